Source: an optimization exercise on an open RTL-to-GDS flow (aim: small area). Production flows keep margins and buffers that such runs may drop. Where RTL was checked, it was by simulation tests only, not by an equivalence proof against the original. Runs are listed by start time; runs that overlapped did not see each other's results, and the first one shown may already differ from the original design. Not every run is shown, and edits may drop behaviour that the tests do not exercise. Only the layout flow was run in runs 2 to 7, 10, 11 and 23; the RTL was not checked for function there. No driver is modelled on the clock port, so clocking that relies on it looks cheaper here than on a real chip. No activity file was given, so power comes from the tool's default toggle rates.

File: design/flow/config.mk
export PLATFORM = sky130hd
export DESIGN_NAME = game_of_life_20
export DESIGN_NICKNAME = game_of_life_20
export VERILOG_FILES = /design/flow/design.v
export SDC_FILE = /design/flow/constraint.sdc
export NUM_CORES = 4
export LEC_CHECK = 0
export CAP_MARGIN = 20
export CORE_MARGIN = 2
export CORE_UTILIZATION = 45
export PLACE_DENSITY = 0.6
export SLEW_MARGIN = 20
File: design/flow/constraint.sdc
create_clock -name core_clock -period 10.0 [get_ports {clk}]
set_input_delay 2.0000 -clock core_clock [delete_from_list [all_inputs] [get_ports {clk}]]
set_output_delay 2.0000 -clock core_clock [all_outputs]
set_load 0.01 [all_outputs]
File: design/flow/design.v
package gol_pkg;
  localparam int GRID_N_DEF = 20;
  localparam int H_VIS   = 640;
  localparam int H_FP    = 16;
  localparam int H_SYNC  = 96;
  localparam int H_BP    = 48;
  localparam int H_TOTAL = H_VIS + H_FP + H_SYNC + H_BP;
  localparam int V_VIS   = 480;
  localparam int V_FP    = 10;
  localparam int V_SYNC  = 2;
  localparam int V_BP    = 33;
  localparam int V_TOTAL = V_VIS + V_FP + V_SYNC + V_BP;
  localparam int CW = 10;
  localparam logic [CW-1:0] H_VIS_END  = CW'(H_VIS);
  localparam logic [CW-1:0] H_SYNC_BEG = CW'(H_VIS + H_FP);
  localparam logic [CW-1:0] H_SYNC_END = CW'(H_VIS + H_FP + H_SYNC);
  localparam logic [CW-1:0] H_LAST     = CW'(H_TOTAL - 1);
  localparam logic [CW-1:0] V_VIS_END  = CW'(V_VIS);
  localparam logic [CW-1:0] V_SYNC_BEG = CW'(V_VIS + V_FP);
  localparam logic [CW-1:0] V_SYNC_END = CW'(V_VIS + V_FP + V_SYNC);
  localparam logic [CW-1:0] V_LAST     = CW'(V_TOTAL - 1);
  localparam logic [CW-1:0] GRID_X0 = CW'(160);
  localparam logic [CW-1:0] GRID_Y0 = CW'(80);
  typedef struct packed {
    logic [3:0] r;
    logic [3:0] g;
    logic [3:0] b;
  } rgb_t;
  localparam rgb_t RGB_LIVE = 12'hFFF;
  localparam rgb_t RGB_DEAD = 12'h002;
  localparam rgb_t RGB_OFF  = 12'h000;
  typedef logic [GRID_N_DEF-1:0][GRID_N_DEF-1:0] grid_t;
  localparam grid_t SEED_GRID = 400'h00000000000000000000000000000000000000000000000e0000000000000000000000000000000000000000070000400002;
endpackage
import gol_pkg::*;
module vga_timing #(
  parameter int PIX_DIV = 2
) (
  input  logic          i_clk,
  input  logic          i_rst,
  output logic [gol_pkg::CW-1:0] o_hcnt,
  output logic [gol_pkg::CW-1:0] o_vcnt,
  output logic          o_hsync,
  output logic          o_vsync,
  output logic          o_vis
);
  localparam int DW = (PIX_DIV > 1) ? $clog2(PIX_DIV) : 1;
  logic [DW-1:0] r_div;
  logic [CW-1:0] r_h, r_v;
  logic          w_tick;
  assign w_tick = (r_div == DW'(PIX_DIV - 1));
  always_ff @(posedge i_clk) begin
    if (i_rst || w_tick) r_div <= '0;
    else                 r_div <= r_div + 1'b1;
  end
  always_ff @(posedge i_clk) begin
    if (i_rst) begin
      r_h <= '0;
      r_v <= '0;
    end else if (w_tick) begin
      if (r_h == H_LAST) begin
        r_h <= '0;
        r_v <= (r_v == V_LAST) ? '0 : r_v + 1'b1;
      end else begin
        r_h <= r_h + 1'b1;
      end
    end
  end
  assign o_hcnt  = r_h;
  assign o_vcnt  = r_v;
  assign o_hsync = !((r_h >= H_SYNC_BEG) && (r_h < H_SYNC_END));
  assign o_vsync = !((r_v >= V_SYNC_BEG) && (r_v < V_SYNC_END));
  assign o_vis   = (r_h < H_VIS_END) && (r_v < V_VIS_END);
endmodule
import gol_pkg::*;
module game_of_life_20 #(
  parameter int GRID_N     = GRID_N_DEF,
  parameter int GEN_PERIOD = 200,
  parameter int PIX_DIV    = 2,
  parameter int CELL_PX    = 16
) (
  input  logic       clk,
  input  logic       rst,
  input  logic       load,
  input  logic       wr_en,
  input  logic [4:0] wr_row,
  input  logic [19:0] wr_data,
  output logic       hsync_out,
  output logic       vsync_out,
  output logic [3:0] red,
  output logic [3:0] green,
  output logic [3:0] blue
);
  localparam int GW = (GEN_PERIOD > 1) ? $clog2(GEN_PERIOD) : 1;
  localparam int IW = $clog2(GRID_N);
  localparam logic [CW-1:0] WIN_X1 = CW'(int'(GRID_X0) + GRID_N * CELL_PX);
  localparam logic [CW-1:0] WIN_Y1 = CW'(int'(GRID_Y0) + GRID_N * CELL_PX);
  localparam bit WRAP = 1'b0;
  logic [GRID_N-1:0][GRID_N-1:0] r_grid, w_next;
  logic [GRID_N+1:0][GRID_N+1:0] w_pad;
  logic [GW-1:0]                 r_gen;
  logic                          w_step;
  logic [CW-1:0]                 w_hcnt, w_vcnt, w_dx, w_dy;
  logic                          w_hs, w_vs, w_vis, w_in_win, w_live;
  logic [IW-1:0]                 w_row, w_col;
  logic [11:0]                   w_rgb;   
  for (genvar pr = 0; pr < GRID_N + 2; pr++) begin : g_pr
    for (genvar pc = 0; pc < GRID_N + 2; pc++) begin : g_pc
      localparam int SR = (pr + GRID_N - 1) % GRID_N;
      localparam int SC = (pc + GRID_N - 1) % GRID_N;
      if (WRAP || (pr >= 1 && pr <= GRID_N && pc >= 1 && pc <= GRID_N)) begin : g_src
        assign w_pad[pr][pc] = r_grid[SR][SC];
      end else begin : g_dead
        assign w_pad[pr][pc] = 1'b0;
      end
    end
  end
  for (genvar r = 0; r < GRID_N; r++) begin : g_row
    for (genvar c = 0; c < GRID_N; c++) begin : g_col
      logic [3:0] w_cnt;
      assign w_cnt = 4'(w_pad[r][c])   + 4'(w_pad[r][c+1])   + 4'(w_pad[r][c+2])
                   + 4'(w_pad[r+1][c])                       + 4'(w_pad[r+1][c+2])
                   + 4'(w_pad[r+2][c]) + 4'(w_pad[r+2][c+1]) + 4'(w_pad[r+2][c+2]);
      assign w_next[r][c] = (w_cnt == 4'd3) || (r_grid[r][c] && (w_cnt == 4'd2));
    end
  end
  assign w_step = (r_gen == GW'(GEN_PERIOD - 1));
  always_ff @(posedge clk) begin
    if (rst) begin
      r_grid <= '0;
      r_gen  <= '0;
    end else if (load) begin
      r_grid <= SEED_GRID;
      r_gen  <= '0;
    end else if (wr_en) begin
      for (int r = 0; r < GRID_N; r++)
        if (wr_row == 5'(r)) r_grid[r] <= wr_data[GRID_N-1:0];
      r_gen  <= '0;
    end else if (w_step) begin
      r_grid <= w_next;
      r_gen  <= '0;
    end else begin
      r_gen  <= r_gen + 1'b1;
    end
  end
  vga_timing #(.PIX_DIV(PIX_DIV)) u_vga (
    .i_clk  (clk),
    .i_rst  (rst),
    .o_hcnt (w_hcnt),
    .o_vcnt (w_vcnt),
    .o_hsync(w_hs),
    .o_vsync(w_vs),
    .o_vis  (w_vis)
  );
  assign w_in_win = w_vis && (w_hcnt >= GRID_X0) && (w_hcnt < WIN_X1)
                          && (w_vcnt >= GRID_Y0) && (w_vcnt < WIN_Y1);
  assign w_dx     = w_hcnt - GRID_X0;
  assign w_dy     = w_vcnt - GRID_Y0;
  assign w_col    = IW'(w_dx / CW'(CELL_PX));
  assign w_row    = IW'(w_dy / CW'(CELL_PX));
  assign w_live   = w_in_win && r_grid[w_row][w_col];
  always_comb begin
    w_rgb = RGB_OFF;
    if (w_in_win) w_rgb = w_live ? RGB_LIVE : RGB_DEAD;
  end
  always_ff @(posedge clk) begin
    if (rst) begin
      hsync_out <= 1'b1;
      vsync_out <= 1'b1;
      red       <= '0;
      green     <= '0;
      blue      <= '0;
    end else begin
      hsync_out <= w_hs;
      vsync_out <= w_vs;
      red       <= w_rgb[11:8];
      green     <= w_rgb[7:4];
      blue      <= w_rgb[3:0];
    end
  end
endmodule
File: design/flow/run.sh
#!/bin/bash
# synth_recipe.tcl (not shown) runs the flow's synth.tcl, then flattens the netlist and writes it again
# the make line also repeats each setting of config.mk as NAME=value (left out here)
make -C /OpenROAD-flow-scripts/flow DESIGN_CONFIG=/design/flow/config.mk WORK_HOME=/design/flow/orfs CLKGATE_MAP_FILE= SYNTH_SCRIPT=/design/flow/synth_recipe.tcl finish
==> flow_summary.yaml, run 1 <==
clock_tree:
  clockBufferDepth: 3
  cts_tree: "built"
  cts_hold_buf: 0
  htreeDepth: 3
  cts_setup_buffers: 0
  cts.sinks: 433
  cts_made_buffers: 67
  clock-root-buffer: "clkbuf_16"
  ctsResizeCount: 0
  clkTransAtPathRegs_ps: 60
  clk_latency_ps: 710
timing:
  fin_skew_ps: 31.7
  fin_crit_sh_pct: 51.0
  worstMarginPinSlew_ps: 1130
  min_period_ps: 5100
  setup_viol: 0
  tns_ps: 0
  hold_viol_final: 0
  rsz0062_at_grt: "false"
  slew_headroom_pct: 24.9
  maxSlewViolCount: 0
  fmax_mhz: 196
setup_path:
  critPathKind: "primary input to flop"
  ff2ff_setup_slack_ps: 5010
  cpPeakStageDelay_ps: 920
  r2r-start: "u_vga.r_h[5]$_SDFFE_PP0P_"
  crit_fanout: 72
  cp_num_buf_inv: 4
  cp-end-kind: "flop"
  crit_slowest_cell: "buf_4"
  critPathRequiredTime_ps: 10550
  crit_family: "buffers and inverters"
  cp.arrival_ps: 5650
  reg2reg_to: "blue[2]$_SDFF_PP0_"
  r2r_cells: 14
  crit_top_cell: "buf_4"
  path_cells: "clkdlybuf4s50_1, buf_4, or2_4, buf_4, buf_4, a21oi_1, a31oi_1, a21oi_1"
  worstSetupStartpointType: "primary input"
cells_and_area:
  final_nets: 10600
  areaGrowthSynthToFinish_pct: 6.84
  fin_cells: 10400
  fin_area_sq_um: 82800
  utilization_pct: 48.3
  drive_gt1_share_pct: 4.01
logic_synthesis:
  yosysWarningCount: 2
  synth_area_sq_um: 77500
  synth_cell_types: 61
  postSynthCellCount: 8140
  synth_ff_type: "dfxtp_1"
  syn_avg_cell_area_sq_um: 9.52
  yosys_register_bits: 433
  yosysSeqAreaShare_pct: 11.2
  async_flop_share_pct: 0
  synth_edf_count: 0
power_and_ir_drop:
  power_density_nw_per_um2: 58.5
  p_leak_nw: 42.1
  power.switching_w: 0.00146
  p_clk_share_pct: 54.3
  p_comb_share_pct: 9.5
  seqPwrFrac_pct: 36.2
  peakVddDrop_mv: 0.106
  p_total_w: 0.00484
  power.internal_w: 0.00338
  switching_share_pct: 30.1
grt:
  grt_pass1_wl_um: 373000
  grt_max_degree: 135
  gr-usage-all-layers_pct: 27.5
  first_global_vias: 62800
  overflow: 0
  antenna_found_initial: 7
die:
  io_pins: 43
  core-area_sq_um: 171000
  row_count: 152
  initial_core_util_pct: 45.2
  die_y_um: 419
  die_x_um: 419
  dieArea_sq_um: 176000
placement:
  dp.cells: 10300
  place.gp.congestion: 0.896
  place_area_sq_um: 80400
  dp_hpwl_um: 175000
  io_buffers: 42
job:
  max-cap-violations: 0
routing:
  drtAntennaViolNets: 0
  drt-initial-drc-count: 4275
  dr_total_vias: 59900
  firstDrtPassIters: 6
  routed_wl_um: 234000
  viasPerCell: 5.76
  post-route-drc-count: 0
  post_drt_wl_per_cell_um: 22.5
min_path:
  min_path_cells: 1
  min-delay-start: "r_gen[0]$_SDFF_PP0_"
  worstHoldEndpoint: "r_gen[0]$_SDFF_PP0_"
  hold_class: "flop to flop"
status:
  status: "finished clean"
-- routing by layer --
layer  share of wire [%]  global-route usage [%]  wire [um]  vias to the layer above
met2                  48                    46.3     112000                     1813
met4                 4.1                    10.1       9680                        0
met3                 6.2                    3.70      14500                      467
li1                    -                       -          -                    26900
met5                   0                       0          0                        -
met1                  42                    36.2      97300                    30700
-- sequential cells by signal (all words and copies together) (netlist names) --
signal	count
hsync_out	1
u_vga.r_v	10
blue	2
r_gen	8
u_vga.r_h	10
r_grid	400
vsync_out	1
u_vga.r_div	1
-- cells by family after synthesis --
logic type / synth area share (%)
simple gates: 3.84
xor+xnor: 0.397
buf+inv: 11.0
compound gates: 15.8
flops: 11.2
mux: 3.18
fa+ha+maj: 54.6
-- cell usage in the layout (no fill, tap or decap), types with 23 or more instances in the layout --
cell type        Yosys  final
inv_1             1935   1934
fa_1              1446   1446
ha_1              1067   1066
a21oi_1            880    880
o21ai_0            722    702
dfxtp_1            433    431
nand3_1            346    346
a31oi_1            345    345
a221oi_1           137    137
mux4_2              80     80
buf_4               20     73
nor2_1              70     67
clkbuf_16            0     67
mux2i_1             52     52
clkdlybuf4s50_1      0     41
nand2_1             51     39
nor3_1              26     26
nand2b_1            24     23
-- through the flow --
| step | hold slack (ps) | worst slack, ps |
|---|---|---|
| after CTS | 447 | 5040 |
| after global routing | 474 | 4870 |
| after global placement | 424 | 4340 |
| after floorplan | 413 | 6240 |
| after detailed placement | 439 | 4310 |
| final | 444 | 4900 |
-- power by group through the flow --
stage / clock [W] / combinational, W / sequential, W
detailed placement: 0 / 0.000452 / 0.00179
floorplan: 0 / 0.000259 / 0.00178
finish: 0.00263 / 0.000461 / 0.00175
global placement: 0 / 0.000443 / 0.00179
CTS: 0.00267 / 0.000454 / 0.00175
global route: 0.00272 / 0.000499 / 0.00175
-- worst max path at each step --
stage                                          from  slack [ps]  cells after the start                  endpoint
after detailed placement                        rst        4310                      8  r_grid[196]$_SDFFE_PP0P_
final                                           rst        4900                      8  r_grid[174]$_SDFFE_PP0P_
after CTS                 u_vga.r_h[5]$_SDFFE_PP0P_        5040                     14        blue[2]$_SDFF_PP0_
after global routing                            rst        4870                      8  r_grid[271]$_SDFFE_PP0P_
after global placement                          rst        4340                      8  r_grid[190]$_SDFFE_PP0P_
after floorplan           u_vga.r_h[5]$_SDFFE_PP0P_        6240                     16        blue[2]$_SDFF_PP0_
-- cells in the mapped netlist (all sizes together) (24+ instances only) --
master  count  area (sq um)
o21ai     722          3610
fa       1446         28900
a221oi    137          1200
a31oi     345          2160
buf        55           350
nand3     346          1730
nor2       70           263
mux2i      52           521
nand2b     24           150
a21oi     880          4400
inv      1935          7260
nand2      51           191
clkbuf    251           942
ha       1067         13400
dfxtp     433          8670
nor3       26           130
mux4       84          1910
-- area by class of cell --
class | instances | area (sq um)
Tap cell | 2310 | 2890
Sequential cell | 433 | 8680
Clock buffer | 99 | 2010
Inverter | 1935 | 7270
Antenna cell | 3 | 7.51
Multi-Input combinational cell | 5466 | 60500
Fill cell | 16000 | 88500
Clock inverter | 20 | 308
Timing Repair Buffer | 121 | 1140
==> inputs of run 2 (changes only) <==
==> design/flow/design.v (replaced) <==
package gol_pkg;
  localparam int GRID_N_DEF = 20;
  localparam int H_VIS   = 640;
  localparam int H_FP    = 16;
  localparam int H_SYNC  = 96;
  localparam int H_BP    = 48;
  localparam int H_TOTAL = H_VIS + H_FP + H_SYNC + H_BP;
  localparam int V_VIS   = 480;
  localparam int V_FP    = 10;
  localparam int V_SYNC  = 2;
  localparam int V_BP    = 33;
  localparam int V_TOTAL = V_VIS + V_FP + V_SYNC + V_BP;
  localparam int CW = 10;
  localparam logic [CW-1:0] H_VIS_END  = CW'(H_VIS);
  localparam logic [CW-1:0] H_SYNC_BEG = CW'(H_VIS + H_FP);
  localparam logic [CW-1:0] H_SYNC_END = CW'(H_VIS + H_FP + H_SYNC);
  localparam logic [CW-1:0] H_LAST     = CW'(H_TOTAL - 1);
  localparam logic [CW-1:0] V_VIS_END  = CW'(V_VIS);
  localparam logic [CW-1:0] V_SYNC_BEG = CW'(V_VIS + V_FP);
  localparam logic [CW-1:0] V_SYNC_END = CW'(V_VIS + V_FP + V_SYNC);
  localparam logic [CW-1:0] V_LAST     = CW'(V_TOTAL - 1);
  localparam logic [CW-1:0] GRID_X0 = CW'(160);
  localparam logic [CW-1:0] GRID_Y0 = CW'(80);
  localparam logic [CW-1:0] GRID_X1 = CW'(480);
  localparam logic [CW-1:0] GRID_Y1 = CW'(400);
  typedef struct packed {
    logic [3:0] r;
    logic [3:0] g;
    logic [3:0] b;
  } rgb_t;
  localparam rgb_t RGB_LIVE = 12'hFFF;
  localparam rgb_t RGB_DEAD = 12'h002;
  localparam rgb_t RGB_OFF  = 12'h000;
  typedef logic [GRID_N_DEF-1:0][GRID_N_DEF-1:0] grid_t;
  localparam grid_t SEED_GRID = 400'h00000000000000000000000000000000000000000000000e0000000000000000000000000000000000000000070000400002;
endpackage
import gol_pkg::*;
module vga_timing (
  input  logic          i_clk,
  input  logic          i_rst,
  output logic [gol_pkg::CW-1:0] o_hcnt,
  output logic [gol_pkg::CW-1:0] o_vcnt,
  output logic          o_hsync,
  output logic          o_vsync,
  output logic          o_in_win
);
  logic          r_div;
  logic [CW-1:0] r_h, r_v;
  always_ff @(posedge i_clk) begin
    if (i_rst) begin
      r_div <= 1'b0;
      r_h   <= '0;
      r_v   <= '0;
    end else begin
      r_div <= !r_div;
      if (r_div) begin
        if (r_h == H_LAST) begin
          r_h <= '0;
          r_v <= (r_v == V_LAST) ? '0 : r_v + 1'b1;
        end else begin
          r_h <= r_h + 1'b1;
        end
      end
    end
  end
  assign o_hcnt   = r_h;
  assign o_vcnt   = r_v;
  assign o_hsync  = !((r_h >= H_SYNC_BEG) && (r_h < H_SYNC_END));
  assign o_vsync  = !((r_v >= V_SYNC_BEG) && (r_v < V_SYNC_END));
  assign o_in_win = (r_h >= GRID_X0) && (r_h < GRID_X1) && (r_v >= GRID_Y0) && (r_v < GRID_Y1);
endmodule
import gol_pkg::*;
module game_of_life_20 (
  input  logic       clk,
  input  logic       rst,
  input  logic       load,
  input  logic       wr_en,
  input  logic [4:0] wr_row,
  input  logic [19:0] wr_data,
  output logic       hsync_out,
  output logic       vsync_out,
  output logic [3:0] red,
  output logic [3:0] green,
  output logic [3:0] blue
);
  localparam int N = GRID_N_DEF;
  logic [N-1:0][N-1:0] r_a, r_b;    
  logic [N-2:0]        r_ok;        
  logic [4:0]          r_lp;        
  logic [7:0]          r_gen;       
  logic [N-1:0]        r_rb, r_nb;  
  logic                w_clr, w_step, w_wr;
  logic [N-1:0]        w_cur0, w_up, w_dn, w_next;
  logic [N-1:0]        w_wsel;
  logic [5:0]          w_tsum;
  logic [4:0]          w_tgt;
  assign w_clr  = rst || load;
  assign w_wr   = wr_en && (wr_row < 5'd20);
  assign w_step = !w_clr && !wr_en && (r_gen == 8'd199);
  assign w_cur0 = (r_ok[0] && !w_step) ? r_a[0] : r_b[0];
  assign w_up = (r_lp == 5'd0)  ? '0 : r_a[N-1];
  assign w_dn = (r_lp == 5'd19) ? '0 : r_a[1];
  for (genvar c = 0; c < N; c++) begin : g_col
    logic [3:0] w_cnt;
    logic       ul, uc, ur, ml, mr, dl, dc, dr;
    assign ul = (c > 0)     ? w_up[c-1]   : 1'b0;
    assign uc = w_up[c];
    assign ur = (c < N - 1) ? w_up[c+1]   : 1'b0;
    assign ml = (c > 0)     ? w_cur0[c-1] : 1'b0;
    assign mr = (c < N - 1) ? w_cur0[c+1] : 1'b0;
    assign dl = (c > 0)     ? w_dn[c-1]   : 1'b0;
    assign dc = w_dn[c];
    assign dr = (c < N - 1) ? w_dn[c+1]   : 1'b0;
    assign w_cnt = 4'(ul) + 4'(uc) + 4'(ur) + 4'(ml) + 4'(mr) + 4'(dl) + 4'(dc) + 4'(dr);
    assign w_next[c] = (w_cnt == 4'd3) || (w_cur0[c] && (w_cnt == 4'd2));
  end
  assign w_tsum = 6'(wr_row) + 6'd19 - 6'(r_lp);
  assign w_tgt  = (w_tsum >= 6'd20) ? 5'(w_tsum - 6'd20) : 5'(w_tsum);
  for (genvar k = 0; k < N; k++) begin : g_wsel
    assign w_wsel[k] = w_wr && (w_tgt == 5'(k));
  end
  always_ff @(posedge clk) begin
    for (int k = 0; k < N; k++) begin
      if (w_clr)
        r_a[k] <= rst ? '0 : SEED_GRID[k];
      else if (w_wsel[k])
        r_a[k] <= wr_data;
      else if (k == N - 1)
        r_a[k] <= w_cur0;
      else
        r_a[k] <= r_a[k+1];
    end
    for (int k = 0; k < N - 1; k++) begin
      if (w_clr || w_wsel[k]) r_ok[k] <= 1'b1;
      else if (w_step)        r_ok[k] <= 1'b0;
      else if (k == N - 2)    r_ok[k] <= 1'b1;
      else                    r_ok[k] <= r_ok[k+1];
    end
    for (int k = 0; k < N - 1; k++) r_b[k] <= r_b[k+1];
    r_b[N-1] <= w_next;
    if (w_clr)                  r_lp <= 5'd0;
    else if (r_lp == 5'd19)     r_lp <= 5'd0;
    else                        r_lp <= r_lp + 5'd1;
    if (w_clr || wr_en || w_step) r_gen <= '0;
    else                          r_gen <= r_gen + 8'd1;
  end
  logic [CW-1:0] w_hcnt, w_vcnt, w_dx, w_dy;
  logic          w_hs, w_vs, w_in_win;
  logic [4:0]    w_vr, w_hc;
  vga_timing u_vga (
    .i_clk   (clk),
    .i_rst   (rst),
    .o_hcnt  (w_hcnt),
    .o_vcnt  (w_vcnt),
    .o_hsync (w_hs),
    .o_vsync (w_vs),
    .o_in_win(w_in_win)
  );
  assign w_dx = w_hcnt - GRID_X0;
  assign w_dy = w_vcnt - GRID_Y0;
  assign w_hc = w_dx[8:4];
  assign w_vr = w_dy[8:4];
  always_ff @(posedge clk) begin
    if (r_lp == w_vr) r_nb <= w_next;
    if (rst)                          r_rb <= '0;
    else if (load)                    r_rb <= (w_vr < 5'd20) ? SEED_GRID[w_vr] : '0;
    else if (wr_en && wr_row == w_vr) r_rb <= wr_data;
    else if (w_step)                  r_rb <= r_nb;
    else if (r_lp == w_vr)            r_rb <= w_cur0;
  end
  logic r_live, r_win;
  always_ff @(posedge clk) begin
    if (rst) begin
      hsync_out <= 1'b1;
      vsync_out <= 1'b1;
      r_live    <= 1'b0;
      r_win     <= 1'b0;
    end else begin
      hsync_out <= w_hs;
      vsync_out <= w_vs;
      r_live    <= w_in_win && r_rb[w_hc];
      r_win     <= w_in_win;
    end
  end
  assign red   = {4{r_live}};
  assign green = {4{r_live}};
  assign blue  = {r_live, r_live, r_win, r_live};
endmodule
==> flow_summary.yaml, run 2 <==
grt:
  gr-usage-all-layers_pct: 17.7
  grt_max_degree: 158
  first_global_vias: 20100
  overflow: 0
  antenna_found_initial: 0
  grt_pass1_wl_um: 105000
logic_synthesis:
  yosys_register_bits: 897
  yosysTopAreaCell: "dfxtp_1"
  synth_area_sq_um: 31700
  synth_ff_type: "dfxtp_1"
  postSynthCellCount: 2806
  yosys.area_share.adder_pct: 7.66
  synth_edf_count: 20
  yosysWarningCount: 4
  synthMuxAreaShare_pct: 14.5
  synth_compound_area_share_pct: 4.38
  async_flop_share_pct: 0
  synth_common_cells: "dfxtp_1, nand2_1, mux2i_1, clkbuf_1, inv_1"
  yosysMostFrequentCell: "dfxtp_1"
  yosysSeqAreaShare_pct: 57.3
  synthTopCellsByArea: "dfxtp_1, mux2i_1, nand2_1"
  synth_comb_area_leader: "multiplexers"
  syn_avg_cell_area_sq_um: 11.3
  yosysTopAreaCellShare_pct: 55.4
  synth_cell_types: 62
  yosys.area_share.simple_pct: 10.1
  synth_xor_area_share_pct: 2.12
power_and_ir_drop:
  p_leak_nw: 16.8
  p_total_w: 0.00703
  power_density_nw_per_um2: 197
  peakVddDrop_mv: 0.191
die:
  die_y_um: 269
  die_x_um: 269
  row_count: 97
  core-area_sq_um: 69900
  initial_core_util_pct: 45.4
  dieArea_sq_um: 72600
  io_pins: 43
clock_tree:
  clk_latency_ps: 630
  cts_setup_buffers: 0
  clkTransAtPathRegs_ps: 60
  ctsResizeCount: 0
  clock-root-buffer: "clkbuf_16"
  cts_hold_buf: 0
  clockBufferDepth: 3
  cts_made_buffers: 86
  htreeDepth: 3
  cts.sinks: 897
  cts_tree: "built"
timing:
  min_period_ps: 6720
  fmax_mhz: 149
  setup_viol: 0
  maxSlewViolCount: 0
  rsz0062_at_grt: "false"
  fin_crit_sh_pct: 67.2
  tns_ps: 0
  hold_viol_final: 0
  fin_hold_ws_ps: 315
  fin_skew_ps: 13.9
  worstMarginPinSlew_ps: 1120
  slew_headroom_pct: 25.1
routing:
  drt-initial-drc-count: 1009
  drtAntennaViolNets: 0
  viasPerCell: 5.09
  post-route-drc-count: 0
  routed_wl_um: 64200
  dr_total_vias: 19300
  post_drt_wl_per_cell_um: 16.9
  firstDrtPassIters: 7
setup_path:
  cp.arrival_ps: 7090
  r2r-start: "r_gen[0]$_SDFF_PP0_"
  crit_fanout: 27
  reg2reg_to: "r_nb[5]$_DFFE_PP_"
  ff2ff_setup_slack_ps: 5130
  worstSetupStartpointType: "primary input"
  critPathKind: "primary input to flop"
  cp-end-kind: "flop"
  critPathRequiredTime_ps: 10370
  r2r_cells: 17
cells_and_area:
  n_antenna_cell: 0
  fillers: 6272
  areaGrowthSynthToFinish_pct: 12.6
  final_nets: 2974
  fin_cells: 3791
  mostFrequentLayoutCells: "dfxtp_1, nand2_1, mux2i_1, inv_1, ha_1"
  layout_commonest_cell: "dfxtp_1"
  utilization_pct: 51.1
  reg_top3: "r_a x400, r_b x400"
  drive_gt1_share_pct: 8.31
placement:
  dp_hpwl_um: 43300
  dp.cells: 3639
  io_buffers: 42
  place.gp.congestion: 0.832
min_path:
  hold_class: "flop to flop"
  worstHoldEndpoint: "r_b[167]$_DFF_P_"
  min_path_cells: 0
  min-delay-start: "r_b[187]$_DFF_P_"
status:
  status: "finished clean"
job:
  max-cap-violations: 0
run 2: routing by layer:
layer	GRT usage (%)	up-vias	wire (um)
met2	29.6	304	30100
met1	23.4	9569	30000
li1	-	9307	-
met3	3.25	128	2480
met5	0	-	0
met4	5.47	0	1680
run 2: worst max path at each step:
stage	end	cells after the start	slack (ps)	start
after floorplan	r_nb[17]$_DFFE_PP_	18	4130	rst
after global placement	r_nb[18]$_DFFE_PP_	16	2710	rst
after detailed placement	r_nb[18]$_DFFE_PP_	16	2690	rst
after CTS	r_nb[18]$_DFFE_PP_	16	3350	rst
after global routing	r_nb[5]$_DFFE_PP_	17	3110	rst
final	r_nb[18]$_DFFE_PP_	16	3280	rst
run 2: cell type report:
type                            instances  area (sq um)  area share, %
Tap cell                              940          1180           3.30
Inverter                              108           405           1.14
Multi-Input combinational cell       1619         12400           34.8
Sequential cell                       897         18200           50.9
Clock inverter                         31           309          0.866
Clock buffer                          121          2510           7.03
Timing Repair Buffer                   75           701           1.96
run 2: critical path: stages:
cell and delay [ps]:
clkdlybuf4s50_1 780, or3_4 570, nor4_4 280, buf_4 370, nor2b_4 200, mux2_2 360, fa_1 510, inv_1 50
fa_1 480, inv_1 60, fa_1 470, ha_1 230, fa_1 390, nand3_1 80, o21ai_0 80, o211a_1 150
run 2: cell families after synthesis:
logic type / count (synthesis)
adder cells (fa/ha/maj): 158
buffers and inverters: 290
multiplexers: 448
XOR/XNOR: 75
flip-flops: 897
AO/OA/AOI/OAI: 206
AND/OR/NAND/NOR: 732
run 2: power breakdown:
part / internal (W) / switching, W
Sequential: 0.00360 / 0.00000660
Combinational: 0.0000684 / 0.000155
Clock: 0.00186 / 0.00134
run 2: stage by stage:
stage                     setup WS [ps]  instance area [sq um]
after floorplan                    4130                  31700
after global placement             2710                  32900
after detailed placement           2690                  32900
after CTS                          3350                  35700
after global routing               3110                  35700
final                              3280                  35700
==> inputs of run 3 (changes only) <==
--- a/design/flow/design.v
+++ b/design/flow/design.v
@@ -97,39 +97,41 @@
   assign w_clr  = rst || load;
   assign w_wr   = wr_en && (wr_row < 5'd20);
   assign w_step = !w_clr && !wr_en && (r_gen == 8'd199);
+  logic [N-1:0][N-1:0] w_ad;
+  for (genvar k = 0; k < N; k++) begin : g_ad
+    assign w_ad[k] = rst ? '0 : load ? SEED_GRID[k] : wr_data;
+  end
   assign w_cur0 = (r_ok[0] && !w_step) ? r_a[0] : r_b[0];
-  assign w_up = (r_lp == 5'd0)  ? '0 : r_a[N-1];
-  assign w_dn = (r_lp == 5'd19) ? '0 : r_a[1];
+  assign w_up = (r_lp == 5'd0)  ? '0 : ~r_a[N-1];
+  assign w_dn = (r_lp == 5'd19) ? '0 : ~r_a[1];
+  logic [N+1:0] w_cs, w_cc;
+  assign w_cs[0] = 1'b0;  assign w_cc[0] = 1'b0;
+  assign w_cs[N+1] = 1'b0;  assign w_cc[N+1] = 1'b0;
+  for (genvar c = 0; c < N; c++) begin : g_csum
+    assign {w_cc[c+1], w_cs[c+1]} = 2'(w_up[c]) + 2'(w_cur0[c]) + 2'(w_dn[c]);
+  end
   for (genvar c = 0; c < N; c++) begin : g_col
-    logic [3:0] w_cnt;
-    logic       ul, uc, ur, ml, mr, dl, dc, dr;
-    assign ul = (c > 0)     ? w_up[c-1]   : 1'b0;
-    assign uc = w_up[c];
-    assign ur = (c < N - 1) ? w_up[c+1]   : 1'b0;
-    assign ml = (c > 0)     ? w_cur0[c-1] : 1'b0;
-    assign mr = (c < N - 1) ? w_cur0[c+1] : 1'b0;
-    assign dl = (c > 0)     ? w_dn[c-1]   : 1'b0;
-    assign dc = w_dn[c];
-    assign dr = (c < N - 1) ? w_dn[c+1]   : 1'b0;
-    assign w_cnt = 4'(ul) + 4'(uc) + 4'(ur) + 4'(ml) + 4'(mr) + 4'(dl) + 4'(dc) + 4'(dr);
-    assign w_next[c] = (w_cnt == 4'd3) || (w_cur0[c] && (w_cnt == 4'd2));
+    logic a0, a1, b1, b2;
+    assign {a1, a0} = 2'(w_cs[c]) + 2'(w_cs[c+1]) + 2'(w_cs[c+2]);
+    assign {b2, b1} = 2'(w_cc[c]) + 2'(w_cc[c+1]) + 2'(w_cc[c+2]);
+    assign w_next[c] = (!b2 && a0 && (a1 ^ b1))
+                    || (w_cur0[c] && !a0 && ((a1 && b1 && !b2) || (!a1 && !b1 && b2)));
   end
   assign w_tsum = 6'(wr_row) + 6'd19 - 6'(r_lp);
   assign w_tgt  = (w_tsum >= 6'd20) ? 5'(w_tsum - 6'd20) : 5'(w_tsum);
   for (genvar k = 0; k < N; k++) begin : g_wsel
     assign w_wsel[k] = w_wr && (w_tgt == 5'(k));
   end
+  for (genvar k = 0; k < N; k++) begin : g_ra
+    gol_ring_row u_row (
+      .i_clk(clk),
+      .i_sel(w_clr || w_wsel[k]),
+      .i_d  ((k % 2 == 0) ? ~w_ad[k] : w_ad[k]),
+      .i_sh ((k == N - 1) ? w_cur0 : r_a[(k+1)%N]),
+      .o_q  (r_a[k])
+    );
+  end
   always_ff @(posedge clk) begin
-    for (int k = 0; k < N; k++) begin
-      if (w_clr)
-        r_a[k] <= rst ? '0 : SEED_GRID[k];
-      else if (w_wsel[k])
-        r_a[k] <= wr_data;
-      else if (k == N - 1)
-        r_a[k] <= w_cur0;
-      else
-        r_a[k] <= r_a[k+1];
-    end
     for (int k = 0; k < N - 1; k++) begin
       if (w_clr || w_wsel[k]) r_ok[k] <= 1'b1;
       else if (w_step)        r_ok[k] <= 1'b0;
@@ -186,3 +188,12 @@
   assign green = {4{r_live}};
   assign blue  = {r_live, r_live, r_win, r_live};
 endmodule
+module gol_ring_row (
+  input  logic        i_clk,
+  input  logic        i_sel,
+  input  logic [19:0] i_d,
+  input  logic [19:0] i_sh,
+  output logic [19:0] o_q
+);
+  always_ff @(posedge i_clk) o_q <= ~(i_sel ? i_d : i_sh);
+endmodule
--- a/design/flow/config.mk
+++ b/design/flow/config.mk
@@ -7,6 +7,11 @@
 export LEC_CHECK = 0
 export CAP_MARGIN = 20
 export CORE_MARGIN = 2
-export CORE_UTILIZATION = 45
-export PLACE_DENSITY = 0.6
+export CORE_UTILIZATION = 60
+export CTS_BUF_LIST = sky130_fd_sc_hd__clkbuf_8
+export CTS_CLUSTER_DIAMETER = 60
+export CTS_CLUSTER_SIZE = 20
+export PLACE_DENSITY = 0.7
 export SLEW_MARGIN = 20
+export SYNTH_HIERARCHICAL = 1
+export SYNTH_MINIMUM_KEEP_SIZE = 0
==> flow_summary.yaml, run 3 <==
status:
  status: "finished clean"
timing:
  setup_viol: 0
  slew_headroom_pct: 38.0
  min_period_ps: 6770
  hold_viol_final: 0
  setup_ws_ps: 3230
  maxSlewViolCount: 0
  fmax_mhz: 148
  fin_crit_sh_pct: 67.7
  fin_skew_ps: 29.1
  worstMarginPinSlew_ps: 927
  tns_ps: 0
  rsz0062_at_grt: "false"
grt:
  overflow: 0
  grt_max_degree: 61
  grt_pass1_wl_um: 89700
  antenna_found_initial: 1
  gr-usage-all-layers_pct: 23.3
  first_global_vias: 15800
setup_path:
  crit_family: "simple AND/OR/NAND/NOR gates"
  crit_slowest_cell: "nand2_2"
  r2r_cells: 14
  worstSetupStartpointType: "primary input"
  cp_num_buf_inv: 4
  cp-end-kind: "flop"
  critPathRequiredTime_ps: 10450
  cp.arrival_ps: 7220
  critPathKind: "primary input to flop"
  path_cells: "clkdlybuf4s50_1, or2_2, nor3_4, buf_4, inv_2, nand2_2, mux2_2, inv_1, fa_1, fa_1, ha_1, mux2_2, a32o_1"
  cpPeakStageDelay_ps: 740
  crit_fanout: 27
  reg2reg_to: "r_nb[5]$_DFFE_PP_"
  ff2ff_setup_slack_ps: 4950
  crit_start: "rst"
  r2r-start: "r_gen[0]$_SDFF_PP0_"
logic_synthesis:
  async_flop_share_pct: 0
  yosysTopAreaCell: "dfxtp_1"
  synth_common_cells: "dfxtp_1, mux2i_1, inv_1, ha_1, fa_1"
  synth_cell_types: 63
  syn_avg_cell_area_sq_um: 13.4
  yosysSeqAreaShare_pct: 62.5
  synthTopCellsByArea: "dfxtp_1, mux2i_1, fa_1"
  synth_ff_type: "dfxtp_1"
  yosysWarningCount: 12
  synth_area_sq_um: 29100
  postSynthCellCount: 2174
  yosysMostFrequentCell: "dfxtp_1"
  synth_edf_count: 20
  yosysTopAreaCellShare_pct: 60.4
  yosys_register_bits: 897
die:
  initial_core_util_pct: 60.8
  io_pins: 43
  die_x_um: 224
  dieArea_sq_um: 50200
  row_count: 80
  core-area_sq_um: 47700
  die_y_um: 224
cells_and_area:
  fin_cells: 2849
  n_antenna_cell: 0
  final_nets: 2359
  mostFrequentLayoutCells: "dfxtp_1, mux2i_1, inv_1, ha_1, clkbuf_8"
  layout_commonest_cell: "dfxtp_1"
  drive_gt1_share_pct: 10.4
  areaGrowthSynthToFinish_pct: 6.65
  reg_top3: "g_ra.u_row.o_q x400, r_b x400"
clock_tree:
  clk_latency_ps: 710
  clockBufferDepth: 3
  clock-root-buffer: "clkbuf_8"
  htreeDepth: 2
  ctsResizeCount: 0
  cts_setup_buffers: 0
  cts_tree: "built"
  clkTransAtPathRegs_ps: 100
  cts.sinks: 897
  cts_hold_buf: 0
  cts_made_buffers: 56
power_and_ir_drop:
  p_leak_nw: 14.1
  peakVddDrop_mv: 0.196
  power_density_nw_per_um2: 206
  p_total_w: 0.00637
min_path:
  worstHoldEndpoint: "r_b[150]$_DFF_P_"
  min-delay-start: "r_b[170]$_DFF_P_"
  hold_class: "flop to flop"
  min_path_cells: 0
routing:
  routed_wl_um: 57500
  post-route-drc-count: 0
  firstDrtPassIters: 5
  drt-initial-drc-count: 929
  viasPerCell: 5.41
  drtAntennaViolNets: 0
  dr_total_vias: 15400
  post_drt_wl_per_cell_um: 20.2
placement:
  dp_hpwl_um: 36200
  io_buffers: 42
  place.gp.congestion: 0.826
  place_ws_ps: 2560
  dp.cells: 2765
job:
  max-cap-violations: 0
[run 3: through the flow]
stage / hold WS, ps / util (%) / instance area (sq um)
finish: 324 / 64.9 / 31000
global route: 331 / 64.9 / 31000
CTS: 328 / 64.9 / 31000
detailed placement: 312 / 62.4 / 29800
global placement: 310 / 62.4 / 29800
floorplan: 310 / - / 29100
[run 3: logic make-up after synthesis]
family | synth area share, %
flops | 62.5
compound gates | 3.94
fa+ha+maj | 6.73
buf+inv | 4.26
simple gates | 5.05
mux | 16.4
xor+xnor | 1.09
[run 3: metal layers]
layer  track usage (%)  vias to the layer above  wire length [um]
met5                 0                        -                 0
met4              8.34                        0              1720
met3              3.37                       97              2940
met2              37.5                      345             26000
met1              32.2                     7589             26800
li1                  -                     7388                 -
[run 3: per-module statistics from Yosys, one instance, submodules excluded]
module           times used  flip-flops and latches  cells inside
vga_timing                1                      21           140
gol_ring_row             20                      20            42
game_of_life_20           1                     476          1194
[run 3: layout make-up]
cell class,count,area [sq um]
flip-flops and latches,897,18200
fillers,3612,16800
multi-input cells,1055,9780
clock buffers,61,840
well taps,615,769
repair buffers,70,631
inverters,128,480
clock inverters,23,329
[run 3: worst max path at each step]
stage	end	slack (ps)	cells after the start
after floorplan	r_nb[4]$_DFFE_PP_	4660	13
after global routing	r_nb[5]$_DFFE_PP_	3020	13
final	r_nb[5]$_DFFE_PP_	3230	13
after global placement	r_nb[4]$_DFFE_PP_	2730	13
after detailed placement	r_nb[5]$_DFFE_PP_	2560	13
after CTS	r_nb[5]$_DFFE_PP_	3320	13
[run 3: power by group]
part,leakage [nW],switching (W),internal [W]
sequential,7.36,0.000109,0.00396
combinational,6.17,0.000277,0.000188
clock,0.604,0.00110,0.000735
total,14.1,0.00148,0.00488
==> inputs of run 4 (changes only) <==
--- a/design/flow/config.mk
+++ b/design/flow/config.mk
@@ -8,9 +8,9 @@
 export CAP_MARGIN = 20
 export CORE_MARGIN = 2
 export CORE_UTILIZATION = 60
-export CTS_BUF_LIST = sky130_fd_sc_hd__clkbuf_8
-export CTS_CLUSTER_DIAMETER = 60
-export CTS_CLUSTER_SIZE = 20
+export CTS_BUF_LIST = sky130_fd_sc_hd__clkbuf_4
+export CTS_CLUSTER_DIAMETER = 50
+export CTS_CLUSTER_SIZE = 10
 export PLACE_DENSITY = 0.7
 export SLEW_MARGIN = 20
 export SYNTH_HIERARCHICAL = 1
==> flow_summary.yaml, run 4 <==
status:
  status: "finished clean"
routing:
  post-route-drc-count: 0
  post_drt_wl_per_cell_um: 19.9
  dr_total_vias: 15700
  drtAntennaViolNets: 0
  firstDrtPassIters: 4
  drt-initial-drc-count: 1046
  routed_wl_um: 57700
  viasPerCell: 5.42
logic_synthesis:
  yosysTopAreaCellShare_pct: 60.4
  yosysMostFrequentCell: "dfxtp_1"
  async_flop_share_pct: 0
  yosys.area_share.adder_pct: 6.73
  synth_compound_area_share_pct: 3.94
  synth_common_cells: "dfxtp_1, mux2i_1, inv_1, ha_1, fa_1"
  synth_edf_count: 20
  yosysSeqAreaShare_pct: 62.5
  synthMuxAreaShare_pct: 16.4
  yosys.area_share.simple_pct: 5.05
  yosys_register_bits: 897
  postSynthCellCount: 2174
  yosysWarningCount: 12
  synth_ff_type: "dfxtp_1"
  synth_cell_types: 63
  synth_comb_area_leader: "multiplexers"
  synth_area_sq_um: 29100
  yosysTopAreaCell: "dfxtp_1"
  synth_xor_area_share_pct: 1.09
  syn_avg_cell_area_sq_um: 13.4
  synthTopCellsByArea: "dfxtp_1, mux2i_1, fa_1"
setup_path:
  critPathKind: "primary input to flop"
  r2r-start: "r_gen[0]$_SDFF_PP0_"
  r2r_cells: 14
  reg2reg_to: "r_nb[4]$_DFFE_PP_"
  crit_fanout: 27
  crit_start: "rst"
  critPathRequiredTime_ps: 10600
  cp-end-kind: "flop"
  ff2ff_setup_slack_ps: 4950
  crit_end: "r_nb[4]$_DFFE_PP_"
  cp.arrival_ps: 7190
  worstSetupStartpointType: "primary input"
clock_tree:
  clock-root-buffer: "clkbuf_4"
  ctsResizeCount: 0
  clkTransAtPathRegs_ps: 100
  cts_hold_buf: 0
  cts_setup_buffers: 0
  cts.sinks: 897
  cts_tree: "built"
  htreeDepth: 3
  clockBufferDepth: 3
  clk_latency_ps: 900
  cts_made_buffers: 102
timing:
  fin_skew_ps: 76.2
  hold_viol_final: 0
  setup_viol: 0
  fmax_mhz: 152
  tns_ps: 0
  min_period_ps: 6590
  fin_crit_sh_pct: 65.9
  rsz0062_at_grt: "false"
  maxSlewViolCount: 0
  setup_ws_ps: 3410
  worstMarginPinSlew_ps: 884
  fin_hold_ws_ps: 287
  slew_headroom_pct: 39.4
min_path:
  hold_class: "flop to flop"
cells_and_area:
  drive_gt1_share_pct: 12.4
  fin_cells: 2896
  final_nets: 2405
  areaGrowthSynthToFinish_pct: 6.29
  fillers: 3656
  register_area_sq_um: 18200
  mostFrequentLayoutCells: "dfxtp_1, mux2i_1, inv_1, clkbuf_4, ha_1"
  multi_input_area_sq_um: 9780
  reg_top3: "g_ra.u_row.o_q x400, r_b x400"
  layout_commonest_cell: "dfxtp_1"
grt:
  grt_pass1_wl_um: 90600
  gr-usage-all-layers_pct: 23.6
  antenna_found_initial: 3
  grt_max_degree: 61
  first_global_vias: 16200
  overflow: 0
die:
  core-area_sq_um: 47700
  dieArea_sq_um: 50200
  die_y_um: 224
  io_pins: 43
  row_count: 80
  die_x_um: 224
  initial_core_util_pct: 60.8
placement:
  place_ws_ps: 2560
  io_buffers: 42
  dp_hpwl_um: 36200
  place.gp.congestion: 0.826
  dp.cells: 2765
job:
  max-cap-violations: 0
power_and_ir_drop:
  p_leak_nw: 14.1
  peakVddDrop_mv: 0.176
  power_density_nw_per_um2: 203
## run 4: cell counts after synthesis
Identical to the previous run, type by type.
## run 4: area by class of cell
class | count | share of cell area [%]
inverters | 128 | 1.56
clock buffers | 116 | 2.82
clock inverters | 13 | 0.604
multi-input cells | 1055 | 31.7
repair buffers | 70 | 2.04
well taps | 615 | 2.49
diodes | 2 | 0.0162
flip-flops and latches | 897 | 58.8
## run 4: Yosys stat by module (local to each module, per instance)
module / cell area [sq um] / flip-flops and latches
game_of_life_20: 15400 / 476
gol_ring_row: 623 / 20
vga_timing: 1180 / 21
## run 4: how the worst min path moves through the flow
stage	startpoint	endpoint	cells past startpoint
CTS	r_b[42]$_DFF_P_	r_b[22]$_DFF_P_	0
finish	r_b[82]$_DFF_P_	r_b[62]$_DFF_P_	0
floorplan	r_b[20]$_DFF_P_	r_b[0]$_DFF_P_	0
global route	r_b[82]$_DFF_P_	r_b[62]$_DFF_P_	0
detailed placement	r_b[340]$_DFF_P_	r_b[320]$_DFF_P_	0
global placement	r_b[127]$_DFF_P_	r_b[107]$_DFF_P_	0
## run 4: logic make-up (layout without fill, tap and decap cells)
| family | count (synthesis) | count (layout) |
|---|---|---|
| flip-flops | 897 | 897 |
| multiplexers | 463 | 463 |
| AND/OR/NAND/NOR | 267 | 267 |
| buffers and inverters | 222 | 327 |
| AO/OA/AOI/OAI | 167 | 167 |
| adder cells (fa/ha/maj) | 122 | 122 |
| XOR/XNOR | 36 | 36 |
| other | 0 | 2 |
## run 4: power by group
group / internal (W) / switching [W] / leakage, nW
sequential: 0.00396 / 0.000109 / 7.36
clock: 0.000645 / 0.00107 / 0.616
combinational: 0.000188 / 0.000276 / 6.17
total: 0.00479 / 0.00146 / 14.1
## run 4: metal layers
metal	share of wire [%]	track usage [%]	vias up
li1	-	-	7516
met1	46	32.3	7687
met2	46	37.8	390
met3	5.6	4.22	91
met4	2.5	8.90	0
met5	0	0	-
## run 4: critical path, cell delays in order
cell,delay (ps)
clkdlybuf4s50_1,700
or2_2,650
nor3_4,230
buf_4,390
inv_2,250
nand2_2,730
mux2_2,450
inv_1,90
fa_1,480
fa_1,470
ha_1,200
mux2_2,260
a32o_1,270
## run 4: metrics by stage
step / utilization [%] / cell area (sq um) / total power (W)
floorplan: - / 29100 / 0.00444
global placement: 62.4 / 29800 / 0.00459
detailed placement: 62.4 / 29800 / 0.00461
CTS: 64.7 / 30900 / 0.00633
global route: 64.7 / 30900 / 0.00654
finish: 64.7 / 30900 / 0.00625
==> inputs of run 5 (changes only) <==
--- a/design/flow/design.v
+++ b/design/flow/design.v
@@ -38,36 +38,43 @@
 module vga_timing (
   input  logic          i_clk,
   input  logic          i_rst,
-  output logic [gol_pkg::CW-1:0] o_hcnt,
-  output logic [gol_pkg::CW-1:0] o_vcnt,
+  output logic [4:0]    o_hc,
+  output logic [4:0]    o_vr,
   output logic          o_hsync,
   output logic          o_vsync,
   output logic          o_in_win
 );
+  localparam logic [CW-1:0] H_RST  = CW'(H_TOTAL - int'(GRID_X0));
+  localparam logic [CW-1:0] H_WRAP = CW'(H_TOTAL - 1);
+  localparam logic [CW-1:0] H_LINE = CW'(H_TOTAL - 1 - int'(GRID_X0));
+  localparam logic [CW-1:0] HS_BEG = CW'(int'(H_SYNC_BEG) - int'(GRID_X0));
+  localparam logic [CW-1:0] HS_END = CW'(int'(H_SYNC_END) - int'(GRID_X0));
+  localparam logic [CW-1:0] H_WIN  = CW'(int'(GRID_X1) - int'(GRID_X0));
+  localparam logic [CW-1:0] V_RST  = CW'(V_TOTAL - int'(GRID_Y0));
+  localparam logic [CW-1:0] V_WRAP = CW'(V_TOTAL - 1);
+  localparam logic [CW-1:0] VS_BEG = CW'(int'(V_SYNC_BEG) - int'(GRID_Y0));
+  localparam logic [CW-1:0] VS_END = CW'(int'(V_SYNC_END) - int'(GRID_Y0));
+  localparam logic [CW-1:0] V_WIN  = CW'(int'(GRID_Y1) - int'(GRID_Y0));
   logic          r_div;
   logic [CW-1:0] r_h, r_v;
   always_ff @(posedge i_clk) begin
     if (i_rst) begin
       r_div <= 1'b0;
-      r_h   <= '0;
-      r_v   <= '0;
+      r_h   <= H_RST;
+      r_v   <= V_RST;
     end else begin
       r_div <= !r_div;
       if (r_div) begin
-        if (r_h == H_LAST) begin
-          r_h <= '0;
-          r_v <= (r_v == V_LAST) ? '0 : r_v + 1'b1;
-        end else begin
-          r_h <= r_h + 1'b1;
-        end
+        r_h <= (r_h == H_WRAP) ? '0 : r_h + 1'b1;
+        if (r_h == H_LINE) r_v <= (r_v == V_WRAP) ? '0 : r_v + 1'b1;
       end
     end
   end
-  assign o_hcnt   = r_h;
-  assign o_vcnt   = r_v;
-  assign o_hsync  = !((r_h >= H_SYNC_BEG) && (r_h < H_SYNC_END));
-  assign o_vsync  = !((r_v >= V_SYNC_BEG) && (r_v < V_SYNC_END));
-  assign o_in_win = (r_h >= GRID_X0) && (r_h < GRID_X1) && (r_v >= GRID_Y0) && (r_v < GRID_Y1);
+  assign o_hc     = r_h[8:4];
+  assign o_vr     = r_v[8:4];
+  assign o_hsync  = !((r_h >= HS_BEG) && (r_h < HS_END));
+  assign o_vsync  = !((r_v >= VS_BEG) && (r_v < VS_END));
+  assign o_in_win = (r_h < H_WIN) && (r_v < V_WIN);
 endmodule
 import gol_pkg::*;
 module game_of_life_20 (
@@ -84,91 +91,89 @@
   output logic [3:0] blue
 );
   localparam int N = GRID_N_DEF;
-  logic [N-1:0][N-1:0] r_a, r_b;    
-  logic [N-2:0]        r_ok;        
+  logic [N-1:0][N-1:0] r_a;         
+  logic [N-1:1][N-1:0] r_bn;        
+  logic [N-2:1]        r_ok;        
   logic [4:0]          r_lp;        
   logic [7:0]          r_gen;       
   logic [N-1:0]        r_rb, r_nb;  
   logic                w_clr, w_step, w_wr;
-  logic [N-1:0]        w_cur0, w_up, w_dn, w_next;
+  logic [N-1:0]        w_up, w_mid, w_dn, w_next;
   logic [N-1:0]        w_wsel;
   logic [5:0]          w_tsum;
   logic [4:0]          w_tgt;
   assign w_clr  = rst || load;
   assign w_wr   = wr_en && (wr_row < 5'd20);
   assign w_step = !w_clr && !wr_en && (r_gen == 8'd199);
-  logic [N-1:0][N-1:0] w_ad;
-  for (genvar k = 0; k < N; k++) begin : g_ad
-    assign w_ad[k] = rst ? '0 : load ? SEED_GRID[k] : wr_data;
-  end
-  assign w_cur0 = (r_ok[0] && !w_step) ? r_a[0] : r_b[0];
-  assign w_up = (r_lp == 5'd0)  ? '0 : ~r_a[N-1];
-  assign w_dn = (r_lp == 5'd19) ? '0 : ~r_a[1];
+  assign w_mid = r_a[0];
+  assign w_up  = (r_lp == 5'd0)  ? '0 : ~r_a[N-1];
+  assign w_dn  = (r_lp == 5'd19) ? '0 : ~r_a[1];
   logic [N+1:0] w_cs, w_cc;
   assign w_cs[0] = 1'b0;  assign w_cc[0] = 1'b0;
   assign w_cs[N+1] = 1'b0;  assign w_cc[N+1] = 1'b0;
   for (genvar c = 0; c < N; c++) begin : g_csum
-    assign {w_cc[c+1], w_cs[c+1]} = 2'(w_up[c]) + 2'(w_cur0[c]) + 2'(w_dn[c]);
+    gol_fa u_fa (.i_a(w_up[c]), .i_b(w_mid[c]), .i_c(w_dn[c]), .o_s(w_cs[c+1]), .o_co(w_cc[c+1]));
   end
   for (genvar c = 0; c < N; c++) begin : g_col
     logic a0, a1, b1, b2;
-    assign {a1, a0} = 2'(w_cs[c]) + 2'(w_cs[c+1]) + 2'(w_cs[c+2]);
-    assign {b2, b1} = 2'(w_cc[c]) + 2'(w_cc[c+1]) + 2'(w_cc[c+2]);
-    assign w_next[c] = (!b2 && a0 && (a1 ^ b1))
-                    || (w_cur0[c] && !a0 && ((a1 && b1 && !b2) || (!a1 && !b1 && b2)));
+    gol_fa   u_fa_s (.i_a(w_cs[c]), .i_b(w_cs[c+1]), .i_c(w_cs[c+2]), .o_s(a0), .o_co(a1));
+    gol_fa   u_fa_c (.i_a(w_cc[c]), .i_b(w_cc[c+1]), .i_c(w_cc[c+2]), .o_s(b1), .o_co(b2));
+    gol_rule u_rule (.i_a0(a0), .i_a1(a1), .i_b1(b1), .i_b2(b2), .i_mid(w_mid[c]), .o_next(w_next[c]));
   end
   assign w_tsum = 6'(wr_row) + 6'd19 - 6'(r_lp);
   assign w_tgt  = (w_tsum >= 6'd20) ? 5'(w_tsum - 6'd20) : 5'(w_tsum);
   for (genvar k = 0; k < N; k++) begin : g_wsel
     assign w_wsel[k] = w_wr && (w_tgt == 5'(k));
   end
+  logic [N-1:0][N-1:0] w_ad;
+  for (genvar k = 0; k < N; k++) begin : g_ad
+    assign w_ad[k] = rst ? '0 : load ? SEED_GRID[k] : wr_data;
+  end
+  logic [N-1:0] w_sh0n, w_sh19;
+  assign w_sh0n = (r_ok[1] && !w_step) ? r_a[1] : r_bn[1];
+  assign w_sh19 = w_step ? w_next : r_a[0];
   for (genvar k = 0; k < N; k++) begin : g_ra
     gol_ring_row u_row (
       .i_clk(clk),
       .i_sel(w_clr || w_wsel[k]),
       .i_d  ((k % 2 == 0) ? ~w_ad[k] : w_ad[k]),
-      .i_sh ((k == N - 1) ? w_cur0 : r_a[(k+1)%N]),
+      .i_sh ((k == 0) ? w_sh0n : (k == N - 1) ? w_sh19 : r_a[k+1]),
       .o_q  (r_a[k])
     );
   end
   always_ff @(posedge clk) begin
-    for (int k = 0; k < N - 1; k++) begin
+    for (int k = 1; k < N - 1; k++) begin
       if (w_clr || w_wsel[k]) r_ok[k] <= 1'b1;
       else if (w_step)        r_ok[k] <= 1'b0;
       else if (k == N - 2)    r_ok[k] <= 1'b1;
       else                    r_ok[k] <= r_ok[k+1];
     end
-    for (int k = 0; k < N - 1; k++) r_b[k] <= r_b[k+1];
-    r_b[N-1] <= w_next;
+    for (int k = 1; k < N - 1; k++) r_bn[k] <= r_bn[k+1];
+    r_bn[N-1] <= ~w_next;
     if (w_clr)                  r_lp <= 5'd0;
     else if (r_lp == 5'd19)     r_lp <= 5'd0;
     else                        r_lp <= r_lp + 5'd1;
     if (w_clr || wr_en || w_step) r_gen <= '0;
     else                          r_gen <= r_gen + 8'd1;
   end
-  logic [CW-1:0] w_hcnt, w_vcnt, w_dx, w_dy;
   logic          w_hs, w_vs, w_in_win;
   logic [4:0]    w_vr, w_hc;
   vga_timing u_vga (
     .i_clk   (clk),
     .i_rst   (rst),
-    .o_hcnt  (w_hcnt),
-    .o_vcnt  (w_vcnt),
+    .o_hc    (w_hc),
+    .o_vr    (w_vr),
     .o_hsync (w_hs),
     .o_vsync (w_vs),
     .o_in_win(w_in_win)
   );
-  assign w_dx = w_hcnt - GRID_X0;
-  assign w_dy = w_vcnt - GRID_Y0;
-  assign w_hc = w_dx[8:4];
-  assign w_vr = w_dy[8:4];
   always_ff @(posedge clk) begin
     if (r_lp == w_vr) r_nb <= w_next;
     if (rst)                          r_rb <= '0;
     else if (load)                    r_rb <= (w_vr < 5'd20) ? SEED_GRID[w_vr] : '0;
     else if (wr_en && wr_row == w_vr) r_rb <= wr_data;
     else if (w_step)                  r_rb <= r_nb;
-    else if (r_lp == w_vr)            r_rb <= w_cur0;
+    else if (r_lp == w_vr)            r_rb <= r_a[0];
   end
   logic r_live, r_win;
   always_ff @(posedge clk) begin
@@ -197,3 +202,25 @@
 );
   always_ff @(posedge i_clk) o_q <= ~(i_sel ? i_d : i_sh);
 endmodule
+module gol_fa (
+  input  logic i_a,
+  input  logic i_b,
+  input  logic i_c,
+  output logic o_s,
+  output logic o_co
+);
+  assign o_s  = i_a ^ i_b ^ i_c;
+  assign o_co = (i_a & i_b) | (i_a & i_c) | (i_b & i_c);
+endmodule
+module gol_rule (
+  input  logic i_a0,
+  input  logic i_a1,
+  input  logic i_b1,
+  input  logic i_b2,
+  input  logic i_mid,
+  output logic o_next
+);
+  logic w_x;
+  assign w_x    = i_a1 ^ i_b1;
+  assign o_next = i_a0 ? (!i_b2 && w_x) : (i_mid && !w_x && (i_a1 ^ i_b2));
+endmodule
--- a/design/flow/config.mk
+++ b/design/flow/config.mk
@@ -9,8 +9,8 @@
 export CORE_MARGIN = 2
 export CORE_UTILIZATION = 60
 export CTS_BUF_LIST = sky130_fd_sc_hd__clkbuf_4
-export CTS_CLUSTER_DIAMETER = 50
-export CTS_CLUSTER_SIZE = 10
+export CTS_CLUSTER_DIAMETER = 30
+export CTS_CLUSTER_SIZE = 8
 export PLACE_DENSITY = 0.7
 export SLEW_MARGIN = 20
 export SYNTH_HIERARCHICAL = 1
==> flow_summary.yaml, run 5 <==
cells_and_area:
  multi_input_area_sq_um: 9340
  final_nets: 2342
  areaGrowthSynthToFinish_pct: 9.33
  fin_cells: 2941
  register_area_sq_um: 17700
  fillers: 3470
  mostFrequentLayoutCells: "dfxtp_1, mux2i_1, clkbuf_4, nor2_1, nand2_1"
  layout_commonest_cell: "dfxtp_1"
  top_register: "g_ra.u_row.o_q"
  drive_gt1_share_pct: 13.6
  reg_top3: "g_ra.u_row.o_q x400, r_bn x380"
  largest_reg_flops: 400
placement:
  place.gp.congestion: 0.792
  dp_hpwl_um: 34900
  dp.cells: 2685
  io_buffers: 42
clock_tree:
  clockBufferDepth: 3
  ctsResizeCount: 0
  cts_tree: "built"
  cts_setup_buffers: 0
  htreeDepth: 4
  cts_hold_buf: 0
  clock-root-buffer: "clkbuf_4"
  cts.sinks: 876
  clk_latency_ps: 1030
  cts_made_buffers: 153
  clkTransAtPathRegs_ps: 90
setup_path:
  crit_fanout: 12
  cp-end-kind: "flop"
  worstSetupStartpointType: "primary input"
  cp.arrival_ps: 6610
  critPathKind: "primary input to flop"
  critPathRequiredTime_ps: 10930
logic_synthesis:
  postSynthCellCount: 2102
  synth_common_cells: "dfxtp_1, mux2i_1, nor2_1, nand2_1, fa_1"
  async_flop_share_pct: 0
  yosysTopAreaCell: "dfxtp_1"
  yosysWarningCount: 12
  synth_ff_type: "dfxtp_1"
  yosysSeqAreaShare_pct: 63.3
  yosys_register_bits: 876
  synth_area_sq_um: 28000
  syn_avg_cell_area_sq_um: 13.3
  yosysMostFrequentCell: "dfxtp_1"
  synth_cell_types: 63
  yosysTopAreaCellShare_pct: 61.2
  synth_edf_count: 20
  synthTopCellsByArea: "dfxtp_1, mux2i_1, fa_1"
routing:
  post_drt_wl_per_cell_um: 19.4
  viasPerCell: 5.33
  post-route-drc-count: 0
  firstDrtPassIters: 5
  drtAntennaViolNets: 0
  dr_total_vias: 15700
  routed_wl_um: 57000
  drt-initial-drc-count: 937
die:
  core-area_sq_um: 46300
  die_y_um: 220
  row_count: 79
  dieArea_sq_um: 48400
  initial_core_util_pct: 60.5
  io_pins: 43
  die_x_um: 220
grt:
  grt_max_degree: 59
  gr-usage-all-layers_pct: 24.7
  first_global_vias: 16400
  antenna_found_initial: 3
  grt_pass1_wl_um: 90200
  overflow: 0
timing:
  setup_viol: 0
  hold_viol_final: 0
  fmax_mhz: 176
  maxSlewViolCount: 0
  fin_skew_ps: 46.0
  fin_crit_sh_pct: 56.8
  slew_headroom_pct: 26.2
  tns_ps: 0
  rsz0062_at_grt: "false"
  worstMarginPinSlew_ps: 1100
  min_period_ps: 5680
power_and_ir_drop:
  p_leak_nw: 14.1
  peakVddDrop_mv: 0.182
  power_density_nw_per_um2: 224
job:
  max-cap-violations: 0
status:
  status: "finished clean"
min_path:
  hold_class: "flop to flop"
run 5: cell count changes in the layout (fill, tap and decap cells not counted), moves of 31 or more:
cell	before	now
clkbuf_4	116	187
nand2_1	42	77
ha_1	65	19
inv_1	127	58
or2_2	44	3
nor2_1	51	86
a21o_1	4	35
run 5: routing by layer:
metal  vias up  part of all wire (%)  global-route usage, %
met5         -                     0                      0
met2       365                    46                   39.5
met1      7684                    46                   31.6
li1       7545                     -                      -
met3        90                   5.8                   7.54
met4         0                   2.1                   9.37
run 5: worst max-delay path: stages:
cell and delay [ps]:
clkdlybuf4s50_1 470, ha_1 330, ha_1 230, fa_1 400, xor2_1 450, inv_1 140
ha_1 240, a21boi_0 180, o32ai_4 390, mux2i_1 250, o21ai_2 840, buf_4 430
mux2i_1 230
run 5: per-module statistics from Yosys (local to each module, per instance):
| module | area [sq um] | flops+latches | cells inside | copies in the design |
|---|---|---|---|---|
| gol_ring_row | 623 | 20 | 42 | 20 |
| gol_rule | 43.8 | 0 | 6 | 20 |
| gol_fa | 20.0 | 0 | 1 | 60 |
| vga_timing | 1200 | 21 | 137 | 1 |
| game_of_life_20 | 12300 | 455 | 945 | 1 |
run 5: area by class of cell:
type	count	share of cell area (%)
multi-input combinational	1075	30.5
sequential	876	57.9
inverter	58	0.711
tap	607	2.48
timing repair buffer	69	2.04
antenna	10	0.0817
clock buffer	187	4.59
clock inverter	59	1.64
run 5: logic make-up (layout without fill, tap and decap cells):
logic type / Yosys count / in the layout / synth area share [%]
flops: 876 / 876 / 63.3
buf+inv: 154 / 373 / 3.67
simple gates: 314 / 314 / 6.00
xor+xnor: 27 / 27 / 0.845
fa+ha+maj: 80 / 80 / 5.21
compound gates: 198 / 198 / 4.43
other cells: 1 / 14 / 0.0134
mux: 452 / 452 / 16.5
run 5: report_power, final:
part | internal (W) | switching, W
registers | 0.00390 | 0.000109
logic | 0.000208 | 0.000288
clock network | 0.00110 | 0.00124
run 5: path summary, 6_finish.rpt:
kind	startpoint	slack (ps)	cells after the start	to
setup / recovery	wr_row[1]	4320	13	g_ra[1].u_row.o_q[0]$_DFF_P_
hold / removal	r_bn[39]$_DFF_P_	300	0	r_bn[19]$_DFF_P_
setup reg to reg	r_lp[1]$_SDFF_PP0_	5330	13	g_ra[1].u_row.o_q[0]$_DFF_P_
hold reg to reg	r_bn[39]$_DFF_P_	300	0	r_bn[19]$_DFF_P_
run 5: metrics by stage:
| step | worst slack [ps] | hold slack [ps] | power, W | utilization (%) | cell area, sq um |
|---|---|---|---|---|---|
| finish | 4320 | 299 | 0.00685 | 66.2 | 30600 |
| global route | 4240 | 325 | 0.00718 | 66.2 | 30600 |
| CTS | 4460 | 310 | 0.00693 | 66.1 | 30600 |
| detailed placement | 3330 | 312 | 0.00458 | 62.0 | 28700 |
| global placement | 3380 | 310 | 0.00455 | 62.0 | 28700 |
| floorplan | 4830 | 310 | 0.00441 | - | 28000 |
==> inputs of run 6 (changes only) <==
--- a/design/flow/config.mk
+++ b/design/flow/config.mk
@@ -8,9 +8,9 @@
 export CAP_MARGIN = 20
 export CORE_MARGIN = 2
 export CORE_UTILIZATION = 60
-export CTS_BUF_LIST = sky130_fd_sc_hd__clkbuf_4
-export CTS_CLUSTER_DIAMETER = 30
-export CTS_CLUSTER_SIZE = 8
+export CTS_BUF_LIST = sky130_fd_sc_hd__clkbuf_8
+export CTS_CLUSTER_DIAMETER = 40
+export CTS_CLUSTER_SIZE = 16
 export PLACE_DENSITY = 0.7
 export SLEW_MARGIN = 20
 export SYNTH_HIERARCHICAL = 1
==> flow_summary.yaml, run 6 <==
timing:
  fin_crit_sh_pct: 60.1
  hold_viol_final: 0
  slew_headroom_pct: 26.6
  fmax_mhz: 166
  maxSlewViolCount: 0
  fin_hold_ws_ps: 322
  min_period_ps: 6010
  tns_ps: 0
  fin_skew_ps: 27.7
  rsz0062_at_grt: "false"
  setup_ws_ps: 3990
  setup_viol: 0
  worstMarginPinSlew_ps: 1100
clock_tree:
  htreeDepth: 3
  clkTransAtPathRegs_ps: 90
  clockBufferDepth: 3
  clock-root-buffer: "clkbuf_8"
  cts_setup_buffers: 0
  cts.sinks: 876
  cts_hold_buf: 0
  cts_made_buffers: 89
  clk_latency_ps: 700
  cts_tree: "built"
  ctsResizeCount: 0
job:
  max-cap-violations: 0
grt:
  first_global_vias: 15900
  overflow: 0
  grt_pass1_wl_um: 88900
  grt_max_degree: 59
  antenna_found_initial: 1
  gr-usage-all-layers_pct: 24.1
die:
  initial_core_util_pct: 60.5
  die_y_um: 220
  core-area_sq_um: 46300
  die_x_um: 220
  io_pins: 43
  dieArea_sq_um: 48400
  row_count: 79
placement:
  io_buffers: 42
  place.gp.congestion: 0.792
  place_ws_ps: 3330
  dp_hpwl_um: 34900
logic_synthesis:
  yosysWarningCount: 12
  synth_xor_area_share_pct: 0.845
  async_flop_share_pct: 0
  synth_edf_count: 20
  syn_avg_cell_area_sq_um: 13.3
  postSynthCellCount: 2102
  synthMuxAreaShare_pct: 16.5
  synth_common_cells: "dfxtp_1, mux2i_1, nor2_1, nand2_1, fa_1"
  synth_area_sq_um: 28000
  yosys.area_share.adder_pct: 5.21
  yosysTopAreaCell: "dfxtp_1"
  yosysTopAreaCellShare_pct: 61.2
  yosysMostFrequentCell: "dfxtp_1"
  synth_ff_type: "dfxtp_1"
  synth_cell_types: 63
  synthTopCellsByArea: "dfxtp_1, mux2i_1, fa_1"
  synth_comb_area_leader: "multiplexers"
  yosys.area_share.simple_pct: 6.00
  yosysSeqAreaShare_pct: 63.3
  synth_compound_area_share_pct: 4.43
  yosys_register_bits: 876
cells_and_area:
  mostFrequentLayoutCells: "dfxtp_1, mux2i_1, clkbuf_8, nor2_1, nand2_1"
  fillers: 3411
  areaGrowthSynthToFinish_pct: 9.80
  drive_gt1_share_pct: 10.8
  layout_commonest_cell: "dfxtp_1"
  n_antenna_cell: 0
  largest_reg_flops: 400
  final_nets: 2278
  top_register: "g_ra.u_row.o_q"
  reg_top3: "g_ra.u_row.o_q x400, r_bn x380"
setup_path:
  path_cells: "clkdlybuf4s50_1, ha_1, ha_1, fa_1, xor2_1, inv_1, ha_1, a21boi_0, o32ai_4, mux2i_1, o21ai_2, buf_4, mux2i_1"
  crit_slowest_cell: "o21ai_2"
  reg2reg_to: "g_ra[1].u_row.o_q[6]$_DFF_P_"
  crit_fanout: 12
  cp-end-kind: "flop"
  ff2ff_setup_slack_ps: 5320
  cpPeakStageDelay_ps: 860
  r2r_cells: 13
  crit_top_cell: "ha_1"
  critPathKind: "primary input to flop"
  critPathRequiredTime_ps: 10630
  worstSetupStartpointType: "primary input"
  r2r-start: "r_lp[1]$_SDFF_PP0_"
  cp.arrival_ps: 6630
routing:
  post-route-drc-count: 0
  drt-initial-drc-count: 994
  viasPerCell: 5.38
  post_drt_wl_per_cell_um: 19.7
  drtAntennaViolNets: 0
  firstDrtPassIters: 5
  dr_total_vias: 15300
  routed_wl_um: 56100
power_and_ir_drop:
  power_density_nw_per_um2: 228
  p_leak_nw: 14.1
  peakVddDrop_mv: 0.187
min_path:
  min-delay-start: "r_bn[135]$_DFF_P_"
  min_path_cells: 0
  worstHoldEndpoint: "r_bn[115]$_DFF_P_"
  hold_class: "flop to flop"
status:
  status: "finished clean"
run 6: how the worst max path moves through the flow:
stage	start	end	slack (ps)
after floorplan	wr_row[1]	g_ra[15].u_row.o_q[10]$_DFF_P_	4830
after global placement	wr_row[2]	g_ra[15].u_row.o_q[19]$_DFF_P_	3380
after detailed placement	wr_row[1]	g_ra[1].u_row.o_q[6]$_DFF_P_	3330
after CTS	wr_row[1]	g_ra[1].u_row.o_q[0]$_DFF_P_	4100
after global routing	wr_row[1]	g_ra[1].u_row.o_q[6]$_DFF_P_	3840
final	wr_row[1]	g_ra[1].u_row.o_q[6]$_DFF_P_	3990
run 6: through the flow:
step / cell area (sq um) / power, W / utilization, % / std cells
2_1_floorplan: 28000 / 0.00441 / - / 2105
3_3_place_gp: 28700 / 0.00455 / 62.0 / 2685
3_5_place_dp: 28700 / 0.00458 / 62.0 / 2685
4_1_cts: 30700 / 0.00707 / 66.5 / 2846
5_1_grt: 30700 / 0.00729 / 66.5 / 2846
6_report: 30700 / 0.00700 / 66.5 / 2846
run 6: power by group:
part / internal, W / switching [W] / leakage (nW) / total, W
clock network: 0.00120 / 0.00130 / 1.07 / 0.00250
logic: 0.000207 / 0.000286 / 5.80 / 0.000493
registers: 0.00390 / 0.000109 / 7.23 / 0.00401
total: 0.00531 / 0.00169 / 14.1 / 0.00700
run 6: per-module statistics from Yosys, one instance, submodules excluded:
module | flops+latches | cell area, sq um | cells | times used
gol_rule | 0 | 43.8 | 6 | 20
game_of_life_20 | 455 | 12300 | 945 | 1
gol_ring_row | 20 | 623 | 42 | 20
vga_timing | 21 | 1200 | 137 | 1
gol_fa | 0 | 20.0 | 1 | 60
run 6: cell type report:
cell class | instances | area, sq um | area share (%)
multi-input cells | 1075 | 9340 | 30.4
repair buffers | 69 | 623 | 2.03
clock buffers | 98 | 1350 | 4.39
flip-flops and latches | 876 | 17700 | 57.7
clock inverters | 63 | 712 | 2.32
inverters | 58 | 218 | 0.708
well taps | 607 | 759 | 2.47
run 6: cells by family (layout without fill, tap and decap cells):
| kind of cell | after synthesis | after routing |
|---|---|---|
| adder cells (fa/ha/maj) | 80 | 80 |
| flip-flops | 876 | 876 |
| XOR/XNOR | 27 | 27 |
| buffers and inverters | 154 | 288 |
| AO/OA/AOI/OAI | 198 | 198 |
| other | 1 | 4 |
| AND/OR/NAND/NOR | 314 | 314 |
| multiplexers | 452 | 452 |
run 6: metal layers:
metal | share of wire, % | routed length [um] | track usage [%]
met1 | 46 | 25800 | 31.9
met2 | 46 | 25900 | 39.1
met3 | 5.0 | 2780 | 5.12
met4 | 2.8 | 1570 | 8.30
met5 | 0.16 | 91 | 1.46
run 6: critical path, delay by kind of cell:
kind / cells / cell delay, ps
mux: 2 / 500
buf+inv: 3 / 1040
fa+ha+maj: 4 / 1200
compound gates: 3 / 1430
xor+xnor: 1 / 450
==> inputs of run 7 (changes only) <==
--- a/design/flow/design.v
+++ b/design/flow/design.v
@@ -91,6 +91,7 @@
   output logic [3:0] blue
 );
   localparam int N = GRID_N_DEF;
+  localparam logic [7:0] GEN_LAST = 8'h05;
   logic [N-1:0][N-1:0] r_a;         
   logic [N-1:1][N-1:0] r_bn;        
   logic [N-2:1]        r_ok;        
@@ -104,7 +105,7 @@
   logic [4:0]          w_tgt;
   assign w_clr  = rst || load;
   assign w_wr   = wr_en && (wr_row < 5'd20);
-  assign w_step = !w_clr && !wr_en && (r_gen == 8'd199);
+  assign w_step = !w_clr && !wr_en && (r_gen == GEN_LAST);
   assign w_mid = r_a[0];
   assign w_up  = (r_lp == 5'd0)  ? '0 : ~r_a[N-1];
   assign w_dn  = (r_lp == 5'd19) ? '0 : ~r_a[1];
@@ -154,7 +155,7 @@
     else if (r_lp == 5'd19)     r_lp <= 5'd0;
     else                        r_lp <= r_lp + 5'd1;
     if (w_clr || wr_en || w_step) r_gen <= '0;
-    else                          r_gen <= r_gen + 8'd1;
+    else                          r_gen <= {r_gen[6:0], !(r_gen[7] ^ r_gen[5] ^ r_gen[4] ^ r_gen[3])};
   end
   logic          w_hs, w_vs, w_in_win;
   logic [4:0]    w_vr, w_hc;
@@ -169,8 +170,7 @@
   );
   always_ff @(posedge clk) begin
     if (r_lp == w_vr) r_nb <= w_next;
-    if (rst)                          r_rb <= '0;
-    else if (load)                    r_rb <= (w_vr < 5'd20) ? SEED_GRID[w_vr] : '0;
+    if (load)                    r_rb <= (w_vr < 5'd20) ? SEED_GRID[w_vr] : '0;
     else if (wr_en && wr_row == w_vr) r_rb <= wr_data;
     else if (w_step)                  r_rb <= r_nb;
     else if (r_lp == w_vr)            r_rb <= r_a[0];
==> design/flow/flow/run.sh (new file) <==
#!/bin/bash
# Layout: the standard flow (standard.sh, standard synthesis included) with
# two changes to how buffers are placed: the clock tree gets no dummy loads
# added for balancing, and each port's buffer is the smallest buffer cell.
# The whole make output goes to standard.log; ORFS keeps each step's own log
# under orfs/logs/.
set -euo pipefail
export BUFFER_PORTS_ARGS="-buffer_cell sky130_fd_sc_hd__buf_1"
export CTS_ARGS="-sink_clustering_enable -repair_clock_nets -dont_use_dummy_load -sink_clustering_size 8 -sink_clustering_max_diameter 30 -buf_list sky130_fd_sc_hd__clkbuf_4"
bash standard.sh > standard.log 2>&1
==> design/flow/standard.sh (new file) <==
#!/bin/bash
# synth_recipe.tcl (not shown) runs the flow's synth.tcl, then flattens the netlist and writes it again
# the make line also repeats each setting of config.mk as NAME=value (left out here)
make -C /OpenROAD-flow-scripts/flow DESIGN_CONFIG=/design/flow/config.mk WORK_HOME=/design/flow/orfs CLKGATE_MAP_FILE= SYNTH_SCRIPT=/design/flow/synth_recipe.tcl "${@:-finish}"
--- a/design/flow/config.mk
+++ b/design/flow/config.mk
@@ -8,9 +8,9 @@
 export CAP_MARGIN = 20
 export CORE_MARGIN = 2
 export CORE_UTILIZATION = 60
-export CTS_BUF_LIST = sky130_fd_sc_hd__clkbuf_8
-export CTS_CLUSTER_DIAMETER = 40
-export CTS_CLUSTER_SIZE = 16
+export CTS_BUF_LIST = sky130_fd_sc_hd__clkbuf_4
+export CTS_CLUSTER_DIAMETER = 30
+export CTS_CLUSTER_SIZE = 8
 export PLACE_DENSITY = 0.7
 export SLEW_MARGIN = 20
 export SYNTH_HIERARCHICAL = 1
removed: design/flow/run.sh
==> flow_summary.yaml, run 7 <==
timing:
  worstMarginPinSlew_ps: 1090
  fmax_mhz: 182
  fin_crit_sh_pct: 55.0
  setup_viol: 0
  maxSlewViolCount: 0
  hold_viol_final: 0
  tns_ps: 0
  fin_skew_ps: 101
  slew_headroom_pct: 27.6
  rsz0062_at_grt: "false"
  fin_hold_ws_ps: 268
  min_period_ps: 5500
clock_tree:
  clk_latency_ps: 1000
  clkTransAtPathRegs_ps: 70
  clockBufferDepth: 3
  cts_setup_buffers: 0
  cts_tree: "built"
  ctsResizeCount: 0
  cts_hold_buf: 0
  cts_made_buffers: 151
  clock-root-buffer: "clkbuf_4"
  cts.sinks: 876
  htreeDepth: 4
setup_path:
  cp.arrival_ps: 6360
  worstSetupStartpointType: "primary input"
  path_cells: "buf_1, buf_4, or2_0, nor2_2, and2_1, inv_2, buf_4, and2_1, buf_4, mux2_2, mux2i_1"
  cp-end-kind: "flop"
  ff2ff_setup_slack_ps: 5360
  r2r_cells: 13
  critPathKind: "primary input to flop"
  crit_top_cell: "buf_4"
  reg2reg_to: "g_ra[2].u_row.o_q[11]$_DFF_P_"
  crit_family: "simple AND/OR/NAND/NOR gates"
  critPathRequiredTime_ps: 10860
  cpPeakStageDelay_ps: 680
  crit_slowest_cell: "and2_1"
  crit_fanout: 35
  r2r-start: "r_lp[1]$_SDFF_PP0_"
  cp_num_buf_inv: 5
cells_and_area:
  mostFrequentLayoutCells: "dfxtp_1, mux2i_1, clkbuf_4, nand2_1, nor2_1"
  reg_top3: "g_ra.u_row.o_q x400, r_bn x380"
  fin_cells: 2801
  fillers: 3546
  final_nets: 2303
  top_register: "g_ra.u_row.o_q"
  drive_gt1_share_pct: 10.9
  layout_commonest_cell: "dfxtp_1"
  largest_reg_flops: 400
  areaGrowthSynthToFinish_pct: 5.73
min_path:
  min_path_cells: 0
  hold_class: "flop to flop"
  worstHoldEndpoint: "r_bn[78]$_DFF_P_"
  min-delay-start: "r_bn[98]$_DFF_P_"
logic_synthesis:
  synth_edf_count: 40
  yosysTopAreaCellShare_pct: 59.9
  yosysSeqAreaShare_pct: 64.2
  synth_common_cells: "dfxtp_1, mux2i_1, nand2_1, nor2_1, fa_1"
  postSynthCellCount: 2063
  syn_avg_cell_area_sq_um: 13.5
  yosysTopAreaCell: "dfxtp_1"
  yosys_register_bits: 876
  yosysMostFrequentCell: "dfxtp_1"
  synth_cell_types: 69
  async_flop_share_pct: 0
  synth_area_sq_um: 27900
  synth_ff_type: "dfxtp_1"
  synthTopCellsByArea: "dfxtp_1, mux2i_1, fa_1"
  yosysWarningCount: 12
die:
  initial_core_util_pct: 60.4
  row_count: 79
  io_pins: 43
  dieArea_sq_um: 48300
  die_x_um: 220
  core-area_sq_um: 46300
  die_y_um: 220
placement:
  dp_hpwl_um: 35700
  dp.cells: 2649
  place.gp.congestion: 0.875
  io_buffers: 42
routing:
  post-route-drc-count: 0
  drt-initial-drc-count: 1031
  viasPerCell: 5.57
  firstDrtPassIters: 5
  dr_total_vias: 15600
  drtAntennaViolNets: 0
  post_drt_wl_per_cell_um: 20.5
  routed_wl_um: 57400
grt:
  first_global_vias: 16000
  antenna_found_initial: 4
  gr-usage-all-layers_pct: 25.0
  grt_pass1_wl_um: 90000
  grt_max_degree: 42
  overflow: 0
status:
  status: "finished clean"
power_and_ir_drop:
  power_density_nw_per_um2: 214
  peakVddDrop_mv: 0.157
  p_leak_nw: 13.5
job:
  max-cap-violations: 0
[run 7: changes by cell type in the layout (fill, tap and decap cells not counted), moves of 9 or more]
cell             before  now
bufinv_16             9    0
clkbuf_4              0  151
edfxtp_1             20   40
clkdlybuf4s50_1      42    0
o21ai_1              21    0
and2_1                2   11
clkbuf_8             98    0
dfxtp_1             856  836
inv_6                15    0
inv_1                67   57
mux2i_1             425  405
a21oi_1              49   36
a311oi_1             20   40
buf_1                 0   42
[run 7: worst max path at each step]
stage                     startpoint                        endpoint  slack [ps]  depth (start not counted)
after floorplan            wr_row[1]  g_ra[10].u_row.o_q[10]$_DFF_P_        4770                         12
after global placement          load   g_ra[0].u_row.o_q[18]$_DFF_P_        3720                         11
after detailed placement        load    g_ra[0].u_row.o_q[9]$_DFF_P_        3550                         11
after CTS                       load    g_ra[0].u_row.o_q[9]$_DFF_P_        4600                         11
after global routing            load   g_ra[0].u_row.o_q[11]$_DFF_P_        4320                         11
final                           load   g_ra[0].u_row.o_q[12]$_DFF_P_        4500                         11
[run 7: area by class of cell]
class                           count  area [sq um]  area share, %
Multi-Input combinational cell   1038          9120           30.9
Clock buffer                      151          1130           3.84
Timing Repair Buffer               70           368           1.25
Tap cell                          607           759           2.57
Inverter                           58           218          0.737
Antenna cell                        1          2.50        0.00847
Sequential cell                   876         17900           60.7
[run 7: kinds of logic (layout without fill, tap and decap cells)]
logic type / after synthesis / count (layout) / share of synthesized area [%]
buf+inv: 152 / 279 / 3.49
compound gates: 178 / 178 / 4.34
mux: 431 / 431 / 15.8
xor+xnor: 24 / 24 / 0.752
flops: 876 / 876 / 64.2
fa+ha+maj: 79 / 79 / 5.18
other cells: 1 / 5 / 0.0134
simple gates: 322 / 322 / 6.27
[run 7: stage by stage]
| step | power, W | instance area (sq um) | utilization, % | worst slack (ps) |
|---|---|---|---|---|
| final | 0.00631 | 29500 | 63.9 | 4500 |
| after global routing | 0.00663 | 29500 | 63.9 | 4320 |
| after CTS | 0.00639 | 29500 | 63.8 | 4600 |
| after detailed placement | 0.00462 | 28400 | 61.4 | 3550 |
| after global placement | 0.00459 | 28400 | 61.4 | 3720 |
| after floorplan | 0.00444 | 27900 | - | 4770 |
[run 7: worst register-to-register path: stages (launching register included)]
cell and delay [ps]:
dfxtp_1 380, inv_1 100, ha_1 280, ha_1 240
fa_1 410, xor2_1 390, inv_1 120, ha_1 230
a21boi_0 170, o32ai_2 550, mux2i_1 340, o21ai_2 780
buf_4 420, mux2i_1 220
[run 7: power breakdown]
part | internal [W] | switching, W | leakage [nW]
Clock | 0.000691 | 0.00108 | 0.695
Sequential | 0.00392 | 0.000108 | 7.28
Combinational | 0.000203 | 0.000315 | 5.53
Total | 0.00481 | 0.00150 | 13.5
[run 7: Yosys stat by module (local to each module, per instance)]
module / copies in the design / area [sq um] / cells / flip-flops and latches
gol_ring_row: 20 / 623 / 42 / 20
gol_fa: 60 / 20.0 / 1 / 0
game_of_life_20: 1 / 12200 / 906 / 455
gol_rule: 20 / 43.8 / 6 / 0
vga_timing: 1 / 1200 / 137 / 21
[run 7: metal layers]
metal / track usage [%] / share of wire [%] / up-vias
met2: 39.0 / 46 / 458
li1: - / - / 7360
met1: 32.7 / 45 / 7661
met3: 7.47 / 6.3 / 111
met4: 9.82 / 2.7 / 2
met5: 0 / 0.023 / -
==> inputs of run 8 (changes only) <==
--- a/design/flow/design.v
+++ b/design/flow/design.v
@@ -126,9 +126,18 @@
   for (genvar k = 0; k < N; k++) begin : g_wsel
     assign w_wsel[k] = w_wr && (w_tgt == 5'(k));
   end
+  localparam logic [N*N-1:0] SEED_FLAT = SEED_GRID;
+  logic [31:0][N-1:0] w_seed;
+  for (genvar k = 0; k < 32; k++) begin : g_seed
+    if (k < N) begin : g_row
+      assign w_seed[k] = SEED_FLAT[k*N +: N];
+    end else begin : g_none
+      assign w_seed[k] = '0;
+    end
+  end
   logic [N-1:0][N-1:0] w_ad;
   for (genvar k = 0; k < N; k++) begin : g_ad
-    assign w_ad[k] = rst ? '0 : load ? SEED_GRID[k] : wr_data;
+    assign w_ad[k] = rst ? '0 : load ? w_seed[k] : wr_data;
   end
   logic [N-1:0] w_sh0n, w_sh19;
   assign w_sh0n = (r_ok[1] && !w_step) ? r_a[1] : r_bn[1];
@@ -170,7 +179,7 @@
   );
   always_ff @(posedge clk) begin
     if (r_lp == w_vr) r_nb <= w_next;
-    if (load)                    r_rb <= (w_vr < 5'd20) ? SEED_GRID[w_vr] : '0;
+    if (load)                         r_rb <= w_seed[w_vr];
     else if (wr_en && wr_row == w_vr) r_rb <= wr_data;
     else if (w_step)                  r_rb <= r_nb;
     else if (r_lp == w_vr)            r_rb <= r_a[0];
==> flow_summary.yaml, run 8 <==
logic_synthesis:
  syn_avg_cell_area_sq_um: 13.5
  yosysSeqAreaShare_pct: 64.0
  synth_common_cells: "dfxtp_1, mux2i_1, nor2_1, nand2_1, fa_1"
  yosysMostFrequentCell: "dfxtp_1"
  yosysWarningCount: 9
  yosysTopAreaCellShare_pct: 59.7
  async_flop_share_pct: 0
  yosysTopAreaCell: "dfxtp_1"
  yosys_register_bits: 876
  synth_ff_type: "dfxtp_1"
  synth_area_sq_um: 28000
  synth_edf_count: 40
  synth_cell_types: 69
  postSynthCellCount: 2070
  synthTopCellsByArea: "dfxtp_1, mux2i_1, fa_1"
setup_path:
  path_cells: "buf_1, ha_1, ha_1, fa_1, xor2_1, inv_1, ha_1, a21boi_0, o32ai_4, mux2i_1, o21ai_2, buf_4, mux2i_1"
  critPathRequiredTime_ps: 10860
  worstSetupStartpointType: "primary input"
  ff2ff_setup_slack_ps: 5300
  r2r_cells: 13
  cpPeakStageDelay_ps: 930
  cp-end-kind: "flop"
  crit_top_cell: "ha_1"
  crit_slowest_cell: "o21ai_2"
  critPathKind: "primary input to flop"
  crit_fanout: 11
  cp.arrival_ps: 6270
routing:
  routed_wl_um: 57500
  wl_met2_um: 26700
  viasPerCell: 5.51
  post-route-drc-count: 0
  dr_total_vias: 15500
  met1Wirelength_um: 26000
  post_drt_wl_per_cell_um: 20.5
  drt-initial-drc-count: 837
  firstDrtPassIters: 5
  drtAntennaViolNets: 0
  wl_met3_um: 3210
  highest_layer: "met4"
cells_and_area:
  top_register: "g_ra.u_row.o_q"
  fin_cells: 2810
  reg_top3: "g_ra.u_row.o_q x400, r_bn x380"
  utilization_pct: 63.9
  areaGrowthSynthToFinish_pct: 5.72
  largest_reg_flops: 400
  layout_commonest_cell: "dfxtp_1"
  final_nets: 2311
  drive_gt1_share_pct: 11.3
  mostFrequentLayoutCells: "dfxtp_1, mux2i_1, clkbuf_4, nor2_1, nand2_1"
die:
  die_y_um: 220
  row_count: 79
  dieArea_sq_um: 48500
  core-area_sq_um: 46400
  initial_core_util_pct: 60.5
  io_pins: 43
  die_x_um: 220
clock_tree:
  clock-root-buffer: "clkbuf_4"
  htreeDepth: 4
  clockBufferDepth: 3
  cts_tree: "built"
  cts_hold_buf: 0
  cts_made_buffers: 149
  clk_latency_ps: 1000
  ctsResizeCount: 0
  cts.sinks: 876
  cts_setup_buffers: 0
  clkTransAtPathRegs_ps: 80
placement:
  io_buffers: 42
  dp.cells: 2658
  place.gp.congestion: 0.863
  dp_hpwl_um: 36800
min_path:
  hold_class: "flop to flop"
  min_path_cells: 0
timing:
  fin_hold_ws_ps: 239
  setup_viol: 0
  rsz0062_at_grt: "false"
  maxSlewViolCount: 0
  fin_skew_ps: 105
  hold_viol_final: 0
  min_period_ps: 5410
  worstMarginPinSlew_ps: 1120
  tns_ps: 0
  fmax_mhz: 185
  fin_crit_sh_pct: 54.1
  slew_headroom_pct: 25.4
grt:
  first_global_vias: 16300
  overflow: 0
  grt_pass1_wl_um: 90100
  antenna_found_initial: 2
  grt_max_degree: 36
  gr-usage-all-layers_pct: 24.8
status:
  status: "finished clean"
job:
  max-cap-violations: 0
power_and_ir_drop:
  peakVddDrop_mv: 0.139
  p_leak_nw: 13.6
  power_density_nw_per_um2: 215
[run 8: cell types whose count changed in the layout (fill, tap and decap cells not counted), moves of 4 or more]
cell | previous run | this run
a311oi_1 | 40 | 34
a311o_1 | 0 | 6
a21oi_1 | 36 | 30
nand3b_2 | 0 | 4
o21bai_1 | 2 | 7
[run 8: path summary, 6_finish.rpt]
kind / startpoint / end
worst min-delay path: r_bn[40]$_DFF_P_ / r_bn[20]$_DFF_P_
worst min register to register: r_bn[40]$_DFF_P_ / r_bn[20]$_DFF_P_
worst max register to register: r_lp[1]$_SDFF_PP0_ / g_ra[0].u_row.o_q[5]$_DFF_P_
worst max-delay path: wr_row[1] / g_ra[0].u_row.o_q[5]$_DFF_P_
[run 8: critical path, delay by kind of cell]
kind	cells	cell delay (ps)
buffers and inverters	3	640
xor gates and xnor gates	1	400
muxes	2	500
adders and majority gates	4	1180
AOI/OAI and AO/OA	3	1540
[run 8: logic make-up (layout without fill, tap and decap cells)]
logic type / Yosys count / after routing / synth area share [%]
AO/OA/AOI/OAI: 183 / 183 / 4.52
XOR/XNOR: 24 / 24 / 0.750
adder cells (fa/ha/maj): 80 / 80 / 5.20
buffers and inverters: 156 / 283 / 3.57
flip-flops: 876 / 876 / 64.0
multiplexers: 432 / 432 / 15.8
other: 1 / 7 / 0.0134
AND/OR/NAND/NOR: 318 / 318 / 6.20
[run 8: final cells by class]
| type | instances | area (sq um) |
|---|---|---|
| Timing Repair Buffer | 73 | 392 |
| Sequential cell | 876 | 17900 |
| Multi-Input combinational cell | 1041 | 9200 |
| Tap cell | 607 | 759 |
| Inverter | 61 | 229 |
| Fill cell | 3577 | 16700 |
| Clock buffer | 149 | 1120 |
| Antenna cell | 3 | 7.51 |
[run 8: power by group]
part	internal [W]	switching, W	total (W)
combinational	0.000214	0.000308	0.000522
clock	0.000683	0.00109	0.00177
sequential	0.00396	0.000116	0.00407
[run 8: per-stage QoR]
stage	power [W]	area, sq um	setup slack (ps)
after floorplan	0.00449	28000	4760
after global placement	0.00464	28500	3800
after detailed placement	0.00467	28500	3660
after CTS	0.00644	29600	4730
after global routing	0.00668	29600	4490
final	0.00636	29600	4590
[run 8: modules after synthesis (local to each module, per instance)]
module / cells / cell area, sq um
game_of_life_20: 913 / 12300
gol_fa: 1 / 20.0
vga_timing: 137 / 1200
gol_rule: 6 / 43.8
gol_ring_row: 42 / 623
[run 8: layer usage]
| layer | vias to the layer above | global-route usage (%) |
|---|---|---|
| met2 | 386 | 39.0 |
| met1 | 7605 | 32.3 |
| met5 | - | 0 |
| li1 | 7368 | - |
| met3 | 113 | 6.63 |
| met4 | 0 | 11.1 |
==> inputs of run 9 (changes only) <==
==> design/flow/run.sh (new file) <==
#!/bin/bash
# synth_recipe.tcl (not shown) runs the flow's synth.tcl, then flattens the netlist and writes it again
# the make line also repeats each setting of config.mk as NAME=value (left out here)
make -C /OpenROAD-flow-scripts/flow DESIGN_CONFIG=/design/flow/config.mk WORK_HOME=/design/flow/orfs CLKGATE_MAP_FILE= SYNTH_SCRIPT=/design/flow/synth_recipe.tcl finish
removed: design/flow/flow/run.sh
removed: design/flow/standard.sh
==> flow_summary.yaml, run 9 <==
job:
  max-cap-violations: 0
routing:
  post-route-drc-count: 0
  drtAntennaViolNets: 0
  post_drt_wl_per_cell_um: 20.2
  drt-initial-drc-count: 987
  firstDrtPassIters: 7
  viasPerCell: 5.42
  dr_total_vias: 15700
  routed_wl_um: 58700
clock_tree:
  clockBufferDepth: 3
  cts.sinks: 876
  htreeDepth: 4
  cts_made_buffers: 149
  ctsResizeCount: 0
  cts_setup_buffers: 0
  clkTransAtPathRegs_ps: 80
  clk_latency_ps: 1030
  cts_tree: "built"
  cts_hold_buf: 0
  clock-root-buffer: "clkbuf_4"
power_and_ir_drop:
  p_leak_nw: 14.1
  peakVddDrop_mv: 0.167
  p_total_w: 0.00711
  power_density_nw_per_um2: 231
min_path:
  worstHoldEndpoint: "r_bn[123]$_DFF_P_"
  min-delay-start: "r_bn[143]$_DFF_P_"
  hold_class: "flop to flop"
  min_path_cells: 0
setup_path:
  critPathRequiredTime_ps: 10920
  ff2ff_setup_slack_ps: 5230
  worstSetupStartpointType: "primary input"
  cp-end-kind: "flop"
  critPathKind: "primary input to flop"
  reg2reg_to: "g_ra[19].u_row.o_q[15]$_DFF_P_"
  r2r_cells: 14
  crit_fanout: 12
  r2r-start: "r_lp[1]$_SDFF_PP0_"
  cp.arrival_ps: 6690
cells_and_area:
  reg_top3: "g_ra.u_row.o_q x400, r_bn x380"
  final_nets: 2309
  layout_commonest_cell: "dfxtp_1"
  largest_reg_flops: 400
  areaGrowthSynthToFinish_pct: 9.91
  drive_gt1_share_pct: 13.8
  utilization_pct: 66.5
  top_register: "g_ra.u_row.o_q"
  mostFrequentLayoutCells: "dfxtp_1, mux2i_1, clkbuf_4, nor2_1, nand2_1"
logic_synthesis:
  yosysSeqAreaShare_pct: 64.0
  synth_edf_count: 40
  yosysTopAreaCell: "dfxtp_1"
  synth_ff_type: "dfxtp_1"
  synth_compound_area_share_pct: 4.52
  postSynthCellCount: 2070
  syn_avg_cell_area_sq_um: 13.5
  synthMuxAreaShare_pct: 15.8
  yosys.area_share.adder_pct: 5.20
  synth_comb_area_leader: "multiplexers"
  yosysMostFrequentCell: "dfxtp_1"
  yosys_register_bits: 876
  synth_xor_area_share_pct: 0.750
  yosysWarningCount: 9
  yosysTopAreaCellShare_pct: 59.7
  synthTopCellsByArea: "dfxtp_1, mux2i_1, fa_1"
  synth_cell_types: 69
  async_flop_share_pct: 0
  synth_area_sq_um: 28000
  synth_common_cells: "dfxtp_1, mux2i_1, nor2_1, nand2_1, fa_1"
  yosys.area_share.simple_pct: 6.20
timing:
  fmax_mhz: 173
  setup_viol: 0
  fin_skew_ps: 60.9
  maxSlewViolCount: 0
  fin_hold_ws_ps: 297
  fin_crit_sh_pct: 57.7
  hold_viol_final: 0
  tns_ps: 0
  worstMarginPinSlew_ps: 954
  slew_headroom_pct: 36.4
  rsz0062_at_grt: "false"
  min_period_ps: 5770
grt:
  grt_max_degree: 42
  first_global_vias: 16300
  overflow: 0
  gr-usage-all-layers_pct: 25.3
  grt_pass1_wl_um: 91500
  antenna_found_initial: 2
die:
  initial_core_util_pct: 60.5
  dieArea_sq_um: 48500
  die_y_um: 220
  row_count: 79
  io_pins: 43
  core-area_sq_um: 46400
  die_x_um: 220
placement:
  io_buffers: 42
  place.gp.congestion: 0.836
  dp_hpwl_um: 36600
status:
  status: "finished clean"
==> run 9: cell counts after synthesis <==
No cell type changed its count.
==> run 9: layout make-up <==
class | count | area (sq um)
antenna | 7 | 17.5
clock buffer | 183 | 1370
clock inverter | 54 | 659
fill | 3442 | 15500
inverter | 61 | 229
multi-input combinational | 1041 | 9200
sequential | 876 | 17900
tap | 607 | 759
timing repair buffer | 71 | 638
==> run 9: cells by family (layout without fill, tap and decap cells) <==
family,count (synthesis),count (layout)
buf+inv,156,369
compound gates,183,183
xor+xnor,24,24
fa+ha+maj,80,80
mux,432,432
simple gates,318,318
other cells,1,11
flops,876,876
==> run 9: metal layers <==
layer  vias to the layer above  part of all wire [%]  GRT usage (%)
met5                         -                     0              0
li1                       7448                     -              -
met3                        92                   5.5           5.91
met2                       447                    47           40.3
met1                      7740                    46           33.6
met4                         0                   2.3           9.89
==> run 9: where the power goes <==
| group | total [W] | internal (W) | switching (W) |
|---|---|---|---|
| combinational | 0.000532 | 0.000221 | 0.000311 |
| sequential | 0.00407 | 0.00395 | 0.000118 |
| clock | 0.00251 | 0.00128 | 0.00122 |
==> run 9: worst max-delay path, stage by stage <==
cell	delay (ps)
clkdlybuf4s50_1	550
inv_1	70
ha_1	270
inv_1	60
fa_1	450
xor2_1	410
inv_1	130
ha_1	220
a21boi_0	410
o21a_1	210
nor4b_1	290
a21oi_1	230
o21ai_2	770
buf_4	390
mux2i_1	210
==> run 9: metrics by stage <==
stage	instance area, sq um	setup slack, ps	cells
floorplan	28000	4760	2073
global placement	28800	3430	2656
detailed placement	28800	3270	2656
CTS	30800	4360	2893
global route	30800	3970	2896
finish	30800	4230	2900
==> run 9: how the worst max path moves through the flow <==
stage | from | to | slack (ps) | cells past startpoint
after floorplan | wr_row[1] | g_ra[15].u_row.o_q[12]$_DFF_P_ | 4760 | 13
after global placement | wr_row[2] | g_ra[19].u_row.o_q[19]$_DFF_P_ | 3430 | 15
after detailed placement | wr_row[2] | g_ra[19].u_row.o_q[12]$_DFF_P_ | 3270 | 15
after CTS | wr_row[2] | g_ra[19].u_row.o_q[12]$_DFF_P_ | 4360 | 15
after global routing | wr_row[2] | g_ra[16].u_row.o_q[6]$_DFF_P_ | 3970 | 15
final | wr_row[2] | g_ra[19].u_row.o_q[15]$_DFF_P_ | 4230 | 15
==> run 9: modules after synthesis (local to each module, per instance) <==
module,cells inside,times used,flops+latches
game_of_life_20,913,1,455
vga_timing,137,1,21
gol_ring_row,42,20,20
gol_rule,6,20,0
gol_fa,1,60,0
==> inputs of run 10 (changes only) <==
--- a/design/flow/design.v
+++ b/design/flow/design.v
@@ -116,9 +116,10 @@
     gol_fa u_fa (.i_a(w_up[c]), .i_b(w_mid[c]), .i_c(w_dn[c]), .o_s(w_cs[c+1]), .o_co(w_cc[c+1]));
   end
   for (genvar c = 0; c < N; c++) begin : g_col
-    logic a0, a1, b1, b2;
-    gol_fa   u_fa_s (.i_a(w_cs[c]), .i_b(w_cs[c+1]), .i_c(w_cs[c+2]), .o_s(a0), .o_co(a1));
-    gol_fa   u_fa_c (.i_a(w_cc[c]), .i_b(w_cc[c+1]), .i_c(w_cc[c+2]), .o_s(b1), .o_co(b2));
+    logic h0, h1, a0, a1, b1, b2;
+    gol_ha   u_ha   (.i_a(w_up[c]), .i_b(w_dn[c]), .o_s(h0), .o_co(h1));
+    gol_fa   u_fa_s (.i_a(w_cs[c]), .i_b(w_cs[c+2]), .i_c(h0), .o_s(a0), .o_co(a1));
+    gol_fa   u_fa_c (.i_a(w_cc[c]), .i_b(w_cc[c+2]), .i_c(h1), .o_s(b1), .o_co(b2));
     gol_rule u_rule (.i_a0(a0), .i_a1(a1), .i_b1(b1), .i_b2(b2), .i_mid(w_mid[c]), .o_next(w_next[c]));
   end
   assign w_tsum = 6'(wr_row) + 6'd19 - 6'(r_lp);
@@ -221,6 +222,15 @@
   assign o_s  = i_a ^ i_b ^ i_c;
   assign o_co = (i_a & i_b) | (i_a & i_c) | (i_b & i_c);
 endmodule
+module gol_ha (
+  input  logic i_a,
+  input  logic i_b,
+  output logic o_s,
+  output logic o_co
+);
+  assign o_s  = i_a ^ i_b;
+  assign o_co = i_a & i_b;
+endmodule
 module gol_rule (
   input  logic i_a0,
   input  logic i_a1,
@@ -229,7 +239,5 @@
   input  logic i_mid,
   output logic o_next
 );
-  logic w_x;
-  assign w_x    = i_a1 ^ i_b1;
-  assign o_next = i_a0 ? (!i_b2 && w_x) : (i_mid && !w_x && (i_a1 ^ i_b2));
-endmodule
+  assign o_next = (i_a0 || i_mid) && (i_a1 ^ i_b1) && !i_b2;
+endmodule
==> design/flow/flow/run.sh (new file) <==
#!/bin/bash
# Layout: the standard flow (standard.sh, standard synthesis included) with
# two changes to how buffers are placed: the clock tree gets no dummy loads
# added for balancing, and each port's buffer is the smallest buffer cell.
# The whole make output goes to standard.log; ORFS keeps each step's own log
# under orfs/logs/.
set -euo pipefail
export BUFFER_PORTS_ARGS="-buffer_cell sky130_fd_sc_hd__buf_1"
export CTS_ARGS="-sink_clustering_enable -repair_clock_nets -dont_use_dummy_load -sink_clustering_size 10 -sink_clustering_max_diameter 35 -buf_list sky130_fd_sc_hd__clkbuf_4"
bash standard.sh > standard.log 2>&1
==> design/flow/standard.sh (new file) <==
#!/bin/bash
# synth_recipe.tcl (not shown) runs the flow's synth.tcl, then flattens the netlist and writes it again
# the make line also repeats each setting of config.mk as NAME=value (left out here)
make -C /OpenROAD-flow-scripts/flow DESIGN_CONFIG=/design/flow/config.mk WORK_HOME=/design/flow/orfs CLKGATE_MAP_FILE= SYNTH_SCRIPT=/design/flow/synth_recipe.tcl "${@:-finish}"
removed: design/flow/run.sh
==> flow_summary.yaml, run 10 <==
clock_tree:
  cts_setup_buffers: 0
  cts.sinks: 876
  ctsResizeCount: 0
  clockBufferDepth: 3
  clock-root-buffer: "clkbuf_4"
  htreeDepth: 3
  cts_tree: "built"
  clkTransAtPathRegs_ps: 100
  cts_made_buffers: 117
  clk_latency_ps: 900
  cts_hold_buf: 0
cells_and_area:
  mostFrequentLayoutCells: "dfxtp_1, mux2i_1, clkbuf_4, nor2_1, nand2_1"
  areaGrowthSynthToFinish_pct: 4.73
  final_nets: 2255
  layout_commonest_cell: "dfxtp_1"
  top_register: "g_ra.u_row.o_q"
  drive_gt1_share_pct: 11.0
  reg_top3: "g_ra.u_row.o_q x400, r_bn x380"
  fin_area_sq_um: 29200
  largest_reg_flops: 400
min_path:
  min_path_cells: 0
  min-delay-start: "r_bn[28]$_DFF_P_"
  hold_class: "flop to flop"
  worstHoldEndpoint: "r_bn[8]$_DFF_P_"
logic_synthesis:
  synth_cell_types: 70
  yosys.area_share.adder_pct: 6.13
  yosysMostFrequentCell: "dfxtp_1"
  synth_common_cells: "dfxtp_1, mux2i_1, nor2_1, nand2_1, fa_1"
  synth_compound_area_share_pct: 3.02
  yosys_register_bits: 876
  synthMuxAreaShare_pct: 15.9
  synth_edf_count: 40
  syn_avg_cell_area_sq_um: 13.7
  yosysWarningCount: 9
  synth_comb_area_leader: "multiplexers"
  synthTopCellsByArea: "dfxtp_1, mux2i_1, fa_1"
  synth_ff_type: "dfxtp_1"
  yosys.area_share.simple_pct: 5.61
  yosysTopAreaCell: "dfxtp_1"
  yosysTopAreaCellShare_pct: 60.1
  postSynthCellCount: 2030
  synth_area_sq_um: 27900
  async_flop_share_pct: 0
  yosysSeqAreaShare_pct: 64.4
  synth_xor_area_share_pct: 1.38
timing:
  rsz0062_at_grt: "false"
  setup_viol: 0
  maxSlewViolCount: 0
  fin_crit_sh_pct: 55.3
  hold_viol_final: 0
  tns_ps: 0
  fin_skew_ps: 84.4
  min_period_ps: 5530
  fmax_mhz: 181
  worstMarginPinSlew_ps: 1030
  slew_headroom_pct: 31.4
  fin_hold_ws_ps: 262
routing:
  drtAntennaViolNets: 0
  met1Wirelength_um: 25200
  firstDrtPassIters: 5
  drt-initial-drc-count: 753
  routed_wl_um: 54700
  post_drt_wl_per_cell_um: 20.1
  post-route-drc-count: 0
  viasPerCell: 5.41
  wl_met2_um: 25000
  wl_met3_um: 2920
  highest_layer: "met4"
  dr_total_vias: 14800
grt:
  antenna_found_initial: 2
  grt_pass1_wl_um: 85400
  gr-usage-all-layers_pct: 23.4
  overflow: 0
  grt_max_degree: 42
  first_global_vias: 15200
setup_path:
  critPathKind: "primary input to flop"
  r2r-start: "r_lp[1]$_SDFF_PP0_"
  path_cells: "buf_1, ha_1, ha_1, fa_1, xor2_1, inv_1, ha_1, a21boi_0, o21a_1, nor4b_1, a21oi_1, o21ai_2, buf_4, mux2i_1"
  ff2ff_setup_slack_ps: 5240
  cpPeakStageDelay_ps: 780
  cp-end-kind: "flop"
  reg2reg_to: "g_ra[19].u_row.o_q[18]$_DFF_P_"
  crit_slowest_cell: "o21ai_2"
  worstSetupStartpointType: "primary input"
  crit_fanout: 11
  cp.arrival_ps: 6290
  crit_top_cell: "ha_1"
  r2r_cells: 14
  critPathRequiredTime_ps: 10760
power_and_ir_drop:
  switching_share_pct: 23.3
  p_total_w: 0.00597
  seqPwrFrac_pct: 66.6
  p_comb_share_pct: 7.2
  p_leak_nw: 13.4
  p_clk_share_pct: 26.2
  peakVddDrop_mv: 0.135
  power.switching_w: 0.00139
  power_density_nw_per_um2: 205
  power.internal_w: 0.00458
placement:
  place_area_sq_um: 28300
  io_buffers: 42
  dp_hpwl_um: 34800
  place.gp.congestion: 0.822
die:
  row_count: 78
  initial_core_util_pct: 61.1
  dieArea_sq_um: 48200
  die_y_um: 219
  core-area_sq_um: 45600
  die_x_um: 219
  io_pins: 43
job:
  max-cap-violations: 0
status:
  status: "finished clean"
-- run 10: cell types whose count changed after synthesis --
cell      delta
a21o_1      -20
a21oi_1     -20
a311oi_1    -20
ha_1        +20
nand2b_1    -20
nand3b_1    -20
nor2_1      +20
nor3_2      +20
nor4b_1     -20
xnor2_1     +20
-- run 10: power by group through the flow --
stage	clock network, W	registers, W	logic [W]
floorplan	0	0.00402	0.000324
global placement	0	0.00405	0.000414
detailed placement	0	0.00406	0.000431
CTS	0.00163	0.00399	0.000433
global route	0.00177	0.00401	0.000471
finish	0.00156	0.00398	0.000430
-- run 10: worst max-delay path, delay by kind of cell --
family | cells | cell delay, ps
xor+xnor | 1 | 420
fa+ha+maj | 4 | 1160
buf+inv | 3 | 640
compound gates | 4 | 1550
simple gates | 1 | 250
mux | 1 | 220
-- run 10: layout make-up --
cell class,count,area (sq um)
well taps,600,751
repair buffers,69,362
flip-flops and latches,876,17900
diodes,3,7.51
clock buffers,117,878
inverters,61,229
fillers,3511,16400
multi-input cells,1001,9020
-- run 10: through the flow --
stage / std cells / setup WS (ps) / utilization [%]
floorplan: 2033 / 4760 / -
global placement: 2607 / 3870 / 62.1
detailed placement: 2607 / 3680 / 62.1
CTS: 2724 / 4620 / 64.0
global route: 2727 / 4240 / 64.0
finish: 2727 / 4470 / 64.0
-- run 10: kinds of logic after synthesis --
logic type / Yosys count
and+or+nand+nor: 298
DFF: 876
AOI/OAI and AO/OA: 123
adders and majority gates: 100
xor gates and xnor gates: 44
muxes: 432
other: 1
buffers and inverters: 156
-- run 10: how the worst max path moves through the flow --
stage	from	to	slack, ps	cells after the start
3_5_place_dp	wr_row[2]	g_ra[19].u_row.o_q[18]$_DFF_P_	3680	15
4_1_cts	wr_row[2]	g_ra[19].u_row.o_q[18]$_DFF_P_	4620	15
6_report	wr_row[1]	g_ra[19].u_row.o_q[18]$_DFF_P_	4470	14
5_1_grt	wr_row[2]	g_ra[19].u_row.o_q[18]$_DFF_P_	4240	15
3_3_place_gp	wr_row[2]	g_ra[18].u_row.o_q[17]$_DFF_P_	3870	15
2_1_floorplan	wr_row[1]	g_ra[15].u_row.o_q[12]$_DFF_P_	4760	13
-- run 10: per-module statistics from Yosys (local to each module, per instance) --
| module | cells inside | flip-flops and latches | copies in the design | area, sq um |
|---|---|---|---|---|
| gol_ring_row | 42 | 20 | 20 | 623 |
| game_of_life_20 | 913 | 455 | 1 | 12300 |
| vga_timing | 137 | 21 | 1 | 1200 |
| gol_ha | 1 | 0 | 20 | 12.5 |
| gol_fa | 1 | 0 | 60 | 20.0 |
| gol_rule | 3 | 0 | 20 | 22.5 |
-- run 10: layer usage --
| metal | track usage, % | vias to the layer above |
|---|---|---|
| li1 | - | 7062 |
| met1 | 32.1 | 7255 |
| met2 | 37.1 | 337 |
| met3 | 4.38 | 107 |
| met4 | 8.92 | 0 |
| met5 | 0 | - |
==> inputs of run 11 (changes only) <==
==> design/flow/config.mk (replaced) <==
export PLATFORM = sky130hd
export DESIGN_NAME = game_of_life_20
export DESIGN_NICKNAME = game_of_life_20
export VERILOG_FILES = /design/flow/design.v
export SDC_FILE = /design/flow/constraint.sdc
export NUM_CORES = 4
export LEC_CHECK = 0
export CAP_MARGIN = 0
export CORE_MARGIN = 2
export CORE_UTILIZATION = 60
export PLACE_DENSITY = 0.7
export SLEW_MARGIN = 0
export SYNTH_HIERARCHICAL = 1
export SYNTH_MINIMUM_KEEP_SIZE = 0
==> flow_summary.yaml, run 11 <==
timing:
  tns_ps: 0
  min_period_ps: 5530
  setup_viol: 0
  fmax_mhz: 181
  slew_headroom_pct: 31.4
  maxSlewViolCount: 0
  fin_skew_ps: 84.4
  hold_viol_final: 0
  rsz0062_at_grt: "false"
  worstMarginPinSlew_ps: 1030
  fin_crit_sh_pct: 55.3
placement:
  place.gp.congestion: 0.822
  dp_hpwl_um: 34800
  dp.cells: 2607
  io_buffers: 42
die:
  initial_core_util_pct: 61.1
  core-area_sq_um: 45600
  die_y_um: 219
  die_x_um: 219
  io_pins: 43
  row_count: 78
  dieArea_sq_um: 48200
power_and_ir_drop:
  peakVddDrop_mv: 0.135
  p_leak_nw: 13.4
  p_total_w: 0.00597
  power_density_nw_per_um2: 205
clock_tree:
  clock-root-buffer: "clkbuf_4"
  cts_setup_buffers: 0
  ctsResizeCount: 0
  clockBufferDepth: 3
  cts_made_buffers: 117
  clkTransAtPathRegs_ps: 100
  htreeDepth: 3
  clk_latency_ps: 900
  cts.sinks: 876
  cts_hold_buf: 0
  cts_tree: "built"
grt:
  antenna_found_initial: 2
  grt_pass1_wl_um: 85400
  grt_max_degree: 42
  overflow: 0
  gr-usage-all-layers_pct: 23.4
  first_global_vias: 15200
setup_path:
  r2r-start: "r_lp[1]$_SDFF_PP0_"
  worstSetupPathDepth: 14
  critPathKind: "primary input to flop"
  reg2reg_to: "g_ra[19].u_row.o_q[18]$_DFF_P_"
  cp-end-kind: "flop"
  critPathRequiredTime_ps: 10760
  crit_fanout: 11
  r2r_cells: 14
  cp_num_buf_inv: 3
  cpPeakStageDelay_ps: 780
  crit_slowest_cell: "o21ai_2"
  crit_top_cell: "ha_1"
  worstSetupStartpointType: "primary input"
  ff2ff_setup_slack_ps: 5240
  crit_family: "compound AO/OA/AOI/OAI gates"
  cp.arrival_ps: 6290
  path_cells: "buf_1, ha_1, ha_1, fa_1, xor2_1, inv_1, ha_1, a21boi_0, o21a_1, nor4b_1, a21oi_1, o21ai_2, buf_4, mux2i_1"
logic_synthesis:
  synth_common_cells: "dfxtp_1, mux2i_1, nor2_1, nand2_1, fa_1"
  yosysSeqAreaShare_pct: 64.4
  synth_area_sq_um: 27900
  async_flop_share_pct: 0
  synth_ff_type: "dfxtp_1"
  synthTopCellsByArea: "dfxtp_1, mux2i_1, fa_1"
  syn_avg_cell_area_sq_um: 13.7
  synth_cell_types: 70
  yosys_register_bits: 876
  yosysTopAreaCellShare_pct: 60.1
  synth_edf_count: 40
  postSynthCellCount: 2030
  yosysTopAreaCell: "dfxtp_1"
  yosysWarningCount: 9
  yosysMostFrequentCell: "dfxtp_1"
cells_and_area:
  register_area_sq_um: 17900
  fillers: 3511
  final_nets: 2255
  top_register: "g_ra.u_row.o_q"
  mostFrequentLayoutCells: "dfxtp_1, mux2i_1, clkbuf_4, nor2_1, nand2_1"
  reg_top3: "g_ra.u_row.o_q x400, r_bn x380"
  largest_reg_flops: 400
  multi_input_area_sq_um: 9020
  utilization_pct: 64.0
  drive_gt1_share_pct: 11.0
  layout_commonest_cell: "dfxtp_1"
  areaGrowthSynthToFinish_pct: 4.73
  fin_cells: 2727
min_path:
  worstHoldEndpoint: "r_bn[8]$_DFF_P_"
  min-delay-start: "r_bn[28]$_DFF_P_"
  hold_class: "flop to flop"
  min_path_cells: 0
routing:
  drtAntennaViolNets: 0
  drt-initial-drc-count: 753
  routed_wl_um: 54700
  viasPerCell: 5.41
  dr_total_vias: 14800
  firstDrtPassIters: 5
  post-route-drc-count: 0
  post_drt_wl_per_cell_um: 20.1
status:
  status: "finished clean"
job:
  max-cap-violations: 0
-- run 11: cell counts in the layout (fill, tap and decap cells not counted) --
Identical to the previous run, type by type.
-- run 11: logic make-up (layout without fill, tap and decap cells) --
logic type / Yosys count / in the layout / synth area share (%)
XOR/XNOR: 44 / 44 / 1.38
AO/OA/AOI/OAI: 123 / 123 / 3.02
AND/OR/NAND/NOR: 298 / 298 / 5.61
adder cells (fa/ha/maj): 100 / 100 / 6.13
multiplexers: 432 / 432 / 15.9
buffers and inverters: 156 / 247 / 3.60
flip-flops: 876 / 876 / 64.4
other: 1 / 7 / 0.0135
-- run 11: metrics by stage --
step | hold WS [ps] | setup WS, ps | cell area (sq um)
after floorplan | 310 | 4760 | 27900
after global placement | 310 | 3870 | 28300
after detailed placement | 312 | 3680 | 28300
after CTS | 282 | 4620 | 29200
after global routing | 269 | 4240 | 29200
final | 262 | 4470 | 29200
-- run 11: modules after synthesis (local to each module, per instance) --
module           flip-flops and latches  times used
game_of_life_20                     455           1
gol_ha                                0          20
gol_ring_row                         20          20
gol_rule                              0          20
vga_timing                           21           1
gol_fa                                0          60
-- run 11: routing by layer --
layer	wire length (um)	vias up	global-route usage (%)	share of wire (%)
li1	-	7062	-	-
met1	25200	7255	32.1	46
met2	25000	337	37.1	46
met3	2920	107	4.38	5.3
met4	1560	0	8.92	2.8
met5	0	-	0	0
-- run 11: area by class of cell --
cell class / instances / area share, %
Sequential cell: 876 / 61.5
Multi-Input combinational cell: 1001 / 30.9
Clock buffer: 117 / 3.01
Tap cell: 600 / 2.57
Timing Repair Buffer: 69 / 1.24
Inverter: 61 / 0.785
Antenna cell: 3 / 0.0257
-- run 11: power breakdown --
part | internal (W) | switching, W | total, W
registers | 0.00388 | 0.0000986 | 0.00398
clock network | 0.000532 | 0.00103 | 0.00156
logic | 0.000169 | 0.000261 | 0.000430
total | 0.00458 | 0.00139 | 0.00597
-- run 11: worst max-delay path by stage --
stage / start / endpoint / slack (ps)
2_1_floorplan: wr_row[1] / g_ra[15].u_row.o_q[12]$_DFF_P_ / 4760
3_3_place_gp: wr_row[2] / g_ra[18].u_row.o_q[17]$_DFF_P_ / 3870
3_5_place_dp: wr_row[2] / g_ra[19].u_row.o_q[18]$_DFF_P_ / 3680
4_1_cts: wr_row[2] / g_ra[19].u_row.o_q[18]$_DFF_P_ / 4620
5_1_grt: wr_row[2] / g_ra[19].u_row.o_q[18]$_DFF_P_ / 4240
6_report: wr_row[1] / g_ra[19].u_row.o_q[18]$_DFF_P_ / 4470
==> inputs of run 12 (changes only) <==
--- a/design/flow/design.v
+++ b/design/flow/design.v
@@ -147,6 +147,7 @@
     gol_ring_row u_row (
       .i_clk(clk),
       .i_sel(w_clr || w_wsel[k]),
+      .i_seln(!(w_clr || w_wsel[k])),
       .i_d  ((k % 2 == 0) ? ~w_ad[k] : w_ad[k]),
       .i_sh ((k == 0) ? w_sh0n : (k == N - 1) ? w_sh19 : r_a[k+1]),
       .o_q  (r_a[k])
@@ -206,11 +207,12 @@
 module gol_ring_row (
   input  logic        i_clk,
   input  logic        i_sel,
+  input  logic        i_seln,
   input  logic [19:0] i_d,
   input  logic [19:0] i_sh,
   output logic [19:0] o_q
 );
-  always_ff @(posedge i_clk) o_q <= ~(i_sel ? i_d : i_sh);
+  always_ff @(posedge i_clk) o_q <= ~(({20{i_sel}} & i_d) | ({20{i_seln}} & i_sh));
 endmodule
 module gol_fa (
   input  logic i_a,
--- a/design/flow/config.mk
+++ b/design/flow/config.mk
@@ -5,10 +5,13 @@
 export SDC_FILE = /design/flow/constraint.sdc
 export NUM_CORES = 4
 export LEC_CHECK = 0
-export CAP_MARGIN = 0
+export CAP_MARGIN = 20
 export CORE_MARGIN = 2
 export CORE_UTILIZATION = 60
+export CTS_BUF_LIST = sky130_fd_sc_hd__clkbuf_4
+export CTS_CLUSTER_DIAMETER = 30
+export CTS_CLUSTER_SIZE = 8
 export PLACE_DENSITY = 0.7
-export SLEW_MARGIN = 0
+export SLEW_MARGIN = 20
 export SYNTH_HIERARCHICAL = 1
 export SYNTH_MINIMUM_KEEP_SIZE = 0
==> flow_summary.yaml, run 12 <==
status:
  status: "finished clean"
grt:
  grt_pass1_wl_um: 96800
  first_global_vias: 16800
  overflow: 0
  gr-usage-all-layers_pct: 27.2
  grt_max_degree: 59
  antenna_found_initial: 3
setup_path:
  reg2reg_to: "g_ra[1].u_row.o_q[4]$_DFF_P_"
  cp-end-kind: "flop"
  critPathKind: "primary input to flop"
  r2r-start: "r_lp[1]$_SDFF_PP0_"
  cpPeakStageDelay_ps: 830
  crit_slowest_cell: "o21ai_2"
  r2r_cells: 12
  crit_top_cell: "ha_1"
  cp.arrival_ps: 6770
  ff2ff_setup_slack_ps: 4700
  crit_fanout: 22
  worstSetupStartpointType: "primary input"
  critPathRequiredTime_ps: 10730
  path_cells: "buf_1, ha_1, ha_1, fa_1, xnor2_1, ha_1, a21boi_0, o32ai_4, mux2_4, o21ai_2, inv_1, a22oi_1"
logic_synthesis:
  yosysTopAreaCellShare_pct: 61.4
  synth_ff_type: "dfxtp_1"
  syn_avg_cell_area_sq_um: 13.0
  yosysTopAreaCell: "dfxtp_1"
  yosysSeqAreaShare_pct: 65.8
  synth_cell_types: 72
  yosysWarningCount: 9
  synthTopCellsByArea: "dfxtp_1, a22oi_1, fa_1"
  yosysMostFrequentCell: "dfxtp_1"
  synth_edf_count: 40
  yosys_register_bits: 876
  postSynthCellCount: 2098
  synth_common_cells: "dfxtp_1, a22oi_1, nor2_1, nand2_1, inv_1"
  synth_area_sq_um: 27300
  async_flop_share_pct: 0
clock_tree:
  clock-root-buffer: "clkbuf_4"
  cts_made_buffers: 115
  clkTransAtPathRegs_ps: 100
  ctsResizeCount: 0
  clockBufferDepth: 3
  clk_latency_ps: 920
  cts.sinks: 876
  cts_tree: "built"
  cts_hold_buf: 0
  cts_setup_buffers: 0
  htreeDepth: 3
cells_and_area:
  fin_cells: 2759
  final_nets: 2286
  largest_reg_flops: 400
  top_register: "g_ra.u_row.o_q"
  fin_area_sq_um: 28400
  drive_gt1_share_pct: 11.1
  reg_top3: "g_ra.u_row.o_q x400, r_bn x380"
  utilization_pct: 62.9
  areaGrowthSynthToFinish_pct: 4.02
  mostFrequentLayoutCells: "dfxtp_1, a22oi_1, clkbuf_4, nor2_1, nand2_1"
  layout_commonest_cell: "dfxtp_1"
timing:
  rsz0062_at_grt: "false"
  worstMarginPinSlew_ps: 1050
  hold_viol_final: 0
  fin_crit_sh_pct: 60.5
  tns_ps: 0
  fmax_mhz: 165
  setup_viol: 0
  slew_headroom_pct: 29.8
  maxSlewViolCount: 0
  min_period_ps: 6050
  fin_skew_ps: 106
die:
  io_pins: 43
  core-area_sq_um: 45100
  die_x_um: 217
  row_count: 78
  die_y_um: 217
  dieArea_sq_um: 47200
  initial_core_util_pct: 60.5
power_and_ir_drop:
  p_leak_nw: 11.3
  power_density_nw_per_um2: 229
  peakVddDrop_mv: 0.158
job:
  max-cap-violations: 0
placement:
  dp.cells: 2640
  place_area_sq_um: 27500
  io_buffers: 42
  place.gp.congestion: 0.915
  dp_hpwl_um: 40700
routing:
  drtAntennaViolNets: 0
  highest_layer: "met4"
  post_drt_wl_per_cell_um: 22.8
  wl_met3_um: 5620
  post-route-drc-count: 0
  firstDrtPassIters: 10
  routed_wl_um: 63000
  viasPerCell: 6.02
  drt-initial-drc-count: 1635
  dr_total_vias: 16600
  wl_met2_um: 29000
  met1Wirelength_um: 25800
min_path:
  min-delay-start: "r_bn[169]$_DFF_P_"
  hold_class: "flop to flop"
  min_path_cells: 0
  worstHoldEndpoint: "r_bn[149]$_DFF_P_"
[run 12: changes by cell type in the layout (fill, tap and decap cells not counted), moves of 10 or more]
cell     before  now
mux2i_1     405    5
a22oi_1       2  382
a22oi_2       0   20
inv_1        60   75
o21ai_2      19    8
o21ai_1       0   10
[run 12: routing by layer]
layer	track usage [%]	up-vias
li1	-	7501
met1	35.8	8137
met2	42.9	783
met3	5.94	193
met4	12.7	0
met5	0	-
[run 12: per-stage QoR]
stage / setup WS, ps / total power, W / hold slack [ps]
5_1_grt: 3870 / 0.00682 / 283
3_3_place_gp: 3550 / 0.00500 / 310
4_1_cts: 4200 / 0.00656 / 281
6_report: 3950 / 0.00650 / 258
2_1_floorplan: 4780 / 0.00481 / 310
3_5_place_dp: 3290 / 0.00503 / 312
[run 12: where the power goes]
part           internal (W)  switching [W]  total [W]
Clock              0.000524        0.00102    0.00154
Sequential          0.00419       0.000199    0.00438
Combinational      0.000214       0.000362   0.000576
Total               0.00492        0.00158    0.00650
[run 12: worst max path at each step]
stage | start | to | slack (ps) | cells past startpoint
after global placement | wr_row[1] | g_ra[1].u_row.o_q[15]$_DFF_P_ | 3550 | 12
after global routing | wr_row[1] | g_ra[1].u_row.o_q[19]$_DFF_P_ | 3870 | 12
after floorplan | wr_row[1] | g_ra[0].u_row.o_q[12]$_DFF_P_ | 4780 | 12
after detailed placement | wr_row[1] | g_ra[1].u_row.o_q[4]$_DFF_P_ | 3290 | 12
final | wr_row[1] | g_ra[1].u_row.o_q[4]$_DFF_P_ | 3950 | 12
after CTS | wr_row[1] | g_ra[1].u_row.o_q[4]$_DFF_P_ | 4200 | 12
[run 12: modules after synthesis, one instance, submodules excluded]
module / cell area (sq um) / flip-flops and latches / times used / cells
vga_timing: 1200 / 21 / 1 / 137
game_of_life_20: 12400 / 455 / 1 / 941
gol_rule: 22.5 / 0 / 20 / 3
gol_ring_row: 588 / 20 / 20 / 44
gol_ha: 12.5 / 0 / 20 / 1
gol_fa: 20.0 / 0 / 60 / 1
[run 12: area by class of cell]
class / count / area [sq um]
multi-input cells: 1014 / 8130
repair buffers: 74 / 398
diodes: 4 / 10.0
well taps: 600 / 751
flip-flops and latches: 876 / 17900
inverters: 76 / 285
fillers: 3547 / 16700
clock buffers: 115 / 863
[run 12: worst max-delay path: cells and delay by family]
kind / cells / cell delay, ps
XOR/XNOR: 1 / 490
buffers and inverters: 2 / 780
multiplexers: 1 / 380
adder cells (fa/ha/maj): 4 / 1290
AO/OA/AOI/OAI: 4 / 1830
[run 12: kinds of logic (layout without fill, tap and decap cells)]
family          count (synthesis)  count (layout)  share of synthesized area, %
flops                         876             876                          65.8
compound gates                528             528                          14.7
simple gates                  306             306                          5.74
buf+inv                       211             265                          4.56
fa+ha+maj                     100             100                          6.27
xor+xnor                       44              44                          1.41
mux                            32              32                          1.53
other cells                     1               8                        0.0138
==> inputs of run 13 (changes only) <==
==> design/flow/config.mk (replaced) <==
export PLATFORM = sky130hd
export DESIGN_NAME = game_of_life_20
export DESIGN_NICKNAME = game_of_life_20
export VERILOG_FILES = /design/flow/design.v
export SDC_FILE = /design/flow/constraint.sdc
export NUM_CORES = 4
export LEC_CHECK = 0
export CAP_MARGIN = 20
export CORE_MARGIN = 2
export CORE_UTILIZATION = 75
export PLACE_DENSITY = 0.85
export SLEW_MARGIN = 20
export SYNTH_HIERARCHICAL = 1
export SYNTH_MINIMUM_KEEP_SIZE = 0
==> flow_summary.yaml, run 13 <==
logic_synthesis:
  yosysWarningCount: 9
  yosysTopAreaCellShare_pct: 61.4
  yosysSeqAreaShare_pct: 65.8
  yosys_register_bits: 876
  synth_edf_count: 40
  syn_avg_cell_area_sq_um: 13.0
  synthTopCellsByArea: "dfxtp_1, a22oi_1, fa_1"
  synth_ff_type: "dfxtp_1"
  async_flop_share_pct: 0
  synth_area_sq_um: 27300
  synth_cell_types: 72
  yosysMostFrequentCell: "dfxtp_1"
  synth_common_cells: "dfxtp_1, a22oi_1, nor2_1, nand2_1, inv_1"
  yosysTopAreaCell: "dfxtp_1"
  postSynthCellCount: 2098
setup_path:
  crit_fanout: 22
  critPathRequiredTime_ps: 10750
  worstSetupStartpointType: "primary input"
  cp.arrival_ps: 6660
  crit_top_cell: "ha_1"
  cp-end-kind: "flop"
  crit_slowest_cell: "o21ai_2"
  cpPeakStageDelay_ps: 900
  critPathKind: "primary input to flop"
  path_cells: "buf_1, ha_1, ha_1, fa_1, xnor2_1, ha_1, a21boi_0, o32ai_4, mux2i_2, o21ai_2, inv_1, a22oi_1"
timing:
  hold_viol_final: 0
  slew_headroom_pct: 25.5
  worstMarginPinSlew_ps: 1120
  fin_crit_sh_pct: 59.1
  setup_viol: 0
  setup_ws_ps: 4090
  maxSlewViolCount: 0
  tns_ps: 0
  rsz0062_at_grt: "false"
  fmax_mhz: 169
  fin_skew_ps: 83.4
  min_period_ps: 5910
placement:
  io_buffers: 42
  place.gp.congestion: 0.942
  place_area_sq_um: 27300
  dp_hpwl_um: 40000
  place_ws_ps: 3320
clock_tree:
  cts_setup_buffers: 0
  clockBufferDepth: 3
  cts.sinks: 876
  clk_latency_ps: 890
  cts_made_buffers: 109
  clock-root-buffer: "clkbuf_4"
  clkTransAtPathRegs_ps: 100
  cts_tree: "built"
  htreeDepth: 3
  ctsResizeCount: 0
  cts_hold_buf: 0
die:
  row_count: 69
  die_y_um: 195
  die_x_um: 195
  core-area_sq_um: 35700
  io_pins: 43
  dieArea_sq_um: 37900
  initial_core_util_pct: 76.5
routing:
  wl_met2_um: 29300
  viasPerCell: 6.46
  post_drt_wl_per_cell_um: 23.5
  firstDrtPassIters: 6
  met1Wirelength_um: 23200
  post-route-drc-count: 0
  wl_met3_um: 5690
  routed_wl_um: 61200
  dr_total_vias: 16900
  drtAntennaViolNets: 0
  drt-initial-drc-count: 1927
  highest_layer: "met5"
power_and_ir_drop:
  power.switching_w: 0.00160
  p_clk_share_pct: 23.3
  power.internal_w: 0.00490
  power_density_nw_per_um2: 231
  peakVddDrop_mv: 0.186
  seqPwrFrac_pct: 67.7
  p_leak_nw: 11.3
  p_comb_share_pct: 9.0
  switching_share_pct: 24.6
grt:
  overflow: 0
  grt_pass1_wl_um: 95500
  gr-usage-all-layers_pct: 32.8
  grt_max_degree: 60
  antenna_found_initial: 2
  first_global_vias: 17500
cells_and_area:
  final_nets: 2275
  top_register: "g_ra.u_row.o_q"
  areaGrowthSynthToFinish_pct: 3.08
  multi_input_area_sq_um: 8130
  largest_reg_flops: 400
  drive_gt1_share_pct: 10.7
  reg_top3: "g_ra.u_row.o_q x400, r_bn x380"
  register_area_sq_um: 17900
  layout_commonest_cell: "dfxtp_1"
  mostFrequentLayoutCells: "dfxtp_1, a22oi_1, clkbuf_4, nor2_1, nand2_1"
  fillers: 2119
  fin_area_sq_um: 28100
min_path:
  hold_class: "flop to flop"
job:
  max-cap-violations: 0
status:
  status: "finished clean"
==> run 13: cell type report <==
type                       count  share of cell area (%)
sequential                   876                    63.8
inverter                      76                    1.01
multi-input combinational   1014                    28.9
antenna                        4                  0.0356
timing repair buffer          69                    1.28
clock buffer                 109                    2.91
tap                          461                    2.05
==> run 13: worst max-delay path: cells and delay by family <==
family / cells / cell delay (ps)
fa+ha+maj: 4 / 1260
xor+xnor: 1 / 480
compound gates: 4 / 1850
buf+inv: 2 / 790
mux: 1 / 280
==> run 13: Yosys stat by module (local to each module, per instance) <==
module           flip-flops and latches  times used  area, sq um  cells
game_of_life_20                     455           1        12400    941
gol_fa                                0          60         20.0      1
gol_ha                                0          20         12.5      1
gol_ring_row                         20          20          588     44
gol_rule                              0          20         22.5      3
vga_timing                           21           1         1200    137
==> run 13: final timing paths <==
kind / start / end / slack (ps) / depth (start not counted)
worst min register to register: r_bn[52]$_DFF_P_ / r_bn[32]$_DFF_P_ / 290 / 0
worst max register to register: r_lp[1]$_SDFF_PP0_ / g_ra[13].u_row.o_q[11]$_DFF_P_ / 4920 / 12
worst min-delay path: r_bn[52]$_DFF_P_ / r_bn[32]$_DFF_P_ / 290 / 0
worst max-delay path: wr_row[1] / g_ra[13].u_row.o_q[11]$_DFF_P_ / 4090 / 12
==> run 13: layer usage <==
metal,track usage [%],vias to the layer above
met2,54.4,941
met3,8.00,242
met4,16.7,2
li1,-,7465
met1,40.3,8214
met5,0,-
==> run 13: stage by stage <==
step	hold slack [ps]	total power [W]	instances	util [%]
after floorplan	310	0.00481	2101	-
after global placement	311	0.00499	2496	76.5
after detailed placement	312	0.00504	2496	76.5
after CTS	304	0.00652	2605	78.8
after global routing	305	0.00677	2606	78.8
final	293	0.00650	2609	78.8
==> run 13: cells by family (layout without fill, tap and decap cells) <==
logic type / Yosys count / in the layout / synth area share [%]
XOR/XNOR: 44 / 44 / 1.41
multiplexers: 32 / 32 / 1.53
flip-flops: 876 / 876 / 65.8
other: 1 / 8 / 0.0138
AND/OR/NAND/NOR: 306 / 306 / 5.74
AO/OA/AOI/OAI: 528 / 528 / 14.7
buffers and inverters: 211 / 254 / 4.56
adder cells (fa/ha/maj): 100 / 100 / 6.27
==> run 13: power groups by stage <==
| stage | clock (W) | sequential (W) | combinational, W |
|---|---|---|---|
| final | 0.00152 | 0.00440 | 0.000585 |
| after floorplan | 0 | 0.00436 | 0.000444 |
| after global placement | 0 | 0.00445 | 0.000541 |
| after global routing | 0.00168 | 0.00445 | 0.000636 |
| after detailed placement | 0 | 0.00447 | 0.000572 |
| after CTS | 0.00154 | 0.00440 | 0.000575 |
==> inputs of run 14 (changes only) <==
--- a/design/flow/flow/run.sh
+++ b/design/flow/flow/run.sh
@@ -6,5 +6,5 @@
 # under orfs/logs/.
 set -euo pipefail
 export BUFFER_PORTS_ARGS="-buffer_cell sky130_fd_sc_hd__buf_1"
-export CTS_ARGS="-sink_clustering_enable -repair_clock_nets -dont_use_dummy_load -sink_clustering_size 10 -sink_clustering_max_diameter 35 -buf_list sky130_fd_sc_hd__clkbuf_4"
+export CTS_ARGS="-sink_clustering_enable -repair_clock_nets -dont_use_dummy_load -sink_clustering_size 12 -sink_clustering_max_diameter 30 -buf_list sky130_fd_sc_hd__clkbuf_4"
 bash standard.sh > standard.log 2>&1
==> flow_summary.yaml, run 14 <==
logic_synthesis:
  synth_ff_type: "dfxtp_1"
  synth_common_cells: "dfxtp_1, a22oi_1, nor2_1, nand2_1, inv_1"
  syn_avg_cell_area_sq_um: 13.0
  yosysTopAreaCellShare_pct: 61.4
  async_flop_share_pct: 0
  synthTopCellsByArea: "dfxtp_1, a22oi_1, fa_1"
  synth_area_sq_um: 27300
  synth_cell_types: 72
  yosys_register_bits: 876
  synth_edf_count: 40
  yosysMostFrequentCell: "dfxtp_1"
  yosysTopAreaCell: "dfxtp_1"
  yosysWarningCount: 9
  yosysSeqAreaShare_pct: 65.8
  postSynthCellCount: 2098
setup_path:
  cp-end-kind: "flop"
  critPathRequiredTime_ps: 10760
  critPathKind: "primary input to flop"
  r2r_cells: 12
  cp.arrival_ps: 6680
  ff2ff_setup_slack_ps: 4900
  crit_fanout: 22
  reg2reg_to: "g_ra[13].u_row.o_q[11]$_DFF_P_"
  worstSetupStartpointType: "primary input"
  r2r-start: "r_lp[1]$_SDFF_PP0_"
cells_and_area:
  utilization_pct: 79.0
  largest_reg_flops: 400
  register_area_sq_um: 17900
  top_register: "g_ra.u_row.o_q"
  layout_commonest_cell: "dfxtp_1"
  reg_top3: "g_ra.u_row.o_q x400, r_bn x380"
  drive_gt1_share_pct: 11.0
  final_nets: 2283
  mostFrequentLayoutCells: "dfxtp_1, a22oi_1, clkbuf_4, nor2_1, nand2_1"
  multi_input_area_sq_um: 8130
  areaGrowthSynthToFinish_pct: 3.29
  fillers: 2106
clock_tree:
  cts_made_buffers: 117
  clockBufferDepth: 3
  clk_latency_ps: 890
  htreeDepth: 3
  clkTransAtPathRegs_ps: 100
  ctsResizeCount: 0
  cts_tree: "built"
  clock-root-buffer: "clkbuf_4"
  cts_setup_buffers: 0
  cts.sinks: 876
  cts_hold_buf: 0
routing:
  dr_total_vias: 17000
  drt-initial-drc-count: 2016
  viasPerCell: 6.50
  routed_wl_um: 61500
  drtAntennaViolNets: 0
  post_drt_wl_per_cell_um: 23.5
  post-route-drc-count: 0
  firstDrtPassIters: 24
die:
  dieArea_sq_um: 37900
  die_x_um: 195
  core-area_sq_um: 35700
  initial_core_util_pct: 76.5
  io_pins: 43
  row_count: 69
  die_y_um: 195
min_path:
  hold_class: "flop to flop"
  min_path_cells: 0
  worstHoldEndpoint: "r_bn[186]$_DFF_P_"
  min-delay-start: "r_bn[206]$_DFF_P_"
status:
  status: "finished clean"
placement:
  dp_hpwl_um: 40000
  place.gp.congestion: 0.942
  io_buffers: 42
timing:
  fmax_mhz: 169
  worstMarginPinSlew_ps: 1120
  tns_ps: 0
  slew_headroom_pct: 25.2
  min_period_ps: 5920
  hold_viol_final: 0
  setup_viol: 0
  fin_crit_sh_pct: 59.2
  maxSlewViolCount: 0
  fin_skew_ps: 97.7
  rsz0062_at_grt: "false"
job:
  max-cap-violations: 0
power_and_ir_drop:
  power_density_nw_per_um2: 232
  peakVddDrop_mv: 0.225
  p_leak_nw: 11.3
grt:
  grt_max_degree: 60
  grt_pass1_wl_um: 95900
  antenna_found_initial: 2
  first_global_vias: 17500
  overflow: 0
  gr-usage-all-layers_pct: 33.0
==> run 14: cell counts after synthesis <==
Identical to the previous run, type by type.
==> run 14: layout make-up <==
type	instances	share of cell area, %
sequential	876	63.7
timing repair buffer	69	1.28
multi-input combinational	1014	28.8
inverter	76	1.01
clock buffer	117	3.12
tap	461	2.05
antenna	3	0.0266
==> run 14: worst max-delay path, cell delays in order <==
cell	delay, ps
buf_1	100
ha_1	310
ha_1	250
fa_1	410
xnor2_1	470
ha_1	290
a21boi_0	430
o32ai_4	180
mux2i_2	280
o21ai_2	900
inv_1	700
a22oi_1	360
==> run 14: routing by layer <==
| metal | part of all wire, % | vias to the layer above | global-route usage, % |
|---|---|---|---|
| li1 | - | 7478 | - |
| met1 | 38 | 8314 | 41.2 |
| met2 | 48 | 1001 | 54.8 |
| met3 | 8.9 | 224 | 6.89 |
| met4 | 4.9 | 0 | 16.7 |
| met5 | 0 | - | 0 |
==> run 14: modules after synthesis, one instance, submodules excluded <==
module | area (sq um) | cells inside | times used
vga_timing | 1200 | 137 | 1
gol_ring_row | 588 | 44 | 20
gol_fa | 20.0 | 1 | 60
game_of_life_20 | 12400 | 941 | 1
gol_ha | 12.5 | 1 | 20
gol_rule | 22.5 | 3 | 20
==> run 14: kinds of logic (layout without fill, tap and decap cells) <==
logic type               after synthesis  in the layout  share of synthesized area (%)
flip-flops                           876            876                           65.8
AO/OA/AOI/OAI                        528            528                           14.7
AND/OR/NAND/NOR                      306            306                           5.74
buffers and inverters                211            262                           4.56
adder cells (fa/ha/maj)              100            100                           6.27
XOR/XNOR                              44             44                           1.41
multiplexers                          32             32                           1.53
other                                  1              7                         0.0138
==> run 14: how the worst max path moves through the flow <==
stage	from	endpoint	slack, ps	cells after the start
6_report	wr_row[1]	g_ra[13].u_row.o_q[11]$_DFF_P_	4080	12
5_1_grt	wr_row[1]	g_ra[1].u_row.o_q[1]$_DFF_P_	3830	12
4_1_cts	wr_row[1]	g_ra[13].u_row.o_q[11]$_DFF_P_	4270	12
3_5_place_dp	wr_row[1]	g_ra[13].u_row.o_q[11]$_DFF_P_	3320	12
3_3_place_gp	wr_row[1]	g_ra[1].u_row.o_q[1]$_DFF_P_	3620	12
2_1_floorplan	wr_row[1]	g_ra[0].u_row.o_q[12]$_DFF_P_	4780	12
==> run 14: power by group <==
part,switching (W),internal [W],leakage (nW)
registers,0.000209,0.00419,7.33
logic,0.000374,0.000215,3.47
clock network,0.00102,0.000533,0.538
==> run 14: metrics by stage <==
stage	std cells	total power, W	instance area (sq um)	setup WS [ps]	hold WS (ps)
after floorplan	2101	0.00481	27300	4780	310
after global placement	2496	0.00499	27300	3620	311
after detailed placement	2496	0.00504	27300	3320	312
after CTS	2613	0.00657	28200	4270	272
after global routing	2616	0.00681	28200	3830	278
final	2616	0.00654	28200	4080	274
==> inputs of run 15 (changes only) <==
--- a/design/flow/design.v
+++ b/design/flow/design.v
@@ -140,19 +140,40 @@
   for (genvar k = 0; k < N; k++) begin : g_ad
     assign w_ad[k] = rst ? '0 : load ? w_seed[k] : wr_data;
   end
-  logic [N-1:0] w_sh0n, w_sh19;
-  assign w_sh0n = (r_ok[1] && !w_step) ? r_a[1] : r_bn[1];
-  assign w_sh19 = w_step ? w_next : r_a[0];
-  for (genvar k = 0; k < N; k++) begin : g_ra
+  logic [N-1:0] w_sel;
+  logic         w_fromb, w_sel0a, w_sel0b, w_sel19a, w_sel19b;
+  for (genvar k = 0; k < N; k++) begin : g_sel
+    assign w_sel[k] = w_clr || w_wsel[k];
+  end
+  assign w_fromb  = !r_ok[1] || w_step;
+  assign w_sel0a  = !w_sel[0] && !w_fromb;
+  assign w_sel0b  = !w_sel[0] && w_fromb;
+  assign w_sel19a = !w_sel[N-1] && !w_step;
+  assign w_sel19b = !w_sel[N-1] && w_step;
+  gol_ring_row3 u_row0 (
+    .i_clk(clk),
+    .i_s0 (w_sel[0]),  .i_d0(~w_ad[0]),
+    .i_s1 (w_sel0a),   .i_d1(r_a[1]),
+    .i_s2 (w_sel0b),   .i_d2(r_bn[1]),
+    .o_q  (r_a[0])
+  );
+  for (genvar k = 1; k < N - 1; k++) begin : g_ra
     gol_ring_row u_row (
       .i_clk(clk),
-      .i_sel(w_clr || w_wsel[k]),
-      .i_seln(!(w_clr || w_wsel[k])),
+      .i_sel(w_sel[k]),
+      .i_seln(!w_sel[k]),
       .i_d  ((k % 2 == 0) ? ~w_ad[k] : w_ad[k]),
-      .i_sh ((k == 0) ? w_sh0n : (k == N - 1) ? w_sh19 : r_a[k+1]),
+      .i_sh (r_a[k+1]),
       .o_q  (r_a[k])
     );
   end
+  gol_ring_row3 u_row19 (
+    .i_clk(clk),
+    .i_s0 (w_sel[N-1]), .i_d0(w_ad[N-1]),
+    .i_s1 (w_sel19a),   .i_d1(r_a[0]),
+    .i_s2 (w_sel19b),   .i_d2(w_next),
+    .o_q  (r_a[N-1])
+  );
   always_ff @(posedge clk) begin
     for (int k = 1; k < N - 1; k++) begin
       if (w_clr || w_wsel[k]) r_ok[k] <= 1'b1;
@@ -214,6 +235,19 @@
 );
   always_ff @(posedge i_clk) o_q <= ~(({20{i_sel}} & i_d) | ({20{i_seln}} & i_sh));
 endmodule
+module gol_ring_row3 (
+  input  logic        i_clk,
+  input  logic        i_s0,
+  input  logic [19:0] i_d0,
+  input  logic        i_s1,
+  input  logic [19:0] i_d1,
+  input  logic        i_s2,
+  input  logic [19:0] i_d2,
+  output logic [19:0] o_q
+);
+  always_ff @(posedge i_clk)
+    o_q <= ~(({20{i_s0}} & i_d0) | ({20{i_s1}} & i_d1) | ({20{i_s2}} & i_d2));
+endmodule
 module gol_fa (
   input  logic i_a,
   input  logic i_b,
--- a/design/flow/flow/run.sh
+++ b/design/flow/flow/run.sh
@@ -6,5 +6,5 @@
 # under orfs/logs/.
 set -euo pipefail
 export BUFFER_PORTS_ARGS="-buffer_cell sky130_fd_sc_hd__buf_1"
-export CTS_ARGS="-sink_clustering_enable -repair_clock_nets -dont_use_dummy_load -sink_clustering_size 12 -sink_clustering_max_diameter 30 -buf_list sky130_fd_sc_hd__clkbuf_4"
+export CTS_ARGS="-sink_clustering_enable -repair_clock_nets -dont_use_dummy_load -sink_clustering_size 10 -sink_clustering_max_diameter 35 -buf_list sky130_fd_sc_hd__clkbuf_4"
 bash standard.sh > standard.log 2>&1
--- a/design/flow/config.mk
+++ b/design/flow/config.mk
@@ -8,6 +8,7 @@
 export CAP_MARGIN = 20
 export CORE_MARGIN = 2
 export CORE_UTILIZATION = 75
+export GPL_TIMING_DRIVEN = 0
 export PLACE_DENSITY = 0.85
 export SLEW_MARGIN = 20
 export SYNTH_HIERARCHICAL = 1
==> flow_summary.yaml, run 15 <==
placement:
  dp.cells: 2562
  dp_hpwl_um: 43100
  place_ws_ps: 3950
  place.gp.congestion: 0.876
  io_buffers: 42
timing:
  hold_viol_final: 0
  tns_ps: 0
  fin_skew_ps: 64.3
  fmax_mhz: 188
  min_period_ps: 5320
  slew_headroom_pct: 19.2
  worstMarginPinSlew_ps: 1190
  setup_ws_ps: 4680
  fin_crit_sh_pct: 53.2
  maxSlewViolCount: 0
  setup_viol: 0
  rsz0062_at_grt: "false"
grt:
  grt_pass1_wl_um: 95200
  overflow: 0
  antenna_found_initial: 3
  gr-usage-all-layers_pct: 32.7
  grt_max_degree: 21
  first_global_vias: 17300
logic_synthesis:
  async_flop_share_pct: 0
  yosysSeqAreaShare_pct: 66.1
  synth_edf_count: 40
  synthTopCellsByArea: "dfxtp_1, a22oi_1, fa_1"
  postSynthCellCount: 2054
  yosysWarningCount: 10
  yosys_register_bits: 876
  synth_ff_type: "dfxtp_1"
  syn_avg_cell_area_sq_um: 13.2
  yosysTopAreaCellShare_pct: 61.7
  synth_common_cells: "dfxtp_1, a22oi_1, nor2_1, nand2_1, inv_1"
  synth_cell_types: 74
  yosysMostFrequentCell: "dfxtp_1"
  synth_area_sq_um: 27100
  yosysTopAreaCell: "dfxtp_1"
die:
  dieArea_sq_um: 37700
  row_count: 69
  die_y_um: 194
  initial_core_util_pct: 76.3
  io_pins: 43
  core-area_sq_um: 35600
  die_x_um: 194
min_path:
  min-delay-start: "r_bn[209]$_DFF_P_"
  hold_class: "flop to flop"
  min_path_cells: 0
  worstHoldEndpoint: "r_bn[189]$_DFF_P_"
setup_path:
  crit_fanout: 10
  critPathRequiredTime_ps: 10700
  critPathKind: "primary input to flop"
  r2r-start: "r_lp[1]$_SDFF_PP0_"
  cp.arrival_ps: 6030
  cp-end-kind: "flop"
  reg2reg_to: "u_row0.o_q[7]$_DFF_P_"
  ff2ff_setup_slack_ps: 5400
  r2r_cells: 14
  worstSetupStartpointType: "primary input"
routing:
  dr_total_vias: 16800
  firstDrtPassIters: 9
  drt-initial-drc-count: 1512
  post-route-drc-count: 0
  routed_wl_um: 60300
  viasPerCell: 6.27
  post_drt_wl_per_cell_um: 22.6
  drtAntennaViolNets: 0
cells_and_area:
  fin_cells: 2673
  reg_top3: "r_bn x380, g_ra.u_row.o_q x360"
  largest_reg_flops: 380
  drive_gt1_share_pct: 13.3
  mostFrequentLayoutCells: "dfxtp_1, a22oi_1, clkbuf_4, nor2_1, nand2_1"
  areaGrowthSynthToFinish_pct: 5.82
  layout_commonest_cell: "dfxtp_1"
  final_nets: 2339
  top_register: "r_bn"
clock_tree:
  clk_latency_ps: 850
  clkTransAtPathRegs_ps: 100
  htreeDepth: 3
  cts_setup_buffers: 0
  cts_hold_buf: 0
  cts_tree: "built"
  ctsResizeCount: 0
  cts_made_buffers: 107
  clock-root-buffer: "clkbuf_4"
  clockBufferDepth: 3
  cts.sinks: 876
power_and_ir_drop:
  power_density_nw_per_um2: 248
  p_leak_nw: 11.8
  peakVddDrop_mv: 0.232
job:
  max-cap-violations: 0
status:
  status: "finished clean"
[run 15: cell types whose count changed in the layout (fill, tap and decap cells not counted), moves of 20 or more]
cell	delta
mux2_2	-20
clkbuf_1	+21
buf_6	+42
a22oi_1	-38
buf_2	+46
a222oi_1	+40
[run 15: worst max-delay path, cell delays in order]
cell and delay (ps):
buf_1 120, ha_1 310, ha_1 230, fa_1 400, xnor2_1 540, ha_1 370
a21boi_0 310, o32a_1 230, buf_6 150, mux2_4 320, a21oi_2 240, nor2_1 110
buf_2 220, a222oi_1 460
[run 15: final cells by class]
cell class	instances	area (sq um)
buffer	134	966
inverter	76	285
tap	461	577
timing repair buffer	44	173
multi-input combinational	971	7950
antenna	4	10.0
clock buffer	107	803
fill	1981	6870
sequential	876	17900
[run 15: how the worst max path moves through the flow]
stage                              to  startpoint  slack [ps]
6_report        u_row0.o_q[7]$_DFF_P_   wr_row[1]        4680
5_1_grt         u_row0.o_q[7]$_DFF_P_   wr_row[2]        4510
4_1_cts         u_row0.o_q[5]$_DFF_P_   wr_row[1]        4820
3_5_place_dp   u_row0.o_q[17]$_DFF_P_   wr_row[1]        3950
3_3_place_gp    u_row0.o_q[1]$_DFF_P_   wr_row[1]        4080
2_1_floorplan  u_row0.o_q[18]$_DFF_P_   wr_row[1]        4800
[run 15: logic make-up after synthesis]
| group | after synthesis | synth area share [%] |
|---|---|---|
| AND/OR/NAND/NOR | 296 | 5.62 |
| multiplexers | 19 | 1.06 |
| AO/OA/AOI/OAI | 508 | 14.8 |
| buffers and inverters | 210 | 4.61 |
| flip-flops | 876 | 66.1 |
| adder cells (fa/ha/maj) | 100 | 6.30 |
| other | 1 | 0.0138 |
| XOR/XNOR | 44 | 1.42 |
[run 15: per-module statistics from Yosys (local to each module, per instance), excerpt]
module / flops+latches / cells / area [sq um] / times used
gol_ring_row: 20 / 44 / 588 / 18
vga_timing: 21 / 137 / 1200 / 1
gol_ring_row3: 20 / 46 / 646 / 2
game_of_life_20: 455 / 893 / 12100 / 1
gol_ha: 0 / 1 / 12.5 / 20
gol_rule: 0 / 3 / 22.5 / 20
[run 15: per-layer routing]
metal | track usage [%] | part of all wire (%) | up-vias
li1 | - | - | 7608
met1 | 43.4 | 40 | 8148
met2 | 52.6 | 48 | 823
met3 | 5.93 | 8.2 | 187
met4 | 15.3 | 4.2 | 0
met5 | 0 | 0 | -
[run 15: power breakdown]
part,switching [W],internal (W),leakage [nW],total (W)
Clock,0.00101,0.000490,0.492,0.00150
Sequential,0.000266,0.00433,7.34,0.00460
Combinational,0.000641,0.000396,3.93,0.00104
[run 15: through the flow]
step	area (sq um)	total power [W]	hold WS (ps)	utilization, %
CTS	28700	0.00714	298	80.7
floorplan	27100	0.00525	310	-
global placement	27900	0.00553	310	78.3
global route	28700	0.00743	301	80.7
detailed placement	27900	0.00566	312	78.4
finish	28700	0.00713	311	80.7
==> inputs of run 16 (changes only) <==
--- a/design/flow/config.mk
+++ b/design/flow/config.mk
@@ -8,7 +8,6 @@
 export CAP_MARGIN = 20
 export CORE_MARGIN = 2
 export CORE_UTILIZATION = 75
-export GPL_TIMING_DRIVEN = 0
 export PLACE_DENSITY = 0.85
 export SLEW_MARGIN = 20
 export SYNTH_HIERARCHICAL = 1
==> flow_summary.yaml, run 16 <==
setup_path:
  crit_start: "wr_row[1]"
  worstSetupStartpointType: "primary input"
  critPathRequiredTime_ps: 10720
  cp.arrival_ps: 6470
  reg2reg_to: "g_ra[3].u_row.o_q[2]$_DFF_P_"
  crit_top_cell: "ha_1"
  r2r-start: "r_lp[1]$_SDFF_PP0_"
  crit_end: "g_ra[3].u_row.o_q[2]$_DFF_P_"
  cpPeakStageDelay_ps: 670
  crit_slowest_cell: "o21a_1"
  ff2ff_setup_slack_ps: 5010
  critPathKind: "primary input to flop"
  path_cells: "buf_1, ha_1, ha_1, fa_1, xnor2_1, ha_1, a21boi_0, o32a_1, mux2i_1, o21a_1, inv_1, a22oi_1"
  cp-end-kind: "flop"
  crit_fanout: 22
  r2r_cells: 12
logic_synthesis:
  synth_ff_type: "dfxtp_1"
  synthTopCellsByArea: "dfxtp_1, a22oi_1, fa_1"
  synth_cell_types: 74
  yosysSeqAreaShare_pct: 66.1
  async_flop_share_pct: 0
  synth_xor_area_share_pct: 1.42
  yosysTopAreaCellShare_pct: 61.7
  yosys_register_bits: 876
  yosys.area_share.adder_pct: 6.30
  synth_edf_count: 40
  synth_area_sq_um: 27100
  yosys.area_share.simple_pct: 5.62
  yosysWarningCount: 10
  yosysMostFrequentCell: "dfxtp_1"
  synth_common_cells: "dfxtp_1, a22oi_1, nor2_1, nand2_1, inv_1"
  synth_comb_area_leader: "compound AO/OA/AOI/OAI gates"
  syn_avg_cell_area_sq_um: 13.2
  synth_compound_area_share_pct: 14.8
  synthMuxAreaShare_pct: 1.06
  yosysTopAreaCell: "dfxtp_1"
  postSynthCellCount: 2054
die:
  die_x_um: 194
  die_y_um: 194
  row_count: 69
  core-area_sq_um: 35600
  dieArea_sq_um: 37700
  io_pins: 43
  initial_core_util_pct: 76.3
cells_and_area:
  reg_top3: "r_bn x380, g_ra.u_row.o_q x360"
  fin_area_sq_um: 28000
  utilization_pct: 78.6
  mostFrequentLayoutCells: "dfxtp_1, a22oi_1, clkbuf_4, nor2_1, nand2_1"
  layout_commonest_cell: "dfxtp_1"
  largest_reg_flops: 380
  drive_gt1_share_pct: 10.2
  final_nets: 2232
  areaGrowthSynthToFinish_pct: 3.08
  top_register: "r_bn"
clock_tree:
  cts_made_buffers: 109
  cts_hold_buf: 0
  cts.sinks: 876
  clock-root-buffer: "clkbuf_4"
  clk_latency_ps: 850
  clockBufferDepth: 3
  cts_setup_buffers: 0
  ctsResizeCount: 0
  htreeDepth: 3
  clkTransAtPathRegs_ps: 100
  cts_tree: "built"
routing:
  post_drt_wl_per_cell_um: 22.3
  routed_wl_um: 57100
  drtAntennaViolNets: 0
  drt-initial-drc-count: 1676
  post-route-drc-count: 0
  dr_total_vias: 16300
  firstDrtPassIters: 9
  viasPerCell: 6.34
power_and_ir_drop:
  power.internal_w: 0.00518
  peakVddDrop_mv: 0.228
  seqPwrFrac_pct: 65.5
  p_total_w: 0.00704
  switching_share_pct: 26.5
  p_leak_nw: 11.3
  power.switching_w: 0.00186
  power_density_nw_per_um2: 252
  p_clk_share_pct: 21.4
  p_comb_share_pct: 13.1
job:
  max-cap-violations: 0
timing:
  hold_viol_final: 0
  fin_skew_ps: 70.0
  min_period_ps: 5750
  worstMarginPinSlew_ps: 940
  setup_viol: 0
  rsz0062_at_grt: "false"
  slew_headroom_pct: 37.2
  maxSlewViolCount: 0
  tns_ps: 0
  fin_crit_sh_pct: 57.5
  fmax_mhz: 174
placement:
  dp_hpwl_um: 38900
  place_area_sq_um: 27100
  place.gp.congestion: 0.929
  io_buffers: 42
grt:
  antenna_found_initial: 1
  grt_max_degree: 42
  grt_pass1_wl_um: 91100
  first_global_vias: 16500
  overflow: 0
  gr-usage-all-layers_pct: 30.9
status:
  status: "finished clean"
min_path:
  hold_class: "flop to flop"
[run 16: cell counts after synthesis]
Identical to the previous run, type by type.
[run 16: power by group through the flow]
stage	Combinational, W	Clock, W	Sequential, W
finish	0.000923	0.00151	0.00461
global route	0.00103	0.00167	0.00467
CTS	0.000921	0.00153	0.00461
detailed placement	0.000914	0	0.00468
global placement	0.000851	0	0.00463
floorplan	0.000706	0	0.00454
[run 16: worst max-delay path, delay by kind of cell]
kind,cells,cell delay [ps]
compound gates,4,1810
fa+ha+maj,4,1290
xor+xnor,1,450
buf+inv,2,620
mux,1,290
[run 16: per-layer routing]
| layer | share of wire (%) | GRT usage, % | wire length [um] | vias up |
|---|---|---|---|---|
| met5 | 0 | 0 | 0 | - |
| met4 | 3.7 | 13.1 | 2110 | 0 |
| met3 | 8.9 | 6.12 | 5090 | 129 |
| met2 | 46 | 47.7 | 26100 | 797 |
| met1 | 42 | 43.0 | 23800 | 7922 |
| li1 | - | - | - | 7405 |
[run 16: worst min-delay path by stage]
stage	start	endpoint	depth (start not counted)
6_report	r_bn[132]$_DFF_P_	r_bn[112]$_DFF_P_	0
3_5_place_dp	r_bn[189]$_DFF_P_	r_bn[169]$_DFF_P_	0
2_1_floorplan	r_bn[20]$_DFF_P_	r_bn[0]$_DFF_P_	0
5_1_grt	r_bn[29]$_DFF_P_	r_bn[9]$_DFF_P_	0
4_1_cts	r_bn[29]$_DFF_P_	r_bn[9]$_DFF_P_	0
3_3_place_gp	r_bn[49]$_DFF_P_	r_bn[29]$_DFF_P_	0
[run 16: layout make-up]
class                      instances  area (sq um)
sequential                       876         17900
fill                            2142          7610
multi-input combinational        971          7980
timing repair buffer              69           360
tap                              461           577
inverter                          76           285
clock buffer                     109           818
antenna                            1          2.50
[run 16: logic make-up after synthesis]
family	Yosys count
DFF	876
AOI/OAI and AO/OA	508
and+or+nand+nor	296
buffers and inverters	210
adders and majority gates	100
xor gates and xnor gates	44
muxes	19
other	1
[run 16: per-module statistics from Yosys, one instance, submodules excluded]
module | flip-flops and latches | copies in the design | cell area, sq um | cells
game_of_life_20 | 455 | 1 | 12100 | 893
gol_fa | 0 | 60 | 20.0 | 1
gol_ha | 0 | 20 | 12.5 | 1
gol_ring_row | 20 | 18 | 588 | 44
gol_ring_row3 | 20 | 2 | 646 | 46
gol_rule | 0 | 20 | 22.5 | 3
vga_timing | 21 | 1 | 1200 | 137
[run 16: metrics by stage]
| stage | instances | hold WS (ps) | setup slack [ps] |
|---|---|---|---|
| floorplan | 2057 | 310 | 4800 |
| global placement | 2453 | 310 | 3730 |
| CTS | 2562 | 289 | 4430 |
| finish | 2563 | 305 | 4250 |
| global route | 2563 | 274 | 4010 |
| detailed placement | 2453 | 312 | 3590 |
==> inputs of run 17 (changes only) <==
--- a/design/flow/design.v
+++ b/design/flow/design.v
@@ -275,5 +275,5 @@
   input  logic i_mid,
   output logic o_next
 );
-  assign o_next = (i_a0 || i_mid) && (i_a1 ^ i_b1) && !i_b2;
-endmodule
+  assign o_next = !i_b2 && (i_a1 != i_b1) && (i_a0 || i_mid);
+endmodule
==> flow_summary.yaml, run 17 <==
status:
  status: "finished clean"
timing:
  maxSlewViolCount: 0
  fmax_mhz: 167
  tns_ps: 0
  fin_hold_ws_ps: 281
  min_period_ps: 5990
  fin_skew_ps: 83.5
  slew_headroom_pct: 28.9
  hold_viol_final: 0
  setup_viol: 0
  rsz0062_at_grt: "false"
  fin_crit_sh_pct: 59.9
  worstMarginPinSlew_ps: 1070
placement:
  dp_hpwl_um: 39000
  io_buffers: 42
  place.gp.congestion: 0.918
power_and_ir_drop:
  switching_share_pct: 26.0
  p_clk_share_pct: 21.6
  p_total_w: 0.00700
  power.internal_w: 0.00518
  p_comb_share_pct: 11.9
  power.switching_w: 0.00182
  seqPwrFrac_pct: 66.5
  power_density_nw_per_um2: 252
  peakVddDrop_mv: 0.183
  p_leak_nw: 11.2
logic_synthesis:
  yosys.area_share.adder_pct: 6.34
  synth_comb_area_leader: "compound AO/OA/AOI/OAI gates"
  async_flop_share_pct: 0
  syn_avg_cell_area_sq_um: 13.2
  postSynthCellCount: 2034
  synth_compound_area_share_pct: 16.0
  synth_cell_types: 74
  synth_edf_count: 40
  yosys_register_bits: 876
  yosysTopAreaCellShare_pct: 62.1
  yosysMostFrequentCell: "dfxtp_1"
  yosysWarningCount: 10
  synth_ff_type: "dfxtp_1"
  yosys.area_share.simple_pct: 4.63
  synth_xor_area_share_pct: 0.780
  yosysTopAreaCell: "dfxtp_1"
  synthTopCellsByArea: "dfxtp_1, a22oi_1, fa_1"
  synthMuxAreaShare_pct: 1.06
  synth_area_sq_um: 26900
  yosysSeqAreaShare_pct: 66.6
  synth_common_cells: "dfxtp_1, a22oi_1, nor2_1, nand2_1, inv_1"
routing:
  drt-initial-drc-count: 1613
  viasPerCell: 6.52
  post-route-drc-count: 0
  drtAntennaViolNets: 0
  post_drt_wl_per_cell_um: 22.8
  routed_wl_um: 58000
  firstDrtPassIters: 8
  dr_total_vias: 16600
cells_and_area:
  utilization_pct: 78.2
  top_register: "r_bn"
  drive_gt1_share_pct: 9.24
  layout_commonest_cell: "dfxtp_1"
  multi_input_area_sq_um: 7800
  final_nets: 2209
  areaGrowthSynthToFinish_pct: 3.02
  mostFrequentLayoutCells: "dfxtp_1, a22oi_1, clkbuf_4, nand2_1, nor2_1"
  reg_top3: "r_bn x380, g_ra.u_row.o_q x360"
  fillers: 2128
  register_area_sq_um: 17900
  largest_reg_flops: 380
setup_path:
  critPathRequiredTime_ps: 10740
  r2r_cells: 12
  crit_end: "g_ra[1].u_row.o_q[12]$_DFF_P_"
  crit_start: "wr_row[1]"
  cp.arrival_ps: 6730
  cp-end-kind: "flop"
  critPathKind: "primary input to flop"
  r2r-start: "r_lp[1]$_SDFF_PP0_"
  reg2reg_to: "g_ra[1].u_row.o_q[12]$_DFF_P_"
  crit_fanout: 22
  worstSetupStartpointType: "primary input"
  ff2ff_setup_slack_ps: 4820
clock_tree:
  htreeDepth: 3
  clockBufferDepth: 3
  cts.sinks: 876
  clk_latency_ps: 850
  ctsResizeCount: 0
  cts_hold_buf: 0
  clkTransAtPathRegs_ps: 100
  cts_made_buffers: 110
  cts_setup_buffers: 0
  clock-root-buffer: "clkbuf_4"
  cts_tree: "built"
grt:
  first_global_vias: 17100
  antenna_found_initial: 1
  grt_max_degree: 42
  grt_pass1_wl_um: 91800
  overflow: 0
  gr-usage-all-layers_pct: 31.2
die:
  die_x_um: 194
  dieArea_sq_um: 37500
  io_pins: 43
  initial_core_util_pct: 75.9
  core-area_sq_um: 35500
  row_count: 69
  die_y_um: 194
min_path:
  hold_class: "flop to flop"
job:
  max-cap-violations: 0
run 17: cell types whose count changed after synthesis, sizes merged:
cell    previous run  this run
nor3              33        13
nor2              98        78
a211oi             1        21
o22ai              3        23
xnor2             31        11
run 17: worst min-delay path by stage:
| stage | startpoint | end | cells past startpoint |
|---|---|---|---|
| final | r_bn[34]$_DFF_P_ | r_bn[14]$_DFF_P_ | 0 |
| after global routing | r_bn[176]$_DFF_P_ | r_bn[156]$_DFF_P_ | 0 |
| after CTS | r_bn[364]$_DFF_P_ | r_bn[344]$_DFF_P_ | 0 |
| after detailed placement | r_bn[142]$_DFF_P_ | r_bn[122]$_DFF_P_ | 0 |
| after global placement | r_bn[96]$_DFF_P_ | r_bn[76]$_DFF_P_ | 0 |
| after floorplan | r_bn[20]$_DFF_P_ | r_bn[0]$_DFF_P_ | 0 |
run 17: kinds of logic after synthesis:
group | Yosys count
buf+inv | 210
flops | 876
fa+ha+maj | 100
other cells | 1
simple gates | 256
compound gates | 548
mux | 19
xor+xnor | 24
run 17: power groups by stage:
stage	combinational [W]	clock [W]	sequential (W)
4_1_cts	0.000824	0.00155	0.00466
5_1_grt	0.000916	0.00168	0.00472
3_3_place_gp	0.000770	0	0.00470
6_report	0.000836	0.00151	0.00465
2_1_floorplan	0.000636	0	0.00457
3_5_place_dp	0.000818	0	0.00473
run 17: critical path, stage by stage:
cell	delay, ps
buf_1	100
ha_1	290
ha_1	220
fa_1	410
xnor2_1	440
ha_1	380
a21boi_0	270
o32a_1	500
mux2_4	370
a21oi_2	750
inv_1	620
a22oi_1	370
run 17: per-layer routing:
metal,track usage [%],part of all wire [%],vias to the layer above
li1,-,-,7385
met1,39.6,39,8111
met2,50.8,48,867
met3,7.10,8.6,196
met4,15.7,4.3,0
met5,0,0,-
run 17: per-module statistics from Yosys (local to each module, per instance):
module           copies in the design  area, sq um
game_of_life_20                     1        12100
vga_timing                          1         1200
gol_ring_row3                       2          646
gol_ring_row                       18          588
gol_fa                             60         20.0
gol_rule                           20         13.8
gol_ha                             20         12.5
run 17: area by class of cell:
cell class	count	area share (%)
clock buffers	110	2.97
inverters	76	1.03
multi-input cells	951	28.1
flip-flops and latches	876	64.6
diodes	2	0.0180
well taps	461	2.08
repair buffers	65	1.19
run 17: metrics by stage:
| step | cells | cell area (sq um) | setup slack [ps] |
|---|---|---|---|
| floorplan | 2037 | 27000 | 4800 |
| global placement | 2429 | 26900 | 3630 |
| detailed placement | 2429 | 26900 | 3190 |
| CTS | 2539 | 27800 | 4070 |
| global route | 2541 | 27800 | 3690 |
| finish | 2541 | 27800 | 4010 |
==> inputs of run 18 (changes only) <==
==> design/flow/flow/run.sh (replaced) <==
#!/bin/bash
# Layout: the standard flow (standard.sh, standard synthesis included) with
# three changes: the clock tree gets no dummy loads added for balancing, each
# port's buffer is the smallest buffer cell, and between clock tree synthesis
# and routing flow/recover.tcl downsizes cells on paths with timing slack.
# Each tool's output goes to a log of its own here: standard_cts.log (make up
# to the clock tree), recover.log (the resizing step), standard.log (make
# from routing to the end); ORFS keeps each step's log under orfs/logs/.
set -euo pipefail
export BUFFER_PORTS_ARGS="-buffer_cell sky130_fd_sc_hd__buf_1"
export CTS_ARGS="-sink_clustering_enable -repair_clock_nets -dont_use_dummy_load -sink_clustering_size 10 -sink_clustering_max_diameter 35 -buf_list sky130_fd_sc_hd__clkbuf_4"
bash standard.sh cts > standard_cts.log 2>&1
RESULTS=$PWD/orfs/results/sky130hd/game_of_life_20/base openroad -no_init -exit flow/recover.tcl > recover.log 2>&1
bash standard.sh > standard.log 2>&1
==> design/flow/flow/recover.tcl (new file) <==
# Between clock tree synthesis and routing: give back area on paths with
# timing slack (OpenROAD's power recovery downsizes cells there), then repair
# any max slew or capacitance violation that leaves and legalise placement.
set results $::env(RESULTS)
set platform $::env(FLOW_HOME)/platforms/sky130hd
read_db $results/4_cts.odb
read_liberty $platform/lib/sky130_fd_sc_hd__tt_025C_1v80.lib
read_sdc $results/4_cts.sdc
source $platform/setRC.tcl
set_dont_use [get_lib_cells {sky130_fd_sc_hd__probe_p_8 sky130_fd_sc_hd__probec_p_8 sky130_fd_sc_hd__lpflow_*}]
set_propagated_clock [all_clocks]
estimate_parasitics -placement
proc core_area {} {
  set a 0
  foreach inst [[ord::get_db_block] getInsts] {
    set m [$inst getMaster]
    if {[$m getType] eq "CORE"} { set a [expr {$a + [$m getWidth] * [$m getHeight]}] }
  }
  return [expr {$a / 1e6}]
}
puts "recover: before area [core_area] setup [worst_slack -max] hold [worst_slack -min]"
repair_timing -recover_power 100 -verbose
estimate_parasitics -placement
repair_design -slew_margin 20 -cap_margin 20 -verbose
estimate_parasitics -placement
puts "recover: after area [core_area] setup [worst_slack -max] hold [worst_slack -min]"
detailed_placement
check_placement -verbose
estimate_parasitics -placement
repair_timing -setup_margin 0 -hold_margin 0
puts "recover: final area [core_area] setup [worst_slack -max] hold [worst_slack -min]"
report_check_types -max_slew -max_capacitance -violators
write_db $results/4_cts.odb
==> flow_summary.yaml, run 18 <==
status:
  status: "finished clean"
timing:
  rsz0062_at_grt: "false"
  min_period_ps: 6090
  fin_crit_sh_pct: 60.9
  fmax_mhz: 164
  worstMarginPinSlew_ps: 1210
  setup_viol: 0
  fin_hold_ws_ps: 287
  fin_skew_ps: 88.7
  maxSlewViolCount: 0
  tns_ps: 0
  slew_headroom_pct: 19.2
  hold_viol_final: 0
placement:
  dp.cells: 2429
  dp_hpwl_um: 39000
  io_buffers: 42
  place.gp.congestion: 0.918
setup_path:
  ff2ff_setup_slack_ps: 4740
  cpPeakStageDelay_ps: 830
  r2r-start: "r_lp[1]$_SDFF_PP0_"
  crit_fanout: 22
  critPathKind: "primary input to flop"
  path_cells: "buf_1, ha_1, ha_1, fa_1, xnor2_1, ha_1, a21boi_0, o32a_1, mux2i_1, o31ai_2, clkbuf_1, inv_1, a22oi_1"
  crit_top_cell: "ha_1"
  worstSetupStartpointType: "primary input"
  cp-end-kind: "flop"
  critPathRequiredTime_ps: 10700
  crit_slowest_cell: "clkbuf_1"
  cp.arrival_ps: 6790
  r2r_cells: 13
  cp_num_buf_inv: 3
  crit_family: "buffers and inverters"
  reg2reg_to: "g_ra[15].u_row.o_q[1]$_DFF_P_"
grt:
  grt_pass1_wl_um: 91800
  overflow: 0
  grt_max_degree: 42
  antenna_found_initial: 2
  first_global_vias: 17200
  gr-usage-all-layers_pct: 31.3
routing:
  drt-initial-drc-count: 1737
  firstDrtPassIters: 8
  drtAntennaViolNets: 0
  routed_wl_um: 58300
  post_drt_wl_per_cell_um: 22.9
  post-route-drc-count: 0
  dr_total_vias: 16700
  viasPerCell: 6.55
logic_synthesis:
  yosys.area_share.adder_pct: 6.34
  yosys_register_bits: 876
  yosysMostFrequentCell: "dfxtp_1"
  yosys.area_share.simple_pct: 4.63
  synth_common_cells: "dfxtp_1, a22oi_1, nor2_1, nand2_1, inv_1"
  synth_area_sq_um: 26900
  synth_compound_area_share_pct: 16.0
  yosysTopAreaCellShare_pct: 62.1
  yosysWarningCount: 10
  syn_avg_cell_area_sq_um: 13.2
  synth_cell_types: 74
  synth_comb_area_leader: "compound AO/OA/AOI/OAI gates"
  synthMuxAreaShare_pct: 1.06
  yosysTopAreaCell: "dfxtp_1"
  async_flop_share_pct: 0
  synth_ff_type: "dfxtp_1"
  synth_edf_count: 40
  postSynthCellCount: 2034
  yosysSeqAreaShare_pct: 66.6
  synthTopCellsByArea: "dfxtp_1, a22oi_1, fa_1"
  synth_xor_area_share_pct: 0.780
clock_tree:
  clkTransAtPathRegs_ps: 100
  cts_made_buffers: 110
  ctsResizeCount: 0
  clock-root-buffer: "clkbuf_4"
  cts_setup_buffers: 0
  cts_hold_buf: 0
  cts.sinks: 876
  cts_tree: "built"
  clockBufferDepth: 3
  htreeDepth: 3
  clk_latency_ps: 850
cells_and_area:
  layout_commonest_cell: "dfxtp_1"
  top_register: "r_bn"
  final_nets: 2211
  drive_gt1_share_pct: 8.51
  largest_reg_flops: 380
  areaGrowthSynthToFinish_pct: 2.63
  reg_top3: "r_bn x380, g_ra.u_row.o_q x360"
  fin_cells: 2545
  mostFrequentLayoutCells: "dfxtp_1, a22oi_1, clkbuf_4, nand2_1, nor2_1"
min_path:
  hold_class: "flop to flop"
  min-delay-start: "r_bn[34]$_DFF_P_"
  worstHoldEndpoint: "r_bn[14]$_DFF_P_"
  min_path_cells: 0
power_and_ir_drop:
  p_total_w: 0.00699
  p_leak_nw: 11.2
  peakVddDrop_mv: 0.183
  power_density_nw_per_um2: 253
die:
  initial_core_util_pct: 75.9
  dieArea_sq_um: 37500
  core-area_sq_um: 35500
  die_y_um: 194
  die_x_um: 194
  row_count: 69
  io_pins: 43
job:
  max-cap-violations: 0
[run 18: cell counts after synthesis]
Identical to the previous run, type by type.
[run 18: Yosys stat by module (local to each module, per instance)]
module           cells  area (sq um)  times used  flops+latches
gol_ring_row3       46           646           2             20
vga_timing         137          1200           1             21
gol_fa               1          20.0          60              0
game_of_life_20    893         12100           1            455
gol_rule             2          13.8          20              0
gol_ha               1          12.5          20              0
gol_ring_row        44           588          18             20
[run 18: layout make-up]
| type | count | area [sq um] |
|---|---|---|
| repair buffers | 67 | 322 |
| flip-flops and latches | 876 | 17900 |
| inverters | 76 | 285 |
| diodes | 4 | 10.0 |
| well taps | 461 | 577 |
| fillers | 2147 | 7830 |
| clock buffers | 110 | 826 |
| multi-input cells | 951 | 7700 |
[run 18: stage by stage]
step	setup WS, ps	instance area [sq um]	util, %
floorplan	4800	27000	-
finish	3910	27700	77.9
global route	3550	27700	77.9
detailed placement	3190	26900	75.9
global placement	3630	26900	75.9
CTS	4070	27800	78.2
[run 18: cells by family (layout without fill, tap and decap cells)]
| kind of cell | Yosys count | after routing |
|---|---|---|
| other | 1 | 8 |
| buffers and inverters | 210 | 253 |
| AOI/OAI and AO/OA | 548 | 548 |
| and+or+nand+nor | 256 | 256 |
| muxes | 19 | 19 |
| DFF | 876 | 876 |
| adders and majority gates | 100 | 100 |
| xor gates and xnor gates | 24 | 24 |
[run 18: report_power, final]
group / internal [W] / switching, W
Clock: 0.000503 / 0.00101
Sequential: 0.00436 / 0.000294
Combinational: 0.000308 / 0.000515
Total: 0.00517 / 0.00181
[run 18: layer usage]
layer	vias up	part of all wire, %	track usage, %
met5	-	0	0
met4	0	4.6	16.0
met3	210	9.1	6.89
met2	941	48	51.0
met1	8136	38	39.6
li1	7388	-	-
[run 18: worst max-delay path by stage]
stage                     startpoint                        endpoint  slack (ps)  cells after the start
final                      wr_row[1]   g_ra[15].u_row.o_q[1]$_DFF_P_        3910                     13
after CTS                  wr_row[1]           u_row0.o_q[1]$_DFF_P_        4070                     12
after floorplan            wr_row[1]          u_row0.o_q[18]$_DFF_P_        4800                     13
after global routing       wr_row[1]  g_ra[15].u_row.o_q[15]$_DFF_P_        3550                     13
after detailed placement   wr_row[1]          u_row0.o_q[13]$_DFF_P_        3190                     12
after global placement     wr_row[1]          u_row0.o_q[19]$_DFF_P_        3630                     12
==> inputs of run 19 (changes only) <==
--- a/design/flow/flow/recover.tcl
+++ b/design/flow/flow/recover.tcl
@@ -1,6 +1,9 @@
 # Between clock tree synthesis and routing: give back area on paths with
-# timing slack (OpenROAD's power recovery downsizes cells there), then repair
-# any max slew or capacitance violation that leaves and legalise placement.
+# timing slack (OpenROAD's power recovery downsizes cells there), then
+# downsize each remaining logic cell as far as its output slew (at most
+# 1 ns, against the library's 1.5 ns) and the setup slack (above 1 ns)
+# allow, then repair any max slew or capacitance violation that leaves and
+# legalise placement.
 set results $::env(RESULTS)
 set platform $::env(FLOW_HOME)/platforms/sky130hd
 read_db $results/4_cts.odb
@@ -24,6 +27,44 @@
 repair_design -slew_margin 20 -cap_margin 20 -verbose
 estimate_parasitics -placement
 puts "recover: after area [core_area] setup [worst_slack -max] hold [worst_slack -min]"
+# Downsize logic cells (not registers or clock buffers) to the smallest size
+# that keeps the output pin's slew and load within 80% of the library limits
+# and the setup slack above 1 ns.
+proc out_ok {inst} {
+  foreach pin [get_pins -of_objects $inst -filter "direction==output"] {
+    foreach e {rise fall} {
+      set s [get_property $pin slew_max_$e]
+      if {$s > 1.0} { return 0 }
+    }
+  }
+  return 1
+}
+set ndown 0
+foreach inst [get_cells *] {
+  set ref [get_property $inst ref_name]
+  if {![regexp {^(sky130_fd_sc_hd__[a-z0-9]+)_([0-9]+)$} $ref -> base drive]} continue
+  if {$drive <= 1} continue
+  if {[regexp {df|dl|clkbuf|clkinv|conb|tap|fill|decap|diode} $base]} continue
+  set done 0
+  foreach d {0 1 2 4 6 8} {
+    if {$d >= $drive || $done} continue
+    set cand ${base}_$d
+    if {[llength [get_lib_cells -quiet $cand]] == 0} continue
+    if {[string match "*lpflow*" $cand] || [string match "*probe*" $cand]} continue
+    replace_cell $inst $cand
+    estimate_parasitics -placement
+    if {[out_ok $inst] && [worst_slack -max] > 1.0 && [sta::max_slew_violation_count] == 0 && [sta::max_capacitance_violation_count] == 0} {
+      set done 1; incr ndown
+    } else {
+      replace_cell $inst $ref
+      estimate_parasitics -placement
+    }
+  }
+}
+puts "down: resized $ndown, area [core_area] setup [worst_slack -max] hold [worst_slack -min]"
+repair_design -slew_margin 20 -cap_margin 20 -verbose
+estimate_parasitics -placement
+puts "recover: after downsizing area [core_area] setup [worst_slack -max] hold [worst_slack -min]"
 detailed_placement
 check_placement -verbose
 estimate_parasitics -placement
==> flow_summary.yaml, run 19 <==
grt:
  first_global_vias: 17100
  grt_max_degree: 42
  overflow: 0
  gr-usage-all-layers_pct: 31.3
  grt_pass1_wl_um: 91700
  antenna_found_initial: 2
routing:
  post_drt_wl_per_cell_um: 22.9
  drt-initial-drc-count: 1928
  post-route-drc-count: 0
  routed_wl_um: 58300
  dr_total_vias: 16600
  drtAntennaViolNets: 0
  viasPerCell: 6.51
  firstDrtPassIters: 10
setup_path:
  crit_top_cell: "ha_1"
  cpPeakStageDelay_ps: 660
  critPathKind: "primary input to flop"
  crit_fanout: 20
  path_cells: "buf_1, ha_1, ha_1, fa_1, xnor2_1, ha_1, a21boi_0, o32a_1, mux2_1, a21oi_1, buf_1, inv_1, a22oi_1"
  critPathRequiredTime_ps: 10730
  cp-end-kind: "flop"
  cp.arrival_ps: 6820
  crit_slowest_cell: "buf_1"
  worstSetupStartpointType: "primary input"
power_and_ir_drop:
  p_leak_nw: 11.2
  peakVddDrop_mv: 0.183
  power_density_nw_per_um2: 254
logic_synthesis:
  synth_area_sq_um: 26900
  syn_avg_cell_area_sq_um: 13.2
  synth_cell_types: 74
  yosys_register_bits: 876
  yosysWarningCount: 10
  synth_edf_count: 40
  yosysSeqAreaShare_pct: 66.6
  synth_ff_type: "dfxtp_1"
  synth_common_cells: "dfxtp_1, a22oi_1, nor2_1, nand2_1, inv_1"
  yosysMostFrequentCell: "dfxtp_1"
  yosysTopAreaCell: "dfxtp_1"
  synthTopCellsByArea: "dfxtp_1, a22oi_1, fa_1"
  postSynthCellCount: 2034
  async_flop_share_pct: 0
  yosysTopAreaCellShare_pct: 62.1
cells_and_area:
  reg_top3: "r_bn x380, g_ra.u_row.o_q x360"
  largest_reg_flops: 380
  mostFrequentLayoutCells: "dfxtp_1, a22oi_1, clkbuf_4, nand2_1, nor2_1"
  layout_commonest_cell: "dfxtp_1"
  fillers: 2178
  utilization_pct: 77.4
  drive_gt1_share_pct: 6.30
  fin_area_sq_um: 27500
  areaGrowthSynthToFinish_pct: 1.88
  final_nets: 2211
  top_register: "r_bn"
clock_tree:
  cts_hold_buf: 0
  cts.sinks: 876
  cts_tree: "built"
  clk_latency_ps: 850
  htreeDepth: 3
  clkTransAtPathRegs_ps: 100
  cts_made_buffers: 110
  clock-root-buffer: "clkbuf_4"
  cts_setup_buffers: 0
  clockBufferDepth: 3
  ctsResizeCount: 0
die:
  core-area_sq_um: 35500
  dieArea_sq_um: 37500
  die_y_um: 194
  initial_core_util_pct: 75.9
  die_x_um: 194
  row_count: 69
  io_pins: 43
timing:
  tns_ps: 0
  setup_viol: 0
  fmax_mhz: 164
  slew_headroom_pct: 18.8
  fin_hold_ws_ps: 290
  fin_skew_ps: 88.1
  fin_crit_sh_pct: 61.0
  maxSlewViolCount: 0
  min_period_ps: 6100
  rsz0062_at_grt: "false"
  setup_ws_ps: 3900
  hold_viol_final: 0
  worstMarginPinSlew_ps: 1220
placement:
  place_area_sq_um: 26900
  place_ws_ps: 3190
  dp_hpwl_um: 39000
  io_buffers: 42
  place.gp.congestion: 0.918
job:
  max-cap-violations: 0
status:
  status: "finished clean"
min_path:
  hold_class: "flop to flop"
==> run 19: modules after synthesis (local to each module, per instance) <==
| module | flip-flops and latches | cells | area [sq um] |
|---|---|---|---|
| gol_ha | 0 | 1 | 12.5 |
| gol_rule | 0 | 2 | 13.8 |
| gol_fa | 0 | 1 | 20.0 |
| vga_timing | 21 | 137 | 1200 |
| game_of_life_20 | 455 | 893 | 12100 |
| gol_ring_row3 | 20 | 46 | 646 |
| gol_ring_row | 20 | 44 | 588 |
==> run 19: final timing paths <==
| check | cells past startpoint | start | slack [ps] | end |
|---|---|---|---|---|
| min | 0 | r_bn[40]$_DFF_P_ | 290 | r_bn[20]$_DFF_P_ |
| max | 13 | wr_row[1] | 3900 | g_ra[1].u_row.o_q[12]$_DFF_P_ |
| min reg2reg | 0 | r_bn[40]$_DFF_P_ | 290 | r_bn[20]$_DFF_P_ |
| max reg2reg | 13 | r_lp[1]$_SDFF_PP0_ | 4720 | g_ra[1].u_row.o_q[12]$_DFF_P_ |
==> run 19: routing by layer <==
| metal | share of wire [%] | global-route usage, % | vias up | wire [um] |
|---|---|---|---|---|
| met3 | 8.6 | 6.97 | 191 | 5000 |
| li1 | - | - | 7392 | - |
| met5 | 0 | 0 | - | 0 |
| met2 | 48 | 50.8 | 859 | 28200 |
| met1 | 39 | 39.6 | 8126 | 22600 |
| met4 | 4.3 | 16.1 | 0 | 2510 |
==> run 19: through the flow <==
step	power [W]	instances
3_3_place_gp	0.00547	2429
4_1_cts	0.00703	2539
2_1_floorplan	0.00521	2037
5_1_grt	0.00729	2544
6_report	0.00697	2544
3_5_place_dp	0.00555	2429
==> run 19: layout make-up <==
cell class	instances	area [sq um]	area share (%)
antenna	3	7.51	0.0273
clock buffer	110	826	3.01
inverter	76	285	1.04
multi-input combinational	951	7550	27.5
sequential	876	17900	65.3
tap	461	577	2.10
timing repair buffer	67	274	0.998
==> run 19: cell families after synthesis <==
family,synth area share (%)
AND/OR/NAND/NOR,4.63
adder cells (fa/ha/maj),6.34
buffers and inverters,4.64
flip-flops,66.6
XOR/XNOR,0.780
other,0.0139
AO/OA/AOI/OAI,16.0
multiplexers,1.06
==> run 19: power by group <==
group / internal (W) / leakage (nW) / switching, W
sequential: 0.00436 / 7.35 / 0.000293
clock: 0.000503 / 0.506 / 0.00100
combinational: 0.000302 / 3.31 / 0.000508
==> run 19: critical path: cells and delay by family <==
kind / cells / cell delay, ps
buf+inv: 3 / 1320
mux: 1 / 410
compound gates: 4 / 1390
xor+xnor: 1 / 440
fa+ha+maj: 4 / 1250
==> inputs of run 20 (changes only) <==
--- a/design/flow/flow/run.sh
+++ b/design/flow/flow/run.sh
@@ -2,7 +2,7 @@
 # Layout: the standard flow (standard.sh, standard synthesis included) with
 # three changes: the clock tree gets no dummy loads added for balancing, each
 # port's buffer is the smallest buffer cell, and between clock tree synthesis
-# and routing flow/recover.tcl downsizes cells on paths with timing slack.
+# and routing flow/recover.tcl downsizes cells where timing and slew allow.
 # Each tool's output goes to a log of its own here: standard_cts.log (make up
 # to the clock tree), recover.log (the resizing step), standard.log (make
 # from routing to the end); ORFS keeps each step's log under orfs/logs/.
--- a/design/flow/flow/recover.tcl
+++ b/design/flow/flow/recover.tcl
@@ -2,7 +2,8 @@
 # timing slack (OpenROAD's power recovery downsizes cells there), then
 # downsize each remaining logic cell as far as its output slew (at most
 # 1 ns, against the library's 1.5 ns) and the setup slack (above 1 ns)
-# allow, then repair any max slew or capacitance violation that leaves and
+# allow, and each clock buffer as far as the clock slew at the flip-flops
+# allows; then repair any max slew or capacitance violation that leaves and
 # legalise placement.
 set results $::env(RESULTS)
 set platform $::env(FLOW_HOME)/platforms/sky130hd
@@ -28,8 +29,8 @@
 estimate_parasitics -placement
 puts "recover: after area [core_area] setup [worst_slack -max] hold [worst_slack -min]"
 # Downsize logic cells (not registers or clock buffers) to the smallest size
-# that keeps the output pin's slew and load within 80% of the library limits
-# and the setup slack above 1 ns.
+# that keeps the output pin's slew at most 1 ns, no slew or capacitance
+# violation anywhere, and the setup slack above 1 ns.
 proc out_ok {inst} {
   foreach pin [get_pins -of_objects $inst -filter "direction==output"] {
     foreach e {rise fall} {
@@ -62,6 +63,33 @@
   }
 }
 puts "down: resized $ndown, area [core_area] setup [worst_slack -max] hold [worst_slack -min]"
+proc clk_pin_slew_max {} {
+  set mx 0
+  foreach pin [all_registers -clock_pins -edge_triggered] {
+    foreach e {rise fall} { foreach a {min max} {
+      set s [get_property $pin slew_${a}_$e]
+      if {$s > $mx} { set mx $s }
+    } }
+  }
+  return $mx
+}
+set lim 0.110
+set nclk 0
+puts "clkdown: start clock pin slew [clk_pin_slew_max]"
+foreach inst [get_cells -filter "ref_name=~sky130_fd_sc_hd__clkbuf_*"] {
+  set ref [get_property $inst ref_name]
+  set smaller [dict get {sky130_fd_sc_hd__clkbuf_16 sky130_fd_sc_hd__clkbuf_8 sky130_fd_sc_hd__clkbuf_8 sky130_fd_sc_hd__clkbuf_4 sky130_fd_sc_hd__clkbuf_4 sky130_fd_sc_hd__clkbuf_2 sky130_fd_sc_hd__clkbuf_2 sky130_fd_sc_hd__clkbuf_1 sky130_fd_sc_hd__clkbuf_1 none} $ref]
+  if {$smaller eq "none"} continue
+  replace_cell $inst $smaller
+  estimate_parasitics -placement
+  if {[clk_pin_slew_max] <= $lim && [worst_slack -min] > 0.05 && [sta::max_slew_violation_count] == 0} {
+    incr nclk
+  } else {
+    replace_cell $inst $ref
+    estimate_parasitics -placement
+  }
+}
+puts "clkdown: resized $nclk, clock pin slew [clk_pin_slew_max], area [core_area] setup [worst_slack -max] hold [worst_slack -min]"
 repair_design -slew_margin 20 -cap_margin 20 -verbose
 estimate_parasitics -placement
 puts "recover: after downsizing area [core_area] setup [worst_slack -max] hold [worst_slack -min]"
==> flow_summary.yaml, run 20 <==
status:
  status: "finished clean"
timing:
  worstMarginPinSlew_ps: 1200
  fin_crit_sh_pct: 58.5
  fmax_mhz: 171
  fin_skew_ps: 133
  setup_ws_ps: 4150
  slew_headroom_pct: 20.2
  rsz0062_at_grt: "false"
  setup_viol: 0
  hold_viol_final: 0
  min_period_ps: 5850
  tns_ps: 0
  maxSlewViolCount: 0
clock_tree:
  clock-root-buffer: "clkbuf_4"
  clkTransAtPathRegs_ps: 100
  clockBufferDepth: 3
  cts_hold_buf: 0
  htreeDepth: 3
  cts_setup_buffers: 0
  cts_made_buffers: 110
  cts_tree: "built"
  clk_latency_ps: 1100
  ctsResizeCount: 0
  cts.sinks: 876
grt:
  overflow: 0
  first_global_vias: 17200
  grt_max_degree: 42
  top_usage_layer: "met2"
  gr-usage-met1_pct: 39.5
  gr-usage-all-layers_pct: 31.4
  grt_pass1_wl_um: 92200
  antenna_found_initial: 2
  grt.met2_usage_pct: 51.2
  use_met3_pct: 7.11
logic_synthesis:
  synth_common_cells: "dfxtp_1, a22oi_1, nor2_1, nand2_1, inv_1"
  synth_edf_count: 40
  synth_ff_type: "dfxtp_1"
  yosysTopAreaCell: "dfxtp_1"
  synth_cell_types: 74
  async_flop_share_pct: 0
  synthTopCellsByArea: "dfxtp_1, a22oi_1, fa_1"
  yosysTopAreaCellShare_pct: 62.1
  yosysSeqAreaShare_pct: 66.6
  synth_area_sq_um: 26900
  yosysWarningCount: 10
  yosys_register_bits: 876
  postSynthCellCount: 2034
  syn_avg_cell_area_sq_um: 13.2
  yosysMostFrequentCell: "dfxtp_1"
setup_path:
  critPathRequiredTime_ps: 10890
  crit_end: "u_row0.o_q[8]$_DFF_P_"
  crit_fanout: 22
  cp.arrival_ps: 6750
  cp-end-kind: "flop"
  r2r_cells: 13
  ff2ff_setup_slack_ps: 4750
  crit_start: "wr_row[1]"
  reg2reg_to: "u_row0.o_q[8]$_DFF_P_"
  worstSetupStartpointType: "primary input"
  critPathKind: "primary input to flop"
  r2r-start: "r_lp[1]$_SDFF_PP0_"
die:
  initial_core_util_pct: 75.9
  row_count: 69
  die_y_um: 194
  core-area_sq_um: 35500
  die_x_um: 194
  io_pins: 43
  dieArea_sq_um: 37500
routing:
  drt-initial-drc-count: 1720
  post_drt_wl_per_cell_um: 23.0
  viasPerCell: 6.52
  firstDrtPassIters: 11
  post-route-drc-count: 0
  drtAntennaViolNets: 0
  routed_wl_um: 58600
  dr_total_vias: 16600
cells_and_area:
  mostFrequentLayoutCells: "dfxtp_1, a22oi_1, clkbuf_4, nand2_1, nor2_1"
  areaGrowthSynthToFinish_pct: 1.82
  layout_commonest_cell: "dfxtp_1"
  utilization_pct: 77.3
  final_nets: 2215
  drive_gt1_share_pct: 6.24
  fillers: 2183
  top_register: "r_bn"
  reg_top3: "r_bn x380, g_ra.u_row.o_q x360"
  register_area_sq_um: 17900
  multi_input_area_sq_um: 7550
  largest_reg_flops: 380
placement:
  dp_hpwl_um: 39000
  place_ws_ps: 3190
  io_buffers: 42
  place.gp.congestion: 0.918
min_path:
  hold_class: "flop to flop"
  min_path_cells: 0
power_and_ir_drop:
  power_density_nw_per_um2: 253
  power.internal_w: 0.00512
  power.switching_w: 0.00181
  peakVddDrop_mv: 0.174
  p_clk_share_pct: 21.1
  p_comb_share_pct: 11.7
  p_leak_nw: 11.2
  switching_share_pct: 26.1
  seqPwrFrac_pct: 67.2
job:
  max-cap-violations: 0
run 20: cell counts after synthesis:
Identical to the previous run, type by type.
run 20: critical path: stages:
cell,delay (ps)
buf_1,100
ha_1,290
ha_1,230
fa_1,410
xnor2_1,440
ha_1,320
a21boi_0,260
o32a_1,390
mux2_1,410
a21oi_2,770
a21oi_1,300
buf_1,420
a222oi_1,400
run 20: layout make-up:
class                           instances  share of cell area, %
Sequential cell                       876                   65.4
Multi-Input combinational cell        951                   27.5
Clock buffer                          110                   2.81
Tap cell                              461                   2.10
Timing Repair Buffer                   71                   1.14
Inverter                               76                   1.04
Antenna cell                            3                 0.0274
run 20: worst min-delay path by stage:
stage / from / endpoint / slack [ps]
2_1_floorplan: r_bn[20]$_DFF_P_ / r_bn[0]$_DFF_P_ / 310
3_3_place_gp: r_bn[96]$_DFF_P_ / r_bn[76]$_DFF_P_ / 310
3_5_place_dp: r_bn[142]$_DFF_P_ / r_bn[122]$_DFF_P_ / 310
4_1_cts: r_bn[364]$_DFF_P_ / r_bn[344]$_DFF_P_ / 300
5_1_grt: r_bn[176]$_DFF_P_ / r_bn[156]$_DFF_P_ / 280
6_report: r_bn[34]$_DFF_P_ / r_bn[14]$_DFF_P_ / 260
run 20: power groups by stage:
| stage | Sequential, W | Clock [W] | Combinational [W] |
|---|---|---|---|
| 6_report | 0.00465 | 0.00146 | 0.000812 |
| 3_3_place_gp | 0.00470 | 0 | 0.000770 |
| 2_1_floorplan | 0.00457 | 0 | 0.000636 |
| 5_1_grt | 0.00472 | 0.00164 | 0.000895 |
| 4_1_cts | 0.00466 | 0.00155 | 0.000824 |
| 3_5_place_dp | 0.00473 | 0 | 0.000818 |
run 20: stage by stage:
| stage | area (sq um) | hold slack (ps) | cells | power [W] |
|---|---|---|---|---|
| floorplan | 27000 | 310 | 2037 | 0.00521 |
| global placement | 26900 | 310 | 2429 | 0.00547 |
| detailed placement | 26900 | 312 | 2429 | 0.00555 |
| CTS | 27800 | 295 | 2539 | 0.00703 |
| global route | 27400 | 276 | 2548 | 0.00725 |
| finish | 27400 | 260 | 2548 | 0.00693 |
run 20: logic make-up (layout without fill, tap and decap cells):
family	after synthesis	in the layout	synth area share (%)
buffers and inverters	210	257	4.64
multiplexers	19	19	1.06
adder cells (fa/ha/maj)	100	100	6.34
XOR/XNOR	24	24	0.780
flip-flops	876	876	66.6
AND/OR/NAND/NOR	256	256	4.63
AO/OA/AOI/OAI	548	548	16.0
other	1	7	0.0139
run 20: layer usage:
layer	vias to the layer above	wire length, um
li1	7400	-
met1	8126	22800
met2	874	28200
met3	207	4990
met4	0	2650
met5	-	0
run 20: Yosys stat by module (local to each module, per instance):
module / area (sq um) / cells inside
gol_fa: 20.0 / 1
gol_ha: 12.5 / 1
gol_ring_row: 588 / 44
game_of_life_20: 12100 / 893
gol_ring_row3: 646 / 46
vga_timing: 1200 / 137
gol_rule: 13.8 / 2
==> inputs of run 21 (changes only) <==
--- a/design/flow/flow/recover.tcl
+++ b/design/flow/flow/recover.tcl
@@ -2,8 +2,7 @@
 # timing slack (OpenROAD's power recovery downsizes cells there), then
 # downsize each remaining logic cell as far as its output slew (at most
 # 1 ns, against the library's 1.5 ns) and the setup slack (above 1 ns)
-# allow, and each clock buffer as far as the clock slew at the flip-flops
-# allows; then repair any max slew or capacitance violation that leaves and
+# allow, then repair any max slew or capacitance violation that leaves and
 # legalise placement.
 set results $::env(RESULTS)
 set platform $::env(FLOW_HOME)/platforms/sky130hd
@@ -63,33 +62,6 @@
   }
 }
 puts "down: resized $ndown, area [core_area] setup [worst_slack -max] hold [worst_slack -min]"
-proc clk_pin_slew_max {} {
-  set mx 0
-  foreach pin [all_registers -clock_pins -edge_triggered] {
-    foreach e {rise fall} { foreach a {min max} {
-      set s [get_property $pin slew_${a}_$e]
-      if {$s > $mx} { set mx $s }
-    } }
-  }
-  return $mx
-}
-set lim 0.110
-set nclk 0
-puts "clkdown: start clock pin slew [clk_pin_slew_max]"
-foreach inst [get_cells -filter "ref_name=~sky130_fd_sc_hd__clkbuf_*"] {
-  set ref [get_property $inst ref_name]
-  set smaller [dict get {sky130_fd_sc_hd__clkbuf_16 sky130_fd_sc_hd__clkbuf_8 sky130_fd_sc_hd__clkbuf_8 sky130_fd_sc_hd__clkbuf_4 sky130_fd_sc_hd__clkbuf_4 sky130_fd_sc_hd__clkbuf_2 sky130_fd_sc_hd__clkbuf_2 sky130_fd_sc_hd__clkbuf_1 sky130_fd_sc_hd__clkbuf_1 none} $ref]
-  if {$smaller eq "none"} continue
-  replace_cell $inst $smaller
-  estimate_parasitics -placement
-  if {[clk_pin_slew_max] <= $lim && [worst_slack -min] > 0.05 && [sta::max_slew_violation_count] == 0} {
-    incr nclk
-  } else {
-    replace_cell $inst $ref
-    estimate_parasitics -placement
-  }
-}
-puts "clkdown: resized $nclk, clock pin slew [clk_pin_slew_max], area [core_area] setup [worst_slack -max] hold [worst_slack -min]"
 repair_design -slew_margin 20 -cap_margin 20 -verbose
 estimate_parasitics -placement
 puts "recover: after downsizing area [core_area] setup [worst_slack -max] hold [worst_slack -min]"
==> flow_summary.yaml, run 21 <==
status:
  status: "finished clean"
grt:
  grt_pass1_wl_um: 91700
  antenna_found_initial: 2
  overflow: 0
  first_global_vias: 17100
  gr-usage-all-layers_pct: 31.3
  grt_max_degree: 42
clock_tree:
  clk_latency_ps: 850
  clockBufferDepth: 3
  cts_setup_buffers: 0
  cts_made_buffers: 110
  clock-root-buffer: "clkbuf_4"
  clkTransAtPathRegs_ps: 100
  cts.sinks: 876
  cts_hold_buf: 0
  htreeDepth: 3
  cts_tree: "built"
  ctsResizeCount: 0
routing:
  wl_met3_um: 5000
  routed_wl_um: 58300
  met1Wirelength_um: 22600
  drtAntennaViolNets: 0
  viasPerCell: 6.51
  wl_met2_um: 28200
  dr_total_vias: 16600
  highest_layer: "met4"
  drt-initial-drc-count: 1928
  post-route-drc-count: 0
  firstDrtPassIters: 10
  post_drt_wl_per_cell_um: 22.9
logic_synthesis:
  async_flop_share_pct: 0
  synth_common_cells: "dfxtp_1, a22oi_1, nor2_1, nand2_1, inv_1"
  synthTopCellsByArea: "dfxtp_1, a22oi_1, fa_1"
  yosysWarningCount: 10
  synth_cell_types: 74
  synth_edf_count: 40
  synth_area_sq_um: 26900
  yosysSeqAreaShare_pct: 66.6
  synth_ff_type: "dfxtp_1"
  yosysTopAreaCell: "dfxtp_1"
  yosys_register_bits: 876
  yosysTopAreaCellShare_pct: 62.1
  yosysMostFrequentCell: "dfxtp_1"
  syn_avg_cell_area_sq_um: 13.2
  postSynthCellCount: 2034
placement:
  place.gp.congestion: 0.918
  io_buffers: 42
  dp_hpwl_um: 39000
  dp.cells: 2429
power_and_ir_drop:
  p_comb_share_pct: 11.6
  seqPwrFrac_pct: 66.8
  peakVddDrop_mv: 0.183
  power.internal_w: 0.00516
  power_density_nw_per_um2: 254
  switching_share_pct: 25.9
  p_clk_share_pct: 21.6
  p_leak_nw: 11.2
  power.switching_w: 0.00180
setup_path:
  ff2ff_setup_slack_ps: 4720
  worstSetupStartpointType: "primary input"
  r2r_cells: 13
  cp.arrival_ps: 6820
  r2r-start: "r_lp[1]$_SDFF_PP0_"
  reg2reg_to: "g_ra[1].u_row.o_q[12]$_DFF_P_"
  cp-end-kind: "flop"
  critPathKind: "primary input to flop"
  crit_fanout: 20
  critPathRequiredTime_ps: 10730
min_path:
  hold_class: "flop to flop"
  min_path_cells: 0
  min-delay-start: "r_bn[40]$_DFF_P_"
  worstHoldEndpoint: "r_bn[20]$_DFF_P_"
die:
  die_x_um: 194
  core-area_sq_um: 35500
  io_pins: 43
  row_count: 69
  dieArea_sq_um: 37500
  initial_core_util_pct: 75.9
  die_y_um: 194
cells_and_area:
  fin_cells: 2544
  mostFrequentLayoutCells: "dfxtp_1, a22oi_1, clkbuf_4, nand2_1, nor2_1"
  layout_commonest_cell: "dfxtp_1"
  reg_top3: "r_bn x380, g_ra.u_row.o_q x360"
  final_nets: 2211
  utilization_pct: 77.4
  fillers: 2178
  top_register: "r_bn"
  drive_gt1_share_pct: 6.30
  areaGrowthSynthToFinish_pct: 1.88
  largest_reg_flops: 380
timing:
  fin_skew_ps: 88.1
  slew_headroom_pct: 18.8
  rsz0062_at_grt: "false"
  tns_ps: 0
  worstMarginPinSlew_ps: 1220
  min_period_ps: 6100
  fmax_mhz: 164
  fin_crit_sh_pct: 61.0
  maxSlewViolCount: 0
  setup_viol: 0
  hold_viol_final: 0
job:
  max-cap-violations: 0
run 21: cell counts after synthesis:
Identical to the previous run, type by type.
run 21: final cells by class:
cell class,count,area (sq um),area share (%)
Multi-Input combinational cell,951,7550,27.5
Tap cell,461,577,2.10
Antenna cell,3,7.51,0.0273
Inverter,76,285,1.04
Timing Repair Buffer,67,274,0.998
Sequential cell,876,17900,65.3
Clock buffer,110,826,3.01
run 21: metrics by stage:
stage | setup slack (ps) | total power (W) | hold slack, ps | instance area (sq um)
detailed placement | 3190 | 0.00555 | 312 | 26900
finish | 3900 | 0.00697 | 290 | 27500
CTS | 4070 | 0.00703 | 295 | 27800
global route | 3640 | 0.00729 | 287 | 27500
global placement | 3630 | 0.00547 | 310 | 26900
floorplan | 4800 | 0.00521 | 310 | 27000
run 21: routing by layer:
layer,up-vias,global-route usage (%)
met5,-,0
met4,0,16.1
met3,191,6.97
met2,859,50.8
met1,8126,39.6
li1,7392,-
run 21: logic make-up after synthesis:
kind of cell    after synthesis  synth area share, %
compound gates              548                 16.0
flops                       876                 66.6
simple gates                256                 4.63
other cells                   1               0.0139
xor+xnor                     24                0.780
buf+inv                     210                 4.64
mux                          19                 1.06
fa+ha+maj                   100                 6.34
run 21: power groups by stage:
stage,Combinational [W],Clock (W),Sequential [W]
2_1_floorplan,0.000636,0,0.00457
3_3_place_gp,0.000770,0,0.00470
3_5_place_dp,0.000818,0,0.00473
4_1_cts,0.000824,0.00155,0.00466
5_1_grt,0.000891,0.00168,0.00472
6_report,0.000809,0.00151,0.00465
run 21: worst max path at each step:
stage                                           to      start
finish               g_ra[1].u_row.o_q[12]$_DFF_P_  wr_row[1]
global route        g_ra[15].u_row.o_q[15]$_DFF_P_  wr_row[1]
CTS                          u_row0.o_q[1]$_DFF_P_  wr_row[1]
detailed placement          u_row0.o_q[13]$_DFF_P_  wr_row[1]
global placement            u_row0.o_q[19]$_DFF_P_  wr_row[1]
floorplan                   u_row0.o_q[18]$_DFF_P_  wr_row[1]
run 21: critical path, stage by stage:
cell and delay (ps):
buf_1 100, ha_1 290, ha_1 230, fa_1 410, xnor2_1 440, ha_1 320
a21boi_0 260, o32a_1 390, mux2_1 410, a21oi_1 390, buf_1 660, inv_1 560
a22oi_1 350
run 21: modules after synthesis, one instance, submodules excluded:
module	flops+latches	times used	cell area [sq um]	cells inside
gol_fa	0	60	20.0	1
gol_rule	0	20	13.8	2
gol_ring_row	20	18	588	44
vga_timing	21	1	1200	137
gol_ha	0	20	12.5	1
game_of_life_20	455	1	12100	893
gol_ring_row3	20	2	646	46
==> inputs of run 22 (changes only) <==
--- a/design/flow/design.v
+++ b/design/flow/design.v
@@ -38,8 +38,9 @@
 module vga_timing (
   input  logic          i_clk,
   input  logic          i_rst,
-  output logic [4:0]    o_hc,
   output logic [4:0]    o_vr,
+  output logic [4:0]    o_col_n,
+  output logic          o_adv,
   output logic          o_hsync,
   output logic          o_vsync,
   output logic          o_in_win
@@ -57,20 +58,20 @@
   localparam logic [CW-1:0] V_WIN  = CW'(int'(GRID_Y1) - int'(GRID_Y0));
   logic          r_div;
   logic [CW-1:0] r_h, r_v;
+  logic [CW-1:0] w_h_n;
+  assign w_h_n = i_rst ? H_RST : !r_div ? r_h : (r_h == H_WRAP) ? '0 : r_h + 1'b1;
   always_ff @(posedge i_clk) begin
+    r_h <= w_h_n;
     if (i_rst) begin
       r_div <= 1'b0;
-      r_h   <= H_RST;
       r_v   <= V_RST;
     end else begin
       r_div <= !r_div;
-      if (r_div) begin
-        r_h <= (r_h == H_WRAP) ? '0 : r_h + 1'b1;
-        if (r_h == H_LINE) r_v <= (r_v == V_WRAP) ? '0 : r_v + 1'b1;
-      end
+      if (r_div && r_h == H_LINE) r_v <= (r_v == V_WRAP) ? '0 : r_v + 1'b1;
     end
   end
-  assign o_hc     = r_h[8:4];
+  assign o_col_n  = (w_h_n < H_WIN) ? w_h_n[8:4] : 5'd0;
+  assign o_adv    = !i_rst && r_div && (r_h[3:0] == 4'hF) && (r_h < H_WIN);
   assign o_vr     = r_v[8:4];
   assign o_hsync  = !((r_h >= HS_BEG) && (r_h < HS_END));
   assign o_vsync  = !((r_v >= VS_BEG) && (r_v < VS_END));
@@ -97,7 +98,6 @@
   logic [N-2:1]        r_ok;        
   logic [4:0]          r_lp;        
   logic [7:0]          r_gen;       
-  logic [N-1:0]        r_rb, r_nb;  
   logic                w_clr, w_step, w_wr;
   logic [N-1:0]        w_up, w_mid, w_dn, w_next;
   logic [N-1:0]        w_wsel;
@@ -189,23 +189,60 @@
     if (w_clr || wr_en || w_step) r_gen <= '0;
     else                          r_gen <= {r_gen[6:0], !(r_gen[7] ^ r_gen[5] ^ r_gen[4] ^ r_gen[3])};
   end
-  logic          w_hs, w_vs, w_in_win;
-  logic [4:0]    w_vr, w_hc;
+  logic          w_hs, w_vs, w_in_win, w_adv;
+  logic [4:0]    w_vr, w_col_n;
   vga_timing u_vga (
     .i_clk   (clk),
     .i_rst   (rst),
-    .o_hc    (w_hc),
     .o_vr    (w_vr),
+    .o_col_n (w_col_n),
+    .o_adv   (w_adv),
     .o_hsync (w_hs),
     .o_vsync (w_vs),
     .o_in_win(w_in_win)
   );
+  logic [N-1:0] w_oh, w_oh1;
+  logic         w_a0_0, w_a0_1, w_nx_0, w_nx_1, w_wd_0, w_wd_1, w_sd_0, w_sd_1;
+  logic         r_c0, r_c1, r_n0, r_n1, w_pass, w_wrhit;
+  for (genvar i = 0; i < N; i++) begin : g_oh
+    assign w_oh[i] = (w_col_n == 5'(i));
+  end
+  assign w_oh1 = {w_oh[N-2:0], 1'b0};
+  gol_sel20 u_a0_0 (.i_oh(w_oh),  .i_d(r_a[0]),  .o_y(w_a0_0));
+  gol_sel20 u_a0_1 (.i_oh(w_oh1), .i_d(r_a[0]),  .o_y(w_a0_1));
+  gol_sel20 u_nx_0 (.i_oh(w_oh),  .i_d(w_next),  .o_y(w_nx_0));
+  gol_sel20 u_nx_1 (.i_oh(w_oh1), .i_d(w_next),  .o_y(w_nx_1));
+  gol_sel20 u_wd_0 (.i_oh(w_oh),  .i_d(wr_data), .o_y(w_wd_0));
+  gol_sel20 u_wd_1 (.i_oh(w_oh1), .i_d(wr_data), .o_y(w_wd_1));
+  assign w_sd_0 = |(w_oh  & w_seed[w_vr]);
+  assign w_sd_1 = |(w_oh1 & w_seed[w_vr]);
+  assign w_pass  = (r_lp == w_vr);
+  assign w_wrhit = wr_en && wr_row == w_vr;
   always_ff @(posedge clk) begin
-    if (r_lp == w_vr) r_nb <= w_next;
-    if (load)                         r_rb <= w_seed[w_vr];
-    else if (wr_en && wr_row == w_vr) r_rb <= wr_data;
-    else if (w_step)                  r_rb <= r_nb;
-    else if (r_lp == w_vr)            r_rb <= r_a[0];
+    if (load) begin
+      r_c0 <= w_sd_0;
+      r_c1 <= w_sd_1;
+    end else if (w_wrhit) begin
+      r_c0 <= w_wd_0;
+      r_c1 <= w_wd_1;
+    end else if (w_step && w_pass) begin
+      r_c0 <= w_nx_0;
+      r_c1 <= w_nx_1;
+    end else if (w_step) begin
+      r_c0 <= w_adv ? r_n1 : r_n0;
+      r_c1 <= r_n1;
+    end else if (w_pass) begin
+      r_c0 <= w_a0_0;
+      r_c1 <= w_a0_1;
+    end else if (w_adv) begin
+      r_c0 <= r_c1;
+    end
+    if (w_pass) begin
+      r_n0 <= w_nx_0;
+      r_n1 <= w_nx_1;
+    end else if (w_adv) begin
+      r_n0 <= r_n1;
+    end
   end
   logic r_live, r_win;
   always_ff @(posedge clk) begin
@@ -217,7 +254,7 @@
     end else begin
       hsync_out <= w_hs;
       vsync_out <= w_vs;
-      r_live    <= w_in_win && r_rb[w_hc];
+      r_live    <= w_in_win && r_c0;
       r_win     <= w_in_win;
     end
   end
@@ -248,6 +285,32 @@
   always_ff @(posedge i_clk)
     o_q <= ~(({20{i_s0}} & i_d0) | ({20{i_s1}} & i_d1) | ({20{i_s2}} & i_d2));
 endmodule
+module gol_sel20 (
+  input  logic [19:0] i_oh,
+  input  logic [19:0] i_d,
+  output logic        o_y
+);
+  logic [6:0] w_g;
+  for (genvar g = 0; g < 6; g++) begin : g_aoi
+    gol_aoi222 u_aoi (.i_a(i_oh[3*g +: 3]), .i_b(i_d[3*g +: 3]), .o_y(w_g[g]));
+  end
+  gol_aoi22 u_aoi (.i_a(i_oh[19:18]), .i_b(i_d[19:18]), .o_y(w_g[6]));
+  assign o_y = !(&w_g[3:0]) || !(&w_g[6:4]);
+endmodule
+module gol_aoi222 (
+  input  logic [2:0] i_a,
+  input  logic [2:0] i_b,
+  output logic       o_y
+);
+  assign o_y = !(|(i_a & i_b));
+endmodule
+module gol_aoi22 (
+  input  logic [1:0] i_a,
+  input  logic [1:0] i_b,
+  output logic       o_y
+);
+  assign o_y = !(|(i_a & i_b));
+endmodule
 module gol_fa (
   input  logic i_a,
   input  logic i_b,
==> flow_summary.yaml, run 22 <==
status:
  status: "finished clean"
grt:
  overflow: 0
  first_global_vias: 16700
  antenna_found_initial: 4
  grt_pass1_wl_um: 90500
  gr-usage-all-layers_pct: 32.1
  grt_max_degree: 37
clock_tree:
  clock-root-buffer: "clkbuf_4"
  clockBufferDepth: 3
  cts_tree: "built"
  cts_setup_buffers: 0
  htreeDepth: 3
  cts.sinks: 840
  ctsResizeCount: 0
  cts_made_buffers: 104
  cts_hold_buf: 0
  clk_latency_ps: 820
  clkTransAtPathRegs_ps: 110
die:
  row_count: 68
  die_x_um: 191
  io_pins: 43
  dieArea_sq_um: 36400
  core-area_sq_um: 34500
  initial_core_util_pct: 75.9
  die_y_um: 191
routing:
  viasPerCell: 6.45
  drt-initial-drc-count: 1899
  post-route-drc-count: 0
  post_drt_wl_per_cell_um: 22.5
  routed_wl_um: 57200
  firstDrtPassIters: 10
  drtAntennaViolNets: 0
  dr_total_vias: 16400
logic_synthesis:
  yosysTopAreaCell: "dfxtp_1"
  synthTopCellsByArea: "dfxtp_1, a22oi_1, fa_1"
  yosysWarningCount: 10
  postSynthCellCount: 2022
  yosysSeqAreaShare_pct: 64.5
  yosysTopAreaCellShare_pct: 64.1
  synth_cell_types: 68
  synth_common_cells: "dfxtp_1, a22oi_1, nor2_1, a222oi_1, inv_1"
  synth_area_sq_um: 26100
  syn_avg_cell_area_sq_um: 12.9
  yosys_register_bits: 840
  async_flop_share_pct: 0
  synth_ff_type: "dfxtp_1"
  yosysMostFrequentCell: "dfxtp_1"
  synth_edf_count: 3
cells_and_area:
  fin_cells: 2539
  layout_commonest_cell: "dfxtp_1"
  fillers: 2108
  areaGrowthSynthToFinish_pct: 1.91
  reg_top3: "r_bn x380, g_ra.u_row.o_q x360"
  register_area_sq_um: 16800
  utilization_pct: 77.3
  multi_input_area_sq_um: 7860
  final_nets: 2212
  mostFrequentLayoutCells: "dfxtp_1, a22oi_1, clkbuf_4, nor2_1, a222oi_1"
  top_register: "r_bn"
  drive_gt1_share_pct: 5.38
  largest_reg_flops: 380
placement:
  io_buffers: 42
  dp_hpwl_um: 40700
  place.gp.congestion: 0.863
  dp.cells: 2431
min_path:
  hold_class: "flop to flop"
  min-delay-start: "r_bn[200]$_DFF_P_"
timing:
  fin_hold_ws_ps: 282
  fin_skew_ps: 79.1
  worstMarginPinSlew_ps: 1110
  hold_viol_final: 0
  rsz0062_at_grt: "false"
  slew_headroom_pct: 26.2
  tns_ps: 0
  fin_crit_sh_pct: 64.6
  min_period_ps: 6460
  fmax_mhz: 155
  setup_viol: 0
  maxSlewViolCount: 0
setup_path:
  crit_start: "wr_row[1]"
  critPathRequiredTime_ps: 10710
  cp-end-kind: "flop"
  r2r-start: "r_lp[1]$_SDFF_PP0_"
  cp.arrival_ps: 7170
  worstSetupStartpointType: "primary input"
  crit_fanout: 22
  critPathKind: "primary input to flop"
job:
  max-cap-violations: 0
power_and_ir_drop:
  p_leak_nw: 10.7
  peakVddDrop_mv: 0.218
  power_density_nw_per_um2: 228
-- run 22: cell types whose count changed after synthesis, sizes merged, moves of 6 or more --
cell,before,now
nand2b,2,15
nand2,77,48
nand3,26,15
edfxtp,40,3
and4,2,8
a222oi,40,76
o31ai,5,17
o21ai,26,12
mux2i,13,4
nand4,5,14
nor2,78,95
a311oi,14,0
-- run 22: report_power, final --
| part | switching (W) | internal, W | total [W] |
|---|---|---|---|
| clock network | 0.000965 | 0.000477 | 0.00144 |
| logic | 0.000316 | 0.000172 | 0.000489 |
| registers | 0.000191 | 0.00394 | 0.00413 |
| total | 0.00147 | 0.00459 | 0.00606 |
-- run 22: final timing paths --
path | endpoint | depth (start not counted) | slack, ps
max | g_ra[8].u_row.o_q[13]$_DFF_P_ | 14 | 3540
max reg2reg | g_ra[8].u_row.o_q[13]$_DFF_P_ | 14 | 4440
min | r_bn[180]$_DFF_P_ | 0 | 280
min reg2reg | r_bn[180]$_DFF_P_ | 0 | 280
-- run 22: cell families (layout without fill, tap and decap cells) --
group	after synthesis	count (layout)	synth area share, %
buffers and inverters	202	254	4.62
and+or+nand+nor	267	267	5.15
AOI/OAI and AO/OA	574	574	17.9
xor gates and xnor gates	28	28	0.938
DFF	840	840	64.5
muxes	9	9	0.369
adders and majority gates	101	101	6.59
other	1	11	0.0143
-- run 22: modules after synthesis (local to each module, per instance) --
module | area, sq um | cells inside | flip-flops and latches | times used
gol_ring_row3 | 646 | 46 | 20 | 2
gol_sel20 | 15.0 | 2 | 0 | 6
gol_aoi222 | 10.0 | 1 | 0 | 36
gol_rule | 13.8 | 2 | 0 | 20
gol_fa | 20.0 | 1 | 0 | 60
vga_timing | 1280 | 157 | 21 | 1
gol_ring_row | 588 | 44 | 20 | 18
game_of_life_20 | 10700 | 807 | 419 | 1
gol_ha | 12.5 | 1 | 0 | 20
gol_aoi22 | 12.5 | 1 | 0 | 6
-- run 22: cell type report --
| class | instances | area share (%) |
|---|---|---|
| clock buffers | 104 | 2.93 |
| inverters | 75 | 1.06 |
| diodes | 4 | 0.0376 |
| well taps | 455 | 2.14 |
| repair buffers | 75 | 1.09 |
| flip-flops and latches | 840 | 63.2 |
| multi-input cells | 986 | 29.5 |
-- run 22: critical path: stages --
cell      delay, ps
buf_1           100
ha_1            300
ha_1            240
fa_1            410
xor2_1          370
inv_1           140
ha_1            240
a21boi_0        160
o32ai_1         660
mux2_1          450
o31ai_1         220
clkbuf_1        840
inv_1           660
a22oi_1         340
-- run 22: metrics by stage --
stage | setup WS [ps] | area, sq um | total power, W
final | 3540 | 26600 | 0.00606
after global routing | 3260 | 26600 | 0.00631
after CTS | 4720 | 27000 | 0.00611
after detailed placement | 3870 | 26200 | 0.00471
after global placement | 4090 | 26200 | 0.00463
after floorplan | 4820 | 26200 | 0.00448
-- run 22: metal layers --
layer | vias up | part of all wire (%) | global-route usage, %
li1 | 7465 | - | -
met1 | 8011 | 41 | 41.4
met5 | - | 0 | 0
met4 | 0 | 3.8 | 14.3
met3 | 150 | 7.6 | 6.46
met2 | 759 | 48 | 52.7
==> inputs of run 23 (changes only) <==
--- a/design/flow/design.v
+++ b/design/flow/design.v
@@ -118,8 +118,16 @@
   for (genvar c = 0; c < N; c++) begin : g_col
     logic h0, h1, a0, a1, b1, b2;
     gol_ha   u_ha   (.i_a(w_up[c]), .i_b(w_dn[c]), .o_s(h0), .o_co(h1));
-    gol_fa   u_fa_s (.i_a(w_cs[c]), .i_b(w_cs[c+2]), .i_c(h0), .o_s(a0), .o_co(a1));
-    gol_fa   u_fa_c (.i_a(w_cc[c]), .i_b(w_cc[c+2]), .i_c(h1), .o_s(b1), .o_co(b2));
+    if (c == 0) begin : g_left
+      gol_ha u_ha_s (.i_a(w_cs[c+2]), .i_b(h0), .o_s(a0), .o_co(a1));
+      gol_ha u_ha_c (.i_a(w_cc[c+2]), .i_b(h1), .o_s(b1), .o_co(b2));
+    end else if (c == N - 1) begin : g_right
+      gol_ha u_ha_s (.i_a(w_cs[c]), .i_b(h0), .o_s(a0), .o_co(a1));
+      gol_ha u_ha_c (.i_a(w_cc[c]), .i_b(h1), .o_s(b1), .o_co(b2));
+    end else begin : g_mid
+      gol_fa u_fa_s (.i_a(w_cs[c]), .i_b(w_cs[c+2]), .i_c(h0), .o_s(a0), .o_co(a1));
+      gol_fa u_fa_c (.i_a(w_cc[c]), .i_b(w_cc[c+2]), .i_c(h1), .o_s(b1), .o_co(b2));
+    end
     gol_rule u_rule (.i_a0(a0), .i_a1(a1), .i_b1(b1), .i_b2(b2), .i_mid(w_mid[c]), .o_next(w_next[c]));
   end
   assign w_tsum = 6'(wr_row) + 6'd19 - 6'(r_lp);
==> flow_summary.yaml, run 23 <==
timing:
  fmax_mhz: 154
  fin_crit_sh_pct: 65.0
  fin_skew_ps: 111
  slew_headroom_pct: 25.0
  worstMarginPinSlew_ps: 1130
  maxSlewViolCount: 0
  hold_viol_final: 0
  setup_viol: 0
  tns_ps: 0
  min_period_ps: 6500
  rsz0062_at_grt: "false"
logic_synthesis:
  synth_area_sq_um: 26100
  synthTopCellsByArea: "dfxtp_1, a22oi_1, fa_1"
  synth_cell_types: 68
  yosysTopAreaCell: "dfxtp_1"
  synth_common_cells: "dfxtp_1, a22oi_1, nor2_1, a222oi_1, inv_1"
  yosysTopAreaCellShare_pct: 64.2
  syn_avg_cell_area_sq_um: 12.9
  yosysMostFrequentCell: "dfxtp_1"
  synth_ff_type: "dfxtp_1"
  async_flop_share_pct: 0
  synth_edf_count: 3
  yosys_register_bits: 840
  yosysWarningCount: 10
  postSynthCellCount: 2022
  yosysSeqAreaShare_pct: 64.5
setup_path:
  worstSetupStartpointType: "primary input"
  critPathKind: "primary input to flop"
  cp-end-kind: "flop"
  cp.arrival_ps: 7170
  crit_fanout: 22
  r2r_cells: 14
  critPathRequiredTime_ps: 10670
clock_tree:
  clkTransAtPathRegs_ps: 100
  clk_latency_ps: 790
  cts.sinks: 840
  ctsResizeCount: 0
  clockBufferDepth: 3
  cts_hold_buf: 0
  cts_tree: "built"
  cts_made_buffers: 103
  htreeDepth: 3
  clock-root-buffer: "clkbuf_4"
  cts_setup_buffers: 0
power_and_ir_drop:
  power.internal_w: 0.00455
  seqPwrFrac_pct: 68.3
  peakVddDrop_mv: 0.180
  p_clk_share_pct: 23.8
  p_leak_nw: 10.7
  power_density_nw_per_um2: 226
  switching_share_pct: 24.2
  p_comb_share_pct: 7.9
  power.switching_w: 0.00146
routing:
  wl_met2_um: 26600
  drt-initial-drc-count: 1962
  post-route-drc-count: 0
  routed_wl_um: 56900
  firstDrtPassIters: 19
  post_drt_wl_per_cell_um: 22.5
  dr_total_vias: 16400
  met1Wirelength_um: 24100
  highest_layer: "met5"
  wl_met3_um: 4350
  viasPerCell: 6.47
  drtAntennaViolNets: 0
die:
  die_y_um: 191
  initial_core_util_pct: 76.0
  row_count: 68
  die_x_um: 191
  io_pins: 43
  dieArea_sq_um: 36300
  core-area_sq_um: 34400
cells_and_area:
  top_register: "r_bn"
  fillers: 2136
  areaGrowthSynthToFinish_pct: 1.77
  final_nets: 2202
  drive_gt1_share_pct: 5.31
  mostFrequentLayoutCells: "dfxtp_1, a22oi_1, clkbuf_4, nor2_1, a222oi_1"
  fin_cells: 2530
  largest_reg_flops: 380
  layout_commonest_cell: "dfxtp_1"
  reg_top3: "r_bn x380, g_ra.u_row.o_q x360"
placement:
  place.gp.congestion: 1.04
  dp_hpwl_um: 39600
  dp.cells: 2422
  io_buffers: 42
grt:
  grt_max_degree: 37
  grt_pass1_wl_um: 89700
  first_global_vias: 16600
  overflow: 0
  antenna_found_initial: 5
  gr-usage-all-layers_pct: 31.8
min_path:
  hold_class: "flop to flop"
  min_path_cells: 0
status:
  status: "finished clean"
job:
  max-cap-violations: 0
## run 23: layout make-up
| cell class | count | area [sq um] | area share [%] |
|---|---|---|---|
| inverter | 75 | 282 | 1.06 |
| tap | 455 | 569 | 2.14 |
| clock buffer | 103 | 773 | 2.91 |
| antenna | 5 | 12.5 | 0.0471 |
| timing repair buffer | 70 | 269 | 1.01 |
| multi-input combinational | 982 | 7820 | 29.4 |
| sequential | 840 | 16800 | 63.4 |
## run 23: routing by layer
layer  global-route usage (%)  up-vias
li1                         -     7458
met1                     43.4     7944
met2                     50.5      807
met3                     5.41      150
met4                     13.6        2
met5                        0        -
## run 23: critical path, stage by stage
cell and delay, ps:
buf_1 100, ha_1 300, ha_1 240, fa_1 410, xor2_1 320, inv_1 120, ha_1 230, a21boi_0 160
o32ai_1 650, mux2_1 470, o31ai_1 280, clkbuf_1 860, inv_1 670, a22oi_1 330
## run 23: through the flow
step	power, W	instance area (sq um)	setup WS (ps)	utilization (%)	hold WS, ps
after floorplan	0.00444	26100	4820	-	310
after global placement	0.00459	26200	3710	76.1	310
after detailed placement	0.00466	26200	3820	76.1	312
after CTS	0.00605	26900	4620	78.3	249
after global routing	0.00626	26600	3260	77.3	235
final	0.00601	26600	3500	77.3	253
## run 23: final timing paths
path                      start                           end  slack [ps]
max                   wr_row[1]  g_ra[9].u_row.o_q[0]$_DFF_P_        3500
min            r_bn[28]$_DFF_P_               r_bn[8]$_DFF_P_         250
max reg2reg  r_lp[1]$_SDFF_PP0_  g_ra[9].u_row.o_q[0]$_DFF_P_        4330
min reg2reg    r_bn[28]$_DFF_P_               r_bn[8]$_DFF_P_         250
## run 23: modules after synthesis, one instance, submodules excluded
module,flip-flops and latches,cells inside,copies in the design,cell area [sq um]
gol_aoi222,0,1,36,10.0
gol_ring_row3,20,46,2,646
game_of_life_20,419,807,1,10700
gol_aoi22,0,1,6,12.5
gol_ring_row,20,44,18,588
gol_ha,0,1,24,12.5
vga_timing,21,157,1,1280
gol_rule,0,2,20,13.8
gol_sel20,0,2,6,15.0
gol_fa,0,1,56,20.0
## run 23: cells by family (layout without fill, tap and decap cells)
family	Yosys count	count (layout)	synth area share, %
simple gates	267	267	5.16
buf+inv	202	248	4.62
flops	840	840	64.5
mux	9	9	0.369
compound gates	574	574	17.9
fa+ha+maj	101	101	6.48
other cells	1	8	0.0144
xor+xnor	28	28	0.939
## run 23: power by group through the flow
stage	Sequential, W	Clock, W	Combinational [W]
after CTS	0.00411	0.00146	0.000486
after detailed placement	0.00418	0	0.000482
after global routing	0.00414	0.00159	0.000521
final	0.00410	0.00143	0.000474
after floorplan	0.00408	0	0.000365
after global placement	0.00413	0	0.000453
==> inputs of run 24 (changes only) <==
--- a/design/flow/design.v
+++ b/design/flow/design.v
@@ -112,12 +112,15 @@
   logic [N+1:0] w_cs, w_cc;
   assign w_cs[0] = 1'b0;  assign w_cc[0] = 1'b0;
   assign w_cs[N+1] = 1'b0;  assign w_cc[N+1] = 1'b0;
+  logic [N-1:0] w_h0, w_h1;
   for (genvar c = 0; c < N; c++) begin : g_csum
-    gol_fa u_fa (.i_a(w_up[c]), .i_b(w_mid[c]), .i_c(w_dn[c]), .o_s(w_cs[c+1]), .o_co(w_cc[c+1]));
+    gol_ha  u_ha  (.i_a(w_up[c]), .i_b(w_dn[c]), .o_s(w_h0[c]), .o_co(w_h1[c]));
+    gol_add u_add (.i_h0(w_h0[c]), .i_h1(w_h1[c]), .i_c(w_mid[c]), .o_s(w_cs[c+1]), .o_co(w_cc[c+1]));
   end
   for (genvar c = 0; c < N; c++) begin : g_col
     logic h0, h1, a0, a1, b1, b2;
-    gol_ha   u_ha   (.i_a(w_up[c]), .i_b(w_dn[c]), .o_s(h0), .o_co(h1));
+    assign h0 = w_h0[c];
+    assign h1 = w_h1[c];
     if (c == 0) begin : g_left
       gol_ha u_ha_s (.i_a(w_cs[c+2]), .i_b(h0), .o_s(a0), .o_co(a1));
       gol_ha u_ha_c (.i_a(w_cc[c+2]), .i_b(h1), .o_s(b1), .o_co(b2));
@@ -329,6 +332,16 @@
   assign o_s  = i_a ^ i_b ^ i_c;
   assign o_co = (i_a & i_b) | (i_a & i_c) | (i_b & i_c);
 endmodule
+module gol_add (
+  input  logic i_h0,
+  input  logic i_h1,
+  input  logic i_c,
+  output logic o_s,
+  output logic o_co
+);
+  assign o_s  = i_h0 ^ i_c;
+  assign o_co = i_h1 | (i_h0 & i_c);
+endmodule
 module gol_ha (
   input  logic i_a,
   input  logic i_b,
==> flow_summary.yaml, run 24 <==
clock_tree:
  cts_setup_buffers: 0
  cts_tree: "built"
  cts.sinks: 840
  cts_hold_buf: 0
  clockBufferDepth: 3
  clkTransAtPathRegs_ps: 100
  ctsResizeCount: 0
  htreeDepth: 3
  cts_made_buffers: 106
  clock-root-buffer: "clkbuf_4"
  clk_latency_ps: 860
routing:
  post-route-drc-count: 0
  viasPerCell: 6.44
  met1Wirelength_um: 23400
  wl_met2_um: 26600
  drt-initial-drc-count: 2082
  dr_total_vias: 16500
  wl_met3_um: 4360
  post_drt_wl_per_cell_um: 22.0
  highest_layer: "met4"
  firstDrtPassIters: 10
  drtAntennaViolNets: 0
  routed_wl_um: 56200
setup_path:
  ff2ff_setup_slack_ps: 4310
  cp.arrival_ps: 7110
  r2r_cells: 16
  critPathKind: "primary input to flop"
  cp-end-kind: "flop"
  crit_fanout: 22
  worstSetupStartpointType: "primary input"
  reg2reg_to: "r_c1$_DFFE_PP_"
  r2r-start: "r_lp[0]$_SDFF_PP0_"
  critPathRequiredTime_ps: 10660
power_and_ir_drop:
  p_leak_nw: 10.7
  peakVddDrop_mv: 0.193
  p_total_w: 0.00602
  power_density_nw_per_um2: 227
min_path:
  min-delay-start: "r_bn[232]$_DFF_P_"
  min_path_cells: 0
  worstHoldEndpoint: "r_bn[212]$_DFF_P_"
  hold_class: "flop to flop"
die:
  core-area_sq_um: 34400
  die_x_um: 190
  die_y_um: 190
  dieArea_sq_um: 36300
  io_pins: 43
  initial_core_util_pct: 75.9
  row_count: 68
timing:
  setup_viol: 0
  fmax_mhz: 155
  fin_skew_ps: 118
  fin_crit_sh_pct: 64.5
  hold_viol_final: 0
  slew_headroom_pct: 24.7
  rsz0062_at_grt: "false"
  tns_ps: 0
  min_period_ps: 6450
  maxSlewViolCount: 0
  worstMarginPinSlew_ps: 1130
logic_synthesis:
  yosysMostFrequentCell: "dfxtp_1"
  synth_area_sq_um: 26100
  syn_avg_cell_area_sq_um: 12.8
  synthTopCellsByArea: "dfxtp_1, a22oi_1, ha_1"
  synth_ff_type: "dfxtp_1"
  yosysTopAreaCell: "dfxtp_1"
  synth_edf_count: 3
  yosysSeqAreaShare_pct: 64.6
  synth_cell_types: 68
  postSynthCellCount: 2043
  yosysTopAreaCellShare_pct: 64.3
  yosys_register_bits: 840
  synth_common_cells: "dfxtp_1, a22oi_1, nor2_1, a222oi_1, inv_1"
  async_flop_share_pct: 0
  yosysWarningCount: 10
grt:
  gr-usage-all-layers_pct: 31.7
  overflow: 0
  first_global_vias: 16700
  grt_pass1_wl_um: 90100
  grt_max_degree: 37
  antenna_found_initial: 7
status:
  status: "finished clean"
cells_and_area:
  areaGrowthSynthToFinish_pct: 1.88
  layout_commonest_cell: "dfxtp_1"
  fin_area_sq_um: 26600
  fin_cells: 2558
  reg_top3: "r_bn x380, g_ra.u_row.o_q x360"
  top_register: "r_bn"
  mostFrequentLayoutCells: "dfxtp_1, a22oi_1, clkbuf_4, nor2_1, a222oi_1"
  utilization_pct: 77.3
  largest_reg_flops: 380
  final_nets: 2227
  drive_gt1_share_pct: 5.25
job:
  max-cap-violations: 0
placement:
  dp_hpwl_um: 39600
  dp.cells: 2444
  io_buffers: 42
  place_area_sq_um: 26100
  place.gp.congestion: 0.998
==> run 24: stage by stage <==
step,worst slack [ps],hold slack (ps)
finish,3550,244
global route,3370,292
CTS,4650,267
detailed placement,3830,312
global placement,3690,309
floorplan,4820,310
==> run 24: worst max path at each step <==
stage          startpoint                        endpoint  slack [ps]  cells after the start
3_3_place_gp    wr_row[1]          u_row0.o_q[13]$_DFF_P_        3690                     14
5_1_grt         wr_row[1]  g_ra[10].u_row.o_q[16]$_DFF_P_        3370                     14
6_report        wr_row[1]   g_ra[9].u_row.o_q[10]$_DFF_P_        3550                     14
2_1_floorplan   wr_row[1]  g_ra[12].u_row.o_q[12]$_DFF_P_        4820                     13
3_5_place_dp    wr_row[1]           u_row0.o_q[3]$_DFF_P_        3830                     14
4_1_cts         wr_row[1]           u_row0.o_q[3]$_DFF_P_        4650                     14
==> run 24: power by group <==
| part | internal [W] | total (W) | switching (W) | leakage [nW] |
|---|---|---|---|---|
| logic | 0.000166 | 0.000474 | 0.000308 | 3.26 |
| clock network | 0.000486 | 0.00145 | 0.000961 | 0.488 |
| registers | 0.00392 | 0.00410 | 0.000181 | 6.97 |
| total | 0.00457 | 0.00602 | 0.00145 | 10.7 |
==> run 24: logic make-up (layout without fill, tap and decap cells) <==
logic type                 after synthesis  after routing  share of synthesized area (%)
DFF                                    840            840                           64.6
AOI/OAI and AO/OA                      573            573                           17.9
and+or+nand+nor                        290            290                           5.65
muxes                                    8              8                          0.331
buffers and inverters                  202            252                           4.63
xor gates and xnor gates                28             28                          0.941
adders and majority gates              101            101                           5.91
other                                    1             11                         0.0144
==> run 24: layout make-up <==
cell class | instances | area (sq um)
diodes | 8 | 20.0
inverters | 75 | 282
clock buffers | 106 | 796
flip-flops and latches | 840 | 16800
repair buffers | 71 | 270
fillers | 2155 | 7810
well taps | 455 | 569
multi-input cells | 1003 | 7780
==> run 24: per-module statistics from Yosys, one instance, submodules excluded, excerpt <==
module	cells	cell area, sq um	times used	flops+latches
gol_add	2	18.8	20	0
gol_rule	2	13.8	20	0
gol_ring_row3	46	646	2	20
gol_aoi222	1	10.0	36	0
gol_sel20	2	15.0	6	0
gol_fa	1	20.0	36	0
==> run 24: critical path, stage by stage <==
cell and delay, ps:
buf_1 110, ha_1 310, ha_1 240, fa_1 400, xor2_1 320, inv_1 130, ha_1 230, a21boi_0 170
o32ai_1 660, mux2_1 460, o31ai_1 230, clkbuf_1 840, inv_1 650, a22oi_1 330
==> run 24: routing by layer <==
| layer | vias up | track usage (%) |
|---|---|---|
| met5 | - | 0 |
| met1 | 8000 | 42.7 |
| met3 | 141 | 6.15 |
| li1 | 7568 | - |
| met4 | 0 | 12.3 |
| met2 | 764 | 51.1 |
==> inputs of run 25 (changes only) <==
--- a/design/flow/design.v
+++ b/design/flow/design.v
@@ -95,11 +95,11 @@
   localparam logic [7:0] GEN_LAST = 8'h05;
   logic [N-1:0][N-1:0] r_a;         
   logic [N-1:1][N-1:0] r_bn;        
-  logic [N-2:1]        r_ok;        
+  logic [N-1:1]        r_ok;        
   logic [4:0]          r_lp;        
   logic [7:0]          r_gen;       
   logic                w_clr, w_step, w_wr;
-  logic [N-1:0]        w_up, w_mid, w_dn, w_next;
+  logic [N-1:0]        w_up, w_mid, w_dn, w_nextn;   
   logic [N-1:0]        w_wsel;
   logic [5:0]          w_tsum;
   logic [4:0]          w_tgt;
@@ -131,7 +131,7 @@
       gol_fa u_fa_s (.i_a(w_cs[c]), .i_b(w_cs[c+2]), .i_c(h0), .o_s(a0), .o_co(a1));
       gol_fa u_fa_c (.i_a(w_cc[c]), .i_b(w_cc[c+2]), .i_c(h1), .o_s(b1), .o_co(b2));
     end
-    gol_rule u_rule (.i_a0(a0), .i_a1(a1), .i_b1(b1), .i_b2(b2), .i_mid(w_mid[c]), .o_next(w_next[c]));
+    gol_rule u_rule (.i_a0(a0), .i_a1(a1), .i_b1(b1), .i_b2(b2), .i_mid(w_mid[c]), .o_next_n(w_nextn[c]));
   end
   assign w_tsum = 6'(wr_row) + 6'd19 - 6'(r_lp);
   assign w_tgt  = (w_tsum >= 6'd20) ? 5'(w_tsum - 6'd20) : 5'(w_tsum);
@@ -152,15 +152,13 @@
     assign w_ad[k] = rst ? '0 : load ? w_seed[k] : wr_data;
   end
   logic [N-1:0] w_sel;
-  logic         w_fromb, w_sel0a, w_sel0b, w_sel19a, w_sel19b;
+  logic         w_fromb, w_sel0a, w_sel0b;
   for (genvar k = 0; k < N; k++) begin : g_sel
     assign w_sel[k] = w_clr || w_wsel[k];
   end
   assign w_fromb  = !r_ok[1] || w_step;
   assign w_sel0a  = !w_sel[0] && !w_fromb;
   assign w_sel0b  = !w_sel[0] && w_fromb;
-  assign w_sel19a = !w_sel[N-1] && !w_step;
-  assign w_sel19b = !w_sel[N-1] && w_step;
   gol_ring_row3 u_row0 (
     .i_clk(clk),
     .i_s0 (w_sel[0]),  .i_d0(~w_ad[0]),
@@ -168,32 +166,25 @@
     .i_s2 (w_sel0b),   .i_d2(r_bn[1]),
     .o_q  (r_a[0])
   );
-  for (genvar k = 1; k < N - 1; k++) begin : g_ra
+  for (genvar k = 1; k < N; k++) begin : g_ra
     gol_ring_row u_row (
       .i_clk(clk),
       .i_sel(w_sel[k]),
       .i_seln(!w_sel[k]),
       .i_d  ((k % 2 == 0) ? ~w_ad[k] : w_ad[k]),
-      .i_sh (r_a[k+1]),
+      .i_sh (r_a[(k+1)%N]),
       .o_q  (r_a[k])
     );
   end
-  gol_ring_row3 u_row19 (
-    .i_clk(clk),
-    .i_s0 (w_sel[N-1]), .i_d0(w_ad[N-1]),
-    .i_s1 (w_sel19a),   .i_d1(r_a[0]),
-    .i_s2 (w_sel19b),   .i_d2(w_next),
-    .o_q  (r_a[N-1])
-  );
   always_ff @(posedge clk) begin
-    for (int k = 1; k < N - 1; k++) begin
+    for (int k = 1; k < N; k++) begin
       if (w_clr || w_wsel[k]) r_ok[k] <= 1'b1;
       else if (w_step)        r_ok[k] <= 1'b0;
-      else if (k == N - 2)    r_ok[k] <= 1'b1;
+      else if (k == N - 1)    r_ok[k] <= 1'b1;
       else                    r_ok[k] <= r_ok[k+1];
     end
     for (int k = 1; k < N - 1; k++) r_bn[k] <= r_bn[k+1];
-    r_bn[N-1] <= ~w_next;
+    r_bn[N-1] <= w_nextn;
     if (w_clr)                  r_lp <= 5'd0;
     else if (r_lp == 5'd19)     r_lp <= 5'd0;
     else                        r_lp <= r_lp + 5'd1;
@@ -213,7 +204,8 @@
     .o_in_win(w_in_win)
   );
   logic [N-1:0] w_oh, w_oh1;
-  logic         w_a0_0, w_a0_1, w_nx_0, w_nx_1, w_wd_0, w_wd_1, w_sd_0, w_sd_1;
+  logic         w_a0_0, w_a0_1, w_nxn_0, w_nxn_1, w_nx_0, w_nx_1;
+  logic         w_wd_0, w_wd_1, w_sd_0, w_sd_1;
   logic         r_c0, r_c1, r_n0, r_n1, w_pass, w_wrhit;
   for (genvar i = 0; i < N; i++) begin : g_oh
     assign w_oh[i] = (w_col_n == 5'(i));
@@ -221,8 +213,10 @@
   assign w_oh1 = {w_oh[N-2:0], 1'b0};
   gol_sel20 u_a0_0 (.i_oh(w_oh),  .i_d(r_a[0]),  .o_y(w_a0_0));
   gol_sel20 u_a0_1 (.i_oh(w_oh1), .i_d(r_a[0]),  .o_y(w_a0_1));
-  gol_sel20 u_nx_0 (.i_oh(w_oh),  .i_d(w_next),  .o_y(w_nx_0));
-  gol_sel20 u_nx_1 (.i_oh(w_oh1), .i_d(w_next),  .o_y(w_nx_1));
+  gol_sel20 u_nx_0 (.i_oh(w_oh),  .i_d(w_nextn), .o_y(w_nxn_0));
+  gol_sel20 u_nx_1 (.i_oh(w_oh1), .i_d(w_nextn), .o_y(w_nxn_1));
+  assign w_nx_0 = !w_nxn_0;
+  assign w_nx_1 = !w_nxn_1;
   gol_sel20 u_wd_0 (.i_oh(w_oh),  .i_d(wr_data), .o_y(w_wd_0));
   gol_sel20 u_wd_1 (.i_oh(w_oh1), .i_d(wr_data), .o_y(w_wd_1));
   assign w_sd_0 = |(w_oh  & w_seed[w_vr]);
@@ -357,7 +351,7 @@
   input  logic i_b1,
   input  logic i_b2,
   input  logic i_mid,
-  output logic o_next
+  output logic o_next_n
 );
-  assign o_next = !i_b2 && (i_a1 != i_b1) && (i_a0 || i_mid);
+  assign o_next_n = !(!i_b2 && (i_a1 != i_b1) && (i_a0 || i_mid));
 endmodule
==> flow_summary.yaml, run 25 <==
routing:
  post-route-drc-count: 0
  drt-initial-drc-count: 1649
  viasPerCell: 6.39
  firstDrtPassIters: 7
  post_drt_wl_per_cell_um: 21.9
  routed_wl_um: 55700
  dr_total_vias: 16300
  drtAntennaViolNets: 0
grt:
  overflow: 0
  first_global_vias: 16700
  grt_max_degree: 37
  grt_pass1_wl_um: 90100
  antenna_found_initial: 4
  gr-usage-all-layers_pct: 31.7
placement:
  dp_hpwl_um: 38900
  io_buffers: 42
  place_ws_ps: 3880
  place.gp.congestion: 0.932
logic_synthesis:
  synthTopCellsByArea: "dfxtp_1, a22oi_1, ha_1"
  yosysMostFrequentCell: "dfxtp_1"
  postSynthCellCount: 2033
  yosysTopAreaCell: "dfxtp_1"
  yosysTopAreaCellShare_pct: 64.4
  syn_avg_cell_area_sq_um: 12.8
  yosysSeqAreaShare_pct: 64.8
  yosysWarningCount: 10
  synth_common_cells: "dfxtp_1, a22oi_1, nor2_1, ha_1, inv_1"
  synth_area_sq_um: 26000
  async_flop_share_pct: 0
  synth_edf_count: 3
  synth_cell_types: 67
  yosys_register_bits: 841
  synth_ff_type: "dfxtp_1"
timing:
  fin_hold_ws_ps: 297
  rsz0062_at_grt: "false"
  setup_ws_ps: 3610
  fin_crit_sh_pct: 63.9
  setup_viol: 0
  slew_headroom_pct: 27.5
  tns_ps: 0
  fin_skew_ps: 75.1
  maxSlewViolCount: 0
  fmax_mhz: 157
  hold_viol_final: 0
  min_period_ps: 6390
  worstMarginPinSlew_ps: 1090
setup_path:
  cp-end-kind: "flop"
  path_cells: "buf_1, ha_1, ha_1, fa_1, xor2_1, inv_1, ha_1, a21boi_0, o32ai_1, mux2_1, o31ai_1, clkbuf_1, inv_1, a22oi_1"
  crit_top_cell: "ha_1"
  crit_family: "buffers and inverters"
  cp.arrival_ps: 7080
  crit_fanout: 22
  crit_slowest_cell: "clkbuf_1"
  cpPeakStageDelay_ps: 820
  critPathKind: "primary input to flop"
  worstSetupStartpointType: "primary input"
  cp_num_buf_inv: 4
  critPathRequiredTime_ps: 10690
power_and_ir_drop:
  peakVddDrop_mv: 0.206
  power_density_nw_per_um2: 226
  p_leak_nw: 10.7
clock_tree:
  cts_setup_buffers: 0
  clockBufferDepth: 3
  htreeDepth: 3
  cts.sinks: 841
  clock-root-buffer: "clkbuf_4"
  cts_made_buffers: 105
  clk_latency_ps: 840
  clkTransAtPathRegs_ps: 90
  cts_hold_buf: 0
  cts_tree: "built"
  ctsResizeCount: 0
cells_and_area:
  fillers: 2168
  layout_commonest_cell: "dfxtp_1"
  drive_gt1_share_pct: 5.52
  final_nets: 2216
  utilization_pct: 77.2
  reg_top3: "g_ra.u_row.o_q x380, r_bn x380, u_row0.o_q x20"
  mostFrequentLayoutCells: "dfxtp_1, a22oi_1, clkbuf_4, nor2_1, ha_1"
  areaGrowthSynthToFinish_pct: 1.93
die:
  die_y_um: 190
  die_x_um: 190
  initial_core_util_pct: 75.7
  row_count: 68
  dieArea_sq_um: 36200
  core-area_sq_um: 34400
  io_pins: 43
job:
  max-cap-violations: 0
status:
  status: "finished clean"
min_path:
  hold_class: "flop to flop"
[run 25: layer usage]
layer / vias up / share of wire (%) / global-route usage, %
li1: 7519 / - / -
met1: 7929 / 42 / 42.3
met2: 673 / 49 / 52.1
met3: 148 / 6.7 / 5.41
met4: 0 / 2.8 / 12.1
met5: - / 0 / 0
[run 25: per-stage QoR]
step                cell area, sq um  power, W  cells
floorplan                      26000   0.00443   2035
global placement               26100   0.00456   2432
detailed placement             26100   0.00463   2432
CTS                            26900   0.00604   2537
global route                   26500   0.00625   2543
finish                         26500   0.00600   2546
[run 25: final cells by class]
class / count / area [sq um] / share of cell area (%)
Antenna cell: 7 / 17.5 / 0.0660
Inverter: 57 / 214 / 0.806
Multi-Input combinational cell: 1008 / 7780 / 29.3
Timing Repair Buffer: 73 / 298 / 1.12
Tap cell: 455 / 569 / 2.15
Clock buffer: 105 / 788 / 2.97
Sequential cell: 841 / 16900 / 63.6
[run 25: kinds of logic (layout without fill, tap and decap cells)]
logic type	count (synthesis)	count (layout)	synth area share, %
flops	841	841	64.8
mux	9	9	0.365
xor+xnor	28	28	0.942
other cells	1	10	0.0144
fa+ha+maj	101	101	5.92
simple gates	292	292	5.79
compound gates	575	575	17.8
buf+inv	186	235	4.40
[run 25: path summary, 6_finish.rpt]
check | endpoint | slack [ps] | depth (start not counted) | from
max | g_ra[11].u_row.o_q[15]$_DFF_P_ | 3610 | 14 | wr_row[1]
min | r_bn[140]$_DFF_P_ | 300 | 0 | r_bn[160]$_DFF_P_
max reg2reg | g_ra[11].u_row.o_q[15]$_DFF_P_ | 4400 | 14 | r_lp[1]$_SDFF_PP0_
min reg2reg | r_bn[140]$_DFF_P_ | 300 | 0 | r_bn[160]$_DFF_P_
[run 25: Yosys stat by module, one instance, submodules excluded, excerpt]
module	copies in the design	flip-flops and latches	cells	area, sq um
gol_add	20	0	2	18.8
vga_timing	1	21	164	1320
gol_aoi222	36	0	1	10.0
gol_ha	24	0	1	12.5
gol_ring_row	19	20	44	588
gol_aoi22	6	0	1	12.5
gol_fa	36	0	1	20.0
gol_sel20	6	0	2	15.0
gol_ring_row3	1	20	46	646
[run 25: power by group]
| part | total, W | switching (W) | leakage, nW | internal (W) |
|---|---|---|---|---|
| Sequential | 0.00411 | 0.000190 | 6.98 | 0.00392 |
| Clock | 0.00145 | 0.000970 | 0.483 | 0.000481 |
| Combinational | 0.000437 | 0.000283 | 3.23 | 0.000155 |
==> inputs of run 26 (changes only) <==
--- a/design/flow/config.mk
+++ b/design/flow/config.mk
@@ -7,8 +7,8 @@
 export LEC_CHECK = 0
 export CAP_MARGIN = 20
 export CORE_MARGIN = 2
-export CORE_UTILIZATION = 75
-export PLACE_DENSITY = 0.85
+export CORE_UTILIZATION = 70
+export PLACE_DENSITY = 0.8
 export SLEW_MARGIN = 20
 export SYNTH_HIERARCHICAL = 1
 export SYNTH_MINIMUM_KEEP_SIZE = 0
==> flow_summary.yaml, run 26 <==
clock_tree:
  cts.sinks: 841
  cts_setup_buffers: 0
  cts_tree: "built"
  clock-root-buffer: "clkbuf_4"
  clk_latency_ps: 840
  ctsResizeCount: 0
  htreeDepth: 3
  clockBufferDepth: 3
  clkTransAtPathRegs_ps: 100
  cts_hold_buf: 0
  cts_made_buffers: 109
setup_path:
  crit_slowest_cell: "clkbuf_1"
  r2r_cells: 14
  crit_fanout: 22
  r2r-start: "r_lp[1]$_SDFF_PP0_"
  ff2ff_setup_slack_ps: 4380
  crit_top_cell: "ha_1"
  critPathRequiredTime_ps: 10700
  path_cells: "buf_1, ha_1, ha_1, fa_1, xor2_1, inv_1, ha_1, a21boi_0, o32ai_1, mux2_1, o31ai_1, clkbuf_1, inv_1, a22oi_1"
  cp-end-kind: "flop"
  cp.arrival_ps: 7140
  crit_end: "g_ra[10].u_row.o_q[3]$_DFF_P_"
  crit_start: "wr_row[1]"
  worstSetupStartpointType: "primary input"
  cpPeakStageDelay_ps: 840
  reg2reg_to: "g_ra[10].u_row.o_q[3]$_DFF_P_"
  critPathKind: "primary input to flop"
logic_synthesis:
  yosys.area_share.adder_pct: 5.92
  synth_ff_type: "dfxtp_1"
  yosys.area_share.simple_pct: 5.79
  synth_common_cells: "dfxtp_1, a22oi_1, nor2_1, ha_1, inv_1"
  synth_area_sq_um: 26000
  synth_xor_area_share_pct: 0.942
  synthMuxAreaShare_pct: 0.365
  yosysTopAreaCell: "dfxtp_1"
  yosysSeqAreaShare_pct: 64.8
  yosysMostFrequentCell: "dfxtp_1"
  synth_edf_count: 3
  yosysWarningCount: 10
  postSynthCellCount: 2033
  async_flop_share_pct: 0
  synth_compound_area_share_pct: 17.8
  synth_comb_area_leader: "compound AO/OA/AOI/OAI gates"
  yosysTopAreaCellShare_pct: 64.4
  synth_cell_types: 67
  yosys_register_bits: 841
  synthTopCellsByArea: "dfxtp_1, a22oi_1, ha_1"
  syn_avg_cell_area_sq_um: 12.8
placement:
  place.gp.congestion: 0.976
  dp_hpwl_um: 38100
  dp.cells: 2445
  io_buffers: 42
routing:
  drt-initial-drc-count: 1422
  firstDrtPassIters: 12
  viasPerCell: 6.29
  post-route-drc-count: 0
  drtAntennaViolNets: 0
  dr_total_vias: 16100
  post_drt_wl_per_cell_um: 21.4
  routed_wl_um: 54800
timing:
  maxSlewViolCount: 0
  min_period_ps: 6440
  tns_ps: 0
  slew_headroom_pct: 26.8
  fin_crit_sh_pct: 64.4
  worstMarginPinSlew_ps: 1100
  fin_skew_ps: 82.0
  rsz0062_at_grt: "false"
  setup_viol: 0
  fmax_mhz: 155
  hold_viol_final: 0
grt:
  antenna_found_initial: 5
  gr-usage-all-layers_pct: 28.6
  overflow: 0
  grt_pass1_wl_um: 87200
  first_global_vias: 16300
  grt_max_degree: 37
job:
  max-cap-violations: 0
power_and_ir_drop:
  p_leak_nw: 10.7
  power_density_nw_per_um2: 226
  peakVddDrop_mv: 0.184
cells_and_area:
  layout_commonest_cell: "dfxtp_1"
  fin_cells: 2559
  areaGrowthSynthToFinish_pct: 1.99
  reg_top3: "g_ra.u_row.o_q x380, r_bn x380, u_row0.o_q x20"
  final_nets: 2219
  drive_gt1_share_pct: 5.51
  mostFrequentLayoutCells: "dfxtp_1, a22oi_1, clkbuf_4, nor2_1, ha_1"
die:
  die_y_um: 197
  core-area_sq_um: 36600
  dieArea_sq_um: 38800
  io_pins: 43
  die_x_um: 197
  initial_core_util_pct: 71.1
  row_count: 70
min_path:
  min-delay-start: "r_bn[27]$_DFF_P_"
  hold_class: "flop to flop"
status:
  status: "finished clean"
run 26: cell counts after synthesis:
No cell type changed its count.
run 26: critical path, delay by kind of cell:
family / cells / cell delay (ps)
AOI/OAI and AO/OA: 4 / 1370
xor gates and xnor gates: 1 / 370
adders and majority gates: 4 / 1190
buffers and inverters: 4 / 1730
muxes: 1 / 470
run 26: modules after synthesis (local to each module, per instance), excerpt:
module / cells / times used
vga_timing: 164 / 1
gol_sel20: 2 / 6
gol_rule: 2 / 20
gol_ring_row3: 46 / 1
gol_fa: 1 / 36
game_of_life_20: 793 / 1
gol_ring_row: 44 / 19
gol_aoi22: 1 / 6
run 26: through the flow:
step	area [sq um]	hold slack [ps]	setup WS, ps	util, %	total power [W]
6_report	26600	284	3560	72.5	0.00601
2_1_floorplan	26000	310	4850	-	0.00443
3_5_place_dp	26100	312	3830	71.3	0.00462
5_1_grt	26600	265	3220	72.5	0.00627
3_3_place_gp	26100	310	3690	71.3	0.00456
4_1_cts	26900	277	4660	73.5	0.00607
run 26: power breakdown:
| part | switching (W) | internal [W] |
|---|---|---|
| logic | 0.000279 | 0.000155 |
| clock network | 0.000975 | 0.000499 |
| registers | 0.000180 | 0.00392 |
run 26: routing by layer:
| layer | wire length [um] | GRT usage [%] | part of all wire [%] |
|---|---|---|---|
| met1 | 23500 | 38.0 | 43 |
| met5 | 11 | 0 | 0.020 |
| met2 | 25900 | 46.3 | 47 |
| met3 | 3870 | 5.80 | 7.1 |
| met4 | 1550 | 11.2 | 2.8 |
run 26: layout make-up:
type / instances / area [sq um]
Sequential cell: 841 / 16900
Fill cell: 2488 / 10100
Multi-Input combinational cell: 1008 / 7780
Clock buffer: 109 / 818
Tap cell: 468 / 586
Timing Repair Buffer: 72 / 277
Inverter: 57 / 214
Antenna cell: 4 / 10.0
run 26: worst min-delay path by stage:
stage	slack, ps	end	cells past startpoint
final	280	r_bn[7]$_DFF_P_	0
after global routing	270	r_bn[7]$_DFF_P_	0
after CTS	280	r_bn[21]$_DFF_P_	0
after detailed placement	310	r_bn[121]$_DFF_P_	0
after global placement	310	r_bn[22]$_DFF_P_	0
after floorplan	310	r_bn[0]$_DFF_P_	0
run 26: logic make-up after synthesis:
group | after synthesis
adder cells (fa/ha/maj) | 101
buffers and inverters | 186
XOR/XNOR | 28
other | 1
flip-flops | 841
AO/OA/AOI/OAI | 575
multiplexers | 9
AND/OR/NAND/NOR | 292
==> inputs of run 27 (changes only) <==
--- a/design/flow/config.mk
+++ b/design/flow/config.mk
@@ -7,8 +7,8 @@
 export LEC_CHECK = 0
 export CAP_MARGIN = 20
 export CORE_MARGIN = 2
-export CORE_UTILIZATION = 70
-export PLACE_DENSITY = 0.8
+export CORE_UTILIZATION = 80
+export PLACE_DENSITY = 0.88
 export SLEW_MARGIN = 20
 export SYNTH_HIERARCHICAL = 1
 export SYNTH_MINIMUM_KEEP_SIZE = 0
==> flow_summary.yaml, run 27 <==
logic_synthesis:
  yosysSeqAreaShare_pct: 64.8
  yosysTopAreaCellShare_pct: 64.4
  synth_cell_types: 67
  synth_ff_type: "dfxtp_1"
  synth_area_sq_um: 26000
  yosys_register_bits: 841
  synth_common_cells: "dfxtp_1, a22oi_1, nor2_1, ha_1, inv_1"
  async_flop_share_pct: 0
  synth_edf_count: 3
  postSynthCellCount: 2033
  yosysWarningCount: 10
  yosysMostFrequentCell: "dfxtp_1"
  syn_avg_cell_area_sq_um: 12.8
  yosysTopAreaCell: "dfxtp_1"
  synthTopCellsByArea: "dfxtp_1, a22oi_1, ha_1"
cells_and_area:
  layout_commonest_cell: "dfxtp_1"
  reg_top3: "g_ra.u_row.o_q x380, r_bn x380, u_row0.o_q x20"
  utilization_pct: 82.0
  final_nets: 2211
  areaGrowthSynthToFinish_pct: 1.67
  mostFrequentLayoutCells: "dfxtp_1, a22oi_1, clkbuf_4, nor2_1, ha_1"
  fillers: 1779
  drive_gt1_share_pct: 5.10
placement:
  io_buffers: 42
  dp_hpwl_um: 39800
  place_ws_ps: 3390
  place.gp.congestion: 0.931
timing:
  fin_hold_ws_ps: 290
  rsz0062_at_grt: "false"
  fin_skew_ps: 82.2
  fin_crit_sh_pct: 66.0
  hold_viol_final: 0
  maxSlewViolCount: 0
  tns_ps: 0
  slew_headroom_pct: 23.2
  setup_ws_ps: 3400
  min_period_ps: 6600
  setup_viol: 0
  fmax_mhz: 151
  worstMarginPinSlew_ps: 1150
grt:
  overflow: 0
  first_global_vias: 17200
  gr-usage-all-layers_pct: 34.6
  grt_max_degree: 37
  grt_pass1_wl_um: 91000
  antenna_found_initial: 8
power_and_ir_drop:
  p_leak_nw: 10.7
  power_density_nw_per_um2: 227
  peakVddDrop_mv: 0.217
clock_tree:
  cts_tree: "built"
  clk_latency_ps: 830
  cts_setup_buffers: 0
  cts_made_buffers: 102
  clkTransAtPathRegs_ps: 100
  clockBufferDepth: 3
  cts.sinks: 841
  htreeDepth: 3
  ctsResizeCount: 0
  clock-root-buffer: "clkbuf_4"
  cts_hold_buf: 0
setup_path:
  path_cells: "buf_1, ha_1, ha_1, fa_1, xor2_1, inv_1, ha_1, a21boi_0, o32ai_1, mux2_1, o31ai_1, clkbuf_1, inv_1, a22oi_1"
  cp-end-kind: "flop"
  cpPeakStageDelay_ps: 880
  crit_slowest_cell: "clkbuf_1"
  crit_top_cell: "ha_1"
  worstSetupStartpointType: "primary input"
  critPathKind: "primary input to flop"
  cp.arrival_ps: 7290
  crit_fanout: 22
  critPathRequiredTime_ps: 10690
routing:
  firstDrtPassIters: 10
  met1Wirelength_um: 22700
  post-route-drc-count: 0
  drtAntennaViolNets: 0
  highest_layer: "met5"
  wl_met3_um: 4840
  dr_total_vias: 16700
  routed_wl_um: 58000
  viasPerCell: 6.60
  drt-initial-drc-count: 2322
  post_drt_wl_per_cell_um: 22.9
  wl_met2_um: 27900
status:
  status: "finished clean"
die:
  io_pins: 43
  dieArea_sq_um: 34000
  initial_core_util_pct: 80.6
  row_count: 66
  core-area_sq_um: 32300
  die_y_um: 184
  die_x_um: 184
job:
  max-cap-violations: 0
min_path:
  hold_class: "flop to flop"
==> run 27: cell counts after synthesis <==
No cell type changed its count.
==> run 27: layout make-up <==
cell class / instances / area (sq um) / area share [%]
diodes: 7 / 17.5 / 0.0662
inverters: 57 / 214 / 0.808
multi-input cells: 1008 / 7780 / 29.4
well taps: 442 / 553 / 2.09
flip-flops and latches: 841 / 16900 / 63.7
repair buffers: 71 / 270 / 1.02
clock buffers: 102 / 766 / 2.89
==> run 27: logic make-up after synthesis <==
| group | share of synthesized area, % |
|---|---|
| AO/OA/AOI/OAI | 17.8 |
| flip-flops | 64.8 |
| XOR/XNOR | 0.942 |
| buffers and inverters | 4.40 |
| adder cells (fa/ha/maj) | 5.92 |
| multiplexers | 0.365 |
| AND/OR/NAND/NOR | 5.79 |
| other | 0.0144 |
==> run 27: through the flow <==
stage / cells / cell area, sq um / power [W]
finish: 2528 / 26500 / 0.00600
detailed placement: 2419 / 26100 / 0.00464
global route: 2526 / 26500 / 0.00623
CTS: 2521 / 26800 / 0.00603
global placement: 2419 / 26100 / 0.00455
floorplan: 2035 / 26000 / 0.00443
==> run 27: Yosys stat by module, one instance, submodules excluded <==
module           cell area, sq um  cells inside  copies in the design
gol_rule                     13.8             2                    20
vga_timing                   1320           164                     1
gol_aoi222                   10.0             1                    36
gol_aoi22                    12.5             1                     6
gol_fa                       20.0             1                    36
game_of_life_20             10700           793                     1
gol_ha                       12.5             1                    24
gol_ring_row3                 646            46                     1
gol_sel20                    15.0             2                     6
gol_add                      18.8             2                    20
gol_ring_row                  588            44                    19
==> run 27: power breakdown <==
| group | total (W) | switching, W | internal [W] |
|---|---|---|---|
| clock network | 0.00144 | 0.000970 | 0.000469 |
| registers | 0.00411 | 0.000191 | 0.00392 |
| logic | 0.000451 | 0.000294 | 0.000157 |
==> run 27: final timing paths <==
| path | slack [ps] | depth (start not counted) | startpoint | end |
|---|---|---|---|---|
| hold / removal | 290 | 0 | r_bn[328]$_DFF_P_ | r_bn[308]$_DFF_P_ |
| hold reg to reg | 290 | 0 | r_bn[328]$_DFF_P_ | r_bn[308]$_DFF_P_ |
| setup reg to reg | 4250 | 14 | r_lp[1]$_SDFF_PP0_ | g_ra[8].u_row.o_q[7]$_DFF_P_ |
| setup / recovery | 3400 | 14 | wr_row[1] | g_ra[8].u_row.o_q[7]$_DFF_P_ |
==> run 27: worst max-delay path, delay by kind of cell <==
family,cells,cell delay (ps)
buffers and inverters,4,1790
adders and majority gates,4,1180
xor gates and xnor gates,1,400
muxes,1,470
AOI/OAI and AO/OA,4,1430
==> run 27: routing by layer <==
layer  GRT usage, %  vias up
met5              0        -
met4           17.2        2
met3           8.34      228
met2           57.0      947
met1           43.0     8018
li1               -     7502

## what the ideal ports hide
In the flow no input, the clock included, has a driving cell. The finished layouts below were timed again as built, in two steps. Step 1 sets driving cells, clkbuf_16 on the clock port and buf_2 on the other inputs (assumed; they add their load-dependent delay and slew). Step 2 moves the port delays by t, midway between the first and last clock arrival at a register: inputs arrive t later, outputs are due t later. That takes back most of the time a late clock gives input paths. Slacks: ideal / step 1 / step 2; pairs: ideal / step 1.
| run | shift t [ns] | setup slack, ns | worst setup path at the end | pins driven straight from the clock port |
|---|---|---|---|---|
| run 1 | 0.793 | 4.902 / 4.978 / 4.185 | input to register | 1 |
| run 2 | 0.682 | 3.282 / 3.317 / 2.635 | input to register | 1 |
| run 3 | 0.748 | 3.227 / 3.258 / 2.510 | input to register | 1 |
| run 4 | 0.919 | 3.410 / 3.445 / 2.526 | input to register | 1 |
| run 5 | 1.070 | 4.323 / 4.345 / 3.275 | input to register | 1 |
| run 6 | 0.742 | 3.993 / 4.016 / 3.273 | input to register | 1 |
| run 7 | 0.998 | 4.503 / 4.528 / 3.530 | input to register | 1 |
| run 8 | 0.996 | 4.587 / 4.613 / 3.616 | input to register | 1 |
| run 9 | 1.058 | 4.233 / 4.261 / 3.203 | input to register | 1 |
| run 10 | 0.918 | 4.469 / 4.504 / 3.586 | input to register | 1 |
| run 11 | 0.918 | 4.469 / 4.504 / 3.586 | input to register | 1 |
| run 12 | 0.906 | 3.952 / 3.984 / 3.078 | input to register | 1 |
| run 13 | 0.901 | 4.094 / 4.125 / 3.224 | input to register | 1 |
| run 14 | 0.896 | 4.075 / 4.108 / 3.212 | input to register | 1 |
| run 15 | 0.877 | 4.676 / 4.711 / 3.835 | input to register | 1 |
| run 16 | 0.862 | 4.250 / 4.279 / 3.417 | input to register | 1 |
| run 17 | 0.851 | 4.007 / 4.039 / 3.188 | input to register | 1 |
| run 18 | 0.855 | 3.912 / 3.944 / 3.089 | input to register | 1 |
| run 19 | 0.857 | 3.904 / 3.935 / 3.079 | input to register | 1 |
| run 20 | 1.074 | 4.148 / 4.177 / 3.104 | input to register | 1 |
| run 21 | 0.857 | 3.904 / 3.935 / 3.079 | input to register | 1 |
| run 22 | 0.831 | 3.542 / 3.565 / 2.735 | input to register | 1 |
| run 23 | 0.804 | 3.500 / 3.528 / 2.724 | input to register | 1 |
| run 24 | 0.843 | 3.546 / 3.578 / 2.735 | input to register | 1 |
| run 25 | 0.859 | 3.614 / 3.644 / 2.785 | input to register | 1 |
| run 26 | 0.853 | 3.555 / 3.584 / 2.731 | input to register | 1 |
| run 27 | 0.838 | 3.396 / 3.420 / 2.582 | input to register | 1 |
After both steps every run listed still meets setup and hold. The setup slack of run 5, which loses most, moves by +0.022 ns with the drivers and by -1.048 ns with both steps.
